This design comes from an exercise in tuning for a short achievable clock period and few clock cycles per item on the open sky130 flow, not from production work. Function was checked by simulation only, so behaviour that the tests miss may differ from the original. The runs stand in the order in which they began. Some may have run side by side, so a run need not build on the results above it, and the first need not be the original design. Not every run is shown, and edits may drop behaviour that the tests do not exercise. Power is estimated from default activity; no workload was simulated.

`config.mk`:
```
export PLATFORM = sky130hd
export DESIGN_NAME = exec_unit
export DESIGN_NICKNAME = exec_unit
export VERILOG_FILES = /design/flow/design.v
export SDC_FILE = /design/flow/constraint.sdc
export NUM_CORES = 4
export LEC_CHECK = 0
export CAP_MARGIN = 20
export CORE_MARGIN = 2
export CORE_UTILIZATION = 40
export SLEW_MARGIN = 20
```
`run.sh`:
```
#!/bin/bash
# synth_recipe.tcl (not shown) runs the flow's synth.tcl, then flattens the netlist and writes it again
# the make line also repeats each setting of config.mk as NAME=value (left out here)
make -C /OpenROAD-flow-scripts/flow DESIGN_CONFIG=/design/flow/config.mk WORK_HOME=/design/flow/orfs CLKGATE_MAP_FILE= SYNTH_SCRIPT=/design/flow/synth_recipe.tcl finish
```
`design.v`:
```
`default_nettype none
package exec_pkg;
  typedef logic [31:0] word_t;       
  typedef logic [5:0]  op_t;         
  typedef logic [4:0]  reg_addr_t;   
  typedef logic [19:0] boffset_t;    
  typedef logic [3:0]  sel_t;        
  localparam op_t OP_LUI   = 6'd0;
  localparam op_t OP_AUIPC = 6'd1;
  localparam op_t OP_JAL   = 6'd2;
  localparam op_t OP_JALR  = 6'd3;
  localparam op_t OP_ADD   = 6'd4;
  localparam op_t OP_SUB   = 6'd5;
  localparam op_t OP_XOR   = 6'd6;
  localparam op_t OP_OR    = 6'd7;
  localparam op_t OP_AND   = 6'd8;
  localparam op_t OP_SLT   = 6'd9;
  localparam op_t OP_SLTU  = 6'd10;
  localparam op_t OP_SLL   = 6'd11;
  localparam op_t OP_SRL   = 6'd12;
  localparam op_t OP_SRA   = 6'd13;
  localparam op_t OP_LB    = 6'd14;
  localparam op_t OP_LH    = 6'd15;
  localparam op_t OP_LW    = 6'd16;
  localparam op_t OP_LBU   = 6'd17;
  localparam op_t OP_LHU   = 6'd18;
  localparam op_t OP_SB    = 6'd19;
  localparam op_t OP_SH    = 6'd20;
  localparam op_t OP_SW    = 6'd21;
  localparam op_t OP_BEQ   = 6'd22;
  localparam op_t OP_BNE   = 6'd23;
  localparam op_t OP_BLT   = 6'd24;
  localparam op_t OP_BGE   = 6'd25;
  localparam op_t OP_BLTU  = 6'd26;
  localparam op_t OP_BGEU  = 6'd27;
  typedef struct packed {
    word_t     pc;
    op_t       op;
    word_t     param1;   
    word_t     param2;   
    word_t     param3;   
    reg_addr_t rd;
  } exec_req_t;
  typedef struct packed {
    logic      result_write;   
    reg_addr_t result_addr;
    word_t     result;
    logic      branch;         
    boffset_t  boffset;        
  } exec_resp_t;
  typedef struct packed {
    word_t adr;
    word_t dat;
    logic  we;
    sel_t  sel;
    logic  stb;
    logic  cyc;
  } wb_req_t;
endpackage
`default_nettype wire
`timescale 1ns/1ps
`default_nettype none
module exec_alu (
  input  exec_pkg::op_t   op_i,
  input  exec_pkg::word_t pc_i,
  input  exec_pkg::word_t a_i,
  input  exec_pkg::word_t b_i,
  output exec_pkg::word_t result_o,
  output exec_pkg::word_t sum_o,
  output logic            taken_o
);
  logic eq;
  logic lt_s;
  logic lt_u;
  assign sum_o = a_i + b_i;                    
  assign eq    = (a_i == b_i);
  assign lt_s  = ($signed(a_i) < $signed(b_i));
  assign lt_u  = (a_i < b_i);
  always_comb begin
    case (op_i)
      exec_pkg::OP_LUI:          result_o = b_i;             
      exec_pkg::OP_AUIPC:        result_o = pc_i + b_i;
      exec_pkg::OP_JAL, exec_pkg::OP_JALR: result_o = pc_i + 32'd4;    
      exec_pkg::OP_ADD:          result_o = sum_o;
      exec_pkg::OP_SUB:          result_o = a_i - b_i;
      exec_pkg::OP_XOR:          result_o = a_i ^ b_i;
      exec_pkg::OP_OR:           result_o = a_i | b_i;
      exec_pkg::OP_AND:          result_o = a_i & b_i;
      exec_pkg::OP_SLT:          result_o = {31'b0, lt_s};
      exec_pkg::OP_SLTU:         result_o = {31'b0, lt_u};
      default:         result_o = '0;              
    endcase
  end
  always_comb begin
    case (op_i)
      exec_pkg::OP_JAL, exec_pkg::OP_JALR: taken_o = 1'b1;
      exec_pkg::OP_BEQ:          taken_o = eq;
      exec_pkg::OP_BNE:          taken_o = !eq;
      exec_pkg::OP_BLT:          taken_o = lt_s;
      exec_pkg::OP_BGE:          taken_o = !lt_s;
      exec_pkg::OP_BLTU:         taken_o = lt_u;
      exec_pkg::OP_BGEU:         taken_o = !lt_u;
      default:         taken_o = 1'b0;
    endcase
  end
endmodule
`default_nettype wire
`timescale 1ns/1ps
`default_nettype none
module exec_shifter (
  input  exec_pkg::op_t   op_i,
  input  exec_pkg::word_t data_i,
  input  logic [4:0]      shamt_i,
  output exec_pkg::word_t result_o
);
  logic  left;
  logic  arith;
  exec_pkg::word_t data_rev;
  exec_pkg::word_t data_sel;
  exec_pkg::word_t s1, s2, s3, s4, s5;
  exec_pkg::word_t mask;
  exec_pkg::word_t fill;
  exec_pkg::word_t shifted;
  exec_pkg::word_t shifted_rev;
  assign left     = (op_i == exec_pkg::OP_SLL);
  assign arith    = (op_i == exec_pkg::OP_SRA);
  always_comb begin
    for (int i = 0; i < 32; i++) begin
      data_rev[i] = data_i[31-i];
    end
  end
  assign data_sel     = left ? data_rev : data_i;
  assign s1 = shamt_i[0] ? {data_sel[0],    data_sel[31:1]}  : data_sel;
  assign s2 = shamt_i[1] ? {s1[1:0],    s1[31:2]}    : s1;
  assign s3 = shamt_i[2] ? {s2[3:0],    s2[31:4]}    : s2;
  assign s4 = shamt_i[3] ? {s3[7:0],    s3[31:8]}    : s3;
  assign s5 = shamt_i[4] ? {s4[15:0],   s4[31:16]}   : s4;
  assign mask = 32'hffff_ffff >> shamt_i;      
  assign fill = arith ? {32{data_i[31]}} : '0;  
  assign shifted     = (s5 & mask) | (fill & ~mask);
  always_comb begin
    for (int i = 0; i < 32; i++) begin
      shifted_rev[i] = shifted[31-i];
    end
  end
  assign result_o    = left ? shifted_rev : shifted;
endmodule
`default_nettype wire
`timescale 1ns/1ps
`default_nettype none
module exec_lsu (
  input  logic              clk_i,
  input  logic              rst_i,
  input  logic              start_i,
  input  exec_pkg::op_t     op_i,
  input  exec_pkg::word_t   addr_i,
  input  exec_pkg::word_t   store_data_i,
  input  exec_pkg::word_t   wb_dat_i,
  input  logic              wb_ack_i,
  output exec_pkg::wb_req_t wb_o,
  output logic              done_o,
  output exec_pkg::word_t   load_data_o
);
  typedef enum logic [1:0] {IDLE, REQUEST, DONE} state_t;
  state_t      state_q;
  exec_pkg::op_t         op_q;
  exec_pkg::word_t       adr_q;
  exec_pkg::word_t       dat_q;
  exec_pkg::sel_t        sel_q;
  exec_pkg::sel_t        sel_d;
  exec_pkg::word_t       dat_d;
  exec_pkg::word_t       load_q;
  exec_pkg::word_t       load_d;
  logic [7:0]  lane_b;
  logic [15:0] lane_h;
  always_comb begin
    case (op_i)
      exec_pkg::OP_LB, exec_pkg::OP_LBU, exec_pkg::OP_SB: sel_d = 4'b0001 << addr_i[1:0];
      exec_pkg::OP_LH, exec_pkg::OP_LHU, exec_pkg::OP_SH: sel_d = addr_i[1] ? 4'b1100 : 4'b0011;
      default:              sel_d = 4'b1111;      
    endcase
  end
  always_comb begin
    case (op_i)
      exec_pkg::OP_SB:   dat_d = {4{store_data_i[7:0]}};
      exec_pkg::OP_SH:   dat_d = {2{store_data_i[15:0]}};
      default: dat_d = store_data_i;
    endcase
  end
  always_comb begin
    case (adr_q[1:0])
      2'd0:    lane_b = wb_dat_i[7:0];
      2'd1:    lane_b = wb_dat_i[15:8];
      2'd2:    lane_b = wb_dat_i[23:16];
      default: lane_b = wb_dat_i[31:24];
    endcase
    lane_h = adr_q[1] ? wb_dat_i[31:16] : wb_dat_i[15:0];
    case (op_q)
      exec_pkg::OP_LB:   load_d = {{24{lane_b[7]}}, lane_b};    
      exec_pkg::OP_LBU:  load_d = {24'b0, lane_b};
      exec_pkg::OP_LH:   load_d = {{16{lane_h[15]}}, lane_h};
      exec_pkg::OP_LHU:  load_d = {16'b0, lane_h};
      default: load_d = wb_dat_i;                     
    endcase
  end
  always_ff @(posedge clk_i) begin
    if (rst_i) begin
      state_q <= IDLE;
    end else begin
      case (state_q)
        IDLE: begin
          if (start_i) begin
            state_q <= REQUEST;
          end
        end
        REQUEST: begin
          if (wb_ack_i) begin
            state_q <= DONE;                          
          end
        end
        default: state_q <= IDLE;                     
      endcase
    end
  end
  always_ff @(posedge clk_i) begin
    if (state_q == IDLE && start_i) begin
      op_q  <= op_i;
      adr_q <= addr_i;
      dat_q <= dat_d;
      sel_q <= sel_d;
    end
    if (state_q == REQUEST && wb_ack_i) begin
      load_q <= load_d;
    end
  end
  always_comb begin
    wb_o.adr = adr_q;                                 
    wb_o.dat = dat_q;
    wb_o.we  = (op_q == exec_pkg::OP_SB) || (op_q == exec_pkg::OP_SH) || (op_q == exec_pkg::OP_SW);
    wb_o.sel = sel_q;
    wb_o.stb = (state_q == REQUEST);
    wb_o.cyc = (state_q == REQUEST);
  end
  assign done_o      = (state_q == DONE);
  assign load_data_o = load_q;
endmodule
`default_nettype wire
`timescale 1ns/1ps
`default_nettype none
module exec_ctrl (
  input  logic                 clk_i,
  input  logic                 rst_i,
  input  logic                 req_valid_i,
  input  exec_pkg::exec_req_t  req_i,
  input  logic                 resp_ready_i,
  input  exec_pkg::word_t      alu_result_i,
  input  exec_pkg::word_t      shift_result_i,
  input  logic                 taken_i,
  input  logic                 mem_done_i,
  input  exec_pkg::word_t      load_data_i,
  output logic                 req_ready_o,
  output logic                 resp_valid_o,
  output exec_pkg::exec_resp_t resp_o,
  output exec_pkg::op_t        op_o,
  output exec_pkg::word_t      pc_o,
  output exec_pkg::word_t      a_o,
  output exec_pkg::word_t      b_o,
  output logic                 mem_start_o,
  output exec_pkg::word_t      store_data_o
);
  typedef enum logic [1:0] {S_IDLE, S_EXEC, S_MEM, S_RESP} state_t;
  state_t     state_q;
  state_t     state_d;
  exec_pkg::exec_req_t  req_q;
  exec_pkg::exec_resp_t resp_q;
  exec_pkg::exec_resp_t resp_d;
  logic       is_shift;
  logic       is_load;
  logic       is_store;
  logic       is_branch;
  logic       is_mem;
  logic       accept;
  logic       resp_load;
  assign is_shift  = (req_q.op == exec_pkg::OP_SLL || req_q.op == exec_pkg::OP_SRL || req_q.op == exec_pkg::OP_SRA);
  assign is_load   = (req_q.op == exec_pkg::OP_LB || req_q.op == exec_pkg::OP_LH || req_q.op == exec_pkg::OP_LW || req_q.op == exec_pkg::OP_LBU || req_q.op == exec_pkg::OP_LHU);
  assign is_store  = (req_q.op == exec_pkg::OP_SB || req_q.op == exec_pkg::OP_SH || req_q.op == exec_pkg::OP_SW);
  assign is_branch = (req_q.op == exec_pkg::OP_BEQ || req_q.op == exec_pkg::OP_BNE || req_q.op == exec_pkg::OP_BLT || req_q.op == exec_pkg::OP_BGE || req_q.op == exec_pkg::OP_BLTU || req_q.op == exec_pkg::OP_BGEU);
  assign is_mem    = is_load || is_store;
  assign req_ready_o  = (state_q == S_IDLE) || (state_q == S_RESP && resp_ready_i);
  assign accept       = req_valid_i && req_ready_o;
  assign resp_valid_o = (state_q == S_RESP);
  assign mem_start_o  = (state_q == S_EXEC) && is_mem;   
  assign resp_load    = (state_q == S_EXEC && !is_mem) || (state_q == S_MEM && mem_done_i);
  always_comb begin
    state_d = state_q;
    case (state_q)
      S_IDLE: begin
        if (accept) begin
          state_d = S_EXEC;
        end
      end
      S_EXEC: state_d = is_mem ? S_MEM : S_RESP;
      S_MEM: begin
        if (mem_done_i) begin
          state_d = S_RESP;
        end
      end
      default: begin
        if (accept) begin
          state_d = S_EXEC;                              
        end else if (resp_ready_i) begin
          state_d = S_IDLE;
        end
      end
    endcase
  end
  always_comb begin
    resp_d.result_write = !(is_store || is_branch);
    resp_d.result_addr  = req_q.rd;
    if (is_load) begin
      resp_d.result = load_data_i;
    end else if (is_shift) begin
      resp_d.result = shift_result_i;
    end else begin
      resp_d.result = alu_result_i;
    end
    resp_d.branch  = taken_i;                            
    resp_d.boffset = taken_i ? req_q.param3[19:0] : '0;
  end
  always_ff @(posedge clk_i) begin
    if (rst_i) begin
      state_q <= S_IDLE;
    end else begin
      state_q <= state_d;
    end
  end
  always_ff @(posedge clk_i) begin
    if (accept) begin
      req_q <= req_i;
    end
    if (resp_load) begin
      resp_q <= resp_d;                                  
    end
  end
  assign resp_o       = resp_q;
  assign op_o         = req_q.op;
  assign pc_o         = req_q.pc;
  assign a_o          = req_q.param1;
  assign b_o          = req_q.param2;
  assign store_data_o = req_q.param3;
endmodule
`default_nettype wire
`timescale 1ns/1ps
`default_nettype none
module exec_top (
  input  logic                 clk_i,
  input  logic                 rst_i,
  input  logic                 req_valid_i,
  output logic                 req_ready_o,
  input  exec_pkg::exec_req_t  req_i,
  output logic                 resp_valid_o,
  input  logic                 resp_ready_i,
  output exec_pkg::exec_resp_t resp_o,
  output exec_pkg::wb_req_t    wb_o,
  input  exec_pkg::word_t      wb_dat_i,
  input  logic                 wb_ack_i
);
  exec_pkg::op_t   op;
  exec_pkg::word_t pc;
  exec_pkg::word_t a;
  exec_pkg::word_t b;
  exec_pkg::word_t alu_result;
  exec_pkg::word_t sum;                                    
  exec_pkg::word_t shift_result;
  exec_pkg::word_t store_data;
  exec_pkg::word_t load_data;
  logic  taken;
  logic  mem_start;
  logic  mem_done;
  exec_ctrl i_exec_ctrl (
    .clk_i          (clk_i),
    .rst_i          (rst_i),
    .req_valid_i    (req_valid_i),
    .req_i          (req_i),
    .resp_ready_i   (resp_ready_i),
    .alu_result_i   (alu_result),
    .shift_result_i (shift_result),
    .taken_i        (taken),
    .mem_done_i     (mem_done),
    .load_data_i    (load_data),
    .req_ready_o    (req_ready_o),
    .resp_valid_o   (resp_valid_o),
    .resp_o         (resp_o),
    .op_o           (op),
    .pc_o           (pc),
    .a_o            (a),
    .b_o            (b),
    .mem_start_o    (mem_start),
    .store_data_o   (store_data)
  );
  exec_alu i_exec_alu (
    .op_i     (op),
    .pc_i     (pc),
    .a_i      (a),
    .b_i      (b),
    .result_o (alu_result),
    .sum_o    (sum),
    .taken_o  (taken)
  );
  exec_shifter i_exec_shifter (
    .op_i     (op),
    .data_i   (a),
    .shamt_i  (b[4:0]),                          
    .result_o (shift_result)
  );
  exec_lsu i_exec_lsu (
    .clk_i        (clk_i),
    .rst_i        (rst_i),
    .start_i      (mem_start),
    .op_i         (op),
    .addr_i       (sum),
    .store_data_i (store_data),
    .wb_dat_i     (wb_dat_i),
    .wb_ack_i     (wb_ack_i),
    .wb_o         (wb_o),
    .done_o       (mem_done),
    .load_data_o  (load_data)
  );
endmodule
`default_nettype wire
`timescale 1ns/1ps
`default_nettype none
module exec_unit (
  input  logic        clk_i,
  input  logic        rst_i,
  input  logic        req_valid_i,
  output logic        req_ready_o,
  input  logic [31:0] req_pc_i,
  input  logic [5:0]  req_op_i,
  input  logic [31:0] req_param1_i,
  input  logic [31:0] req_param2_i,
  input  logic [31:0] req_param3_i,
  input  logic [4:0]  req_rd_i,
  output logic        resp_valid_o,
  input  logic        resp_ready_i,
  output logic        resp_write_o,
  output logic [4:0]  resp_addr_o,
  output logic [31:0] resp_result_o,
  output logic        resp_branch_o,
  output logic [19:0] resp_boffset_o,
  output logic [31:0] wb_adr_o,
  output logic [31:0] wb_dat_o,
  output logic        wb_we_o,
  output logic [3:0]  wb_sel_o,
  output logic        wb_stb_o,
  output logic        wb_cyc_o,
  input  logic [31:0] wb_dat_i,
  input  logic        wb_ack_i
);
  exec_pkg::exec_req_t  req;
  exec_pkg::exec_resp_t resp;
  exec_pkg::wb_req_t    wb;
  assign req.pc     = req_pc_i;
  assign req.op     = req_op_i;
  assign req.param1 = req_param1_i;
  assign req.param2 = req_param2_i;
  assign req.param3 = req_param3_i;
  assign req.rd     = req_rd_i;
  exec_top i_exec_top (
    .clk_i        (clk_i),
    .rst_i        (rst_i),
    .req_valid_i  (req_valid_i),
    .req_ready_o  (req_ready_o),
    .req_i        (req),
    .resp_valid_o (resp_valid_o),
    .resp_ready_i (resp_ready_i),
    .resp_o       (resp),
    .wb_o         (wb),
    .wb_dat_i     (wb_dat_i),
    .wb_ack_i     (wb_ack_i)
  );
  assign resp_write_o   = resp.result_write;
  assign resp_addr_o    = resp.result_addr;
  assign resp_result_o  = resp.result;
  assign resp_branch_o  = resp.branch;
  assign resp_boffset_o = resp.boffset;
  assign wb_adr_o       = wb.adr;
  assign wb_dat_o       = wb.dat;
  assign wb_we_o        = wb.we;
  assign wb_sel_o       = wb.sel;
  assign wb_stb_o       = wb.stb;
  assign wb_cyc_o       = wb.cyc;
endmodule
`default_nettype wire
```
`constraint.sdc`:
```
create_clock -name core_clock -period 5.0 [get_ports {clk_i}]
set_input_delay 1.0000 -clock core_clock [delete_from_list [all_inputs] [get_ports {clk_i}]]
set_output_delay 1.0000 -clock core_clock [all_outputs]
set_load 0.01 [all_outputs]
```
==> summary.md, run 1 <==
| Metric | Value |
|---|---|
| Clk sink count | 308 |
| Worst slew margin | 0.221 |
| Estimated wirelength of the detail-placed design | 70.7 mm |
| First-pass GRT wire length | 132 mm |
| Critical Path RT | 5400 ps |
| TritonCTS buffer count | 35 |
| Worst Setup SP | i_exec_top.i_exec_ctrl.req_q[106] |
| Avg WL per Cell | 29.7 um |
| DIE HEIGHT | 235 um |
| Synthesized cell area | 21400 um2 |
| Sw Ratio | 0.433 |
| R2r startpoint | i_exec_top.i_exec_ctrl.req_q[106] |
| Total gr overflow | 0 |
| Vias in the first global route | 18698 |
| NetSw | 0.00564 W |
| Final setup vio count | 0 |
| Crit path launch type | flip-flop |
| Hold path startpoint | i_exec_top.i_exec_ctrl.req_q[0] |
| Worst-Margin Slew | 1170 ps |
| Max-Cap Viols | 0 |
| Worst-path clk slew | 60 ps |
| Clock Skew | 27.6 ps |
| EDFF count, synth | 304 |
| Ys flop type | edfxtp_1 |
| Share of layout cells above drive strength 1 | 0.0942 |
| Area delta synth->final | 24.7% |
| Wirelength, routed | 92.6 mm |
| Max FO, Critical Path | 16 |
| Sequential Power Share | 0.308 |
| Crit path capture | i_exec_top.i_exec_ctrl.resp_q[39] |
| Status | complete, no violations |
| Fraction of registers with async set/reset | 0 |
| H-tree levels | 2 |
| Syn Inst Count | 2095 |
| Nets | 2708 |
| R2R depth | 11 |
| Setup TNS | 0 ps |
| GR Util All Layers | 0.324 |
| R2r setup slk | 450 ps |
| CORE AREA | 52700 um2 |
| Hold Buf Count CTS | 0 |
| Distinct cells, synth | 80 |
| RSZ-0062 raised after global routing | no |
| Clock share of power | 0.194 |
| RePlAce Congestion | 1.00 |
| Seq/Total Area, Yosys | 0.431 |
| Peak Freq | 220 MHz |
| Clock insertion delay at the later pin of the skew report | 570 ps |
| Power, Total | 0.0130 W |
| First-pass DRT Iterations | 6 |
| Largest net degree at the start of global routing | 61 |
| CP endpoint kind | flip-flop |
| Peak VDD IR | 0.359 mV |
| Port bufs | 307 |
| Crit Reg-Reg Endpoint | i_exec_top.i_exec_ctrl.resp_q[39] |
| Hold Path Class | reg -> reg |
| Commonest cells after routing, fill and taps aside | clkdlybuf4s50_1, edfxtp_1, nand2_1, a21oi_1, nor2_1 |
| CTS max path bufs | 3 |
| Syn nets | 2406 |
| Cell-internal power | 0.00740 W |
| Commonest non-fill, non-tap cell in the layout | clkdlybuf4s50_1 |
| First-iteration detailed-routing DRC count | 2404 |
| Final worst path period share | 0.909 |
| Leakage power total | 9.88 nW |
| Logic pwr share | 0.498 |
| Initial core utilization | 0.406 |
| Post-route DRC | 0 |
| Synth warnings | 4 |
| Post-route ant nets | 0 |
| Die X | 235 um |
| Max-slew violations | 0 |
| Min Tclk post-route | 4550 ps |
| Row cnt | 84 |
| Die area | 55300 um2 |
| Crit Path Class | reg -> reg |
| Hold Vio Cnt, Final | 0 |
| Initial antenna violation count | 5 |
| FF+latch count, synth | 308 |
| CTS resizes | 0 |
| Routed via count | 19822 |
| PwrDens | 489 nW/um2 |
| Root Driver | clkbuf_16 |
| Post-DR vias/cell | 6.37 |
| CP Data Arrival Time | 4950 ps |
| I/O pin cnt | 308 |
| Mapped Avg Cell Area | 10.2 um2 |
| Post-CTS setup buffers | 0 |
| CTS tree | built |
==> through the flow <==
stage / hold WS (ps) / setup slack (ps) / area [um2] / util / instances
final: 423 / 454 / 26700 / 0.506 / 3113
after global routing: 427 / 251 / 26600 / 0.506 / 3109
after CTS: 420 / 547 / 26600 / 0.506 / 3109
after detailed placement: 406 / 537 / 25600 / 0.485 / 3048
after global placement: 401 / 591 / 25500 / 0.485 / 3047
after floorplan: 400 / 255 / 21400 / - / 2095
==> power groups by stage <==
stage / logic (W) / clock network (W) / registers (W)
2_1_floorplan: 0.00374 / 0 / 0.00402
3_3_place_gp: 0.00627 / 0 / 0.00404
3_5_place_dp: 0.00628 / 0 / 0.00404
4_1_cts: 0.00631 / 0.00259 / 0.00400
5_1_grt: 0.00686 / 0.00268 / 0.00405
6_report: 0.00649 / 0.00253 / 0.00401
==> layout make-up <==
class | instances | area (um2)
clock buffers | 45 | 913
diodes | 4 | 10.0
clock inverters | 16 | 181
fillers | 4744 | 26000
repair buffers | 390 | 3720
flip-flops and latches | 308 | 9210
inverters | 115 | 437
multi-input cells | 1547 | 11300
well taps | 688 | 861
==> cell families (layout without fill, tap and decap cells) <==
family          after synthesis  in the layout  synth area share
compound gates              662            662             0.210
simple gates                555            555             0.122
flops                       308            308             0.431
buf+inv                     240            566            0.0435
fa+ha+maj                   135            135            0.0801
xor+xnor                    101            101            0.0414
mux                          94             94            0.0727
other cells                   0              4                 0
==> worst max-delay path, stage by stage (launching register included) <==
cell and delay (ps):
edfxtp_1 550, nor2_1 390, and3_1 820, buf_4 270, xnor2_1 190, mux2i_1 120, buf_4 190, o21ai_0 700
a31oi_1 210, a21oi_1 530, nand2_1 180, a31oi_1 230
==> metal layers <==
metal  GRT usage  part of all wire
met1       0.468              0.43
met3      0.0740              0.11
met5           0           0.00014
met4       0.116             0.038
met2       0.473              0.43
==> state kept, by name, indices dropped and copies added, names as in the netlist, 4 cells and up <==
| register | count |
|---|---|
| i_exec_top.i_exec_lsu.load_q | 32 |
| i_exec_top.i_exec_lsu.adr_q | 32 |
| i_exec_top.i_exec_ctrl.resp_q | 59 |
| i_exec_top.i_exec_ctrl.req_q | 139 |
| i_exec_top.i_exec_lsu.op_q | 6 |
| i_exec_top.i_exec_lsu.dat_q | 32 |
| i_exec_top.i_exec_lsu.sel_q | 4 |
==> Yosys cell counts (15+ instances only) <==
cell	n	share of area
a211oi_1	30	0.011
a21o_1	54	0.019
a21oi_1	165	0.039
a221o_1	17	0.0080
a221oi_1	34	0.014
a22oi_1	41	0.014
a31oi_1	31	0.0091
and2_1	34	0.0099
and3_1	15	0.0044
clkbuf_1	101	0.018
edfxtp_1	304	0.43
ha_1	132	0.077
inv_1	111	0.019
mux2_2	20	0.011
mux2i_1	27	0.013
mux4_2	47	0.050
nand2_1	179	0.031
nand3_1	40	0.0094
nor2_1	153	0.027
nor2b_1	20	0.0059
nor3_1	33	0.0077
o211ai_1	41	0.014
o21ai_0	99	0.023
o21bai_1	18	0.0063
o221ai_1	16	0.0066
xnor2_1	76	0.031
xor2_1	25	0.010
==> worst min-delay path by stage <==
stage / slack [ps] / cells past startpoint / to
after floorplan: 400 / 0 / i_exec_top.i_exec_ctrl.resp_q[53]
after detailed placement: 410 / 0 / i_exec_top.i_exec_ctrl.resp_q[54]
after global placement: 400 / 0 / i_exec_top.i_exec_ctrl.resp_q[55]
final: 420 / 0 / i_exec_top.i_exec_ctrl.resp_q[53]
after global routing: 430 / 0 / i_exec_top.i_exec_ctrl.resp_q[54]
after CTS: 420 / 0 / i_exec_top.i_exec_ctrl.resp_q[54]
Testbench counts, summed over its fixed seeds: cycles 67,346, items 24,000.
==> run 2: changes to the inputs <==
==> design.v (replaced) <==
`default_nettype none
package exec_pkg;
  typedef logic [31:0] word_t;       
  typedef logic [5:0]  op_t;         
  typedef logic [4:0]  reg_addr_t;   
  typedef logic [19:0] boffset_t;    
  typedef logic [3:0]  sel_t;        
  localparam op_t OP_LUI   = 6'd0;
  localparam op_t OP_AUIPC = 6'd1;
  localparam op_t OP_JAL   = 6'd2;
  localparam op_t OP_JALR  = 6'd3;
  localparam op_t OP_ADD   = 6'd4;
  localparam op_t OP_SUB   = 6'd5;
  localparam op_t OP_XOR   = 6'd6;
  localparam op_t OP_OR    = 6'd7;
  localparam op_t OP_AND   = 6'd8;
  localparam op_t OP_SLT   = 6'd9;
  localparam op_t OP_SLTU  = 6'd10;
  localparam op_t OP_SLL   = 6'd11;
  localparam op_t OP_SRL   = 6'd12;
  localparam op_t OP_SRA   = 6'd13;
  localparam op_t OP_LB    = 6'd14;
  localparam op_t OP_LH    = 6'd15;
  localparam op_t OP_LW    = 6'd16;
  localparam op_t OP_LBU   = 6'd17;
  localparam op_t OP_LHU   = 6'd18;
  localparam op_t OP_SB    = 6'd19;
  localparam op_t OP_SH    = 6'd20;
  localparam op_t OP_SW    = 6'd21;
  localparam op_t OP_BEQ   = 6'd22;
  localparam op_t OP_BNE   = 6'd23;
  localparam op_t OP_BLT   = 6'd24;
  localparam op_t OP_BGE   = 6'd25;
  localparam op_t OP_BLTU  = 6'd26;
  localparam op_t OP_BGEU  = 6'd27;
  typedef struct packed {
    word_t     pc;
    op_t       op;
    word_t     param1;   
    word_t     param2;   
    word_t     param3;   
    reg_addr_t rd;
  } exec_req_t;
  typedef struct packed {
    logic      result_write;   
    reg_addr_t result_addr;
    word_t     result;
    logic      branch;         
    boffset_t  boffset;        
  } exec_resp_t;
  typedef struct packed {
    word_t adr;
    word_t dat;
    logic  we;
    sel_t  sel;
    logic  stb;
    logic  cyc;
  } wb_req_t;
endpackage
`default_nettype wire
`timescale 1ns/1ps
`default_nettype none
module exec_unit (
  input  logic        clk_i,
  input  logic        rst_i,
  input  logic        req_valid_i,
  output logic        req_ready_o,
  input  logic [31:0] req_pc_i,
  input  logic [5:0]  req_op_i,
  input  logic [31:0] req_param1_i,
  input  logic [31:0] req_param2_i,
  input  logic [31:0] req_param3_i,
  input  logic [4:0]  req_rd_i,
  output logic        resp_valid_o,
  input  logic        resp_ready_i,
  output logic        resp_write_o,
  output logic [4:0]  resp_addr_o,
  output logic [31:0] resp_result_o,
  output logic        resp_branch_o,
  output logic [19:0] resp_boffset_o,
  output logic [31:0] wb_adr_o,
  output logic [31:0] wb_dat_o,
  output logic        wb_we_o,
  output logic [3:0]  wb_sel_o,
  output logic        wb_stb_o,
  output logic        wb_cyc_o,
  input  logic [31:0] wb_dat_i,
  input  logic        wb_ack_i
);
  localparam int D  = 8;    
  localparam int DW = 3;
  localparam int B  = 8;    
  localparam int BW = 3;
  logic        s0_v;
  logic [31:0] s0_pc, s0_a, s0_b, s0_c;
  logic [5:0]  s0_op;
  logic [4:0]  s0_rd;
  logic        rdy_q;
  logic        acc;
  assign req_ready_o = rdy_q;
  assign acc         = req_valid_i & rdy_q;
  always_ff @(posedge clk_i) begin
    s0_pc <= req_pc_i;
    s0_op <= req_op_i;
    s0_a  <= req_param1_i;
    s0_b  <= req_param2_i;
    s0_c  <= req_param3_i;
    s0_rd <= req_rd_i;
    s0_v  <= !rst_i && acc;
  end
  logic        d_lui, d_auipc, d_jal, d_add, d_sub, d_xor, d_or, d_and;
  logic        d_slt, d_sltu, d_sll, d_srl, d_sra, d_load, d_store, d_mem, d_br;
  logic        d_beq, d_bne, d_blt, d_bge, d_bltu, d_bgeu;
  logic [1:0]  d_size;     
  logic        d_sgn;
  logic [1:0]  lo2;
  logic [3:0]  d_sel;
  logic [31:0] d_wdat;
  logic [31:0] d_misc;
  always_comb begin
    d_lui   = (s0_op == 6'd0);
    d_auipc = (s0_op == 6'd1);
    d_jal   = (s0_op == 6'd2) || (s0_op == 6'd3);
    d_add   = (s0_op == 6'd4);
    d_sub   = (s0_op == 6'd5);
    d_xor   = (s0_op == 6'd6);
    d_or    = (s0_op == 6'd7);
    d_and   = (s0_op == 6'd8);
    d_slt   = (s0_op == 6'd9);
    d_sltu  = (s0_op == 6'd10);
    d_sll   = (s0_op == 6'd11);
    d_srl   = (s0_op == 6'd12);
    d_sra   = (s0_op == 6'd13);
    d_load  = (s0_op >= 6'd14) && (s0_op <= 6'd18);
    d_store = (s0_op >= 6'd19) && (s0_op <= 6'd21);
    d_mem   = d_load || d_store;
    d_br    = (s0_op >= 6'd22) && (s0_op <= 6'd27);
    d_beq   = (s0_op == 6'd22);
    d_bne   = (s0_op == 6'd23);
    d_blt   = (s0_op == 6'd24);
    d_bge   = (s0_op == 6'd25);
    d_bltu  = (s0_op == 6'd26);
    d_bgeu  = (s0_op == 6'd27);
    case (s0_op)
      6'd14, 6'd17, 6'd19: d_size = 2'd0;
      6'd15, 6'd18, 6'd20: d_size = 2'd1;
      default:             d_size = 2'd2;
    endcase
    d_sgn = (s0_op == 6'd14) || (s0_op == 6'd15);
    lo2   = s0_a[1:0] + s0_b[1:0];
    case (d_size)
      2'd0:    d_sel = 4'b0001 << lo2;
      2'd1:    d_sel = lo2[1] ? 4'b1100 : 4'b0011;
      default: d_sel = 4'b1111;
    endcase
    case (d_size)
      2'd0:    d_wdat = {4{s0_c[7:0]}};
      2'd1:    d_wdat = {2{s0_c[15:0]}};
      default: d_wdat = s0_c;
    endcase
    d_misc = ({32{d_lui}} & s0_b)
           | ({32{d_xor}} & (s0_a ^ s0_b))
           | ({32{d_or}}  & (s0_a | s0_b))
           | ({32{d_and}} & (s0_a & s0_b));
  end
  logic        e1_v;
  logic        e1_auipc, e1_jal, e1_add, e1_sub, e1_slt, e1_sltu, e1_sll, e1_srx;
  logic        e1_load, e1_store, e1_mem, e1_wr;
  logic        e1_beq, e1_bne, e1_blt, e1_bge, e1_bltu, e1_bgeu;
  logic [1:0]  e1_size;
  logic        e1_sgn;
  logic [31:0] e1_sum, e1_pcb, e1_pc4, e1_misc, e1_sll_r, e1_srx_r;
  logic [32:0] e1_diff;
  logic        e1_eq, e1_a31, e1_b31;
  logic [19:0] e1_c20;
  logic [4:0]  e1_rd;
  logic [3:0]  e1_sel;
  logic [31:0] e1_wdat;
  always_ff @(posedge clk_i) begin
    e1_v     <= !rst_i && s0_v;
    e1_auipc <= d_auipc;
    e1_jal   <= d_jal;
    e1_add   <= d_add;
    e1_sub   <= d_sub;
    e1_slt   <= d_slt;
    e1_sltu  <= d_sltu;
    e1_sll   <= d_sll;
    e1_srx   <= d_srl || d_sra;
    e1_load  <= d_load;
    e1_store <= d_store;
    e1_mem   <= d_mem;
    e1_wr    <= !(d_store || d_br);
    e1_beq   <= d_beq;
    e1_bne   <= d_bne;
    e1_blt   <= d_blt;
    e1_bge   <= d_bge;
    e1_bltu  <= d_bltu;
    e1_bgeu  <= d_bgeu;
    e1_size  <= d_size;
    e1_sgn   <= d_sgn;
    e1_sum   <= s0_a + s0_b;
    e1_diff  <= {1'b0, s0_a} - {1'b0, s0_b};
    e1_pcb   <= s0_pc + s0_b;
    e1_pc4   <= s0_pc + 32'd4;
    e1_misc  <= d_misc;
    e1_sll_r <= s0_a << s0_b[4:0];
    e1_srx_r <= 32'($signed({d_sra & s0_a[31], s0_a}) >>> s0_b[4:0]);
    e1_eq    <= (s0_a == s0_b);
    e1_a31   <= s0_a[31];
    e1_b31   <= s0_b[31];
    e1_c20   <= s0_c[19:0];
    e1_rd    <= s0_rd;
    e1_sel   <= d_sel;
    e1_wdat  <= d_wdat;
  end
  logic        lt_s, lt_u, taken;
  logic [31:0] e2_res;
  always_comb begin
    lt_s  = (e1_a31 != e1_b31) ? e1_a31 : e1_diff[31];
    lt_u  = e1_diff[32];
    taken = e1_jal
          | (e1_beq  &  e1_eq) | (e1_bne  & !e1_eq)
          | (e1_blt  &  lt_s)  | (e1_bge  & !lt_s)
          | (e1_bltu &  lt_u)  | (e1_bgeu & !lt_u);
    e2_res = e1_misc
           | ({32{e1_auipc}} & e1_pcb)
           | ({32{e1_jal}}   & e1_pc4)
           | ({32{e1_add}}   & e1_sum)
           | ({32{e1_sub}}   & e1_diff[31:0])
           | ({32{e1_sll}}   & e1_sll_r)
           | ({32{e1_srx}}   & e1_srx_r)
           | {31'b0, (e1_slt & lt_s) | (e1_sltu & lt_u)};
  end
  logic [D-1:0] rob_done;
  logic         rob_wr   [D];
  logic [4:0]   rob_rd   [D];
  logic [31:0]  rob_res  [D];
  logic         rob_br   [D];
  logic [19:0]  rob_bo   [D];
  logic [DW-1:0] rob_tail, rob_head;
  logic [DW:0]   cnt;        
  logic          ack_q;
  logic          ack_ld_q;
  logic [DW-1:0] ack_idx_q;
  logic [31:0]   ld_q;
  logic        rv_q;
  logic        move;
  assign move = rob_done[rob_head] && (!rv_q || resp_ready_i);
  always_ff @(posedge clk_i) begin
    for (int i = 0; i < D; i++) begin
      if (e1_v && rob_tail == DW'(i)) begin
        rob_wr[i]  <= e1_wr;
        rob_rd[i]  <= e1_rd;
        rob_res[i] <= e2_res;
        rob_br[i]  <= taken;
        rob_bo[i]  <= taken ? e1_c20 : 20'd0;
      end else if (ack_q && ack_ld_q && ack_idx_q == DW'(i)) begin
        rob_res[i] <= ld_q;
      end
    end
  end
  always_ff @(posedge clk_i) begin
    if (rst_i) begin
      rob_done <= '0;
      rob_tail <= '0;
      rob_head <= '0;
    end else begin
      for (int i = 0; i < D; i++) begin
        if (e1_v && rob_tail == DW'(i)) begin
          rob_done[i] <= !e1_mem;
        end else if (ack_q && ack_idx_q == DW'(i)) begin
          rob_done[i] <= 1'b1;
        end else if (move && rob_head == DW'(i)) begin
          rob_done[i] <= 1'b0;
        end
      end
      if (e1_v) rob_tail <= rob_tail + 1'b1;
      if (move) rob_head <= rob_head + 1'b1;
    end
  end
  always_ff @(posedge clk_i) begin
    if (rst_i) begin
      cnt   <= '0;
      rdy_q <= 1'b1;
    end else begin
      cnt <= cnt + (DW+1)'(acc) - (DW+1)'(move);
      if (acc && !move)      rdy_q <= (cnt < (DW+1)'(D - 1));
      else if (!acc && move) rdy_q <= 1'b1;
      else                   rdy_q <= (cnt < (DW+1)'(D));
    end
  end
  logic        r_wr, r_br;
  logic [4:0]  r_rd;
  logic [31:0] r_res;
  logic [19:0] r_bo;
  always_ff @(posedge clk_i) begin
    if (rst_i) begin
      rv_q <= 1'b0;
    end else if (move) begin
      rv_q <= 1'b1;
    end else if (resp_ready_i) begin
      rv_q <= 1'b0;
    end
    if (move) begin
      r_wr  <= rob_wr[rob_head];
      r_rd  <= rob_rd[rob_head];
      r_res <= rob_res[rob_head];
      r_br  <= rob_br[rob_head];
      r_bo  <= rob_bo[rob_head];
    end
  end
  assign resp_valid_o   = rv_q;
  assign resp_write_o   = r_wr;
  assign resp_addr_o    = r_rd;
  assign resp_result_o  = r_res;
  assign resp_branch_o  = r_br;
  assign resp_boffset_o = r_bo;
  logic [31:0]   bq_adr  [B];
  logic [31:0]   bq_dat  [B];
  logic          bq_we   [B];
  logic [3:0]    bq_sel  [B];
  logic [DW-1:0] bq_idx  [B];
  logic [1:0]    bq_size [B];
  logic          bq_sgn  [B];
  logic [BW-1:0] bq_head, bq_tail;
  logic [BW:0]   bq_cnt;
  logic          stb_q;
  logic [31:0]   adr_q, dat_q;
  logic          we_q;
  logic [3:0]    sel_q;
  logic [DW-1:0] idx_q;
  logic [1:0]    size_q;
  logic          sgn_q;
  logic bus_free, bq_empty, issue_q, issue_e1, push;
  assign bus_free = !stb_q || wb_ack_i;
  assign bq_empty = (bq_cnt == '0);
  assign issue_q  = bus_free && !bq_empty;
  assign issue_e1 = bus_free && bq_empty && e1_v && e1_mem;
  assign push     = e1_v && e1_mem && !issue_e1;
  always_ff @(posedge clk_i) begin
    if (push) begin
      bq_adr[bq_tail]  <= e1_sum;
      bq_dat[bq_tail]  <= e1_wdat;
      bq_we[bq_tail]   <= e1_store;
      bq_sel[bq_tail]  <= e1_sel;
      bq_idx[bq_tail]  <= rob_tail;
      bq_size[bq_tail] <= e1_size;
      bq_sgn[bq_tail]  <= e1_sgn;
    end
    if (issue_q) begin
      adr_q  <= bq_adr[bq_head];
      dat_q  <= bq_dat[bq_head];
      we_q   <= bq_we[bq_head];
      sel_q  <= bq_sel[bq_head];
      idx_q  <= bq_idx[bq_head];
      size_q <= bq_size[bq_head];
      sgn_q  <= bq_sgn[bq_head];
    end else if (issue_e1) begin
      adr_q  <= e1_sum;
      dat_q  <= e1_wdat;
      we_q   <= e1_store;
      sel_q  <= e1_sel;
      idx_q  <= rob_tail;
      size_q <= e1_size;
      sgn_q  <= e1_sgn;
    end
  end
  always_ff @(posedge clk_i) begin
    if (rst_i) begin
      stb_q   <= 1'b0;
      bq_head <= '0;
      bq_tail <= '0;
      bq_cnt  <= '0;
    end else begin
      if (bus_free) stb_q <= issue_q || issue_e1;
      if (push)    bq_tail <= bq_tail + 1'b1;
      if (issue_q) bq_head <= bq_head + 1'b1;
      bq_cnt <= bq_cnt + (BW+1)'(push) - (BW+1)'(issue_q);
    end
  end
  assign wb_adr_o = adr_q;
  assign wb_dat_o = dat_q;
  assign wb_we_o  = we_q;
  assign wb_sel_o = sel_q;
  assign wb_stb_o = stb_q;
  assign wb_cyc_o = stb_q;
  logic [7:0]  lane_b;
  logic [15:0] lane_h;
  logic [31:0] ld_d;
  always_comb begin
    case (adr_q[1:0])
      2'd0:    lane_b = wb_dat_i[7:0];
      2'd1:    lane_b = wb_dat_i[15:8];
      2'd2:    lane_b = wb_dat_i[23:16];
      default: lane_b = wb_dat_i[31:24];
    endcase
    lane_h = adr_q[1] ? wb_dat_i[31:16] : wb_dat_i[15:0];
    case (size_q)
      2'd0:    ld_d = {{24{sgn_q & lane_b[7]}}, lane_b};
      2'd1:    ld_d = {{16{sgn_q & lane_h[15]}}, lane_h};
      default: ld_d = wb_dat_i;
    endcase
  end
  always_ff @(posedge clk_i) begin
    ack_q     <= !rst_i && stb_q && wb_ack_i;
    ack_ld_q  <= !we_q;
    ack_idx_q <= idx_q;
    ld_q      <= ld_d;
  end
endmodule
`default_nettype wire
==> run 2 against run 1 <==
Effect of this change: global-route usage shrank 10 points; sequential cell count grew 1410; synthesized cell count grew to 2.6 times the previous value; sequential power grew to 4.6 times the previous value; register-to-register slack gained 870 ps; clock skew grew 3.0 ps; final cell count grew to 2.6 times the previous value; critical endpoint is now e1_sum[31]; via count grew 130%; combinational power grew 5.9%; count of clock-buffer cells in the layout grew 207; power grew to 3.0 times the previous value; non-clock buffer count shrank 7.
==> summary.md, run 2 <==
| Metric | Value |
|---|---|
| Worst-path clk slew | 60 ps |
| Largest net degree at the start of global routing | 154 |
| Die X | 425 um |
| First-pass DRT Iterations | 14 |
| Seq/Total Area, Yosys | 0.655 |
| Syn nets | 5684 |
| Hold Buf Count CTS | 0 |
| Root Driver | clkbuf_16 |
| RePlAce Congestion | 0.950 |
| Die area | 181000 um2 |
| Routed via count | 44967 |
| Wirelength, routed | 206 mm |
| Avg WL per Cell | 25.7 um |
| CTS resizes | 0 |
| Fraction of registers with async set/reset | 0 |
| Peak Freq | 272 MHz |
| GR Util All Layers | 0.224 |
| Placed insts | 7678 |
| Post-route ant nets | 0 |
| Area delta synth->final | 16.0% |
| Critical Path RT | 5700 ps |
| Hold path startpoint | s0_rd[4] |
| DIE HEIGHT | 425 um |
| DR WL met3 | 13.1 mm |
| CTS tree | built |
| First-iteration detailed-routing DRC count | 5143 |
| Worst slew margin | 0.266 |
| CP endpoint kind | flip-flop |
| R2r startpoint | s0_a[1] |
| Top Registers | bq_adr: 256 flops, bq_dat: 256 flops, rob_res: 256 flops |
| Clock insertion delay at the later pin of the skew report | 840 ps |
| Hold Vio Cnt, Final | 0 |
| Max FO, Critical Path | 7 |
| Peak VDD IR | 0.365 mV |
| WL met2 | 96.6 mm |
| Worst Hold Path Cells | 0 |
| First-pass GRT wire length | 299 mm |
| Initial antenna violation count | 11 |
| Post-route DRC | 0 |
| CP Data Arrival Time | 4370 ps |
| Leakage power total | 28.3 nW |
| Final setup vio count | 0 |
| PwrDens | 471 nW/um2 |
| Dpl ws | 1050 ps |
| Max-slew violations | 0 |
| CTS max path bufs | 3 |
| Most common cell in the netlist | edfxtp_1 |
| Final worst slack | 1330 ps |
| Power, Total | 0.0388 W |
| Final worst path period share | 0.734 |
| Mapped Avg Cell Area | 13.3 um2 |
| Synth top area share | 0.510 |
| Syn Inst Count | 5343 |
| Synthesized cell area | 71000 um2 |
| Row cnt | 154 |
| Vias in the first global route | 43718 |
| Fill count | 15539 |
| Distinct cells, synth | 77 |
| Crit Path Class | reg -> reg |
| Clk sink count | 1718 |
| Non-filler instance count after layout | 8015 |
| Commonest cells after routing, fill and taps aside | edfxtp_1, dfxtp_1, nand2_1, nor2_1, o21ai_0 |
| Dominant cell type by area after synthesis | edfxtp_1 |
| H-tree levels | 4 |
| Status | complete, no violations |
| Estimated wirelength of the detail-placed design | 133 mm |
| Initial core utilization | 0.403 |
| R2R depth | 10 |
| Crit path launch type | flip-flop |
| Min Tclk post-route | 3670 ps |
| Port bufs | 307 |
| EDFF count, synth | 1206 |
| Ys flop type | edfxtp_1 |
| Nets | 5859 |
| CORE AREA | 176000 um2 |
| Share of layout cells above drive strength 1 | 0.122 |
| FF+latch count, synth | 1718 |
| Total gr overflow | 0 |
| TritonCTS buffer count | 178 |
| Worst Setup SP | s0_a[1] |
| Clock Skew | 30.6 ps |
| Ranking of synthesized cells by area | edfxtp_1, dfxtp_1, mux4_2 |
| Synth warnings | 6 |
| Commonest cells post-synth | edfxtp_1, dfxtp_1, nand2_1, nor2_1, o21ai_0 |
| Worst-Margin Slew | 1100 ps |
| Post-DR vias/cell | 5.61 |
| Hold Path Class | reg -> reg |
| RSZ-0062 raised after global routing | no |
| Commonest non-fill, non-tap cell in the layout | edfxtp_1 |
| Max-Cap Viols | 0 |
| Highest routed layer | met5 |
| Post-CTS setup buffers | 0 |
| I/O pin cnt | 308 |
| WL met1 | 88.5 mm |
-- run 2: kinds of logic after synthesis --
| kind of cell | after synthesis | synth area share |
|---|---|---|
| AOI/OAI and AO/OA | 1192 | 0.108 |
| muxes | 435 | 0.0939 |
| xor gates and xnor gates | 123 | 0.0152 |
| and+or+nand+nor | 1182 | 0.0702 |
| DFF | 1718 | 0.655 |
| buffers and inverters | 527 | 0.0284 |
| adders and majority gates | 166 | 0.0298 |
-- run 2: path summary, 6_finish.rpt --
kind / to / slack, ps
setup / recovery: e1_sum[31] / 1330
hold / removal: e1_rd[4] / 320
hold reg to reg: e1_rd[4] / 320
setup reg to reg: e1_sum[31] / 1330
-- run 2: layout make-up --
class	instances	area (um2)	area share
Tap cell	2340	2930	0.0355
Clock buffer	252	4990	0.0605
Antenna cell	6	15.0	0.000182
Clock inverter	79	970	0.0118
Timing Repair Buffer	383	3760	0.0457
Multi-Input combinational cell	3098	22700	0.276
Inverter	139	522	0.00633
Sequential cell	1718	46500	0.564
-- run 2: metrics by stage --
stage               setup TNS [ps]  utilization  hold WS (ps)  instance area, um2
floorplan                  -162780            -           310               71000
global placement                 0        0.433           318               76400
detailed placement               0        0.433           314               76400
CTS                              0        0.467           328               82400
global route                     0        0.467           346               82400
finish                           0        0.467           325               82400
-- run 2: critical path: stages (launching register included) --
cell,delay [ps]
dfxtp_1,490
inv_1,170
ha_1,410
a211oi_1,290
o21ai_1,230
o221a_1,340
a311o_1,460
a311oi_4,540
o211ai_1,200
a41o_1,280
xor2_1,130
-- run 2: power by group --
group	internal (W)	switching, W	total (W)	leakage (nW)
clock network	0.00777	0.00566	0.0134	2.90
logic	0.00313	0.00374	0.00687	10.3
registers	0.0169	0.00152	0.0185	15.1
-- run 2: routing by layer --
layer,up-vias,global-route usage
met2,1803,0.358
met4,6,0.0851
met3,331,0.0322
met5,-,0
met1,22470,0.308
li1,20357,-
Testbench counts for the RTL of run 2, summed over its fixed seeds: cycles 24,622, items 24,000.
==> run 3: changes to the inputs <==
==> design.v (replaced) <==
`default_nettype none
package exec_pkg;
  typedef logic [31:0] word_t;       
  typedef logic [5:0]  op_t;         
  typedef logic [4:0]  reg_addr_t;   
  typedef logic [19:0] boffset_t;    
  typedef logic [3:0]  sel_t;        
  localparam op_t OP_LUI   = 6'd0;
  localparam op_t OP_AUIPC = 6'd1;
  localparam op_t OP_JAL   = 6'd2;
  localparam op_t OP_JALR  = 6'd3;
  localparam op_t OP_ADD   = 6'd4;
  localparam op_t OP_SUB   = 6'd5;
  localparam op_t OP_XOR   = 6'd6;
  localparam op_t OP_OR    = 6'd7;
  localparam op_t OP_AND   = 6'd8;
  localparam op_t OP_SLT   = 6'd9;
  localparam op_t OP_SLTU  = 6'd10;
  localparam op_t OP_SLL   = 6'd11;
  localparam op_t OP_SRL   = 6'd12;
  localparam op_t OP_SRA   = 6'd13;
  localparam op_t OP_LB    = 6'd14;
  localparam op_t OP_LH    = 6'd15;
  localparam op_t OP_LW    = 6'd16;
  localparam op_t OP_LBU   = 6'd17;
  localparam op_t OP_LHU   = 6'd18;
  localparam op_t OP_SB    = 6'd19;
  localparam op_t OP_SH    = 6'd20;
  localparam op_t OP_SW    = 6'd21;
  localparam op_t OP_BEQ   = 6'd22;
  localparam op_t OP_BNE   = 6'd23;
  localparam op_t OP_BLT   = 6'd24;
  localparam op_t OP_BGE   = 6'd25;
  localparam op_t OP_BLTU  = 6'd26;
  localparam op_t OP_BGEU  = 6'd27;
  typedef struct packed {
    word_t     pc;
    op_t       op;
    word_t     param1;   
    word_t     param2;   
    word_t     param3;   
    reg_addr_t rd;
  } exec_req_t;
  typedef struct packed {
    logic      result_write;   
    reg_addr_t result_addr;
    word_t     result;
    logic      branch;         
    boffset_t  boffset;        
  } exec_resp_t;
  typedef struct packed {
    word_t adr;
    word_t dat;
    logic  we;
    sel_t  sel;
    logic  stb;
    logic  cyc;
  } wb_req_t;
endpackage
`default_nettype wire
`timescale 1ns/1ps
`default_nettype none
module exec_unit (
  input  logic        clk_i,
  input  logic        rst_i,
  input  logic        req_valid_i,
  output logic        req_ready_o,
  input  logic [31:0] req_pc_i,
  input  logic [5:0]  req_op_i,
  input  logic [31:0] req_param1_i,
  input  logic [31:0] req_param2_i,
  input  logic [31:0] req_param3_i,
  input  logic [4:0]  req_rd_i,
  output logic        resp_valid_o,
  input  logic        resp_ready_i,
  output logic        resp_write_o,
  output logic [4:0]  resp_addr_o,
  output logic [31:0] resp_result_o,
  output logic        resp_branch_o,
  output logic [19:0] resp_boffset_o,
  output logic [31:0] wb_adr_o,
  output logic [31:0] wb_dat_o,
  output logic        wb_we_o,
  output logic [3:0]  wb_sel_o,
  output logic        wb_stb_o,
  output logic        wb_cyc_o,
  input  logic [31:0] wb_dat_i,
  input  logic        wb_ack_i
);
  localparam int D  = 8;    
  localparam int DW = 3;
  localparam int B  = 4;    
  localparam int BW = 2;
  logic [31:0] a, b, c, pc;
  logic [5:0]  op;
  assign a  = req_param1_i;
  assign b  = req_param2_i;
  assign c  = req_param3_i;
  assign pc = req_pc_i;
  assign op = req_op_i;
  logic rdy_q, acc;
  assign req_ready_o = rdy_q;
  assign acc         = req_valid_i & rdy_q;
  logic        d_lui, d_auipc, d_jal, d_add, d_sub, d_xor, d_or, d_and;
  logic        d_slt, d_sltu, d_sll, d_srl, d_sra, d_load, d_store, d_mem, d_br;
  logic        d_beq, d_bne, d_blt, d_bge, d_bltu, d_bgeu;
  logic [1:0]  d_size;     
  logic        d_sgn;
  logic [1:0]  lo2;
  logic [3:0]  d_sel;
  logic [31:0] d_wdat, d_sum, d_res;
  logic [32:0] d_diff;
  always_comb begin
    d_lui   = (op == 6'd0);
    d_auipc = (op == 6'd1);
    d_jal   = (op == 6'd2) || (op == 6'd3);
    d_add   = (op == 6'd4);
    d_sub   = (op == 6'd5);
    d_xor   = (op == 6'd6);
    d_or    = (op == 6'd7);
    d_and   = (op == 6'd8);
    d_slt   = (op == 6'd9);
    d_sltu  = (op == 6'd10);
    d_sll   = (op == 6'd11);
    d_srl   = (op == 6'd12);
    d_sra   = (op == 6'd13);
    d_load  = (op >= 6'd14) && (op <= 6'd18);
    d_store = (op >= 6'd19) && (op <= 6'd21);
    d_mem   = d_load || d_store;
    d_br    = (op >= 6'd22) && (op <= 6'd27);
    d_beq   = (op == 6'd22);
    d_bne   = (op == 6'd23);
    d_blt   = (op == 6'd24);
    d_bge   = (op == 6'd25);
    d_bltu  = (op == 6'd26);
    d_bgeu  = (op == 6'd27);
    case (op)
      6'd14, 6'd17, 6'd19: d_size = 2'd0;
      6'd15, 6'd18, 6'd20: d_size = 2'd1;
      default:             d_size = 2'd2;
    endcase
    d_sgn = (op == 6'd14) || (op == 6'd15);
    lo2   = a[1:0] + b[1:0];
    case (d_size)
      2'd0:    d_sel = 4'b0001 << lo2;
      2'd1:    d_sel = lo2[1] ? 4'b1100 : 4'b0011;
      default: d_sel = 4'b1111;
    endcase
    case (d_size)
      2'd0:    d_wdat = {4{c[7:0]}};
      2'd1:    d_wdat = {2{c[15:0]}};
      default: d_wdat = c;
    endcase
    d_sum  = a + b;
    d_diff = {1'b0, a} - {1'b0, b};
    d_res  = ({32{d_lui}}   & b)
           | ({32{d_auipc}} & (pc + b))
           | ({32{d_jal}}   & (pc + 32'd4))
           | ({32{d_add}}   & d_sum)
           | ({32{d_sub}}   & d_diff[31:0])
           | ({32{d_xor}}   & (a ^ b))
           | ({32{d_or}}    & (a | b))
           | ({32{d_and}}   & (a & b))
           | ({32{d_sll}}   & (a << b[4:0]))
           | ({32{d_srl | d_sra}} & 32'($signed({d_sra & a[31], a}) >>> b[4:0]));
  end
  logic          a_v;
  logic [DW-1:0] a_idx;
  logic [31:0]   a_res;
  logic          a_slt, a_sltu, a_jal, a_mem, a_wr;
  logic          a_beq, a_bne, a_blt, a_bge, a_bltu, a_bgeu;
  logic          a_eq, a_a31, a_b31, a_d31, a_d32;
  logic [19:0]   a_c20;
  logic [4:0]    a_rd;
  logic [DW-1:0] acc_ptr;
  always_ff @(posedge clk_i) begin
    a_idx  <= acc_ptr;
    a_res  <= d_res;
    a_slt  <= d_slt;
    a_sltu <= d_sltu;
    a_jal  <= d_jal;
    a_mem  <= d_mem;
    a_wr   <= !(d_store || d_br);
    a_beq  <= d_beq;
    a_bne  <= d_bne;
    a_blt  <= d_blt;
    a_bge  <= d_bge;
    a_bltu <= d_bltu;
    a_bgeu <= d_bgeu;
    a_eq   <= (a == b);
    a_a31  <= a[31];
    a_b31  <= b[31];
    a_d31  <= d_diff[31];
    a_d32  <= d_diff[32];
    a_c20  <= c[19:0];
    a_rd   <= req_rd_i;
  end
  logic lt_s, lt_u, taken;
  logic [31:0] a_out;
  always_comb begin
    lt_s  = (a_a31 != a_b31) ? a_a31 : a_d31;
    lt_u  = a_d32;
    taken = a_jal
          | (a_beq  &  a_eq) | (a_bne  & !a_eq)
          | (a_blt  &  lt_s) | (a_bge  & !lt_s)
          | (a_bltu &  lt_u) | (a_bgeu & !lt_u);
    a_out = {a_res[31:1], a_res[0] | (a_slt & lt_s) | (a_sltu & lt_u)};
  end
  logic [D-1:0]  rob_done;
  logic          rob_wr   [D];
  logic [4:0]    rob_rd   [D];
  logic [31:0]   rob_res  [D];
  logic          rob_br   [D];
  logic [19:0]   rob_bo   [D];
  logic [DW-1:0] rob_head;
  logic [DW:0]   cnt;        
  logic          stb_q;
  logic [31:0]   adr_q, dat_q;
  logic          we_q;
  logic [3:0]    sel_q;
  logic [DW-1:0] idx_q;
  logic [1:0]    size_q;
  logic          sgn_q;
  logic          done_bus;
  logic [31:0]   ld_d;
  assign done_bus = stb_q && wb_ack_i;
  logic rv_q, move;
  assign move = rob_done[rob_head] && (!rv_q || resp_ready_i);
  always_ff @(posedge clk_i) begin
    for (int i = 0; i < D; i++) begin
      if (a_v && a_idx == DW'(i)) begin
        rob_wr[i]  <= a_wr;
        rob_rd[i]  <= a_rd;
        rob_res[i] <= a_out;
        rob_br[i]  <= taken;
        rob_bo[i]  <= taken ? a_c20 : 20'd0;
      end else if (done_bus && !we_q && idx_q == DW'(i)) begin
        rob_res[i] <= ld_d;
      end
    end
  end
  always_ff @(posedge clk_i) begin
    if (rst_i) begin
      rob_done <= '0;
      rob_head <= '0;
      acc_ptr  <= '0;
      a_v      <= 1'b0;
    end else begin
      for (int i = 0; i < D; i++) begin
        if (a_v && a_idx == DW'(i)) begin
          rob_done[i] <= !a_mem;
        end else if (done_bus && idx_q == DW'(i)) begin
          rob_done[i] <= 1'b1;
        end else if (move && rob_head == DW'(i)) begin
          rob_done[i] <= 1'b0;
        end
      end
      a_v <= acc;
      if (acc)  acc_ptr  <= acc_ptr + 1'b1;
      if (move) rob_head <= rob_head + 1'b1;
    end
  end
  logic        r_wr, r_br;
  logic [4:0]  r_rd;
  logic [31:0] r_res;
  logic [19:0] r_bo;
  always_ff @(posedge clk_i) begin
    if (rst_i) begin
      rv_q <= 1'b0;
    end else if (move) begin
      rv_q <= 1'b1;
    end else if (resp_ready_i) begin
      rv_q <= 1'b0;
    end
    if (move) begin
      r_wr  <= rob_wr[rob_head];
      r_rd  <= rob_rd[rob_head];
      r_res <= rob_res[rob_head];
      r_br  <= rob_br[rob_head];
      r_bo  <= rob_bo[rob_head];
    end
  end
  assign resp_valid_o   = rv_q;
  assign resp_write_o   = r_wr;
  assign resp_addr_o    = r_rd;
  assign resp_result_o  = r_res;
  assign resp_branch_o  = r_br;
  assign resp_boffset_o = r_bo;
  logic [31:0]   bq_adr  [B];
  logic [31:0]   bq_dat  [B];
  logic          bq_we   [B];
  logic [3:0]    bq_sel  [B];
  logic [DW-1:0] bq_idx  [B];
  logic [1:0]    bq_size [B];
  logic          bq_sgn  [B];
  logic [BW-1:0] bq_head, bq_tail;
  logic [BW:0]   bq_cnt;
  logic bus_free, bq_empty, new_mem, issue_q, issue_new, push;
  assign bus_free  = !stb_q || wb_ack_i;
  assign bq_empty  = (bq_cnt == '0);
  assign new_mem   = acc && d_mem;
  assign issue_q   = bus_free && !bq_empty;
  assign issue_new = bus_free && bq_empty && new_mem;
  assign push      = new_mem && !issue_new;
  always_ff @(posedge clk_i) begin
    if (push) begin
      bq_adr[bq_tail]  <= d_sum;
      bq_dat[bq_tail]  <= d_wdat;
      bq_we[bq_tail]   <= d_store;
      bq_sel[bq_tail]  <= d_sel;
      bq_idx[bq_tail]  <= acc_ptr;
      bq_size[bq_tail] <= d_size;
      bq_sgn[bq_tail]  <= d_sgn;
    end
    if (issue_q) begin
      adr_q  <= bq_adr[bq_head];
      dat_q  <= bq_dat[bq_head];
      we_q   <= bq_we[bq_head];
      sel_q  <= bq_sel[bq_head];
      idx_q  <= bq_idx[bq_head];
      size_q <= bq_size[bq_head];
      sgn_q  <= bq_sgn[bq_head];
    end else if (issue_new) begin
      adr_q  <= d_sum;
      dat_q  <= d_wdat;
      we_q   <= d_store;
      sel_q  <= d_sel;
      idx_q  <= acc_ptr;
      size_q <= d_size;
      sgn_q  <= d_sgn;
    end
  end
  always_ff @(posedge clk_i) begin
    if (rst_i) begin
      stb_q   <= 1'b0;
      bq_head <= '0;
      bq_tail <= '0;
      bq_cnt  <= '0;
    end else begin
      if (bus_free) stb_q <= issue_q || issue_new;
      if (push)    bq_tail <= bq_tail + 1'b1;
      if (issue_q) bq_head <= bq_head + 1'b1;
      bq_cnt <= bq_cnt + (BW+1)'(push) - (BW+1)'(issue_q);
    end
  end
  assign wb_adr_o = adr_q;
  assign wb_dat_o = dat_q;
  assign wb_we_o  = we_q;
  assign wb_sel_o = sel_q;
  assign wb_stb_o = stb_q;
  assign wb_cyc_o = stb_q;
  logic [7:0]  lane_b;
  logic [15:0] lane_h;
  always_comb begin
    case (adr_q[1:0])
      2'd0:    lane_b = wb_dat_i[7:0];
      2'd1:    lane_b = wb_dat_i[15:8];
      2'd2:    lane_b = wb_dat_i[23:16];
      default: lane_b = wb_dat_i[31:24];
    endcase
    lane_h = adr_q[1] ? wb_dat_i[31:16] : wb_dat_i[15:0];
    case (size_q)
      2'd0:    ld_d = {{24{sgn_q & lane_b[7]}}, lane_b};
      2'd1:    ld_d = {{16{sgn_q & lane_h[15]}}, lane_h};
      default: ld_d = wb_dat_i;
    endcase
  end
  always_ff @(posedge clk_i) begin
    if (rst_i) begin
      cnt   <= '0;
      rdy_q <= 1'b1;
    end else begin
      cnt   <= cnt + (DW+1)'(acc) - (DW+1)'(move);
      rdy_q <= (((DW+1)'(cnt) + (DW+1)'(acc) - (DW+1)'(move)) < (DW+1)'(D))
            && (((BW+2)'(bq_cnt) + (BW+2)'(push) - (BW+2)'(issue_q)) < (BW+2)'(B));
    end
  end
endmodule
`default_nettype wire
--- a/config.mk
+++ b/config.mk
@@ -5,7 +5,10 @@
 export SDC_FILE = /design/flow/constraint.sdc
 export NUM_CORES = 4
 export LEC_CHECK = 0
+export ABC_CLOCK_PERIOD_IN_PS = 2000
 export CAP_MARGIN = 20
 export CORE_MARGIN = 2
 export CORE_UTILIZATION = 40
+export SETUP_SLACK_MARGIN = 2.6
 export SLEW_MARGIN = 20
+export TNS_END_PERCENT = 100
==> run 3 against run 2 <==
Effect of this change: die area shrank 27%; fmax grew 11%; synthesized cell count down 18%; sequential share of layout area fell by 14 points; still clean on timing, DRC and antenna; register-to-register slack better by 790 ps; clock skew rose by 10 ps; highest routed layer unchanged; utilization increased by 7.1 points.
==> summary.md, run 3 <==
| Metric | Value |
|---|---|
| Post-route DRC | 0 |
| Peak Freq | 304 MHz |
| Worst-path clk slew | 60 ps |
| Max-Cap Viols | 0 |
| Initial core utilization | 0.402 |
| CORE AREA | 129000 um2 |
| Top Registers | rob_res: 256 flops, rob_bo: 160 flops |
| TritonCTS buffer count | 103 |
| Most flop-heavy register | rob_res |
| EDFF count, synth | 906 |
| Max-slew violations | 0 |
| Design area | 69500 um2 |
| R2r setup slk | 2120 ps |
| Post-synthesis compound-gate area fraction | 0.143 |
| NetSw | 0.00989 W |
| Leakage power total | 24.8 nW |
| Dominant cell type by area after synthesis | edfxtp_1 |
| Nets | 5429 |
| H-tree levels | 3 |
| Ys flop type | edfxtp_1 |
| Hold path endpoint | a_idx[2] |
| Crit path launch type | input port |
| Hold Path Class | reg -> reg |
| Synthesized cell area | 52000 um2 |
| Ranking of synthesized cells by area | edfxtp_1, mux4_2, dfxtp_1 |
| RSZ-0062 raised after global routing | yes |
| Post-route ant nets | 0 |
| Fraction of registers with async set/reset | 0 |
| CP endpoint kind | flip-flop |
| Met1 Track Usage GR | 0.396 |
| CTS max path bufs | 3 |
| Xor and xnor fraction of the mapped netlist area | 0.0192 |
| Clock Skew | 41.1 ps |
| Logic pwr share | 0.348 |
| Adder-cell share of the synthesized area | 0.0376 |
| Critical Path RT | 5580 ps |
| GR Layer Usage met2 | 0.435 |
| Fill count | 10912 |
| Worst hold slack | 473 ps |
| Status | complete, no violations |
| Setup TNS | 0 ps |
| Syn Inst Count | 4400 |
| Root Driver | clkbuf_16 |
| Commonest non-fill, non-tap cell in the layout | edfxtp_1 |
| Post-synthesis simple-gate area fraction | 0.0982 |
| Worst-Margin Slew | 1000 ps |
| Hold Buf Count CTS | 0 |
| Mux cell area share after synthesis | 0.101 |
| Clock insertion delay at the later pin of the skew report | 710 ps |
| Die X | 364 um |
| Crit Path Class | in -> reg |
| Clk sink count | 1013 |
| Sw Ratio | 0.333 |
| Sequential Power Share | 0.384 |
| Max FO, Critical Path | 6 |
| Syn nets | 4729 |
| Share of layout cells above drive strength 1 | 0.349 |
| Routed via count | 41636 |
| CP Data Arrival Time | 3870 ps |
| Seq/Total Area, Yosys | 0.565 |
| Most common cell in the netlist | edfxtp_1 |
| Clock share of power | 0.268 |
| Final setup vio count | 0 |
| First-iteration detailed-routing DRC count | 5315 |
| CTS tree | built |
| Peak VDD IR | 0.361 mV |
| I/O pin cnt | 308 |
| Port bufs | 307 |
| Crit Reg-Reg Endpoint | rdy_q |
| Area delta synth->final | 33.8% |
| First-pass GRT wire length | 277 mm |
| Max FFs per register | 256 |
| Hold Vio Cnt, Final | 0 |
| Die area | 133000 um2 |
| Total gr overflow | 0 |
| Worst slew margin | 0.326 |
| Min Tclk post-route | 3290 ps |
| Main combinational cell family by area after synthesis | compound AO/OA/AOI/OAI gates |
| Hold path startpoint | acc_ptr[2] |
| R2R depth | 14 |
| Wirelength, routed | 197 mm |
| DIE HEIGHT | 364 um |
| Estimated wirelength of the detail-placed design | 126 mm |
| Placed Area | 57900 um2 |
| First-pass DRT Iterations | 7 |
| Largest net degree at the start of global routing | 65 |
| FF+latch count, synth | 1013 |
| Post-DR vias/cell | 6.01 |
| Synth warnings | 6 |
| Cell-internal power | 0.0198 W |
| Row cnt | 132 |
| R2r startpoint | bq_cnt[1] |
| Final worst path period share | 0.659 |
| Mapped Avg Cell Area | 11.8 um2 |
| Synth top area share | 0.523 |
| RePlAce Congestion | 1.07 |
| Global route hottest layer | met2 |
| Vias in the first global route | 39230 |
| Worst Hold Path Cells | 0 |
| M3 GR Usage | 0.0549 |
| PwrDens | 427 nW/um2 |
| Commonest cells post-synth | edfxtp_1, nand2_1, nor2_1, a21oi_1, o21ai_0 |
| Avg WL per Cell | 28.4 um |
| Initial antenna violation count | 8 |
| Distinct cells, synth | 94 |
| Commonest cells after routing, fill and taps aside | edfxtp_1, nand2_1, buf_4, nor2_1, a21oi_1 |
| GR Util All Layers | 0.286 |
## run 3: cell types whose count changed after synthesis, moves of 17 or more
cell,delta
a222oi_1,-29
and3_1,-17
buf_2,+37
clkbuf_1,-108
dfxtp_1,-405
edfxtp_1,-300
mux2_2,+72
mux2i_1,-92
mux4_2,-62
nor2_1,-64
o21ai_0,-90
## run 3: worst max-delay path, cell delays in order
cell,delay [ps]
buf_6,70
buf_8,120
buf_4,120
buf_4,100
nand2b_4,120
buf_4,120
nor3_4,60
buf_12,140
buf_2,180
buf_4,160
a31o_2,220
o21ai_0,780
and3_1,280
nand4_1,120
a211o_1,250
## run 3: per-layer routing
metal  wire (um)  up-vias
met3       19200      506
met2       87300     2388
met1       79200    20682
li1            -    18054
met5          46        -
met4       10800        6
## run 3: final cells by class
cell class	instances	area (um2)	area share
sequential	1013	29400	0.422
multi-input combinational	2940	25000	0.359
timing repair buffer	898	8790	0.126
clock buffer	129	2780	0.0399
tap	1742	2180	0.0313
clock inverter	63	726	0.0104
inverter	141	678	0.00975
timing repair inverter	3	36.3	0.000522
antenna	1	2.50	0.0000360
## run 3: cell families (layout without fill, tap and decap cells)
| logic type | count (synthesis) | after routing |
|---|---|---|
| simple gates | 1174 | 1181 |
| mux | 358 | 358 |
| fa+ha+maj | 153 | 153 |
| flops | 1013 | 1013 |
| xor+xnor | 114 | 114 |
| compound gates | 1133 | 1134 |
| buf+inv | 455 | 1234 |
| other cells | 0 | 1 |
## run 3: worst max path at each step
stage	startpoint	end	slack [ps]	cells past startpoint
6_report	req_op_i[1]	a_res[31]	1710	15
5_1_grt	req_param2_i[0]	a_res[28]	1690	16
4_1_cts	req_param2_i[0]	adr_q[30]	1700	13
3_5_place_dp	req_param2_i[11]	a_res[18]	2	11
3_3_place_gp	req_param2_i[11]	a_res[18]	-120	11
2_1_floorplan	req_op_i[3]	rdy_q	1440	17
## run 3: what timing repair did
action | CTS | global route
hold endpoints to repair | 0 | 0
setup buffers | 272 | 113
resized for setup | 1449 | 326
cloned | 21 | 4
pin swaps | 240 | 157
endpoints found under the setup margin | 1654 | 689
## run 3: metrics by stage
step | util | setup slack [ps] | cells | total power, W
after floorplan | - | 1440 | 4400 | 0.0164
after detailed placement | 0.449 | 1.52 | 6327 | 0.0200
final | 0.538 | 1710 | 6930 | 0.0297
after CTS | 0.523 | 1700 | 6812 | 0.0291
after global placement | 0.449 | -117 | 6327 | 0.0199
after global routing | 0.538 | 1690 | 6930 | 0.0308
## run 3: power groups by stage
stage / Clock, W / Sequential, W / Combinational [W]
2_1_floorplan: 0 / 0.0115 / 0.00495
3_3_place_gp: 0 / 0.0118 / 0.00817
3_5_place_dp: 0 / 0.0118 / 0.00825
4_1_cts: 0.00805 / 0.0115 / 0.00956
5_1_grt: 0.00835 / 0.0115 / 0.0110
6_report: 0.00795 / 0.0114 / 0.0103
Testbench counts for the RTL of run 3, summed over its fixed seeds: cycles 24,097, items 24,000.
==> run 4: changes to the inputs <==
--- a/config.mk
+++ b/config.mk
@@ -8,7 +8,9 @@
 export ABC_CLOCK_PERIOD_IN_PS = 2000
 export CAP_MARGIN = 20
 export CORE_MARGIN = 2
-export CORE_UTILIZATION = 40
+export CORE_UTILIZATION = 60
+export CTS_CLUSTER_DIAMETER = 100
+export CTS_CLUSTER_SIZE = 30
 export SETUP_SLACK_MARGIN = 2.6
 export SLEW_MARGIN = 20
 export TNS_END_PERCENT = 100
==> run 4 against run 3 <==
Effect of this change: largest power group unchanged; first-iteration DRC count increased by 29%; worst setup slack improved by 88 ps; power decreased by 13%; still clean; synthesized cell count unchanged; sequential power about the same; final cell count decreased by 11%; combinational power about the same.
==> summary.md, run 4 <==
| Metric | Value |
|---|---|
| Fraction of registers with async set/reset | 0 |
| Worst slew margin | 0.115 |
| Power, Total | 0.0259 W |
| Synth top area share | 0.523 |
| Initial core utilization | 0.608 |
| Root Driver | clkbuf_16 |
| Post-DR vias/cell | 6.79 |
| Hold path endpoint | a_idx[2] |
| Crit path launch type | input port |
| CP Data Arrival Time | 3590 ps |
| Syn Inst Count | 4400 |
| Initial antenna violation count | 10 |
| CP bufs+invs | 2 |
| Post-route ant nets | 0 |
| Fill count | 5190 |
| Leakage power total | 23.9 nW |
| Wirelength, routed | 187 mm |
| First-pass DRT Iterations | 10 |
| CP endpoint kind | flip-flop |
| Commonest non-fill, non-tap cell in the layout | edfxtp_1 |
| Worst-Margin Slew | 1330 ps |
| CP dominant cell by count | a21o_1 |
| RePlAce Congestion | 1.08 |
| Clock Skew | 56.4 ps |
| CP max-delay cell | a2111o_1 |
| CTS max path bufs | 3 |
| I/O pin cnt | 308 |
| Critical-path cell list | buf_16 > ha_4 > fa_2 > a21o_1 > a2111o_1 > buf_4 > a21o_1 > a21o_1 > a31o_4 > xnor2_4 > mux2_4 |
| CORE AREA | 85500 um2 |
| Distinct cells, synth | 94 |
| EDFF count, synth | 906 |
| R2r startpoint | bq_cnt[1] |
| R2R depth | 14 |
| Commonest cells after routing, fill and taps aside | edfxtp_1, nand2_1, buf_4, nor2_1, a21oi_1 |
| Placed Area | 57000 um2 |
| Die X | 298 um |
| Dpl ws | 343 ps |
| PwrDens | 386 nW/um2 |
| Crit path max-delay family | compound AO/OA/AOI/OAI gates |
| Multi-input logic area | 25500 um2 |
| Final worst slack | 1790 ps |
| Clk sink count | 1013 |
| Crit-path max cell delay | 430 ps |
| Seq/Total Area, Yosys | 0.565 |
| Vias in the first global route | 40086 |
| Worst-path clk slew | 110 ps |
| CTS tree | built |
| TritonCTS buffer count | 40 |
| Hold Vio Cnt, Final | 0 |
| Max-slew violations | 0 |
| Hold path startpoint | acc_ptr[2] |
| First-iteration detailed-routing DRC count | 6859 |
| Final worst path period share | 0.641 |
| R2r setup slk | 2210 ps |
| Estimated wirelength of the detail-placed design | 117 mm |
| Worst Hold Path Cells | 0 |
| DIE HEIGHT | 298 um |
| Peak VDD IR | 0.353 mV |
| Largest net degree at the start of global routing | 67 |
| Post-route DRC | 0 |
| Crit Path Class | in -> reg |
| Clock insertion delay at the later pin of the skew report | 650 ps |
| Commonest cells post-synth | edfxtp_1, nand2_1, nor2_1, a21oi_1, o21ai_0 |
| Design area | 67100 um2 |
| Hold Path Class | reg -> reg |
| Dominant cell type by area after synthesis | edfxtp_1 |
| Max FO, Critical Path | 5 |
| Port bufs | 307 |
| Mapped Avg Cell Area | 11.8 um2 |
| First-pass GRT wire length | 264 mm |
| Min Tclk post-route | 3210 ps |
| Nets | 5349 |
| Most common cell in the netlist | edfxtp_1 |
| Peak Freq | 312 MHz |
| Crit Reg-Reg Endpoint | rdy_q |
| Routed via count | 42106 |
| Synthesized cell area | 52000 um2 |
| Most flop-heavy register | rob_res |
| Status | complete, no violations |
| Synth warnings | 6 |
| Max FFs per register | 256 |
| Ys flop type | edfxtp_1 |
| Syn nets | 4729 |
| Top Registers | rob_res: 256 flops, rob_bo: 160 flops |
| RSZ-0062 raised after global routing | yes |
| Row cnt | 107 |
| FF/Latch Area | 29400 um2 |
| Area delta synth->final | 29.1% |
| GR Util All Layers | 0.400 |
| Setup TNS | 0 ps |
| Total gr overflow | 0 |
| H-tree levels | 2 |
| FF+latch count, synth | 1013 |
| Critical Path RT | 5380 ps |
| Ranking of synthesized cells by area | edfxtp_1, mux4_2, dfxtp_1 |
| Max-Cap Viols | 0 |
| Share of layout cells above drive strength 1 | 0.336 |
| Die area | 89000 um2 |
| Avg WL per Cell | 30.2 um |
| Final setup vio count | 0 |
==> run 4: final cells by class <==
type	instances	share of cell area
inverters	141	0.0103
clock inverters	6	0.00131
multi-input cells	2939	0.380
repair buffers	882	0.132
well taps	1144	0.0213
repair inverters	3	0.000671
flip-flops and latches	1013	0.438
diodes	5	0.000186
clock buffers	68	0.0168
==> run 4: layer usage <==
metal  vias to the layer above  part of all wire  global-route usage
li1                      17843                 -                   -
met5                         -          0.000069                   0
met2                      3153              0.46               0.625
met4                         2             0.064               0.203
met3                       661              0.12              0.0874
met1                     20447              0.36               0.532
==> run 4: cell families (layout without fill, tap and decap cells) <==
group / after synthesis / count (layout) / share of synthesized area
buf+inv: 455 / 1100 / 0.0358
mux: 358 / 358 / 0.101
flops: 1013 / 1013 / 0.565
simple gates: 1174 / 1180 / 0.0982
other cells: 0 / 5 / 0
fa+ha+maj: 153 / 153 / 0.0376
xor+xnor: 114 / 114 / 0.0192
compound gates: 1133 / 1134 / 0.143
==> run 4: what timing repair did <==
item                                    in CTS  in global routing
hold buffers                                 0                  0
resized for setup                         1433                356
setup buffers                              286                107
endpoints found under the setup margin    1441                621
pin swaps                                  220                205
endpoints found under the hold margin        0                  0
cloned                                      18                  6
==> run 4: worst register-to-register path, delay by kind of cell, from the launching register on <==
kind	cells	cell delay (ps)
fa+ha+maj	3	660
buf+inv	3	160
compound gates	1	190
flops	1	380
simple gates	7	1310
==> run 4: power by group <==
part           total, W  switching (W)  internal (W)
clock network   0.00415        0.00255       0.00161
logic            0.0104        0.00595       0.00446
registers        0.0114       0.000547        0.0108
total            0.0259        0.00904        0.0169
==> run 4: worst max-delay path by stage <==
| stage | from | endpoint | cells after the start |
|---|---|---|---|
| floorplan | req_op_i[3] | rdy_q | 17 |
| global placement | req_param2_i[9] | a_res[18] | 12 |
| detailed placement | req_param1_i[9] | a_res[18] | 12 |
| CTS | req_param2_i[0] | adr_q[30] | 13 |
| global route | req_param2_i[0] | adr_q[10] | 11 |
| finish | req_param2_i[0] | adr_q[10] | 11 |
==> run 4: metrics by stage <==
stage,std cells,hold WS [ps],utilization
final,6201,446,0.784
after global routing,6201,460,0.784
after CTS,6083,436,0.756
after detailed placement,5705,468,0.667
after global placement,5705,459,0.667
after floorplan,4400,397,-
==> run 5: changes to the inputs <==
==> design.v (replaced) <==
`default_nettype none
package exec_pkg;
  typedef logic [31:0] word_t;       
  typedef logic [5:0]  op_t;         
  typedef logic [4:0]  reg_addr_t;   
  typedef logic [19:0] boffset_t;    
  typedef logic [3:0]  sel_t;        
  localparam op_t OP_LUI   = 6'd0;
  localparam op_t OP_AUIPC = 6'd1;
  localparam op_t OP_JAL   = 6'd2;
  localparam op_t OP_JALR  = 6'd3;
  localparam op_t OP_ADD   = 6'd4;
  localparam op_t OP_SUB   = 6'd5;
  localparam op_t OP_XOR   = 6'd6;
  localparam op_t OP_OR    = 6'd7;
  localparam op_t OP_AND   = 6'd8;
  localparam op_t OP_SLT   = 6'd9;
  localparam op_t OP_SLTU  = 6'd10;
  localparam op_t OP_SLL   = 6'd11;
  localparam op_t OP_SRL   = 6'd12;
  localparam op_t OP_SRA   = 6'd13;
  localparam op_t OP_LB    = 6'd14;
  localparam op_t OP_LH    = 6'd15;
  localparam op_t OP_LW    = 6'd16;
  localparam op_t OP_LBU   = 6'd17;
  localparam op_t OP_LHU   = 6'd18;
  localparam op_t OP_SB    = 6'd19;
  localparam op_t OP_SH    = 6'd20;
  localparam op_t OP_SW    = 6'd21;
  localparam op_t OP_BEQ   = 6'd22;
  localparam op_t OP_BNE   = 6'd23;
  localparam op_t OP_BLT   = 6'd24;
  localparam op_t OP_BGE   = 6'd25;
  localparam op_t OP_BLTU  = 6'd26;
  localparam op_t OP_BGEU  = 6'd27;
  typedef struct packed {
    word_t     pc;
    op_t       op;
    word_t     param1;   
    word_t     param2;   
    word_t     param3;   
    reg_addr_t rd;
  } exec_req_t;
  typedef struct packed {
    logic      result_write;   
    reg_addr_t result_addr;
    word_t     result;
    logic      branch;         
    boffset_t  boffset;        
  } exec_resp_t;
  typedef struct packed {
    word_t adr;
    word_t dat;
    logic  we;
    sel_t  sel;
    logic  stb;
    logic  cyc;
  } wb_req_t;
endpackage
`default_nettype wire
`timescale 1ns/1ps
`default_nettype none
module ks_ng (
  input  logic [31:0] x, y,
  input  logic        cin,
  output logic [31:0] ng
);
  always_comb begin
    ng    = ~(x & y);
    ng[0] = !((x[0] & y[0]) | ((x[0] | y[0]) & cin));
  end
endmodule
module ks_np (
  input  logic [31:0] x, y,
  output logic [31:0] np
);
  assign np = ~(x ^ y);
endmodule
module ks_lvl_n #(parameter int D = 1) (
  input  logic [31:0] g, p,
  output logic [31:0] ng, np
);
  always_comb begin
    for (int i = 0; i < 32; i++) begin
      if (i >= D) begin
        ng[i] = !(g[i] | (p[i] & g[i-D]));
        np[i] = !(p[i] & p[i-D]);
      end else begin
        ng[i] = !g[i];
        np[i] = !p[i];
      end
    end
  end
endmodule
module ks_lvl_p #(parameter int D = 1) (
  input  logic [31:0] ng, np,
  output logic [31:0] g, p
);
  always_comb begin
    for (int i = 0; i < 32; i++) begin
      if (i >= D) begin
        g[i] = !(ng[i] & (np[i] | ng[i-D]));
        p[i] = !(np[i] | np[i-D]);
      end else begin
        g[i] = !ng[i];
        p[i] = !np[i];
      end
    end
  end
endmodule
module ks_sum (
  input  logic [31:0] np0, g,
  input  logic        cin,
  output logic [32:0] s
);
  assign s = {g[31], ~(np0 ^ {g[30:0], cin})};
endmodule
module add32 (
  input  logic [31:0] x, y,
  input  logic        cin,
  output logic [32:0] s
);
  logic [31:0] ng0, np0, g1, p1, ng2, np2, g3, p3, ng4, np4, g5, p5;
  ks_ng          u0 (.x(x), .y(y), .cin(cin), .ng(ng0));
  ks_np          u0p (.x(x), .y(y), .np(np0));
  ks_lvl_p #(1)  u1 (.ng(ng0), .np(np0), .g(g1),   .p(p1));
  ks_lvl_n #(2)  u2 (.g(g1),   .p(p1),   .ng(ng2), .np(np2));
  ks_lvl_p #(4)  u3 (.ng(ng2), .np(np2), .g(g3),   .p(p3));
  ks_lvl_n #(8)  u4 (.g(g3),   .p(p3),   .ng(ng4), .np(np4));
  ks_lvl_p #(16) u5 (.ng(ng4), .np(np4), .g(g5),   .p(p5));
  ks_sum         u6 (.np0(np0), .g(g5), .cin(cin), .s(s));
endmodule
module exec_unit (
  input  logic        clk_i,
  input  logic        rst_i,
  input  logic        req_valid_i,
  output logic        req_ready_o,
  input  logic [31:0] req_pc_i,
  input  logic [5:0]  req_op_i,
  input  logic [31:0] req_param1_i,
  input  logic [31:0] req_param2_i,
  input  logic [31:0] req_param3_i,
  input  logic [4:0]  req_rd_i,
  output logic        resp_valid_o,
  input  logic        resp_ready_i,
  output logic        resp_write_o,
  output logic [4:0]  resp_addr_o,
  output logic [31:0] resp_result_o,
  output logic        resp_branch_o,
  output logic [19:0] resp_boffset_o,
  output logic [31:0] wb_adr_o,
  output logic [31:0] wb_dat_o,
  output logic        wb_we_o,
  output logic [3:0]  wb_sel_o,
  output logic        wb_stb_o,
  output logic        wb_cyc_o,
  input  logic [31:0] wb_dat_i,
  input  logic        wb_ack_i
);
  localparam int D  = 12;   
  localparam int DW = 4;
  localparam int B  = 6;    
  localparam int BW = 3;
  logic [31:0] a, b, c, pc;
  logic [5:0]  op;
  assign a  = req_param1_i;
  assign b  = req_param2_i;
  assign c  = req_param3_i;
  assign pc = req_pc_i;
  assign op = req_op_i;
  logic rdy_q, nrdy_q, acc;
  assign req_ready_o = rdy_q;
  assign acc         = req_valid_i & !nrdy_q;
  logic        d_lui, d_auipc, d_jal, d_add, d_sub, d_xor, d_or, d_and;
  logic        d_slt, d_sltu, d_sll, d_srl, d_sra, d_load, d_store, d_mem, d_br;
  logic        d_beq, d_bne, d_blt, d_bge, d_bltu, d_bgeu, d_inv;
  logic [1:0]  d_size;     
  logic        d_sgn;
  always_comb begin
    d_lui   = (op == 6'd0);
    d_auipc = (op == 6'd1);
    d_jal   = (op == 6'd2) || (op == 6'd3);
    d_add   = (op == 6'd4);
    d_sub   = (op == 6'd5);
    d_xor   = (op == 6'd6);
    d_or    = (op == 6'd7);
    d_and   = (op == 6'd8);
    d_slt   = (op == 6'd9);
    d_sltu  = (op == 6'd10);
    d_sll   = (op == 6'd11);
    d_srl   = (op == 6'd12);
    d_sra   = (op == 6'd13);
    d_load  = (op >= 6'd14) && (op <= 6'd18);
    d_store = (op >= 6'd19) && (op <= 6'd21);
    d_mem   = d_load || d_store;
    d_br    = (op >= 6'd22) && (op <= 6'd27);
    d_beq   = (op == 6'd22);
    d_bne   = (op == 6'd23);
    d_blt   = (op == 6'd24);
    d_bge   = (op == 6'd25);
    d_bltu  = (op == 6'd26);
    d_bgeu  = (op == 6'd27);
    d_inv   = d_sub || d_slt || d_sltu || d_br;    
    case (op)
      6'd14, 6'd17, 6'd19: d_size = 2'd0;
      6'd15, 6'd18, 6'd20: d_size = 2'd1;
      default:             d_size = 2'd2;
    endcase
    d_sgn = (op == 6'd14) || (op == 6'd15);
  end
  logic          r_v;
  logic [DW-1:0] r_idx;
  logic [31:0]   r_x, r_y, r_c;
  logic          r_cin;
  logic [4:0]    r_rd;
  logic          r_xor, r_or, r_and, r_sll, r_srx, r_sra, r_use_sum, r_slt, r_sltu, r_jal, r_mem, r_store, r_wr;
  logic          r_beq, r_bne, r_blt, r_bge, r_bltu, r_bgeu, r_sgn;
  logic [1:0]    r_size;
  logic [DW-1:0] acc_ptr;
  always_ff @(posedge clk_i) begin
    r_idx     <= acc_ptr;
    r_x       <= (d_auipc || d_jal) ? pc : (d_lui ? 32'd0 : a);
    r_y       <= d_jal ? 32'd4 : (b ^ {32{d_inv}});
    r_cin     <= d_inv;
    r_xor     <= d_xor;
    r_or      <= d_or;
    r_and     <= d_and;
    r_sll     <= d_sll;
    r_srx     <= d_srl || d_sra;
    r_sra     <= d_sra;
    r_use_sum <= d_add || d_sub || d_auipc || d_jal || d_lui;
    r_slt     <= d_slt;
    r_sltu    <= d_sltu;
    r_jal     <= d_jal;
    r_mem     <= d_mem;
    r_store   <= d_store;
    r_wr      <= !(d_store || d_br);
    r_beq     <= d_beq;
    r_bne     <= d_bne;
    r_blt     <= d_blt;
    r_bge     <= d_bge;
    r_bltu    <= d_bltu;
    r_bgeu    <= d_bgeu;
    r_size    <= d_size;
    r_sgn     <= d_sgn;
    r_c       <= c;
    r_rd      <= req_rd_i;
  end
  logic [32:0] x_sum33;    
  add32 u_add (.x(r_x), .y(r_y), .cin(r_cin), .s(x_sum33));
  logic [1:0]  lo2;
  logic [3:0]  sel_d;
  logic [31:0] wdat_d;
  always_comb begin
    lo2 = r_x[1:0] + r_y[1:0];
    case (r_size)
      2'd0:    sel_d = 4'b0001 << lo2;
      2'd1:    sel_d = lo2[1] ? 4'b1100 : 4'b0011;
      default: sel_d = 4'b1111;
    endcase
    case (r_size)
      2'd0:    wdat_d = {4{r_c[7:0]}};
      2'd1:    wdat_d = {2{r_c[15:0]}};
      default: wdat_d = r_c;
    endcase
  end
  logic          a_v;
  logic [DW-1:0] a_idx;
  logic [32:0]   a_sum33;
  logic [31:0]   a_misc, a_wdat;
  logic          a_use_sum, a_slt, a_sltu, a_jal, a_mem, a_store, a_wr;
  logic          a_beq, a_bne, a_blt, a_bge, a_bltu, a_bgeu, a_sgn;
  logic          a_eq, a_a31, a_b31;
  logic [1:0]    a_size;
  logic [3:0]    a_sel;
  logic [19:0]   a_c20;
  logic [4:0]    a_rd;
  always_ff @(posedge clk_i) begin
    a_idx     <= r_idx;
    a_sum33   <= x_sum33;
    a_misc    <= ({32{r_xor}} & (r_x ^ r_y))
               | ({32{r_or}}  & (r_x | r_y))
               | ({32{r_and}} & (r_x & r_y))
               | ({32{r_sll}} & (r_x << r_y[4:0]))
               | ({32{r_srx}} & 32'($signed({r_sra & r_x[31], r_x}) >>> r_y[4:0]));
    a_eq      <= &(r_x ^ r_y);    
    a_a31     <= r_x[31];
    a_b31     <= !r_y[31];
    a_use_sum <= r_use_sum;
    a_slt     <= r_slt;
    a_sltu    <= r_sltu;
    a_jal     <= r_jal;
    a_mem     <= r_mem;
    a_store   <= r_store;
    a_wr      <= r_wr;
    a_beq     <= r_beq;
    a_bne     <= r_bne;
    a_blt     <= r_blt;
    a_bge     <= r_bge;
    a_bltu    <= r_bltu;
    a_bgeu    <= r_bgeu;
    a_size    <= r_size;
    a_sgn     <= r_sgn;
    a_sel     <= sel_d;
    a_wdat    <= wdat_d;
    a_c20     <= r_c[19:0];
    a_rd      <= r_rd;
  end
  logic lt_s, lt_u, taken;
  logic [31:0] a_out;
  always_comb begin
    lt_s  = (a_a31 != a_b31) ? a_a31 : a_sum33[31];
    lt_u  = !a_sum33[32];
    taken = a_jal
          | (a_beq  &  a_eq) | (a_bne  & !a_eq)
          | (a_blt  &  lt_s) | (a_bge  & !lt_s)
          | (a_bltu &  lt_u) | (a_bgeu & !lt_u);
    a_out = a_misc | ({32{a_use_sum}} & a_sum33[31:0]) | {31'b0, (a_slt & lt_s) | (a_sltu & lt_u)};
  end
  logic [D-1:0]  rob_done;   
  logic          rob_wr   [D];
  logic [4:0]    rob_rd   [D];
  logic [31:0]   rob_res  [D];
  logic          rob_br   [D];
  logic [19:0]   rob_bo   [D];
  logic [D-1:0]  head, head_m1;    
  logic [DW:0]   cnt;              
  logic          stb_q, nstb_q;    
  logic [31:0]   adr_q, dat_q;
  logic          we_q;
  logic [3:0]    sel_q;
  logic [DW-1:0] idx_q;
  logic [1:0]    size_q;
  logic          sgn_q;
  logic          done_bus;
  logic [31:0]   ld_d;
  assign done_bus = !nstb_q && wb_ack_i;
  logic rv_q, nrv_q, move, taken_resp;    
  assign move       = |(rob_done & head) && (nrv_q || resp_ready_i);
  assign taken_resp = !nrv_q && resp_ready_i;
  always_ff @(posedge clk_i) begin
    for (int i = 0; i < D; i++) begin
      if (a_v && a_idx == DW'(i)) begin
        rob_wr[i]  <= a_wr;
        rob_rd[i]  <= a_rd;
        rob_res[i] <= a_out;
        rob_br[i]  <= taken;
        rob_bo[i]  <= taken ? a_c20 : 20'd0;
      end else if (done_bus && !we_q && idx_q == DW'(i)) begin
        rob_res[i] <= ld_d;
      end
    end
  end
  always_ff @(posedge clk_i) begin
    if (rst_i) begin
      rob_done <= '0;
      head     <= D'(1);
      head_m1  <= D'(1) << (D - 1);
      acc_ptr  <= '0;
      a_v      <= 1'b0;
      r_v      <= 1'b0;
    end else begin
      for (int i = 0; i < D; i++) begin
        if (a_v && a_idx == DW'(i)) begin
          rob_done[i] <= !a_mem;
        end else if (done_bus && idx_q == DW'(i)) begin
          rob_done[i] <= 1'b1;
        end else if (move && head[i]) begin
          rob_done[i] <= 1'b0;
        end
      end
      r_v <= acc;
      a_v <= r_v;
      if (acc) acc_ptr <= (acc_ptr == DW'(D - 1)) ? '0 : acc_ptr + 1'b1;
      if (move) begin
        head    <= {head[D-2:0], head[D-1]};
        head_m1 <= head;
      end
    end
  end
  logic        o_wr, o_br;
  logic [4:0]  o_rd;
  logic [31:0] o_res;
  logic [19:0] o_bo;
  logic        sh_wr, sh_br, hd_wr, hd_br;
  logic [4:0]  sh_rd, hd_rd;
  logic [31:0] sh_res, hd_res;
  logic [19:0] sh_bo, hd_bo;
  always_comb begin
    sh_wr = 1'b0; sh_br = 1'b0; sh_rd = '0; sh_res = '0; sh_bo = '0;
    hd_wr = 1'b0; hd_br = 1'b0; hd_rd = '0; hd_res = '0; hd_bo = '0;
    for (int i = 0; i < D; i++) begin
      sh_wr  = sh_wr  | (head[i] & rob_wr[i]);
      sh_br  = sh_br  | (head[i] & rob_br[i]);
      sh_rd  = sh_rd  | ({5{head[i]}}  & rob_rd[i]);
      sh_res = sh_res | ({32{head[i]}} & rob_res[i]);
      sh_bo  = sh_bo  | ({20{head[i]}} & rob_bo[i]);
      hd_wr  = hd_wr  | (head_m1[i] & rob_wr[i]);
      hd_br  = hd_br  | (head_m1[i] & rob_br[i]);
      hd_rd  = hd_rd  | ({5{head_m1[i]}}  & rob_rd[i]);
      hd_res = hd_res | ({32{head_m1[i]}} & rob_res[i]);
      hd_bo  = hd_bo  | ({20{head_m1[i]}} & rob_bo[i]);
    end
  end
  always_ff @(posedge clk_i) begin
    if (rst_i) begin
      rv_q  <= 1'b0;
      nrv_q <= 1'b1;
    end else begin
      rv_q  <= move || (!nrv_q && !resp_ready_i);
      nrv_q <= !(move || (!nrv_q && !resp_ready_i));
    end
    o_wr  <= move ? sh_wr  : hd_wr;
    o_rd  <= move ? sh_rd  : hd_rd;
    o_res <= move ? sh_res : hd_res;
    o_br  <= move ? sh_br  : hd_br;
    o_bo  <= move ? sh_bo  : hd_bo;
  end
  assign resp_valid_o   = rv_q;
  assign resp_write_o   = o_wr;
  assign resp_addr_o    = o_rd;
  assign resp_result_o  = o_res;
  assign resp_branch_o  = o_br;
  assign resp_boffset_o = o_bo;
  logic [31:0]   bq_adr  [B];
  logic [31:0]   bq_dat  [B];
  logic          bq_we   [B];
  logic [3:0]    bq_sel  [B];
  logic [DW-1:0] bq_idx  [B];
  logic [1:0]    bq_size [B];
  logic          bq_sgn  [B];
  logic [BW-1:0] bq_cur, bq_cur1, bq_tail;    
  logic [BW:0]   bq_cnt;
  logic          new_mem, avail, last;
  assign new_mem = a_v && a_mem;
  assign last    = (bq_cnt == (BW+1)'(1));
  assign avail   = !nstb_q && !(done_bus && last);
  always_ff @(posedge clk_i) begin
    if (new_mem) begin
      bq_adr[bq_tail]  <= a_sum33[31:0];
      bq_dat[bq_tail]  <= a_wdat;
      bq_we[bq_tail]   <= a_store;
      bq_sel[bq_tail]  <= a_sel;
      bq_idx[bq_tail]  <= a_idx;
      bq_size[bq_tail] <= a_size;
      bq_sgn[bq_tail]  <= a_sgn;
    end
    if (done_bus && !last) begin
      adr_q  <= bq_adr[bq_cur1];
      dat_q  <= bq_dat[bq_cur1];
      we_q   <= bq_we[bq_cur1];
      sel_q  <= bq_sel[bq_cur1];
      idx_q  <= bq_idx[bq_cur1];
      size_q <= bq_size[bq_cur1];
      sgn_q  <= bq_sgn[bq_cur1];
    end else if (!nstb_q && !done_bus) begin
      adr_q  <= bq_adr[bq_cur];
      dat_q  <= bq_dat[bq_cur];
      we_q   <= bq_we[bq_cur];
      sel_q  <= bq_sel[bq_cur];
      idx_q  <= bq_idx[bq_cur];
      size_q <= bq_size[bq_cur];
      sgn_q  <= bq_sgn[bq_cur];
    end else begin
      adr_q  <= a_sum33[31:0];
      dat_q  <= a_wdat;
      we_q   <= a_store;
      sel_q  <= a_sel;
      idx_q  <= a_idx;
      size_q <= a_size;
      sgn_q  <= a_sgn;
    end
  end
  always_ff @(posedge clk_i) begin
    if (rst_i) begin
      stb_q   <= 1'b0;
      nstb_q  <= 1'b1;
      bq_cur  <= '0;
      bq_cur1 <= BW'(1);
      bq_tail <= '0;
      bq_cnt  <= '0;
    end else begin
      stb_q  <= avail || new_mem;
      nstb_q <= !(avail || new_mem);
      if (new_mem) bq_tail <= (bq_tail == BW'(B - 1)) ? '0 : bq_tail + 1'b1;
      if (done_bus) begin
        bq_cur  <= bq_cur1;
        bq_cur1 <= (bq_cur1 == BW'(B - 1)) ? '0 : bq_cur1 + 1'b1;
      end
      bq_cnt <= bq_cnt + (BW+1)'(new_mem) - (BW+1)'(done_bus);
    end
  end
  assign wb_adr_o = adr_q;
  assign wb_dat_o = dat_q;
  assign wb_we_o  = we_q;
  assign wb_sel_o = sel_q;
  assign wb_stb_o = stb_q;
  assign wb_cyc_o = stb_q;
  logic [7:0]  lane_b;
  logic [15:0] lane_h;
  always_comb begin
    case (adr_q[1:0])
      2'd0:    lane_b = wb_dat_i[7:0];
      2'd1:    lane_b = wb_dat_i[15:8];
      2'd2:    lane_b = wb_dat_i[23:16];
      default: lane_b = wb_dat_i[31:24];
    endcase
    lane_h = adr_q[1] ? wb_dat_i[31:16] : wb_dat_i[15:0];
    case (size_q)
      2'd0:    ld_d = {{24{sgn_q & lane_b[7]}}, lane_b};
      2'd1:    ld_d = {{16{sgn_q & lane_h[15]}}, lane_h};
      default: ld_d = wb_dat_i;
    endcase
  end
  logic [BW+1:0] bq_k;       
  logic          rob_lt0, rob_lt1, rob_lt2, bq_lt0, bq_lt1, bq_lt2;
  logic          am, rdy_d;
  assign bq_k    = (BW+2)'(bq_cnt) + (BW+2)'(new_mem) + (BW+2)'(r_v && r_mem);
  assign rob_lt0 = cnt < (DW+1)'(D - 1);    
  assign rob_lt1 = cnt < (DW+1)'(D);
  assign rob_lt2 = cnt < (DW+1)'(D + 1);
  assign bq_lt0  = bq_k < (BW+2)'(B - 1);
  assign bq_lt1  = bq_k < (BW+2)'(B);
  assign bq_lt2  = bq_k < (BW+2)'(B + 1);
  assign am      = acc && d_mem;
  always_comb begin
    case ({acc, taken_resp})
      2'b10:   rdy_d = rob_lt0;
      2'b01:   rdy_d = rob_lt2;
      default: rdy_d = rob_lt1;
    endcase
    case ({am, done_bus})
      2'b10:   rdy_d = rdy_d && bq_lt0;
      2'b01:   rdy_d = rdy_d && bq_lt2;
      default: rdy_d = rdy_d && bq_lt1;
    endcase
  end
  always_ff @(posedge clk_i) begin
    if (rst_i) begin
      cnt    <= '0;
      rdy_q  <= 1'b1;
      nrdy_q <= 1'b0;
    end else begin
      cnt    <= cnt + (DW+1)'(acc) - (DW+1)'(taken_resp);
      rdy_q  <= rdy_d;
      nrdy_q <= !rdy_d;
    end
  end
endmodule
`default_nettype wire
==> flow/run.sh (new file) <==
#!/bin/bash
# The standard layout, with two changes to how it is made:
# - the port buffers are buf_4 cells (the platform's default pick is a
#   delay cell, clkdlybuf4s50_1), still one buffer on every input and output;
# - the resizer may change a cell's footprint when it sizes it (the platform
#   otherwise limits sizing to cells of the same footprint).
set -euo pipefail
bash standard.sh "BUFFER_PORTS_ARGS=-buffer_cell sky130_fd_sc_hd__buf_4" MATCH_CELL_FOOTPRINT=0 finish > standard_flow.log 2>&1
==> standard.sh (new file) <==
#!/bin/bash
# synth_recipe.tcl (not shown) runs the flow's synth.tcl, then flattens the netlist and writes it again
# the make line also repeats each setting of config.mk as NAME=value (left out here)
make -C /OpenROAD-flow-scripts/flow DESIGN_CONFIG=/design/flow/config.mk WORK_HOME=/design/flow/orfs CLKGATE_MAP_FILE= SYNTH_SCRIPT=/design/flow/synth_recipe.tcl "${@:-finish}"
--- a/config.mk
+++ b/config.mk
@@ -8,9 +8,11 @@
 export ABC_CLOCK_PERIOD_IN_PS = 2000
 export CAP_MARGIN = 20
 export CORE_MARGIN = 2
-export CORE_UTILIZATION = 60
-export CTS_CLUSTER_DIAMETER = 100
-export CTS_CLUSTER_SIZE = 30
-export SETUP_SLACK_MARGIN = 2.6
+export CORE_UTILIZATION = 50
+export CTS_CLUSTER_DIAMETER = 80
+export CTS_CLUSTER_SIZE = 25
+export SETUP_SLACK_MARGIN = 2.7
 export SLEW_MARGIN = 20
+export SYNTH_HIERARCHICAL = 1
+export SYNTH_MINIMUM_KEEP_SIZE = 0
 export TNS_END_PERCENT = 100
removed: run.sh
==> run 5 against run 4 <==
Effect of this change: via count increased by 33%; utilization decreased by 21 points; die area increased by 74%; clock skew decreased by 19 ps; clock power increased by 110%; final cell count increased by 34%; sequential share of layout area increased by 8.0 points; non-clock buffer count decreased by 328; sequential power increased by 41%.
==> summary.md, run 5 <==
| Metric | Value |
|---|---|
| First-pass DRT Iterations | 6 |
| Initial antenna violation count | 6 |
| Max FFs per register | 384 |
| Critical-path cell list | buf_6 |
| Row cnt | 142 |
| Initial core utilization | 0.505 |
| Peak VDD IR | 0.275 mV |
| CP bufs+invs | 1 |
| H-tree levels | 3 |
| Syn Inst Count | 6135 |
| CP max-delay cell | dfxtp_4 |
| Routed via count | 55842 |
| Final setup vio count | 0 |
| Leakage power total | 30.2 nW |
| CP endpoint kind | output port |
| Max FO, Critical Path | 5 |
| PwrDens | 334 nW/um2 |
| Clock insertion delay at the later pin of the skew report | 750 ps |
| Final worst path period share | 0.471 |
| DIE HEIGHT | 393 um |
| Largest net degree at the start of global routing | 122 |
| Post-route ant nets | 0 |
| Critical Path RT | 4000 ps |
| Vias in the first global route | 53449 |
| Nets | 6501 |
| First-iteration detailed-routing DRC count | 6328 |
| Die X | 393 um |
| Die area | 155000 um2 |
| Share of layout cells above drive strength 1 | 0.197 |
| Min Tclk post-route | 2360 ps |
| Max-slew violations | 0 |
| Worst-Margin Slew | 1020 ps |
| Crit Path Class | reg -> out |
| Top Registers | rob_res: 384 flops, rob_bo: 240 flops |
| Commonest cells after routing, fill and taps aside | edfxtp_1, nor2_1, a21oi_1, buf_4, a221oi_1 |
| Post-DR vias/cell | 6.70 |
| Status | complete, no violations |
| Avg WL per Cell | 31.0 um |
| RePlAce Congestion | 0.973 |
| Clock Skew | 37.7 ps |
| Estimated wirelength of the detail-placed design | 154 mm |
| Worst slew margin | 0.321 |
| Max-Cap Viols | 0 |
| Worst-path clk slew | 100 ps |
| Total gr overflow | 0 |
| CTS tree | built |
| Crit-path max cell delay | 470 ps |
| TritonCTS buffer count | 93 |
| Fill count | 12237 |
| Crit path launch type | flip-flop |
| Synthesized cell area | 75800 um2 |
| First-pass GRT wire length | 372 mm |
| Clk sink count | 1628 |
| Multi-input logic area | 29900 um2 |
| Most flop-heavy register | rob_res |
| RSZ-0062 raised after global routing | yes |
| Area delta synth->final | 13.4% |
| Mapped Avg Cell Area | 12.4 um2 |
| Final Core Density | 0.572 |
| Post-route DRC | 0 |
| Peak Freq | 425 MHz |
| Synth warnings | 18 |
| Commonest non-fill, non-tap cell in the layout | edfxtp_1 |
| Syn nets | 6400 |
| Wirelength, routed | 258 mm |
| CORE AREA | 150000 um2 |
| Setup TNS | 0 ps |
| Port bufs | 307 |
| I/O pin cnt | 308 |
| GR Util All Layers | 0.328 |
| Crit path max-delay family | flip-flops |
| Hold Vio Cnt, Final | 0 |
| Hold Path Class | reg -> reg |
| Root Driver | clkbuf_16 |
| FF/Latch Area | 44500 um2 |
| CP Data Arrival Time | 1360 ps |
| CTS max path bufs | 3 |
-- run 5: stage by stage --
stage          power, W  worst slack, ps  hold slack, ps  area, um2  instances
4_1_cts          0.0286             2520             305      84900       8290
5_1_grt          0.0295             2560             316      85900       8330
3_3_place_gp     0.0196             1620             311      80000       8046
2_1_floorplan    0.0178             1620             310      76000       6135
6_report         0.0287             2640             332      85900       8330
3_5_place_dp     0.0196             1810             312      80000       8048
-- run 5: cell type report --
type / count / area share
well taps: 2016 / 0.0294
flip-flops and latches: 1628 / 0.518
clock buffers: 120 / 0.0297
repair buffers: 554 / 0.0608
multi-input cells: 3815 / 0.348
clock inverters: 52 / 0.00784
diodes: 1 / 0.0000291
inverters: 144 / 0.00692
-- run 5: what timing repair did --
| item | in CTS | in global routing |
|---|---|---|
| gates resized for setup | 264 | 155 |
| hold buffers | 0 | 0 |
| cloned | 7 | 5 |
| setup buffers | 63 | 34 |
| pin swaps | 16 | 26 |
| setup endpoints to repair | 1631 | 740 |
-- run 5: where the power goes --
group	internal [W]	leakage, nW	switching [W]
registers	0.0151	14.5	0.000991
clock network	0.00396	1.56	0.00493
logic	0.00158	14.2	0.00209
-- run 5: metal layers --
metal | GRT usage | vias to the layer above | wire length [um]
met5 | 0 | - | 31
met4 | 0.126 | 4 | 11200
met3 | 0.0470 | 535 | 22600
met2 | 0.521 | 3071 | 120000
met1 | 0.457 | 28111 | 104000
li1 | - | 24121 | -
-- run 5: worst paths after layout --
check                 start              to  slack, ps  cells past startpoint
setup / recovery   adr_q[1]     wb_adr_o[1]       2640                      1
hold / removal    r_use_sum       a_use_sum        330                      0
setup reg to reg   adr_q[1]  rob_res[11][9]       2650                      6
hold reg to reg   r_use_sum       a_use_sum        330                      0
Testbench counts for the RTL of run 5, summed over its fixed seeds: cycles 24,101, items 24,000.
==> run 6: changes to the inputs <==
--- a/design.v
+++ b/design.v
@@ -327,6 +327,7 @@
   logic [DW:0]   cnt;              
   logic          stb_q, nstb_q;    
   logic [31:0]   adr_q, dat_q;
+  logic [1:0]    nlo_q;    
   logic          we_q;
   logic [3:0]    sel_q;
   logic [DW-1:0] idx_q;
@@ -447,6 +448,7 @@
     end
     if (done_bus && !last) begin
       adr_q  <= bq_adr[bq_cur1];
+      nlo_q  <= ~bq_adr[bq_cur1][1:0];
       dat_q  <= bq_dat[bq_cur1];
       we_q   <= bq_we[bq_cur1];
       sel_q  <= bq_sel[bq_cur1];
@@ -455,6 +457,7 @@
       sgn_q  <= bq_sgn[bq_cur1];
     end else if (!nstb_q && !done_bus) begin
       adr_q  <= bq_adr[bq_cur];
+      nlo_q  <= ~bq_adr[bq_cur][1:0];
       dat_q  <= bq_dat[bq_cur];
       we_q   <= bq_we[bq_cur];
       sel_q  <= bq_sel[bq_cur];
@@ -463,6 +466,7 @@
       sgn_q  <= bq_sgn[bq_cur];
     end else begin
       adr_q  <= a_sum33[31:0];
+      nlo_q  <= ~a_sum33[1:0];
       dat_q  <= a_wdat;
       we_q   <= a_store;
       sel_q  <= a_sel;
@@ -499,13 +503,13 @@
   logic [7:0]  lane_b;
   logic [15:0] lane_h;
   always_comb begin
-    case (adr_q[1:0])
+    case (~nlo_q)
       2'd0:    lane_b = wb_dat_i[7:0];
       2'd1:    lane_b = wb_dat_i[15:8];
       2'd2:    lane_b = wb_dat_i[23:16];
       default: lane_b = wb_dat_i[31:24];
     endcase
-    lane_h = adr_q[1] ? wb_dat_i[31:16] : wb_dat_i[15:0];
+    lane_h = !nlo_q[1] ? wb_dat_i[31:16] : wb_dat_i[15:0];
     case (size_q)
       2'd0:    ld_d = {{24{sgn_q & lane_b[7]}}, lane_b};
       2'd1:    ld_d = {{16{sgn_q & lane_h[15]}}, lane_h};
--- a/config.mk
+++ b/config.mk
@@ -8,7 +8,7 @@
 export ABC_CLOCK_PERIOD_IN_PS = 2000
 export CAP_MARGIN = 20
 export CORE_MARGIN = 2
-export CORE_UTILIZATION = 50
+export CORE_UTILIZATION = 60
 export CTS_CLUSTER_DIAMETER = 80
 export CTS_CLUSTER_SIZE = 25
 export SETUP_SLACK_MARGIN = 2.7
==> run 6 against run 5 <==
Effect of this change: area after synthesis up 0.16%; register-to-register slack about the same; combinational power down 5%; sequential power about the same; largest cell class unchanged; utilization up 10 points.
==> summary.md, run 6 <==
| Metric | Value |
|---|---|
| Post-DR vias/cell | 7.05 |
| Crit-path max cell delay | 800 ps |
| Nets | 6651 |
| Clock share of power | 0.291 |
| Peak Freq | 426 MHz |
| Port bufs | 307 |
| Hold Vio Cnt, Final | 0 |
| First-pass DRT Iterations | 7 |
| CP endpoint kind | flip-flop |
| Crit path launch type | flip-flop |
| Logic pwr share | 0.126 |
| CTS max path bufs | 3 |
| Final worst slack | 2650 ps |
| Final setup vio count | 0 |
| Critical Path RT | 5630 ps |
| Worst-path clk slew | 90 ps |
| Dpl ws | 1430 ps |
| Cell-internal power | 0.0201 W |
| Top Registers | rob_res: 384 flops, rob_bo: 240 flops |
| DIE HEIGHT | 360 um |
| Total gr overflow | 0 |
| Area delta synth->final | 11.3% |
| Share of layout cells above drive strength 1 | 0.176 |
| Hold Buf Count CTS | 0 |
| CP bufs+invs | 1 |
| I/O pin cnt | 308 |
| Clock Skew | 34.3 ps |
| PwrDens | 327 nW/um2 |
| Crit path max-delay family | compound AO/OA/AOI/OAI gates |
| Design area | 84400 um2 |
| Clk sink count | 1630 |
| RePlAce Congestion | 0.990 |
| Worst-Margin Slew | 1150 ps |
| Setup TNS | 0 ps |
| Commonest cells after routing, fill and taps aside | edfxtp_1, nor2_1, a21oi_1, buf_4, nand2_1 |
| Wirelength, routed | 251 mm |
| Power, Total | 0.0276 W |
| Critical-path cell list | clkinvlp_4 > o21ai_0 > a21oi_1 > o211ai_1 |
| Max-Cap Viols | 0 |
| Worst slew margin | 0.233 |
| Leakage power total | 29.5 nW |
| TritonCTS buffer count | 83 |
| Initial core utilization | 0.604 |
| Worst hold slack | 334 ps |
| NetSw | 0.00751 W |
| RSZ-0062 raised after global routing | yes |
| First-iteration detailed-routing DRC count | 8152 |
| Max FO, Critical Path | 12 |
| Estimated wirelength of the detail-placed design | 146 mm |
| Sequential Power Share | 0.582 |
| Final worst path period share | 0.469 |
| Status | complete, no violations |
| Syn Inst Count | 6320 |
| Vias in the first global route | 54681 |
| First-pass GRT wire length | 361 mm |
| Post-route DRC | 0 |
| Die X | 360 um |
| Mapped Avg Cell Area | 12.0 um2 |
| CP max-delay cell | dfxtp_1 |
| Routed via count | 57145 |
| Most flop-heavy register | rob_res |
| Min Tclk post-route | 2350 ps |
| Commonest non-fill, non-tap cell in the layout | edfxtp_1 |
| GR Util All Layers | 0.375 |
| H-tree levels | 3 |
| Row cnt | 130 |
| Die area | 129000 um2 |
| Max FFs per register | 384 |
| Synth warnings | 18 |
| CTS tree | built |
| Synthesized cell area | 75900 um2 |
| CP Data Arrival Time | 2970 ps |
| Peak VDD IR | 0.327 mV |
| CORE AREA | 126000 um2 |
| Crit Path Class | reg -> reg |
| Sw Ratio | 0.272 |
| Avg WL per Cell | 31.0 um |
| Root Driver | clkbuf_16 |
| Hold Path Class | reg -> reg |
| Clock insertion delay at the later pin of the skew report | 740 ps |
| Initial antenna violation count | 9 |
| Syn nets | 6585 |
| Post-route ant nets | 0 |
| Max-slew violations | 0 |
| Placed Area | 79700 um2 |
| Largest net degree at the start of global routing | 95 |
run 6: changes by cell type in the layout (fill, tap and decap cells not counted), moves of 13 or more:
cell / previous run / this run
a2111oi_0: 76 / 1
mux2_2: 32 / 45
clkbuf_1: 20 / 45
a21oi_1: 420 / 604
a221o_1: 77 / 3
a211oi_1: 8 / 92
buf_6: 73 / 34
mux4_2: 209 / 196
a22oi_2: 15 / 1
a21o_1: 52 / 27
nor2_1: 607 / 713
nand2_1: 367 / 380
run 6: what timing repair did:
item	4_1_cts	5_1_grt
gates resized for setup	228	99
setup endpoints to repair	1549	791
setup buffers	42	29
pin swaps	15	15
gates cloned	3	3
run 6: worst paths after layout:
| kind | start | slack (ps) | cells after the start | end |
|---|---|---|---|---|
| worst max-delay path | r_or | 2650 | 4 | a_misc[17] |
| worst max register to register | r_or | 2650 | 4 | a_misc[17] |
| worst min register to register | r_blt | 330 | 0 | a_blt |
| worst min-delay path | r_blt | 330 | 0 | a_blt |
run 6: worst reg2reg max path, cell delays in order (launching register included):
cell and delay (ps):
dfxtp_1 800, clkinvlp_4 540, o21ai_0 700, a21oi_1 90, o211ai_1 130
run 6: final cells by class:
cell class                      count  area [um2]
Sequential cell                  1630       44500
Fill cell                        9331       41100
Multi-Input combinational cell   4002       29700
Timing Repair Buffer              522        4880
Clock buffer                      134        2380
Tap cell                         1650        2060
Inverter                          146         603
Clock inverter                     22         325
Antenna cell                        4        10.0
Timing Repair inverter              1        7.51
run 6: power by group through the flow:
stage	registers [W]	logic, W	clock network, W
finish	0.0161	0.00349	0.00805
global route	0.0161	0.00375	0.00854
CTS	0.0161	0.00332	0.00808
detailed placement	0.0164	0.00319	0
global placement	0.0163	0.00315	0
floorplan	0.0158	0.00203	0
run 6: per-layer routing:
layer | GRT usage | up-vias | wire length (um)
met4 | 0.142 | 12 | 11100
met1 | 0.520 | 28219 | 96200
li1 | - | 24433 | -
met3 | 0.0630 | 618 | 28200
met5 | 0 | - | 79
met2 | 0.597 | 3863 | 115000
run 6: per-stage QoR:
stage	utilization	cells
after floorplan	-	6320
after global placement	0.635	7872
after detailed placement	0.635	7873
after CTS	0.666	8074
after global routing	0.672	8107
final	0.672	8111
Testbench counts for the RTL of run 6, summed over its fixed seeds: cycles 24,101, items 24,000.
==> run 7: changes to the inputs <==
--- a/design.v
+++ b/design.v
@@ -430,40 +430,69 @@
   logic [DW-1:0] bq_idx  [B];
   logic [1:0]    bq_size [B];
   logic          bq_sgn  [B];
-  logic [BW-1:0] bq_cur, bq_cur1, bq_tail;    
+  logic [B-1:0]  bq_cur, bq_cur1, bq_tail;    
   logic [BW:0]   bq_cnt;
-  logic          new_mem, avail, last;
-  assign new_mem = a_v && a_mem;
-  assign last    = (bq_cnt == (BW+1)'(1));
-  assign avail   = !nstb_q && !(done_bus && last);
+  logic          last_q;                      
+  logic          new_mem, avail;
+  logic [BW:0]   bq_cnt_d;
+  assign new_mem  = a_v && a_mem;
+  assign avail    = !nstb_q && !(done_bus && last_q);
+  assign bq_cnt_d = bq_cnt + (BW+1)'(new_mem) - (BW+1)'(done_bus);
+  logic [31:0]   c0_adr, c0_dat, c1_adr, c1_dat;
+  logic          c0_we, c1_we, c0_sgn, c1_sgn;
+  logic [3:0]    c0_sel, c1_sel;
+  logic [DW-1:0] c0_idx, c1_idx;
+  logic [1:0]    c0_size, c1_size;
+  always_comb begin
+    c0_adr = '0; c0_dat = '0; c0_we = 1'b0; c0_sgn = 1'b0; c0_sel = '0; c0_idx = '0; c0_size = '0;
+    c1_adr = '0; c1_dat = '0; c1_we = 1'b0; c1_sgn = 1'b0; c1_sel = '0; c1_idx = '0; c1_size = '0;
+    for (int i = 0; i < B; i++) begin
+      c0_adr  = c0_adr  | ({32{bq_cur[i]}} & bq_adr[i]);
+      c0_dat  = c0_dat  | ({32{bq_cur[i]}} & bq_dat[i]);
+      c0_we   = c0_we   | (bq_cur[i] & bq_we[i]);
+      c0_sgn  = c0_sgn  | (bq_cur[i] & bq_sgn[i]);
+      c0_sel  = c0_sel  | ({4{bq_cur[i]}} & bq_sel[i]);
+      c0_idx  = c0_idx  | ({DW{bq_cur[i]}} & bq_idx[i]);
+      c0_size = c0_size | ({2{bq_cur[i]}} & bq_size[i]);
+      c1_adr  = c1_adr  | ({32{bq_cur1[i]}} & bq_adr[i]);
+      c1_dat  = c1_dat  | ({32{bq_cur1[i]}} & bq_dat[i]);
+      c1_we   = c1_we   | (bq_cur1[i] & bq_we[i]);
+      c1_sgn  = c1_sgn  | (bq_cur1[i] & bq_sgn[i]);
+      c1_sel  = c1_sel  | ({4{bq_cur1[i]}} & bq_sel[i]);
+      c1_idx  = c1_idx  | ({DW{bq_cur1[i]}} & bq_idx[i]);
+      c1_size = c1_size | ({2{bq_cur1[i]}} & bq_size[i]);
+    end
+  end
   always_ff @(posedge clk_i) begin
-    if (new_mem) begin
-      bq_adr[bq_tail]  <= a_sum33[31:0];
-      bq_dat[bq_tail]  <= a_wdat;
-      bq_we[bq_tail]   <= a_store;
-      bq_sel[bq_tail]  <= a_sel;
-      bq_idx[bq_tail]  <= a_idx;
-      bq_size[bq_tail] <= a_size;
-      bq_sgn[bq_tail]  <= a_sgn;
+    for (int i = 0; i < B; i++) begin
+      if (new_mem && bq_tail[i]) begin
+        bq_adr[i]  <= a_sum33[31:0];
+        bq_dat[i]  <= a_wdat;
+        bq_we[i]   <= a_store;
+        bq_sel[i]  <= a_sel;
+        bq_idx[i]  <= a_idx;
+        bq_size[i] <= a_size;
+        bq_sgn[i]  <= a_sgn;
+      end
     end
-    if (done_bus && !last) begin
-      adr_q  <= bq_adr[bq_cur1];
-      nlo_q  <= ~bq_adr[bq_cur1][1:0];
-      dat_q  <= bq_dat[bq_cur1];
-      we_q   <= bq_we[bq_cur1];
-      sel_q  <= bq_sel[bq_cur1];
-      idx_q  <= bq_idx[bq_cur1];
-      size_q <= bq_size[bq_cur1];
-      sgn_q  <= bq_sgn[bq_cur1];
+    if (done_bus && !last_q) begin
+      adr_q  <= c1_adr;
+      nlo_q  <= ~c1_adr[1:0];
+      dat_q  <= c1_dat;
+      we_q   <= c1_we;
+      sel_q  <= c1_sel;
+      idx_q  <= c1_idx;
+      size_q <= c1_size;
+      sgn_q  <= c1_sgn;
     end else if (!nstb_q && !done_bus) begin
-      adr_q  <= bq_adr[bq_cur];
-      nlo_q  <= ~bq_adr[bq_cur][1:0];
-      dat_q  <= bq_dat[bq_cur];
-      we_q   <= bq_we[bq_cur];
-      sel_q  <= bq_sel[bq_cur];
-      idx_q  <= bq_idx[bq_cur];
-      size_q <= bq_size[bq_cur];
-      sgn_q  <= bq_sgn[bq_cur];
+      adr_q  <= c0_adr;
+      nlo_q  <= ~c0_adr[1:0];
+      dat_q  <= c0_dat;
+      we_q   <= c0_we;
+      sel_q  <= c0_sel;
+      idx_q  <= c0_idx;
+      size_q <= c0_size;
+      sgn_q  <= c0_sgn;
     end else begin
       adr_q  <= a_sum33[31:0];
       nlo_q  <= ~a_sum33[1:0];
@@ -479,19 +508,21 @@
     if (rst_i) begin
       stb_q   <= 1'b0;
       nstb_q  <= 1'b1;
-      bq_cur  <= '0;
-      bq_cur1 <= BW'(1);
-      bq_tail <= '0;
+      bq_cur  <= B'(1);
+      bq_cur1 <= B'(2);
+      bq_tail <= B'(1);
       bq_cnt  <= '0;
+      last_q  <= 1'b0;
     end else begin
       stb_q  <= avail || new_mem;
       nstb_q <= !(avail || new_mem);
-      if (new_mem) bq_tail <= (bq_tail == BW'(B - 1)) ? '0 : bq_tail + 1'b1;
+      if (new_mem) bq_tail <= {bq_tail[B-2:0], bq_tail[B-1]};
       if (done_bus) begin
         bq_cur  <= bq_cur1;
-        bq_cur1 <= (bq_cur1 == BW'(B - 1)) ? '0 : bq_cur1 + 1'b1;
+        bq_cur1 <= {bq_cur1[B-2:0], bq_cur1[B-1]};
       end
-      bq_cnt <= bq_cnt + (BW+1)'(new_mem) - (BW+1)'(done_bus);
+      bq_cnt <= bq_cnt_d;
+      last_q <= (bq_cnt_d == (BW+1)'(1));
     end
   end
   assign wb_adr_o = adr_q;
--- a/config.mk
+++ b/config.mk
@@ -8,7 +8,7 @@
 export ABC_CLOCK_PERIOD_IN_PS = 2000
 export CAP_MARGIN = 20
 export CORE_MARGIN = 2
-export CORE_UTILIZATION = 60
+export CORE_UTILIZATION = 55
 export CTS_CLUSTER_DIAMETER = 80
 export CTS_CLUSTER_SIZE = 25
 export SETUP_SLACK_MARGIN = 2.7
==> run 7 against run 6 <==
Effect of this change: still clean; hold slack got worse by 2.1 ps; non-clock buffer count increased by 102; global-route usage fell by 1.6 points; highest routed layer unchanged.
==> summary.md, run 7 <==
| Metric | Value |
|---|---|
| TritonCTS buffer count | 86 |
| Post-DR vias/cell | 7.04 |
| Final worst path period share | 0.475 |
| Peak Freq | 421 MHz |
| Hold Vio Cnt, Final | 0 |
| Fill count | 10396 |
| WL met2 | 116 mm |
| Post-route ant nets | 0 |
| Initial antenna violation count | 10 |
| GR Util All Layers | 0.359 |
| Root Driver | clkbuf_16 |
| DR WL met3 | 27.5 mm |
| Hold Path Class | reg -> reg |
| Die X | 370 um |
| Clk sink count | 1628 |
| CTS max path bufs | 3 |
| DIE HEIGHT | 370 um |
| Max FO, Critical Path | 8 |
| Vias in the first global route | 53766 |
| Post-route DRC | 0 |
| Crit Path Class | reg -> reg |
| Min Tclk post-route | 2370 ps |
| Max-Cap Viols | 0 |
| CTS tree | built |
| RePlAce Congestion | 0.994 |
| Worst-Margin Slew | 1150 ps |
| RSZ-0062 raised after global routing | yes |
| Worst-path clk slew | 100 ps |
| Critical Path RT | 5590 ps |
| I/O pin cnt | 308 |
| Commonest non-fill, non-tap cell in the layout | edfxtp_1 |
| Total gr overflow | 0 |
| Area delta synth->final | 13.8% |
| Largest net degree at the start of global routing | 102 |
| Placed Area | 78100 um2 |
| CP Data Arrival Time | 2960 ps |
| Syn nets | 6537 |
| Routed via count | 58146 |
| Die area | 137000 um2 |
| CORE AREA | 133000 um2 |
| Peak VDD IR | 0.286 mV |
| Max-slew violations | 0 |
| Worst slew margin | 0.233 |
| Wirelength, routed | 256 mm |
| PwrDens | 334 nW/um2 |
| Clock insertion delay at the later pin of the skew report | 750 ps |
| Commonest cells after routing, fill and taps aside | edfxtp_1, buf_4, nor2_1, nand2_1, a221oi_1 |
| Row cnt | 134 |
| Highest routed layer | met5 |
| CP max-delay cell | mux4_2 |
| Avg WL per Cell | 31.0 um |
| Crit-path max cell delay | 570 ps |
| Final setup vio count | 0 |
| Max FFs per register | 384 |
| Status | complete, no violations |
| Leakage power total | 28.7 nW |
| H-tree levels | 3 |
| Port bufs | 307 |
| Nets | 6682 |
| Design area | 84000 um2 |
| Top Registers | rob_res: 384 flops, rob_bo: 240 flops |
| Estimated wirelength of the detail-placed design | 152 mm |
| WL met1 | 101 mm |
| Mapped Avg Cell Area | 11.8 um2 |
| Critical-path cell list | buf_4 > mux4_2 > a21oi_1 > o221ai_1 > a211o_1 |
| CP endpoint kind | flip-flop |
| Clock Skew | 48.1 ps |
| Synth warnings | 25 |
| Share of layout cells above drive strength 1 | 0.180 |
| Crit path launch type | flip-flop |
| Most flop-heavy register | rob_res |
| Initial core utilization | 0.554 |
| Setup TNS | 0 ps |
| First-pass DRT Iterations | 9 |
| Synthesized cell area | 73900 um2 |
| First-iteration detailed-routing DRC count | 8478 |
| First-pass GRT wire length | 364 mm |
| Syn Inst Count | 6273 |
-- run 7: changes by cell type in the layout (fill, tap and decap cells not counted), moves of 25 or more --
cell / before / now
o21ai_0: 200 / 235
mux4_2: 196 / 63
buf_4: 420 / 512
a211oi_1: 92 / 16
nand3_1: 75 / 100
nor2_1: 713 / 486
a21oi_1: 604 / 350
nand4_1: 14 / 88
a22oi_1: 24 / 395
o211ai_1: 24 / 93
a221oi_1: 370 / 441
a21oi_2: 7 / 38
mux2i_1: 264 / 115
nand2_1: 380 / 461
-- run 7: critical path: cells and delay by family (launching register included) --
kind	cells	cell delay, ps
DFF	1	470
buffers and inverters	1	250
muxes	1	570
AOI/OAI and AO/OA	3	930
-- run 7: final cells by class --
type	count	area (um2)	area share
Sequential cell	1628	44500	0.529
Multi-Input combinational cell	3932	28000	0.333
Timing Repair inverter	1	7.51	0.0000893
Antenna cell	2	5.00	0.0000596
Clock inverter	37	443	0.00527
Inverter	145	656	0.00780
Clock buffer	124	2360	0.0281
Timing Repair Buffer	624	5860	0.0697
Tap cell	1768	2210	0.0263
-- run 7: power breakdown --
group	internal (W)	switching, W
clock	0.00349	0.00469
combinational	0.00165	0.00219
sequential	0.0151	0.000940
-- run 7: timing repair --
item / CTS / global route
setup endpoints to repair: 1640 / 691
hold buffers: 0 / 0
gates cloned: 12 / 3
pin swaps: 29 / 19
setup buffers: 83 / 72
resized for setup: 248 / 103
-- run 7: metrics by stage --
stage / util / worst slack, ps / std cells / hold slack [ps] / power (W)
2_1_floorplan: - / 2400 / 6273 / 310 / 0.0180
3_3_place_gp: 0.586 / 1590 / 7926 / 311 / 0.0197
3_5_place_dp: 0.586 / 1480 / 7928 / 315 / 0.0197
4_1_cts: 0.621 / 2590 / 8184 / 311 / 0.0280
5_1_grt: 0.630 / 2580 / 8259 / 333 / 0.0289
6_report: 0.630 / 2630 / 8261 / 332 / 0.0281
-- run 7: path summary, 6_finish.rpt --
kind / start / endpoint / slack, ps / depth (start not counted)
worst max-delay path: r_y[0] / a_misc[12] / 2630 / 5
worst min register to register: r_slt / a_slt / 330 / 0
worst max register to register: r_y[0] / a_misc[12] / 2630 / 5
worst min-delay path: r_slt / a_slt / 330 / 0
-- run 7: layer usage --
metal / track usage / up-vias
li1: - / 24804
met1: 0.509 / 28656
met2: 0.554 / 4010
met3: 0.0554 / 666
met4: 0.150 / 10
met5: 0 / -
Testbench counts for the RTL of run 7, summed over its fixed seeds: cycles 24,101, items 24,000.
==> run 8: changes to the inputs <==
--- a/design.v
+++ b/design.v
@@ -211,6 +211,7 @@
   logic          r_v;
   logic [DW-1:0] r_idx;
   logic [31:0]   r_x, r_y, r_c;
+  logic [31:0]   r_nx, r_ny;    
   logic          r_cin;
   logic [4:0]    r_rd;
   logic          r_xor, r_or, r_and, r_sll, r_srx, r_sra, r_use_sum, r_slt, r_sltu, r_jal, r_mem, r_store, r_wr;
@@ -221,6 +222,8 @@
     r_idx     <= acc_ptr;
     r_x       <= (d_auipc || d_jal) ? pc : (d_lui ? 32'd0 : a);
     r_y       <= d_jal ? 32'd4 : (b ^ {32{d_inv}});
+    r_nx      <= ~((d_auipc || d_jal) ? pc : (d_lui ? 32'd0 : a));
+    r_ny      <= ~(d_jal ? 32'd4 : (b ^ {32{d_inv}}));
     r_cin     <= d_inv;
     r_xor     <= d_xor;
     r_or      <= d_or;
@@ -252,7 +255,7 @@
   logic [3:0]  sel_d;
   logic [31:0] wdat_d;
   always_comb begin
-    lo2 = r_x[1:0] + r_y[1:0];
+    lo2 = ~r_nx[1:0] + ~r_ny[1:0];
     case (r_size)
       2'd0:    sel_d = 4'b0001 << lo2;
       2'd1:    sel_d = lo2[1] ? 4'b1100 : 4'b0011;
@@ -278,14 +281,14 @@
   always_ff @(posedge clk_i) begin
     a_idx     <= r_idx;
     a_sum33   <= x_sum33;
-    a_misc    <= ({32{r_xor}} & (r_x ^ r_y))
-               | ({32{r_or}}  & (r_x | r_y))
-               | ({32{r_and}} & (r_x & r_y))
-               | ({32{r_sll}} & (r_x << r_y[4:0]))
-               | ({32{r_srx}} & 32'($signed({r_sra & r_x[31], r_x}) >>> r_y[4:0]));
-    a_eq      <= &(r_x ^ r_y);    
-    a_a31     <= r_x[31];
-    a_b31     <= !r_y[31];
+    a_misc    <= ({32{r_xor}} & (r_nx ^ r_ny))
+               | ({32{r_or}}  & ~(r_nx & r_ny))
+               | ({32{r_and}} & ~(r_nx | r_ny))
+               | ({32{r_sll}} & (~r_nx << ~r_ny[4:0]))
+               | ({32{r_srx}} & 32'($signed({r_sra & !r_nx[31], ~r_nx}) >>> ~r_ny[4:0]));
+    a_eq      <= &(r_nx ^ r_ny);    
+    a_a31     <= !r_nx[31];
+    a_b31     <= r_ny[31];
     a_use_sum <= r_use_sum;
     a_slt     <= r_slt;
     a_sltu    <= r_sltu;
@@ -558,6 +561,9 @@
   assign bq_lt1  = bq_k < (BW+2)'(B);
   assign bq_lt2  = bq_k < (BW+2)'(B + 1);
   assign am      = acc && d_mem;
+  logic [DW:0] cnt_p1, cnt_m1;
+  assign cnt_p1  = cnt + 1'b1;
+  assign cnt_m1  = cnt - 1'b1;
   always_comb begin
     case ({acc, taken_resp})
       2'b10:   rdy_d = rob_lt0;
@@ -576,7 +582,11 @@
       rdy_q  <= 1'b1;
       nrdy_q <= 1'b0;
     end else begin
-      cnt    <= cnt + (DW+1)'(acc) - (DW+1)'(taken_resp);
+      case ({acc, taken_resp})    
+        2'b10:   cnt <= cnt_p1;
+        2'b01:   cnt <= cnt_m1;
+        default: cnt <= cnt;
+      endcase
       rdy_q  <= rdy_d;
       nrdy_q <= !rdy_d;
     end
==> run 8 against run 7 <==
Effect of this change: clock power increased by 4.2%; non-clock buffer count decreased by 57; highest routed layer unchanged; design area increased by 0.94%; die area increased by 2.0%.
==> summary.md, run 8 <==
| Metric | Value |
|---|---|
| Total gr overflow | 0 |
| Hold Vio Cnt, Final | 0 |
| Vias in the first global route | 54105 |
| Status | complete, no violations |
| Max-Cap Viols | 0 |
| Row cnt | 135 |
| I/O pin cnt | 308 |
| Estimated wirelength of the detail-placed design | 152 mm |
| Clk sink count | 1692 |
| Crit Reg-Reg Endpoint | a_misc[11] |
| Hold path startpoint | r_rd[1] |
| CORE AREA | 136000 um2 |
| Post-DR vias/cell | 7.00 |
| DIE HEIGHT | 374 um |
| Fill count | 10690 |
| TritonCTS buffer count | 89 |
| Crit Path Class | reg -> reg |
| Worst slew margin | 0.245 |
| Crit path launch type | flip-flop |
| Setup TNS | 0 ps |
| Synth warnings | 25 |
| RSZ-0062 raised after global routing | yes |
| Clock Skew | 78.6 ps |
| Post-route DRC | 0 |
| Syn Inst Count | 6352 |
| Die area | 140000 um2 |
| Syn nets | 6611 |
| Initial antenna violation count | 18 |
| Dpl ws | 1570 ps |
| Non-filler instance count after layout | 8299 |
| Min Tclk post-route | 2390 ps |
| CP endpoint kind | flip-flop |
| Hold Buf Count CTS | 0 |
| CTS max path bufs | 3 |
| Clock insertion delay at the later pin of the skew report | 760 ps |
| RePlAce Congestion | 0.998 |
| Hold path endpoint | a_rd[1] |
| R2r startpoint | r_ny[2] |
| R2R depth | 7 |
| Final worst path period share | 0.479 |
| Worst Hold Path Cells | 0 |
| Die X | 374 um |
| Nets | 6702 |
| Max FFs per register | 384 |
| Wirelength, routed | 259 mm |
| Hold Path Class | reg -> reg |
| GR Util All Layers | 0.355 |
| Share of layout cells above drive strength 1 | 0.165 |
| Initial core utilization | 0.555 |
| R2r setup slk | 2610 ps |
| Peak VDD IR | 0.360 mV |
| H-tree levels | 3 |
| Largest net degree at the start of global routing | 87 |
| Max FO, Critical Path | 8 |
| Design area | 84800 um2 |
| Routed via count | 58076 |
| Commonest non-fill, non-tap cell in the layout | edfxtp_1 |
| CTS tree | built |
| Placed insts | 8013 |
| Port bufs | 307 |
| Placed Area | 79400 um2 |
| Leakage power total | 29.0 nW |
| Worst-Margin Slew | 1130 ps |
| Peak Freq | 418 MHz |
| First-iteration detailed-routing DRC count | 8580 |
| Root Driver | clkbuf_16 |
| PwrDens | 341 nW/um2 |
| Max-slew violations | 0 |
| Final worst slack | 2610 ps |
| Mapped Avg Cell Area | 11.9 um2 |
| Final setup vio count | 0 |
| Most flop-heavy register | rob_res |
| Worst-path clk slew | 90 ps |
| Top Registers | rob_res: 384 flops, rob_bo: 240 flops |
| Commonest cells after routing, fill and taps aside | edfxtp_1, nor2_1, buf_4, dfxtp_1, a221oi_1 |
| First-pass DRT Iterations | 6 |
| Area delta synth->final | 12.5% |
| Synthesized cell area | 75400 um2 |
| CP Data Arrival Time | 2900 ps |
| Avg WL per Cell | 31.3 um |
| Critical Path RT | 5500 ps |
| Post-route ant nets | 0 |
| Worst hold slack | 331 ps |
| First-pass GRT wire length | 369 mm |
run 8: critical path, cell delays in order (launching register included):
cell and delay [ps]:
dfxtp_4 420, buf_2 200, buf_4 150, and2_1 210, a22oi_1 430, o221ai_1 180, a21oi_1 310, o211ai_1 270
run 8: area by class of cell:
type                    instances  area [um2]  area share
flip-flops and latches       1692       45700       0.539
multi-input cells            3923       27800       0.327
repair buffers                567        5420      0.0639
clock buffers                 125        2460      0.0290
well taps                    1781        2230      0.0263
inverters                     170         708     0.00835
clock inverters                38         497     0.00586
diodes                          3        7.51   0.0000885
run 8: stage by stage:
stage | utilization | power (W)
floorplan | - | 0.0186
global placement | 0.585 | 0.0203
detailed placement | 0.585 | 0.0203
CTS | 0.619 | 0.0288
global route | 0.624 | 0.0298
finish | 0.624 | 0.0289
run 8: what timing repair did:
item,CTS,global route
pin swaps,19,15
setup buffers,72,32
cloned,12,3
setup endpoints to repair,1477,567
resized for setup,187,77
run 8: layer usage:
metal | GRT usage | vias to the layer above | share of wire
met5 | 0 | - | 0.00042
met4 | 0.137 | 16 | 0.045
met3 | 0.0613 | 625 | 0.10
met2 | 0.548 | 3708 | 0.45
met1 | 0.503 | 28769 | 0.40
li1 | - | 24958 | -
run 8: worst max-delay path by stage:
stage | startpoint | endpoint | slack [ps] | cells after the start
2_1_floorplan | req_valid_i | cnt[4] | 2360 | 10
3_3_place_gp | wb_ack_i | rob_res[4][19] | 1610 | 7
3_5_place_dp | wb_ack_i | rob_res[4][19] | 1570 | 7
4_1_cts | a_v | rob_res[2][16] | 2610 | 6
5_1_grt | nstb_q | rob_res[5][1] | 2690 | 6
6_report | r_ny[2] | a_misc[11] | 2610 | 7
run 8: where the power goes:
group	switching, W	internal (W)
logic	0.00217	0.00159
registers	0.000974	0.0157
clock network	0.00478	0.00373
Testbench counts for the RTL of run 8, summed over its fixed seeds: cycles 24,101, items 24,000.
==> run 9: changes to the inputs <==
--- a/design.v
+++ b/design.v
@@ -214,7 +214,10 @@
   logic [31:0]   r_nx, r_ny;    
   logic          r_cin;
   logic [4:0]    r_rd;
-  logic          r_xor, r_or, r_and, r_sll, r_srx, r_sra, r_use_sum, r_slt, r_sltu, r_jal, r_mem, r_store, r_wr;
+  logic [3:0]    r_sl_lo, r_sr_lo;    
+  logic [7:0]    r_sh_hi;             
+  logic          r_fill;              
+  logic          r_xor, r_or, r_and, r_use_sum, r_slt, r_sltu, r_jal, r_mem, r_store, r_wr;
   logic          r_beq, r_bne, r_blt, r_bge, r_bltu, r_bgeu, r_sgn;
   logic [1:0]    r_size;
   logic [DW-1:0] acc_ptr;
@@ -222,15 +225,16 @@
     r_idx     <= acc_ptr;
     r_x       <= (d_auipc || d_jal) ? pc : (d_lui ? 32'd0 : a);
     r_y       <= d_jal ? 32'd4 : (b ^ {32{d_inv}});
-    r_nx      <= ~((d_auipc || d_jal) ? pc : (d_lui ? 32'd0 : a));
-    r_ny      <= ~(d_jal ? 32'd4 : (b ^ {32{d_inv}}));
+    r_nx      <= ~a;
+    r_ny      <= ~b;
     r_cin     <= d_inv;
     r_xor     <= d_xor;
     r_or      <= d_or;
     r_and     <= d_and;
-    r_sll     <= d_sll;
-    r_srx     <= d_srl || d_sra;
-    r_sra     <= d_sra;
+    r_sl_lo   <= d_sll ? (4'b0001 << b[1:0]) : 4'b0000;
+    r_sr_lo   <= (d_srl || d_sra) ? (4'b0001 << b[1:0]) : 4'b0000;
+    r_sh_hi   <= 8'b0000_0001 << b[4:2];
+    r_fill    <= d_sra && a[31];
     r_use_sum <= d_add || d_sub || d_auipc || d_jal || d_lui;
     r_slt     <= d_slt;
     r_sltu    <= d_sltu;
@@ -267,6 +271,28 @@
       default: wdat_d = r_c;
     endcase
   end
+  logic [31:0] sx, sl1, sr1, sl2, sr2;
+  always_comb begin
+    sx = ~r_nx;
+    for (int i = 0; i < 32; i++) begin
+      sl1[i] = 1'b0;
+      sr1[i] = 1'b0;
+      for (int k = 0; k < 4; k++) begin
+        if (i - k >= 0) sl1[i] = sl1[i] | (r_sl_lo[k] & sx[i-k]);
+        if (i + k < 32) sr1[i] = sr1[i] | (r_sr_lo[k] & sx[i+k]);
+        else            sr1[i] = sr1[i] | (r_sr_lo[k] & r_fill);
+      end
+    end
+    for (int i = 0; i < 32; i++) begin
+      sl2[i] = 1'b0;
+      sr2[i] = 1'b0;
+      for (int k = 0; k < 8; k++) begin
+        if (i - 4*k >= 0) sl2[i] = sl2[i] | (r_sh_hi[k] & sl1[i-4*k]);
+        if (i + 4*k < 32) sr2[i] = sr2[i] | (r_sh_hi[k] & sr1[i+4*k]);
+        else              sr2[i] = sr2[i] | (r_sh_hi[k] & r_fill);
+      end
+    end
+  end
   logic          a_v;
   logic [DW-1:0] a_idx;
   logic [32:0]   a_sum33;
@@ -284,11 +310,10 @@
     a_misc    <= ({32{r_xor}} & (r_nx ^ r_ny))
                | ({32{r_or}}  & ~(r_nx & r_ny))
                | ({32{r_and}} & ~(r_nx | r_ny))
-               | ({32{r_sll}} & (~r_nx << ~r_ny[4:0]))
-               | ({32{r_srx}} & 32'($signed({r_sra & !r_nx[31], ~r_nx}) >>> ~r_ny[4:0]));
-    a_eq      <= &(r_nx ^ r_ny);    
+               | sl2 | sr2;
+    a_eq      <= ~|(r_nx ^ r_ny);
     a_a31     <= !r_nx[31];
-    a_b31     <= r_ny[31];
+    a_b31     <= !r_ny[31];
     a_use_sum <= r_use_sum;
     a_slt     <= r_slt;
     a_sltu    <= r_sltu;
@@ -327,6 +352,8 @@
   logic          rob_br   [D];
   logic [19:0]   rob_bo   [D];
   logic [D-1:0]  head, head_m1;    
+  logic [D-1:0]  nhead;            
+  localparam logic [D-1:0] HEAD0 = 1;
   logic [DW:0]   cnt;              
   logic          stb_q, nstb_q;    
   logic [31:0]   adr_q, dat_q;
@@ -340,7 +367,7 @@
   logic [31:0]   ld_d;
   assign done_bus = !nstb_q && wb_ack_i;
   logic rv_q, nrv_q, move, taken_resp;    
-  assign move       = |(rob_done & head) && (nrv_q || resp_ready_i);
+  assign move       = |(rob_done & ~nhead) && (nrv_q || resp_ready_i);
   assign taken_resp = !nrv_q && resp_ready_i;
   always_ff @(posedge clk_i) begin
     for (int i = 0; i < D; i++) begin
@@ -359,6 +386,7 @@
     if (rst_i) begin
       rob_done <= '0;
       head     <= D'(1);
+      nhead    <= ~HEAD0;
       head_m1  <= D'(1) << (D - 1);
       acc_ptr  <= '0;
       a_v      <= 1'b0;
@@ -378,6 +406,7 @@
       if (acc) acc_ptr <= (acc_ptr == DW'(D - 1)) ? '0 : acc_ptr + 1'b1;
       if (move) begin
         head    <= {head[D-2:0], head[D-1]};
+        nhead   <= {nhead[D-2:0], nhead[D-1]};
         head_m1 <= head;
       end
     end
--- a/config.mk
+++ b/config.mk
@@ -8,7 +8,7 @@
 export ABC_CLOCK_PERIOD_IN_PS = 2000
 export CAP_MARGIN = 20
 export CORE_MARGIN = 2
-export CORE_UTILIZATION = 55
+export CORE_UTILIZATION = 60
 export CTS_CLUSTER_DIAMETER = 80
 export CTS_CLUSTER_SIZE = 25
 export SETUP_SLACK_MARGIN = 2.7
==> run 9 against run 8 <==
Effect of this change: still clean on timing, DRC and antenna; first-iteration DRC count rose by 13%; count of clock-buffer cells in the layout increased by 3; global-route usage up 3.4 points; worst setup slack better by 85 ps; combinational power down 33%; design area shrank 2.1%; sequential share of layout area is 1.7 points higher; sequential power barely moved; sequential cell count up 26; final cell count decreased by 2.7%; clock skew is 45 ps lower; non-clock buffer count shrank 35; highest routed layer unchanged.
==> summary.md, run 9 <==
| Metric | Value |
|---|---|
| CTS tree | built |
| RSZ-0062 raised after global routing | yes |
| Worst-Margin Slew | 1110 ps |
| Peak Freq | 433 MHz |
| R2r startpoint | a_v |
| Hold Path Class | reg -> reg |
| Clk sink count | 1718 |
| Crit path launch type | flip-flop |
| Fill count | 9235 |
| Min Tclk post-route | 2310 ps |
| First-pass GRT wire length | 367 mm |
| FF/Latch Area | 46200 um2 |
| M3 GR Usage | 0.0850 |
| Worst slew margin | 0.261 |
| Worst Setup SP | a_v |
| Mapped Avg Cell Area | 11.8 um2 |
| Avg WL per Cell | 31.7 um |
| Clock insertion delay at the later pin of the skew report | 750 ps |
| Max FO, Critical Path | 32 |
| H-tree levels | 3 |
| Final Core Density | 0.672 |
| Estimated wirelength of the detail-placed design | 151 mm |
| Top Registers | rob_res: 384 flops, rob_bo: 240 flops |
| Syn Inst Count | 6316 |
| CTS max path bufs | 3 |
| CORE AREA | 124000 um2 |
| Post-route ant nets | 0 |
| Largest net degree at the start of global routing | 122 |
| Worst hold slack | 327 ps |
| Status | complete, no violations |
| Crit Path Class | reg -> reg |
| Commonest cells after routing, fill and taps aside | edfxtp_1, a22oi_1, nand2_1, dfxtp_1, buf_4 |
| Initial antenna violation count | 16 |
| Initial core utilization | 0.604 |
| Share of layout cells above drive strength 1 | 0.141 |
| RePlAce Congestion | 1.03 |
| Leakage power total | 28.4 nW |
| Met1 Track Usage GR | 0.530 |
| Worst-path clk slew | 90 ps |
| Vias in the first global route | 55464 |
| Total gr overflow | 0 |
| Root Driver | clkbuf_16 |
| Syn nets | 6574 |
| Area delta synth->final | 11.2% |
| Global route hottest layer | met2 |
| CP endpoint kind | flip-flop |
| Post-route DRC | 0 |
| Final setup vio count | 0 |
| Clock Skew | 33.6 ps |
| First-iteration detailed-routing DRC count | 9712 |
| Commonest non-fill, non-tap cell in the layout | edfxtp_1 |
| Die X | 357 um |
| TritonCTS buffer count | 83 |
| Synth warnings | 25 |
| Peak VDD IR | 0.394 mV |
| Hold path startpoint | r_idx[0] |
| DIE HEIGHT | 357 um |
| PwrDens | 327 nW/um2 |
| Critical Path RT | 5360 ps |
| GR Util All Layers | 0.388 |
| Nets | 6622 |
| Max FFs per register | 384 |
| Max-Cap Viols | 0 |
| Multi-input logic area | 26600 um2 |
| Wirelength, routed | 256 mm |
| Row cnt | 129 |
| First-pass DRT Iterations | 7 |
| Hold Vio Cnt, Final | 0 |
| Routed via count | 58887 |
| Final worst path period share | 0.462 |
| I/O pin cnt | 308 |
| Synthesized cell area | 74700 um2 |
| CP Data Arrival Time | 2670 ps |
| Max-slew violations | 0 |
| Port bufs | 307 |
| Die area | 127000 um2 |
| Setup TNS | 0 ps |
| Post-DR vias/cell | 7.29 |
| GR Layer Usage met2 | 0.591 |
| Most flop-heavy register | rob_res |
==> run 9: stage by stage <==
step	instances	total power (W)	setup slack (ps)	instance area [um2]
after floorplan	6316	0.0179	2230	75300
after global placement	7806	0.0192	1650	78500
after detailed placement	7808	0.0193	1630	78600
after CTS	8038	0.0270	2680	82400
after global routing	8073	0.0279	2630	83100
final	8078	0.0272	2690	83100
==> run 9: cell type report <==
type / instances / area share
clock buffers: 128 / 0.0275
repair buffers: 532 / 0.0574
flip-flops and latches: 1718 / 0.556
inverters: 207 / 0.00956
diodes: 10 / 0.000301
well taps: 1637 / 0.0247
repair inverters: 1 / 0.0000904
clock inverters: 24 / 0.00327
multi-input cells: 3821 / 0.321
==> run 9: what timing repair did <==
item	4_1_cts	5_1_grt
endpoints found under the setup margin	1678	485
gates resized for setup	106	78
pin swaps	29	8
hold buffers	0	0
setup buffers	72	27
cloned	6	2
==> run 9: routing by layer <==
layer,up-vias,wire length [um]
met5,-,218
met4,12,14600
met3,815,31100
met2,4285,114000
met1,28798,96600
li1,24977,-
==> run 9: path summary, 6_finish.rpt <==
check | endpoint | slack (ps) | depth (start not counted)
hold reg to reg | a_idx[0] | 330 | 0
setup reg to reg | rob_res[2][20] | 2690 | 4
hold / removal | a_idx[0] | 330 | 0
setup / recovery | rob_res[2][20] | 2690 | 4
==> run 9: power breakdown <==
part	total (W)	internal, W	switching, W	leakage [nW]
registers	0.0167	0.0158	0.000875	15.3
clock network	0.00795	0.00329	0.00466	1.24
logic	0.00252	0.00104	0.00148	11.9
total	0.0272	0.0201	0.00702	28.4
==> run 9: worst max-delay path: stages, from the launching register on <==
cell	delay, ps
dfxtp_4	450
or3b_4	510
buf_12	170
o22ai_4	150
buf_4	610
Testbench counts for the RTL of run 9, summed over its fixed seeds: cycles 24,101, items 24,000.
==> run 10: changes to the inputs <==
--- a/config.mk
+++ b/config.mk
@@ -8,7 +8,7 @@
 export ABC_CLOCK_PERIOD_IN_PS = 2000
 export CAP_MARGIN = 20
 export CORE_MARGIN = 2
-export CORE_UTILIZATION = 60
+export CORE_UTILIZATION = 68
 export CTS_CLUSTER_DIAMETER = 80
 export CTS_CLUSTER_SIZE = 25
 export SETUP_SLACK_MARGIN = 2.7
==> run 10 against run 9 <==
Effect of this change: non-clock buffer count fell by 2; worst setup slack lost 97 ps; critical path depth increased by 1; global-route usage is 4.7 points higher; synthesized cell count unchanged; power down 1.2%; final cell count decreased by 2.9%; via count is 2.2% higher; utilization is 8.6 points higher; highest routed layer unchanged.
==> summary.md, run 10 <==
| Metric | Value |
|---|---|
| Hold Vio Cnt, Final | 0 |
| Post-route DRC | 0 |
| Peak Freq | 416 MHz |
| Fill count | 6953 |
| Crit path max-delay family | compound AO/OA/AOI/OAI gates |
| CP max-delay cell | o2111ai_1 |
| Initial core utilization | 0.686 |
| Setup TNS | 0 ps |
| Max FFs per register | 384 |
| Area delta synth->final | 10.5% |
| CTS tree | built |
| GR Util All Layers | 0.435 |
| Synth warnings | 25 |
| Final worst slack | 2600 ps |
| Top Registers | rob_res: 384 flops, rob_bo: 240 flops |
| Root Driver | clkbuf_16 |
| Nets | 6618 |
| Synthesized cell area | 74700 um2 |
| Crit Path Class | reg -> reg |
| Worst-Margin Slew | 1240 ps |
| First-pass GRT wire length | 363 mm |
| Dpl ws | 1740 ps |
| H-tree levels | 3 |
| Routed via count | 60191 |
| Avg WL per Cell | 32.4 um |
| Worst slew margin | 0.175 |
| DIE HEIGHT | 335 um |
| PwrDens | 325 nW/um2 |
| Hold Path Class | reg -> reg |
| Most flop-heavy register | rob_res |
| Clk sink count | 1718 |
| Final worst path period share | 0.481 |
| Die X | 335 um |
| Syn nets | 6574 |
| Syn Inst Count | 6316 |
| Clock Skew | 22.6 ps |
| Peak VDD IR | 0.449 mV |
| Commonest cells after routing, fill and taps aside | edfxtp_1, a22oi_1, dfxtp_1, nand2_1, buf_4 |
| Non-filler instance count after layout | 7846 |
| Port bufs | 307 |
| I/O pin cnt | 308 |
| Mapped Avg Cell Area | 11.8 um2 |
| Min Tclk post-route | 2400 ps |
| First-iteration detailed-routing DRC count | 10413 |
| CP bufs+invs | 1 |
| Worst-path clk slew | 90 ps |
| Row cnt | 121 |
| Die area | 113000 um2 |
| Crit-path max cell delay | 660 ps |
| Critical-path cell list | clkinvlp_2 > o2111ai_1 > o21ai_0 > and4_1 > nand4_1 |
| Final Core Density | 0.758 |
| Max-slew violations | 0 |
| Total gr overflow | 0 |
| Share of layout cells above drive strength 1 | 0.135 |
| CP endpoint kind | flip-flop |
| Leakage power total | 28.2 nW |
| RePlAce Congestion | 1.05 |
| CORE AREA | 109000 um2 |
| CP Data Arrival Time | 3040 ps |
| Max-Cap Viols | 0 |
| Post-route ant nets | 0 |
| Placed insts | 7574 |
| Post-DR vias/cell | 7.67 |
| First-pass DRT Iterations | 10 |
| Commonest non-fill, non-tap cell in the layout | edfxtp_1 |
| Wirelength, routed | 254 mm |
| Crit path launch type | flip-flop |
| Critical Path RT | 5630 ps |
| RSZ-0062 raised after global routing | yes |
| Status | complete, no violations |
| Clock insertion delay at the later pin of the skew report | 720 ps |
| Worst hold slack | 334 ps |
| Initial antenna violation count | 10 |
| Vias in the first global route | 56777 |
| Final setup vio count | 0 |
| Largest net degree at the start of global routing | 139 |
| Estimated wirelength of the detail-placed design | 148 mm |
| CTS max path bufs | 3 |
| TritonCTS buffer count | 80 |
| Max FO, Critical Path | 13 |
==> run 10: worst paths after layout <==
check             startpoint         to  slack [ps]  cells after the start
setup / recovery  r_sr_lo[1]  a_misc[9]        2600                      5
hold reg to reg      r_rd[3]    a_rd[3]         330                      0
hold / removal       r_rd[3]    a_rd[3]         330                      0
setup reg to reg  r_sr_lo[1]  a_misc[9]        2600                      5
==> run 10: cell type report <==
type | instances | area [um2] | share of cell area
timing repair buffer | 530 | 4750 | 0.0575
multi-input combinational | 3821 | 26600 | 0.322
antenna | 6 | 15.0 | 0.000182
timing repair inverter | 2 | 12.5 | 0.000152
tap | 1414 | 1770 | 0.0214
sequential | 1718 | 46200 | 0.559
clock inverter | 14 | 179 | 0.00217
inverter | 207 | 795 | 0.00963
clock buffer | 134 | 2250 | 0.0272
==> run 10: worst register-to-register path: cells and delay by family (launching register included) <==
kind	cells	cell delay, ps
flip-flops	1	580
buffers and inverters	1	590
AO/OA/AOI/OAI	2	790
AND/OR/NAND/NOR	2	370
==> run 10: power by group <==
group          total [W]  internal (W)  switching [W]
Sequential        0.0166        0.0158       0.000789
Combinational    0.00256       0.00102        0.00153
Clock            0.00768       0.00321        0.00447
==> run 10: timing repair <==
item / 4_1_cts / 5_1_grt
hold buffers: 0 / 0
endpoints found under the setup margin: 1580 / 811
setup buffers: 67 / 37
pin swaps: 28 / 14
cloned: 8 / 5
resized for setup: 78 / 82
==> run 10: routing by layer <==
layer	routed length [um]	vias up	share of wire	global-route usage
met5	149	-	0.00059	0.00434
met4	18000	10	0.071	0.269
met3	37100	1143	0.15	0.120
met2	111000	5225	0.44	0.646
met1	87800	28828	0.35	0.571
li1	-	24985	-	-
==> run 10: stage by stage <==
stage | power, W | area [um2]
after floorplan | 0.0179 | 75300
after global placement | 0.0192 | 78100
after detailed placement | 0.0192 | 78100
after CTS | 0.0266 | 81700
after global routing | 0.0274 | 82500
final | 0.0268 | 82500

[what the ideal ports hide]
In the flow no input, the clock included, has a driving cell. The finished layouts below were timed again as built, in two steps. Step 1 (the two cells are an assumption about what drives the block):
set clk [get_ports {clk_i}]
set_driving_cell -lib_cell sky130_fd_sc_hd__clkbuf_16 $clk
set_driving_cell -lib_cell sky130_fd_sc_hd__buf_2 [delete_from_list [all_inputs] $clk]
Step 2 moves the port delays by t, midway between the first and last clock arrival at a register: inputs arrive t later, outputs are due t later. That takes back most of the time a late clock gives input paths. Slacks: no drivers / after step 1 / after step 2; pairs: no drivers / after step 1.
| run | shift t [ns] | setup WS [ns] | worst setup path after step 2 | pins driven straight from the clock port |
|---|---|---|---|---|
| run 1 | 0.616 | 0.454 / 0.454 / 0.454 | register to register | 1 |
| run 2 | 0.909 | 1.328 / 1.328 / 1.022 | input to register | 1 |
| run 3 | 0.756 | 1.706 / 1.739 / 0.983 | input to register | 1 |
| run 4 | 0.697 | 1.794 / 1.714 / 1.018 | input to register | 1 |
| run 5 | 0.824 | 2.644 / 2.554 / 2.028 | input to register | 1 |
| run 6 | 0.814 | 2.653 / 2.628 / 1.965 | input to register | 1 |
| run 7 | 0.812 | 2.625 / 2.625 / 1.885 | input to register | 1 |
| run 8 | 0.798 | 2.607 / 2.607 / 2.028 | input to register | 1 |
| run 9 | 0.810 | 2.692 / 2.635 / 1.989 | input to register | 1 |
| run 10 | 0.798 | 2.596 / 2.596 / 1.855 | input to register | 1 |
After both steps every run listed still meets setup and hold. For run 4, which loses most, drivers alone change the setup slack by -0.080 ns; drivers and shift together by -0.776 ns.
